This design comes from an exercise in tuning for small area and a short achievable clock period on the open sky130 flow, not from production work.
At most, simulation tests tie the RTL to the original design; equivalence was not proved.
The runs stand in the order in which they began. Some may have run side by side, so a run need not build on the results above it, and the first need not be the original design.
Some runs may be left out. An edit can pass the tests and still lose a function that they never use.
Only the layout flow was run in runs 5, 6, 9 and 17 to 24; the RTL was not checked for function there.

<file path="flow/config.mk">
export PLATFORM = sky130hd
export DESIGN_NAME = finv_pipe
export DESIGN_NICKNAME = finv_pipe
export VERILOG_FILES = /design/flow/design.v
export SDC_FILE = /design/flow/constraint.sdc
export NUM_CORES = 4
export LEC_CHECK = 0
export CAP_MARGIN = 20
export CORE_MARGIN = 2
export CORE_UTILIZATION = 40
export SLEW_MARGIN = 20
</file>
<file path="flow/constraint.sdc">
create_clock -name core_clock -period 125.0 [get_ports {clk}]
set_input_delay 25.0000 -clock core_clock [delete_from_list [all_inputs] [get_ports {clk}]]
set_output_delay 25.0000 -clock core_clock [all_outputs]
set_load 0.01 [all_outputs]
</file>
<file path="flow/design.v">
module finv_pipe #(
   parameter int LATENCY = 2
) (
   input  logic        clk,
   input  logic        rst,
   input  logic        valid_in,
   input  logic [31:0] x,
   output logic        valid_out,
   output logic [31:0] y,
   output logic        ovf
);
   if (LATENCY != 2) begin : g_latency_check
      $error("finv_pipe: only LATENCY=2 is implemented");
   end
   typedef enum logic [1:0] {
      CLS_ZERO = 2'd0,    
      CLS_FIN  = 2'd1,    
      CLS_INF  = 2'd2,    
      CLS_NAN  = 2'd3     
   } res_cls_t;
   logic        sign_in;
   logic [7:0]  exp_in;
   logic [22:0] frac_in;
   logic [4:0]  sh;
   logic [23:0] mant;
   logic        m_one;
   logic [24:0] rem;
   logic [24:0] quo;
   logic [9:0]  be_base;
   res_cls_t    cls_d;
   logic [9:0]  be_d;
   logic [24:0] q_d;
   logic        st_d;
   assign sign_in = x[31];
   assign exp_in  = x[30:23];
   assign frac_in = x[22:0];
   always_comb begin
      sh = '0;
      for (int i = 0; i < 23; i++) begin
         if (frac_in[i]) sh = 5'(23 - i);
      end
   end
   assign mant  = (exp_in == 8'd0) ? ({1'b0, frac_in} << sh) : {1'b1, frac_in};
   assign m_one = (mant == 24'h80_0000);
   always_comb begin
      rem = 25'h100_0000 - {1'b0, mant};
      quo = '0;
      for (int i = 24; i >= 0; i--) begin
         rem = rem << 1;
         if (rem >= {1'b0, mant}) begin
            rem    = rem - {1'b0, mant};
            quo[i] = 1'b1;
         end
      end
   end
   assign be_base = (exp_in != 8'd0) ? (10'd253 - {2'b00, exp_in})
                                     : (10'd252 + {5'b0, sh});
   always_comb begin
      cls_d = CLS_FIN;
      be_d  = be_base + {9'b0, m_one};
      q_d   = m_one ? 25'h0 : quo;
      st_d  = m_one ? 1'b0 : (rem != 25'h0);
      if (exp_in == 8'hFF) begin
         cls_d = (frac_in != 23'h0) ? CLS_NAN : CLS_ZERO;
         q_d   = {2'b00, frac_in};
         st_d  = 1'b0;
      end else if (exp_in == 8'd0 && frac_in == 23'h0) begin
         cls_d = CLS_INF;
      end
   end
   logic        v1;
   logic        s1;
   res_cls_t    cls1;
   logic [9:0]  be1;
   logic [24:0] q1;
   logic        st1;
   always_ff @(posedge clk) begin
      if (rst) begin
         v1   <= 1'b0;
         s1   <= 1'b0;
         cls1 <= CLS_ZERO;
         be1  <= '0;
         q1   <= '0;
         st1  <= 1'b0;
      end else begin
         v1   <= valid_in;
         s1   <= sign_in;
         cls1 <= cls_d;
         be1  <= be_d;
         q1   <= q_d;
         st1  <= st_d;
      end
   end
   logic        rnd;
   logic        carry;
   logic [22:0] frac_r;
   logic [9:0]  be_r;
   logic [31:0] y_d;
   logic        ovf_d;
   assign rnd             = q1[1] & (q1[0] | st1 | q1[2]);
   assign {carry, frac_r} = {1'b0, q1[24:2]} + 24'(rnd);
   assign be_r            = be1 + {9'b0, carry};
   always_comb begin
      y_d   = 32'h0;
      ovf_d = 1'b0;
      case (cls1)
         CLS_FIN: begin
            if ($signed(be_r) >= 10'sd255) begin
               y_d   = {s1, 8'hFF, 23'h0};
               ovf_d = 1'b1;
            end else if ($signed(be_r) > 10'sd0) begin
               y_d = {s1, be_r[7:0], frac_r};
            end
         end
         CLS_INF: begin
            y_d   = {s1, 8'hFF, 23'h0};
            ovf_d = 1'b1;
         end
         CLS_NAN: y_d = {s1, 8'hFF, 1'b1, q1[21:0]};
         default: y_d = 32'h0;
      endcase
   end
   always_ff @(posedge clk) begin
      if (rst) begin
         valid_out <= 1'b0;
         y         <= 32'h0;
         ovf       <= 1'b0;
      end else begin
         valid_out <= v1;
         y         <= y_d;
         ovf       <= ovf_d;
      end
   end
endmodule
</file>
<file path="flow/run.sh">
#!/bin/bash
# synth_recipe.tcl (not shown) runs the flow's synth.tcl, then flattens the netlist and writes it again
# the make line also repeats each setting of config.mk as NAME=value (left out here)
make -C /OpenROAD-flow-scripts/flow DESIGN_CONFIG=/design/flow/config.mk WORK_HOME=/design/flow/orfs CLKGATE_MAP_FILE= SYNTH_SCRIPT=/design/flow/synth_recipe.tcl finish
</file>
==> results of run 1 <==
## cell type report
cell class,instances,area (sq um)
Clock buffer,9,225
Clock inverter,7,82.6
Fill cell,9666,49100
Inverter,209,800
Multi-Input combinational cell,5023,39300
Sequential cell,74,1480
Tap cell,1287,1610
Timing Repair Buffer,679,5680
## Yosys cell counts, types with 37 or more instances
| cell type | n |
|---|---|
| or3_1 | 50 |
| a22oi_1 | 37 |
| inv_1 | 205 |
| a21boi_0 | 62 |
| nor2_1 | 488 |
| xor2_1 | 218 |
| clkbuf_1 | 119 |
| a211oi_1 | 68 |
| and3_1 | 45 |
| mux2i_1 | 62 |
| nand2b_1 | 75 |
| nor3_1 | 176 |
| nand4_1 | 111 |
| xnor2_1 | 241 |
| dfxtp_1 | 74 |
| a21oi_1 | 347 |
| a21o_1 | 410 |
| ha_1 | 589 |
| and2_1 | 55 |
| nand3_1 | 124 |
| mux2_2 | 278 |
| a31oi_1 | 53 |
| o21bai_1 | 46 |
| nor2b_1 | 69 |
| o31ai_1 | 39 |
| o211ai_1 | 41 |
| nand2_1 | 444 |
| o21ai_0 | 337 |
| o21a_1 | 137 |
## what timing repair did
item | in CTS | in global routing
setup buffers | 11 | 242
resized for setup | 33 | 450
endpoints found under the setup margin | 2 | 3
cloned | 2 | 12
pin swaps | 6 | 343
## through the flow
stage / std cells / hold WS [ns]
after floorplan: 5492 / 0.394
after global placement: 7005 / 0.397
after detailed placement: 7005 / 0.400
after CTS: 7034 / 0.411
after global routing: 7288 / 0.419
final: 7288 / 0.410
## critical path, delay by kind of cell
kind,cells,cell delay (ns)
buffers and inverters,22,3.46
AOI/OAI and AO/OA,391,72.95
adders and majority gates,25,7.65
xor gates and xnor gates,1,0.09
muxes,4,1.37
and+or+nand+nor,84,11.75
## layer usage
metal  up-vias  part of all wire, %  global-route usage, %
li1      21700                    -                      -
met1     21300                   43                   38.8
met2      1707                   46                   51.1
met3       389                  7.0                   3.63
met4         6                  4.1                   9.74
met5         -                0.025                      0
## cells by family after synthesis
| group | after synthesis | share of synthesized area (%) |
|---|---|---|
| buffers and inverters | 398 | 4.01 |
| AOI/OAI and AO/OA | 1861 | 32.2 |
| xor gates and xnor gates | 460 | 10.2 |
| muxes | 343 | 9.61 |
| and+or+nand+nor | 1767 | 21.6 |
| DFF | 74 | 3.74 |
| adders and majority gates | 589 | 18.6 |
## sequential cells by signal (all words and copies together) (netlist names)
name	flops
be1	10
cls1	2
ovf	1
q1	25
s1	1
st1	1
v1	1
valid_out	1
y	32
## worst max path at each step
stage	start	end	slack (ns)	cells after the start
4_1_cts	x[4]	st1	0.0003	533
6_report	x[20]	st1	2.84	527
3_3_place_gp	x[3]	q1[0]	-0.96	530
3_5_place_dp	x[3]	q1[0]	-1.59	528
5_1_grt	x[20]	st1	-1.94	546
2_1_floorplan	x[20]	st1	0.01	595
==> qor.yml, run 1 <==
status: "no timing/DRC/antenna violations"
fin_util_pct: 50.0
ys_types: 113
mostFrequentLayoutCell: "buf_4"
synth_ff_type: "dfxtp_1"
ys_seq_area_share_pct: 3.74
clock_sinks: 74
drt.antenna.violating_nets: 0
core_sq_mm: 0.0983
grt-ovfl-total: 0
grt_antenna_before_repair: 7
yosysWarnings: 1
hpwl_microns: 125000
crit_fanout: 29
drv_slew: 0
vias: 45000
num_rows: 115
fin_ws_ns: 2.84
start_kind: "input pin"
cts_hold_buf: 0
clk_path_buf_depth: 2
portBuffers: 68
gp_congestion: 0.981
drive_gt1_share_pct: 23.6
crit_path_end_kind: "flip-flop"
hold_violations: 0
grt_max_degree: 45
synth-seq-cells: 74
skew_ns: 0.0335
fmax_ghz: 0.00819
synth_edf_count: 0
htree_levels: 3
die_h_microns: 319
tightest_slew_ns: 1.00
hold_start: "s1"
grt_first_pass_wirelength_microns: 240000
synth.cell_area_sq_mm: 0.0396
setup_viol: 0
fp.dieW_microns: 319
cts-root-buf: "clkbuf_16"
path_common_cell: "a21o_1"
crit_path_top_delay_cell: "or2_2"
tns_ns: 0
place_area_sq_mm: 0.0445
grt_pass1_vias: 40500
pre_cts_ws_ns: -1.59
syn_to_final_growth_pct: 24.2
clk_latency_ns: 0.39
nets: 6620
r2r-end: "y[26]"
cts_buffers: 9
path_class: "input pin to flip-flop"
slew-limit-headroom_pct: 32.4
ios: 69
first_pass_iters: 5
postSynthCellCount: 5492
cts_tree: "done"
reg2reg_from: "q1[2]"
finalCriticalPeriod_ns: 122.16
async_flop_share_pct: 0
wire_per_inst_microns: 22.7
r2r_slack_ns: 119.80
synth_area_leaders: "ha_1 19%, mux2_2 7.9%, a21o_1 7.8%"
max_cap_violations: 0
final_area_sq_mm: 0.0492
start_util_pct: 40.3
hp-class: "flip-flop to flip-flop"
drtIter0Drc: 3887
wl_microns: 166000
antenna_cells: 0
hold_depth: 2
layout_common_cells: "563 x buf_4, 530 x ha_1, 457 x nor2_1, 428 x nand2_1, 410 x a21o_1"
via_per_inst: 6.18
syn_area_per_cell_sq_um: 7.21
whs_endpoint: "y[31]"
worstRegToRegCells: 21
track_usage_pct: 29.9
drc: 0
rsz0062_at_grt: "yes"
fin_crit_sh_pct: 97.7
synth_top_area_share_pct: 18.6
clkSlewWorstSetupHoldPaths_ns: 0.10
crit_required_ns: 125.29
worstPathArrival_ns: 122.45
netlist.top_cell.by_area: "ha_1"
dieArea_sq_mm: 0.101
slowest_delay_ns: 0.60
Power of run 1 is not shown: default switching activity piles up to over one toggle a cycle in this logic, so the estimate is an artifact.
==> run 2, diff against run 1 <==
==> flow/design.v (replaced) <==
module finv_pipe #(
   parameter int LATENCY = 2
) (
   input  logic        clk,
   input  logic        rst,
   input  logic        valid_in,
   input  logic [31:0] x,
   output logic        valid_out,
   output logic [31:0] y,
   output logic        ovf
);
   if (LATENCY != 2) begin : g_latency_check
      $error("finv_pipe: only LATENCY=2 is implemented");
   end
   localparam int ND = 12;    
   localparam int W  = 25;    
   function automatic logic [2:0] qsel_f(input logic [6:0] n_u, input logic [2:0] d3);
      logic signed [6:0] n, m2, m1, m0, mm1;
      n = $signed(n_u);
      case (d3)
         3'd0: begin m2 = 7'sd12; m1 = 7'sd4; m0 = -7'sd5; mm1 = -7'sd13; end
         3'd1: begin m2 = 7'sd14; m1 = 7'sd4; m0 = -7'sd5; mm1 = -7'sd15; end
         3'd2: begin m2 = 7'sd15; m1 = 7'sd4; m0 = -7'sd5; mm1 = -7'sd16; end
         3'd3: begin m2 = 7'sd16; m1 = 7'sd5; m0 = -7'sd6; mm1 = -7'sd17; end
         3'd4: begin m2 = 7'sd18; m1 = 7'sd5; m0 = -7'sd6; mm1 = -7'sd19; end
         3'd5: begin m2 = 7'sd20; m1 = 7'sd5; m0 = -7'sd6; mm1 = -7'sd21; end
         3'd6: begin m2 = 7'sd22; m1 = 7'sd6; m0 = -7'sd7; mm1 = -7'sd22; end
         default: begin m2 = 7'sd24; m1 = 7'sd6; m0 = -7'sd7; mm1 = -7'sd24; end
      endcase
      qsel_f = {n < m0,
                (n >= m2) || (n < mm1),
                ((n >= m1) && (n < m2)) || ((n >= mm1) && (n < m0))};
   endfunction
   logic        s_a;
   logic [7:0]  e_a;
   logic [22:0] f_a;
   logic [22:0] mf_a;      
   logic        nan_a, inf_a, zro_a;
   logic [7:0]  eb_a;      
   logic [W-1:0] dm_a, r1_a;
   logic [2:0]  q2_a;
   assign s_a = x[31];
   assign e_a = x[30:23];
   assign f_a = x[22:0];
   always_comb begin
      nan_a = (e_a == 8'hFF) && (f_a != 23'h0);
      zro_a = ((e_a == 8'hFF) && (f_a == 23'h0)) || (e_a == 8'hFE);
      inf_a = (e_a == 8'h00) && (f_a[22:21] == 2'b00);
      if (e_a != 8'h00) begin
         mf_a = f_a;
         eb_a = 8'd253 - e_a;
      end else if (f_a[22]) begin
         mf_a = {f_a[21:0], 1'b0};
         eb_a = 8'd253;
      end else begin
         mf_a = {f_a[20:0], 2'b00};
         eb_a = 8'd254;
      end
   end
   assign dm_a = {2'b01, mf_a};
   assign r1_a = W'(1 << 24) - (mf_a[22] ? dm_a : (dm_a << 1));
   assign q2_a = qsel_f(r1_a[W-1:W-7], mf_a[22:20]);
   logic         v1, s1, nan1, zro1, inf1;
   logic [7:0]   eb1;
   logic [22:0]  mf1;
   logic [2:0]   q21;
   always_ff @(posedge clk) begin
      if (rst) v1 <= 1'b0;
      else     v1 <= valid_in;
      s1   <= s_a;
      nan1 <= nan_a;
      zro1 <= zro_a;
      inf1 <= inf_a;
      eb1  <= eb_a;
      mf1  <= mf_a;
      q21  <= q2_a;
   end
   logic [W-1:0] dm;
   logic [ND:0][W-1:0] ws, wc;
   logic [ND:0]  qn, q2, q1;    
   assign dm    = {2'b01, mf1};
   assign ws[1] = ~(mf1[22] ? dm : (dm << 1));
   assign wc[1] = W'(1) + (W'(1) << 24);
   for (genvar j = 2; j <= ND; j++) begin : g_row
      logic [W-1:0] s4, c4, opn, op;
      logic         one, two, sub, neg;
      assign s4 = ws[j-1] << 2;
      assign c4 = wc[j-1] << 2;
      if (j == 2) begin : g_q2
         assign {neg, two, one} = q21;
      end else begin : g_qs
         finv_qsel u_qsel (.s(ws[j-1][W-1:W-7]), .c(wc[j-1][W-1:W-7]), .d3(mf1[22:20]),
                           .one(one), .two(two), .neg(neg));
      end
      assign sub   = ~neg & (one | two);
      assign qn[j] = neg;
      assign q2[j] = two;
      assign q1[j] = one;
      for (genvar i = 0; i < W; i++) begin : g_op
         finv_aoi22 u_m (.a1(one), .a2(dm[i]), .b1(two), .b2((i > 0) ? dm[i-1] : 1'b0),
                         .y(opn[i]));
         finv_xnor2 u_x (.a(opn[i]), .b(sub), .y(op[i]));
      end
      assign ws[j][1:0] = op[1:0];
      assign wc[j][0]   = sub;
      assign wc[j][2:1] = 2'b00;
      if (j == 2) begin : g_first
         assign ws[j][2] = ~(s4[2] ^ op[2]);
         assign wc[j][3] = s4[2] | op[2];
         for (genvar i = 3; i < W; i++) begin : g_h
            if (i < W - 1) begin : g_c
               finv_ha u_h (.a(s4[i]), .b(op[i]), .s(ws[j][i]), .co(wc[j][i+1]));
            end else begin : g_t
               assign ws[j][i] = s4[i] ^ op[i];
            end
         end
      end else begin : g_rest
         for (genvar i = 2; i < W; i++) begin : g_f
            if (i == 3 || i == 4) begin : g_h
               finv_ha u_h (.a(s4[i]), .b(op[i]), .s(ws[j][i]), .co(wc[j][i+1]));
            end else if (i < W - 1) begin : g_c
               finv_fa u_f (.a(s4[i]), .b(c4[i]), .c(op[i]), .s(ws[j][i]), .co(wc[j][i+1]));
            end else begin : g_t
               assign ws[j][i] = s4[i] ^ c4[i] ^ op[i];
            end
         end
      end
   end
   logic         s2, nan2, zro2, inf2;
   logic [7:0]   eb2;
   logic [22:0]  mf2;
   logic [W-1:0] ws2;
   logic [W-1:0] wc2;
   logic [ND:2]  qn2, qt2, qo2;
   always_ff @(posedge clk) begin
      if (rst) valid_out <= 1'b0;
      else     valid_out <= v1;
      s2   <= s1;
      nan2 <= nan1;
      zro2 <= zro1;
      inf2 <= inf1;
      eb2  <= eb1;
      mf2  <= mf1;
      ws2  <= ws[ND];
      wc2  <= {wc[ND][W-1:3], 2'b00, wc[ND][0]};
      qn2  <= qn[ND:2];
      qt2  <= q2[ND:2];
      qo2  <= q1[ND:2];
   end
   logic [W+1:0] mx, tp, tm;
   logic         up, dn;
   assign mx = {4'b0001, mf2};
   assign tp = {ws2, 2'b00} + {wc2, 2'b00} - mx;
   assign tm = {ws2, 2'b00} + {wc2, 2'b00} + mx;
   assign up = ~tp[W+1];
   assign dn = tm[W+1];
   logic [23:0] pv, nv, sq;
   always_comb begin
      pv = '0;
      nv = '0;
      pv[23:22] = {~mf2[22], mf2[22]};
      for (int j = 2; j <= ND; j++) begin
         pv[2*(ND-j) +: 2] = {qt2[j] & ~qn2[j], qo2[j] & ~qn2[j]};
         nv[2*(ND-j) +: 2] = {qt2[j] & qn2[j], qo2[j] & qn2[j]};
      end
   end
   assign sq = pv + ~nv + 24'(!dn);
   logic        cy;
   logic [7:0]  ebp;
   logic        of, uf;
   assign cy  = sq[23];
   assign ebp = eb2 + 8'd1;
   assign of  = (eb2 == 8'd254) && cy;
   assign uf  = (eb2 == 8'd0) && !cy;
   always_comb begin
      y   = 32'h0;
      ovf = 1'b0;
      if (nan2)
         y = {s2, 8'hFF, 1'b1, mf2[21:0]};
      else if (inf2 || (!zro2 && of)) begin
         y   = {s2, 8'hFF, 23'h0};
         ovf = 1'b1;
      end else if (!zro2 && !uf)
         y = {s2, cy ? ebp : eb2, sq[21:0], up | dn};
   end
endmodule
module finv_qsel (
   input  logic [6:0] s,
   input  logic [6:0] c,
   input  logic [2:0] d3,
   output logic       one,
   output logic       two,
   output logic       neg
);
   logic signed [6:0] n, m2, m1, m0, mm1;
   assign n = $signed(s + c);
   always_comb begin
      case (d3)
         3'd0: begin m2 = 7'sd12; m1 = 7'sd4; m0 = -7'sd5; mm1 = -7'sd13; end
         3'd1: begin m2 = 7'sd14; m1 = 7'sd4; m0 = -7'sd5; mm1 = -7'sd15; end
         3'd2: begin m2 = 7'sd15; m1 = 7'sd4; m0 = -7'sd5; mm1 = -7'sd16; end
         3'd3: begin m2 = 7'sd16; m1 = 7'sd5; m0 = -7'sd6; mm1 = -7'sd17; end
         3'd4: begin m2 = 7'sd18; m1 = 7'sd5; m0 = -7'sd6; mm1 = -7'sd19; end
         3'd5: begin m2 = 7'sd20; m1 = 7'sd5; m0 = -7'sd6; mm1 = -7'sd21; end
         3'd6: begin m2 = 7'sd22; m1 = 7'sd6; m0 = -7'sd7; mm1 = -7'sd22; end
         default: begin m2 = 7'sd24; m1 = 7'sd6; m0 = -7'sd7; mm1 = -7'sd24; end
      endcase
   end
   assign neg = (n < m0);
   assign two = (n >= m2) || (n < mm1);
   assign one = ((n >= m1) && (n < m2)) || ((n >= mm1) && (n < m0));
endmodule
module finv_fa (
   input  logic a,
   input  logic b,
   input  logic c,
   output logic s,
   output logic co
);
   assign s  = a ^ b ^ c;
   assign co = (a & b) | (a & c) | (b & c);
endmodule
module finv_ha (
   input  logic a,
   input  logic b,
   output logic s,
   output logic co
);
   assign s  = a ^ b;
   assign co = a & b;
endmodule
module finv_aoi22 (
   input  logic a1,
   input  logic a2,
   input  logic b1,
   input  logic b2,
   output logic y
);
   assign y = ~((a1 & a2) | (b1 & b2));
endmodule
module finv_xnor2 (
   input  logic a,
   input  logic b,
   output logic y
);
   assign y = ~(a ^ b);
endmodule
--- a/flow/config.mk
+++ b/flow/config.mk
@@ -11 +11,3 @@
 export SLEW_MARGIN = 20
+export SYNTH_HIERARCHICAL = 1
+export SYNTH_MINIMUM_KEEP_SIZE = 0
==> qor.yml, run 2 <==
drt.antenna.violating_nets: 0  # unchanged
wire_per_inst_microns: 20.3  # was 22.7 microns
rsz0062_at_grt: "no"  # was yes
async_flop_share_pct: 0  # unchanged
r2r-end: "ws2[16]"  # was y[26]
hp-class: "flip-flop to flip-flop"  # unchanged
track_usage_pct: 22.0  # was 29.9%
post_cts_buffers: 0  # was 11
grt_max_degree: 73  # was 45
cts_buffers: 17  # was 9
clk_path_buf_depth: 2  # unchanged
htree_levels: 4  # was 3
grt_first_pass_wirelength_microns: 119000  # was 240000 microns
drv_slew: 0  # unchanged
mostFrequentLayoutCell: "xnor2_1"  # was buf_4
largest_register: "ws2"  # was y
synth.cell_area_sq_mm: 0.0262  # was 0.0396 sq mm
crit_fanout: 27  # was 29
netlist.top_cell.by_area: "fa_1"  # was ha_1
wl_met2_microns: 35800  # was 76800 microns
path_common_cell: "nor2_1"  # was a21o_1
clk_latency_ns: 0.44  # was 0.39 ns
synth_top_area_share_pct: 16.1  # was 18.6%
clock_sinks: 156  # was 74
synth_edf_count: 0  # unchanged
cts-root-buf: "clkbuf_16"  # unchanged
reg2reg_from: "q21[1]"  # was q1[2]
top_layer_used: "met4"  # was met5
crit_required_ns: 125.32  # was 125.29 ns
grt-ovfl-total: 0  # unchanged
crit_path_top_delay_cell: "a32o_2"  # was or2_2
fp.dieW_microns: 260  # was 319 microns
cts_hold_buf: 0  # unchanged
fmax_ghz: 0.0217  # was 0.00819 GHz
cts_tree: "done"  # unchanged
crit_cells: 154  # was 527
crit_path_end: "ws2[16]"  # was st1
status: "no timing/DRC/antenna violations"  # unchanged
syn_to_final_growth_pct: 10.4  # was 24.2%
dr_wl_met3_microns: 2730  # was 11500 microns
slew-limit-headroom_pct: 36.5  # was 32.4%
wl_microns: 74000  # was 166000 microns
ys_seq_area_share_pct: 11.9  # was 3.74%
via_per_inst: 5.69  # was 6.18
start_util_pct: 40.5  # was 40.3%
hpwl_microns: 57300  # was 125000 microns
drc: 0  # unchanged
gp_congestion: 0.896  # was 0.981
ctsResizeCount: 0  # was 33
crit_path_end_kind: "flip-flop"  # unchanged
tns_ns: 0  # unchanged
slowest_delay_ns: 0.84  # was 0.60 ns
synth_area_leaders: "fa_1 16%, ha_1 15%, xnor2_1 13%"  # was ha_1 19%, mux2_2 7.9%, a21o_1 7.8%
start_kind: "flip-flop"  # was input pin
clkSlewWorstSetupHoldPaths_ns: 0.07  # was 0.10 ns
fin_crit_sh_pct: 36.8  # was 97.7%
ys_types: 101  # was 113
grt_pass1_vias: 21200  # was 40500
synth_ff_type: "dfxtp_1"  # unchanged
path_class: "flip-flop to flip-flop"  # was input pin to flip-flop
synth.top_cells.by_count: "397 x xnor2_1, 314 x ha_1, 275 x a22oi_2"  # was 589 x ha_1, 488 x nor2_1, 444 x nand2_1
largest_reg_flops: 25  # was 32
num_rows: 93  # was 115
wl_met1_microns: 33700  # was 70500 microns
first_pass_iters: 7  # was 5
drive_gt1_share_pct: 16.1  # was 23.6%
yosysWarnings: 8  # was 1
setup_viol: 0  # unchanged
core_sq_mm: 0.0646  # was 0.0983 sq mm
synth-seq-cells: 156  # was 74
startpoint: "q21[1]"  # was x[20]
layout_common_cells: "397 x xnor2_1, 314 x ha_1, 275 x a22oi_2, 210 x fa_1, 153 x dfxtp_1"  # was 563 x buf_4, 530 x ha_1, 457 x nor2_1, 428 x nand2_1, 410 x a21o_1
holdWs_ns: 0.328  # was 0.410 ns
max_cap_violations: 0  # unchanged
dieArea_sq_mm: 0.0675  # was 0.101 sq mm
critPathBufInv: 12  # was 22
die_h_microns: 260  # was 319 microns
skew_ns: 0.0155  # was 0.0335 ns
ios: 69  # unchanged
synth.most_common_cell: "xnor2_1"  # was ha_1
r2r_slack_ns: 78.99  # was 119.80 ns
syn_area_per_cell_sq_um: 9.88  # was 7.21 sq um
worstRegToRegCells: 154  # was 21
tightest_slew_ns: 0.943  # was 1.00 ns
vias: 20700  # was 45000
worstPathArrival_ns: 46.33  # was 122.45 ns
postSynthCellCount: 2650  # was 5492
portBuffers: 68  # unchanged
finalCriticalPeriod_ns: 46.01  # was 122.16 ns
cp_top_family: "compound AO/OA/AOI/OAI gates"  # unchanged
hold_violations: 0  # unchanged
drtIter0Drc: 1387  # was 3887
nets: 3329  # was 6620
grt_antenna_before_repair: 3  # was 7
[run 2: cell count changes after synthesis, sizes merged, moves of 210 or more]
cell | before | now
a21o | 410 | 19
ha | 589 | 314
nor2 | 490 | 139
fa | 0 | 210
a22oi | 37 | 277
nand2 | 445 | 118
mux2 | 280 | 0
a21oi | 350 | 112
[run 2: logic make-up after synthesis]
family          share of synthesized area (%)
simple gates                             9.67
fa+ha+maj                                31.1
xor+xnor                                 15.1
flops                                    11.9
compound gates                           27.9
mux                                      1.64
other cells                            0.0287
buf+inv                                  2.61
[run 2: layout make-up]
cell class,count,area [sq um]
multi-input combinational,2366,22600
inverter,111,417
antenna,1,2.50
sequential,156,3130
clock buffer,18,439
tap,855,1070
clock inverter,14,146
fill,6124,35700
timing repair buffer,118,1060
[run 2: worst min path at each step]
stage | depth (start not counted) | endpoint | start | slack (ns)
floorplan | 0 | eb2[0] | eb1[0] | 0.31
global route | 0 | eb2[1] | eb1[1] | 0.33
CTS | 0 | eb2[1] | eb1[1] | 0.33
finish | 0 | eb2[6] | eb1[6] | 0.33
detailed placement | 0 | eb2[1] | eb1[1] | 0.31
global placement | 0 | s2 | s1 | 0.31
[run 2: worst reg2reg max path: cells and delay by family (launching register included)]
kind,cells,cell delay [ns]
adders and majority gates,39,14.92
DFF,1,0.31
xor gates and xnor gates,21,5.17
and+or+nand+nor,42,5.65
buffers and inverters,12,4.72
AOI/OAI and AO/OA,40,15.13
[run 2: modules after synthesis, one instance, submodules excluded]
module | area [sq um] | flip-flops and latches
finv_ha | 12.5 | 0
finv_pipe | 8950 | 156
finv_aoi22 | 12.5 | 0
finv_xnor2 | 8.76 | 0
finv_qsel | 686 | 0
finv_fa | 20.0 | 0
[run 2: metal layers]
metal,vias up,track usage (%)
met5,-,0
met4,0,5.72
met3,87,1.98
met2,438,37.8
met1,10300,29.6
li1,9903,-
[run 2: metrics by stage]
step                setup slack (ns)  cells  util (%)  cell area [sq um]
CTS                            79.04   3638      44.7              28900
detailed placement             79.21   3606      43.8              28300
global placement               80.77   3606      43.8              28300
finish                         78.99   3639      44.7              28900
floorplan                      59.80   2692         -              26300
global route                   75.75   3638      44.7              28900
Power of run 2 is left out for the same reason.
==> run 3, diff against run 2 <==
--- a/flow/config.mk
+++ b/flow/config.mk
@@ -11,3 +11 @@
 export SLEW_MARGIN = 20
-export SYNTH_HIERARCHICAL = 1
-export SYNTH_MINIMUM_KEEP_SIZE = 0
==> qor.yml, run 3 <==
slowest_delay_ns: 0.88  # was 0.84 ns
synth_ff_type: "dfxtp_1"  # unchanged
synth-seq-cells: 156  # unchanged
tns_ns: 0  # unchanged
syn_to_final_growth_pct: 8.99  # was 10.4%
grt_antenna_before_repair: 1  # was 3
nets: 3474  # was 3329
skew_ns: 0.0208  # was 0.0155 ns
wl_microns: 76400  # was 74000 microns
largest_reg_flops: 25  # unchanged
fin_util_pct: 43.9  # was 44.7%
grt-ovfl-total: 0  # unchanged
synth.cell_area_sq_mm: 0.0253  # was 0.0262 sq mm
synth_top_area_share_pct: 15.9  # was 16.1%
ios: 69  # unchanged
cp_top_family: "compound AO/OA/AOI/OAI gates"  # unchanged
drv_slew: 0  # unchanged
setup_viol: 0  # unchanged
drt.antenna.violating_nets: 0  # unchanged
clock_sinks: 156  # unchanged
hold_start: "eb1[2]"  # was eb1[6]
startpoint: "q21[2]"  # was q21[1]
hpwl_microns: 60300  # was 57300 microns
ys_types: 92  # was 101
crit_fanout: 50  # was 27
wire_per_inst_microns: 20.2  # was 20.3 microns
crit_path_top_delay_cell: "a21oi_2"  # was a32o_2
cts_hold_buf: 0  # unchanged
finalCriticalPeriod_ns: 44.98  # was 46.01 ns
filler_cell_count: 6175  # was 6124
post_cts_buffers: 0  # unchanged
clkSlewWorstSetupHoldPaths_ns: 0.08  # was 0.07 ns
syn_area_per_cell_sq_um: 8.57  # was 9.88 sq um
status: "no timing/DRC/antenna violations"  # unchanged
portBuffers: 68  # unchanged
crit_path_end_kind: "flip-flop"  # unchanged
synth_area_leaders: "ha_1 16%, fa_1 16%, dfxtp_1 12%"  # was fa_1 16%, ha_1 15%, xnor2_1 13%
reg2reg_from: "q21[2]"  # was q21[1]
hold_violations: 0  # unchanged
critPathBufInv: 22  # was 12
slew-limit-headroom_pct: 25.0  # was 36.5%
cts_tree: "done"  # unchanged
synth.top_cells.by_count: "321 x ha_1, 321 x inv_1, 202 x a22oi_1"  # was 397 x xnor2_1, 314 x ha_1, 275 x a22oi_2
grt_max_degree: 51  # was 73
vias: 21200  # was 20700
num_rows: 92  # was 93
netlist.top_cell.by_area: "ha_1"  # was fa_1
dieArea_sq_mm: 0.0652  # was 0.0675 sq mm
htree_levels: 4  # unchanged
grt_first_pass_wirelength_microns: 122000  # was 119000 microns
fin_cells: 3777  # was 3639
fin_crit_sh_pct: 36.0  # was 36.8%
start_kind: "flip-flop"  # unchanged
first_pass_iters: 8  # was 7
yosysWarnings: 2  # was 8
largest_register: "ws2"  # unchanged
cts-root-buf: "clkbuf_16"  # unchanged
globalRouteMet3Util_pct: 1.59  # was 1.98%
rsz0062_at_grt: "no"  # unchanged
layout_common_cells: "321 x inv_1, 321 x ha_1, 202 x a22oi_1, 200 x fa_1, 199 x xnor2_1"  # was 397 x xnor2_1, 314 x ha_1, 275 x a22oi_2, 210 x fa_1, 153 x dfxtp_1
met2_usage_pct: 39.6  # was 37.8%
gp_congestion: 0.956  # was 0.896
path_class: "flip-flop to flip-flop"  # unchanged
cts_buffers: 17  # unchanged
grtUsageMet1_pct: 32.3  # was 29.6%
ctsResizeCount: 0  # unchanged
grt_pass1_vias: 21200  # about the same
final_area_sq_mm: 0.0275  # was 0.0289 sq mm
crit_required_ns: 125.34  # was 125.32 ns
antenna_cells: 0  # was 1
track_usage_pct: 23.5  # was 22.0%
fmax_ghz: 0.0222  # was 0.0217 GHz
fp.dieW_microns: 255  # was 260 microns
path_common_cell: "fa_1"  # was nor2_1
placed_cells: 3745  # was 3606
drc: 0  # unchanged
hp-class: "flip-flop to flip-flop"  # unchanged
start_util_pct: 40.3  # was 40.5%
clk_path_buf_depth: 2  # unchanged
core_sq_mm: 0.0627  # was 0.0646 sq mm
clk_latency_ns: 0.45  # was 0.44 ns
drtIter0Drc: 1649  # was 1387
grt.busiest_layer: "met2"  # unchanged
ys_seq_area_share_pct: 12.4  # was 11.9%
postSynthCellCount: 2949  # was 2650
synth_edf_count: 0  # unchanged
tightest_slew_ns: 1.10  # was 0.943 ns
worstPathArrival_ns: 45.32  # was 46.33 ns
place_area_sq_mm: 0.0269  # was 0.0283 sq mm
via_per_inst: 5.61  # was 5.69
async_flop_share_pct: 0  # unchanged
drive_gt1_share_pct: 5.90  # was 16.1%
die_h_microns: 255  # was 260 microns
max_cap_violations: 0  # unchanged
[run 3: kinds of logic after synthesis]
kind of cell	after synthesis	share of synthesized area [%]
compound gates	779	21.5
simple gates	562	11.2
fa+ha+maj	523	31.8
buf+inv	496	7.54
xor+xnor	370	13.0
flops	156	12.4
mux	63	2.62
[run 3: path summary, 6_finish.rpt]
path | to | slack (ns) | depth (start not counted)
min | eb2[2] | 0.33 | 0
min reg2reg | eb2[2] | 0.33 | 0
max | ws2[5] | 80.02 | 163
max reg2reg | ws2[5] | 80.02 | 163
[run 3: routing by layer]
| metal | vias up | wire length [microns] |
|---|---|---|
| li1 | 10100 | - |
| met1 | 10300 | 34700 |
| met2 | 598 | 36400 |
| met3 | 99 | 3410 |
| met4 | 0 | 1870 |
| met5 | - | 0 |
[run 3: layout make-up]
cell class | instances | area, sq um | share of cell area, %
Multi-Input combinational cell | 2297 | 20400 | 74.1
Sequential cell | 156 | 3120 | 11.3
Inverter | 323 | 1210 | 4.40
Timing Repair Buffer | 123 | 1090 | 3.97
Tap cell | 846 | 1060 | 3.84
Clock buffer | 17 | 425 | 1.54
Clock inverter | 15 | 206 | 0.750
[run 3: metrics by stage]
| stage | setup WS [ns] | hold WS, ns |
|---|---|---|
| final | 80.02 | 0.328 |
| after global routing | 76.69 | 0.332 |
| after CTS | 78.67 | 0.330 |
| after detailed placement | 78.76 | 0.312 |
| after global placement | 80.10 | 0.311 |
| after floorplan | 86.10 | 0.310 |
Power of run 3 is left out for the same reason.
==> run 4, diff against run 3 <==
==> flow/flow/run.sh (new file) <==
#!/bin/bash
# Standard layout, with timing repair asked to leave 95 ns of setup slack
# so that the resizer works toward a short achieved period. Each tool's
# output is in orfs/logs; make's own output is in make.log.
set -euo pipefail
bash standard.sh SETUP_SLACK_MARGIN=95 finish > make.log 2>&1
==> flow/standard.sh (new file) <==
#!/bin/bash
# synth_recipe.tcl (not shown) runs the flow's synth.tcl, then flattens the netlist and writes it again
# the make line also repeats each setting of config.mk as NAME=value (left out here)
make -C /OpenROAD-flow-scripts/flow DESIGN_CONFIG=/design/flow/config.mk WORK_HOME=/design/flow/orfs CLKGATE_MAP_FILE= SYNTH_SCRIPT=/design/flow/synth_recipe.tcl "${@:-finish}"
removed: flow/run.sh
==> qor.yml, run 4 <==
syn_area_per_cell_sq_um: 8.57  # unchanged
vias: 23800  # was 21200
ys_types: 92  # unchanged
synth-seq-cells: 156  # unchanged
synth_mux_area_share_pct: 2.62  # unchanged
fp.dieW_microns: 255  # unchanged
r2r-end: "ws2[23]"  # was ws2[5]
fmax_ghz: 0.0290  # was 0.0222 GHz
synth_ff_type: "dfxtp_1"  # unchanged
hold_depth: 0  # unchanged
postSynthCellCount: 2949  # unchanged
synth_edf_count: 0  # unchanged
crit_path_top_delay_cell: "fa_2"  # was a21oi_2
filler_cell_count: 5459  # was 6175
place_area_sq_mm: 0.0279  # was 0.0269 sq mm
drtIter0Drc: 2016  # was 1649
fin_ws_ns: 90.52  # was 80.02 ns
status: "no timing/DRC/antenna violations"  # unchanged
nets: 3840  # was 3474
cts-root-buf: "clkbuf_16"  # unchanged
synth-xor-area-share_pct: 13.0  # unchanged
ys_seq_area_share_pct: 12.4  # unchanged
grt_max_degree: 49  # was 51
cts_tree: "done"  # unchanged
reg2reg_from: "q21[2]"  # unchanged
crit_fanout: 8  # was 50
whs_endpoint: "eb2[4]"  # was eb2[2]
clkSlewWorstSetupHoldPaths_ns: 0.08  # about the same
first_pass_iters: 8  # unchanged
crit_required_ns: 125.32  # was 125.34 ns
hold_start: "eb1[4]"  # was eb1[2]
drv_slew: 0  # unchanged
synth.top_cells.by_count: "321 x ha_1, 321 x inv_1, 202 x a22oi_1"  # unchanged
hpwl_microns: 59600  # was 60300 microns
core_sq_mm: 0.0627  # unchanged
tns_ns: 0  # unchanged
synth_top_area_share_pct: 15.9  # unchanged
drc: 0  # unchanged
largest_reg_flops: 25  # unchanged
final_area_sq_mm: 0.0340  # was 0.0275 sq mm
drive_gt1_share_pct: 29.9  # was 5.90%
rsz0062_at_grt: "yes"  # was no
start_util_pct: 40.3  # unchanged
hp-class: "flip-flop to flip-flop"  # unchanged
synth-adder-area-share_pct: 31.8  # unchanged
crit_path_end_kind: "flip-flop"  # unchanged
drt.antenna.violating_nets: 0  # unchanged
track_usage_pct: 26.8  # was 23.5%
skew_ns: 0.0215  # was 0.0208 ns
slew-limit-headroom_pct: 31.8  # was 25.0%
num_rows: 92  # unchanged
hold_violations: 0  # unchanged
clock_sinks: 156  # unchanged
ios: 69  # unchanged
tightest_slew_ns: 1.02  # was 1.10 ns
async_flop_share_pct: 0  # unchanged
gp_congestion: 0.918  # was 0.956
via_per_inst: 5.75  # was 5.61
mostFrequentLayoutCell: "buf_4"
synth.cell_area_sq_mm: 0.0253  # unchanged
portBuffers: 68  # unchanged
antenna_cells: 0  # unchanged
synth_area_leaders: "ha_1 16%, fa_1 16%, dfxtp_1 12%"  # unchanged
grt_pass1_vias: 23800  # was 21200
wire_per_inst_microns: 21.8  # was 20.2 microns
clk_latency_ns: 0.44  # was 0.45 ns
htree_levels: 4  # unchanged
pre_cts_ws_ns: 81.87  # was 78.76 ns
die_h_microns: 255  # unchanged
max_cap_violations: 0  # unchanged
path_common_cell: "buf_4"  # was fa_1
grt_first_pass_wirelength_microns: 138000  # was 122000 microns
syn_to_final_growth_pct: 34.6  # was 8.99%
path_class: "flip-flop to flip-flop"  # unchanged
grt_antenna_before_repair: 0  # was 1
worstRegToRegCells: 180  # was 163
finalCriticalPeriod_ns: 34.48  # was 44.98 ns
worstPathArrival_ns: 34.80  # was 45.32 ns
setup_viol: 0  # unchanged
fin_util_pct: 54.2  # was 43.9%
fin_crit_sh_pct: 27.6  # was 36.0%
start_kind: "flip-flop"  # unchanged
r2r_slack_ns: 90.52  # was 80.02 ns
synth-compound-area-share_pct: 21.5  # unchanged
dieArea_sq_mm: 0.0652  # unchanged
yosysWarnings: 2  # unchanged
slowest_delay_ns: 0.63  # was 0.88 ns
netlist.top_cell.by_area: "ha_1"  # unchanged
cts_buffers: 17  # unchanged
grt-ovfl-total: 0  # unchanged
wl_microns: 90500  # was 76400 microns
synth_comb_area_leader: "adder cells"  # unchanged
largest_register: "ws2"  # unchanged
layout_common_cells: "300 x buf_4, 299 x inv_1, 275 x ha_1, 183 x a22oi_1, 162 x fa_1"  # was 321 x inv_1, 321 x ha_1, 202 x a22oi_1, 200 x fa_1, 199 x xnor2_1
yosys.area_share.simple_pct: 11.2  # unchanged
clk_path_buf_depth: 2  # unchanged
-- run 4: cell types whose count changed in the layout (fill, tap and decap cells not counted), moves of 37 or more --
cell	before	now
o21ai_0	144	94
fa_1	200	162
buf_4	55	300
ha_4	0	37
xnor2_1	199	150
buf_6	0	78
ha_1	321	275
fa_2	0	38
a21oi_1	121	77
xnor2_2	3	45
-- run 4: how the worst max path moves through the flow --
stage / startpoint / end / slack [ns] / cells after the start
after floorplan: q21[1] / ws2[12] / 91.34 / 173
after global placement: q21[2] / ws2[11] / 83.20 / 167
after detailed placement: q21[2] / ws2[16] / 81.87 / 165
after CTS: q21[2] / ws2[16] / 91.35 / 174
after global routing: q21[2] / ws2[5] / 89.30 / 174
final: q21[2] / ws2[23] / 90.52 / 180
-- run 4: metal layers --
layer	vias to the layer above	wire [microns]	global-route usage (%)
li1	11000	-	-
met1	11800	37800	35.5
met2	895	43400	45.6
met3	209	5670	2.38
met4	0	3590	9.05
met5	-	0	0
-- run 4: worst max-delay path, delay by kind of cell, from the launching register on --
kind | cells | cell delay, ns
DFF | 1 | 0.36
adders and majority gates | 33 | 12.00
AOI/OAI and AO/OA | 47 | 8.76
muxes | 4 | 0.83
xor gates and xnor gates | 14 | 2.24
buffers and inverters | 53 | 6.18
and+or+nand+nor | 29 | 3.95
-- run 4: final cells by class --
class	instances	area [sq um]	area share (%)
well taps	846	1060	3.11
repair inverters	1	8.76	0.0258
repair buffers	463	4390	12.9
multi-input cells	2322	23600	69.3
clock buffers	18	429	1.26
flip-flops and latches	156	3150	9.26
clock inverters	14	149	0.438
inverters	323	1250	3.67
-- run 4: per-stage QoR --
stage | hold slack (ns) | std cells
after detailed placement | 0.314 | 3741
after global placement | 0.311 | 3741
after CTS | 0.329 | 4058
after floorplan | 0.310 | 2949
after global routing | 0.333 | 4143
final | 0.327 | 4143
-- run 4: logic make-up (layout without fill, tap and decap cells) --
kind of cell | count (synthesis) | after routing
compound gates | 779 | 794
simple gates | 562 | 567
mux | 63 | 68
fa+ha+maj | 523 | 523
xor+xnor | 370 | 370
flops | 156 | 156
buf+inv | 496 | 819
-- run 4: timing repair --
item	4_1_cts	5_1_grt
cloned	40	2
gates resized for setup	468	160
setup endpoints to repair	91	90
hold buffers	0	0
pin swaps	172	170
setup buffers	245	83
Power of run 4 is left out for the same reason.
==> run 5, diff against run 4 <==
==> flow/design.v (replaced) <==
module finv_pipe #(
   parameter int LATENCY = 2
) (
   input  logic        clk,
   input  logic        rst,
   input  logic        valid_in,
   input  logic [31:0] x,
   output logic        valid_out,
   output logic [31:0] y,
   output logic        ovf
);
   if (LATENCY != 2) begin : g_latency_check
      $error("finv_pipe: only LATENCY=2 is implemented");
   end
   localparam int ND = 12;    
   localparam int W  = 25;    
   localparam int KA = 2;     
   function automatic logic [3:0] qsel_f(input logic [6:0] s, input logic [6:0] c,
                                         input logic [2:0] d3);
      logic signed [6:0] n, m2, m1, m0, mm1;
      logic ge2, ge1, ge0, gem1;
      n = $signed(s + c);
      m1 = d3[2] ? 7'sd6 : 7'sd4;
      m0 = d3[2] ? -7'sd8 : -7'sd5;
      case (d3)
         3'd0: begin m2 = 7'sd12; mm1 = -7'sd13; end
         3'd1: begin m2 = 7'sd14; mm1 = -7'sd15; end
         3'd2: begin m2 = 7'sd15; mm1 = -7'sd16; end
         3'd3: begin m2 = 7'sd16; mm1 = -7'sd18; end
         3'd4: begin m2 = 7'sd18; mm1 = -7'sd20; end
         3'd5: begin m2 = 7'sd20; mm1 = -7'sd20; end
         3'd6: begin m2 = 7'sd22; mm1 = -7'sd22; end
         default: begin m2 = 7'sd24; mm1 = -7'sd24; end
      endcase
      ge2  = (n >= m2);
      ge1  = (n >= m1);
      ge0  = (n >= m0);
      gem1 = (n >= mm1);
      qsel_f = {ge1, ~ge0, ge2 | ~gem1, (ge1 & ~ge2) | (gem1 & ~ge0)};
   endfunction
   logic        s_a;
   logic [7:0]  e_a;
   logic [22:0] f_a;
   logic [22:0] mf_a;      
   logic        nan_a, inf_a, zro_a;
   logic [7:0]  eb_a;      
   logic [W-1:0] dm_a;
   assign s_a = x[31];
   assign e_a = x[30:23];
   assign f_a = x[22:0];
   always_comb begin
      nan_a = (e_a == 8'hFF) && (f_a != 23'h0);
      zro_a = ((e_a == 8'hFF) && (f_a == 23'h0)) || (e_a == 8'hFE);
      inf_a = (e_a == 8'h00) && (f_a[22:21] == 2'b00);
      if (e_a != 8'h00) begin
         mf_a = f_a;
         eb_a = 8'd253 - e_a;
      end else if (f_a[22]) begin
         mf_a = {f_a[21:0], 1'b0};
         eb_a = 8'd253;
      end else begin
         mf_a = {f_a[20:0], 2'b00};
         eb_a = 8'd254;
      end
   end
   logic [KA+1:0][W-1:0] as, ac;
   logic [KA+1:2][2:0]   qa;
   assign dm_a  = {2'b01, mf_a};
   assign as[1] = ~(mf_a[22] ? dm_a : (dm_a << 1));
   assign ac[1] = W'(1) + (W'(1) << 24);
   for (genvar j = 2; j <= KA + 1; j++) begin : g_arow
      logic [3:0]   q;
      logic [W-1:0] s4, c4, op;
      assign q  = qsel_f(as[j-1][W-1:W-7], ac[j-1][W-1:W-7], mf_a[22:20]);
      assign qa[j] = q[2:0];
      assign s4 = as[j-1] << 2;
      assign c4 = ac[j-1] << 2;
      assign op = ((q[1] ? (dm_a << 1) : '0) | (q[0] ? dm_a : '0)) ^ {W{q[3]}};
      assign as[j] = s4 ^ c4 ^ op;
      assign ac[j] = {(s4[W-2:0] & c4[W-2:0]) | (s4[W-2:0] & op[W-2:0]) | (c4[W-2:0] & op[W-2:0]), q[3]};
   end
   logic         v1, s1, nan1, zro1, inf1;
   logic [7:0]   eb1;
   logic [22:0]  mf1;
   logic [KA+1:2][2:0] qa1;
   always_ff @(posedge clk) begin
      if (rst) v1 <= 1'b0;
      else     v1 <= valid_in;
      s1   <= s_a;
      nan1 <= nan_a;
      zro1 <= zro_a;
      inf1 <= inf_a;
      eb1  <= eb_a;
      mf1  <= mf_a;
      qa1  <= qa;
   end
   logic [W-1:0] dm;
   logic [ND:0][W-1:0] ws, wc;
   logic [ND:0]  qn, q2, q1;    
   assign dm    = {2'b01, mf1};
   assign ws[1] = ~(mf1[22] ? dm : (dm << 1));
   assign wc[1] = W'(1) + (W'(1) << 24);
   for (genvar j = 2; j <= ND; j++) begin : g_row
      logic [3:0]   q;
      logic [W-1:0] s4, c4, op;
      if (j <= KA + 1) begin : g_qa
         assign q = {~qa1[j][2] & (qa1[j][1] | qa1[j][0]), qa1[j]};
      end else begin : g_qs
         assign q = qsel_f(ws[j-1][W-1:W-7], wc[j-1][W-1:W-7], mf1[22:20]);
      end
      assign qn[j] = q[2];
      assign q2[j] = q[1];
      assign q1[j] = q[0];
      assign s4 = ws[j-1] << 2;
      assign c4 = wc[j-1] << 2;
      assign op = ((q[1] ? (dm << 1) : '0) | (q[0] ? dm : '0)) ^ {W{q[3]}};
      assign ws[j] = s4 ^ c4 ^ op;
      assign wc[j] = {(s4[W-2:0] & c4[W-2:0]) | (s4[W-2:0] & op[W-2:0]) | (c4[W-2:0] & op[W-2:0]), q[3]};
   end
   logic         s2, nan2, zro2, inf2;
   logic [7:0]   eb2;
   logic [22:0]  mf2;
   logic [W-1:0] ws2;
   logic [W-1:0] wc2;
   logic [ND:2]  qn2, qt2, qo2;
   always_ff @(posedge clk) begin
      if (rst) valid_out <= 1'b0;
      else     valid_out <= v1;
      s2   <= s1;
      nan2 <= nan1;
      zro2 <= zro1;
      inf2 <= inf1;
      eb2  <= eb1;
      mf2  <= mf1;
      ws2  <= ws[ND];
      wc2  <= {wc[ND][W-1:3], 2'b00, wc[ND][0]};
      qn2  <= qn[ND:2];
      qt2  <= q2[ND:2];
      qo2  <= q1[ND:2];
   end
   logic [W+1:0] mx, tp, tm;
   logic         up, dn;
   assign mx = {4'b0001, mf2};
   assign tp = {ws2, 2'b00} + {wc2, 2'b00} - mx;
   assign tm = {ws2, 2'b00} + {wc2, 2'b00} + mx;
   assign up = ~tp[W+1];
   assign dn = tm[W+1];
   logic [23:0] pv, nv, sq;
   always_comb begin
      pv = '0;
      nv = '0;
      pv[23:22] = {~mf2[22], mf2[22]};
      for (int j = 2; j <= ND; j++) begin
         pv[2*(ND-j) +: 2] = {qt2[j] & ~qn2[j], qo2[j] & ~qn2[j]};
         nv[2*(ND-j) +: 2] = {qt2[j] & qn2[j], qo2[j] & qn2[j]};
      end
   end
   logic [23:0] sq0, sq1;
   assign sq0 = pv + ~nv;
   assign sq1 = pv + ~nv + 24'd1;
   function automatic logic [32:0] pack(input logic [23:0] sq, input logic b0,
                                        input logic s, input logic nan, input logic inf,
                                        input logic zro, input logic [7:0] eb,
                                        input logic [22:0] mf);
      logic cy, of, uf;
      cy = sq[23];
      of = (eb == 8'd254) && cy;
      uf = (eb == 8'd0) && !cy;
      if (nan)
         pack = {1'b0, s, 8'hFF, 1'b1, mf[21:0]};
      else if (inf || (!zro && of))
         pack = {1'b1, s, 8'hFF, 23'h0};
      else if (!zro && !uf)
         pack = {1'b0, s, cy ? eb + 8'd1 : eb, sq[21:0], b0};
      else
         pack = 33'h0;
   endfunction
   logic [32:0] r0, r1;
   assign r0 = pack(sq0, 1'b1, s2, nan2, inf2, zro2, eb2, mf2);
   assign r1 = pack(sq1, up, s2, nan2, inf2, zro2, eb2, mf2);
   assign {ovf, y} = dn ? r0 : r1;
endmodule
==> flow/run.sh (new file) <==
#!/bin/bash
# synth_recipe.tcl (not shown) runs the flow's synth.tcl, then flattens the netlist and writes it again
# the make line also repeats each setting of config.mk as NAME=value (left out here)
make -C /OpenROAD-flow-scripts/flow DESIGN_CONFIG=/design/flow/config.mk WORK_HOME=/design/flow/orfs CLKGATE_MAP_FILE= SYNTH_SCRIPT=/design/flow/synth_recipe.tcl finish
removed: flow/flow/run.sh
removed: flow/standard.sh
==> qor.yml, run 5 <==
drtIter0Drc: 1772  # was 2016
cts_tree: "done"  # unchanged
drt.antenna.violating_nets: 0  # unchanged
start_util_pct: 40.6  # was 40.3%
status: "no timing/DRC/antenna violations"  # unchanged
path_class: "flip-flop to flip-flop"  # unchanged
synth_ff_type: "dfxtp_1"  # unchanged
synth_edf_count: 0  # unchanged
post_cts_buffers: 0  # was 245
cts_buffers: 17  # unchanged
via_per_inst: 5.62  # was 5.75
fin_crit_sh_pct: 32.1  # was 27.6%
fp.dieW_microns: 254  # was 255 microns
netlist.top_cell.by_area: "fa_1"  # was ha_1
dieArea_sq_mm: 0.0648  # was 0.0652 sq mm
die_h_microns: 254  # was 255 microns
grt_first_pass_wirelength_microns: 117000  # was 138000 microns
clock_sinks: 159  # was 156
largest_reg_flops: 25  # unchanged
grt_max_degree: 55  # was 49
vias: 20900  # was 23800
htree_levels: 4  # unchanged
synth.cell_area_sq_mm: 0.0251  # was 0.0253 sq mm
first_pass_iters: 6  # was 8
ios: 69  # unchanged
portBuffers: 68  # unchanged
worstPathArrival_ns: 40.47  # was 34.80 ns
slew-limit-headroom_pct: 24.3  # was 31.8%
crit_path_end_kind: "flip-flop"  # unchanged
crit_path_top_delay_cell: "o21ai_2"  # was fa_2
num_rows: 91  # was 92
core_sq_mm: 0.0618  # was 0.0627 sq mm
antenna_cells: 0  # unchanged
skew_ns: 0.0144  # was 0.0215 ns
track_usage_pct: 23.0  # was 26.8%
finalCriticalPeriod_ns: 40.16  # was 34.48 ns
tightest_slew_ns: 1.13  # was 1.02 ns
synth_top_area_share_pct: 16.0  # was 15.9%
max_cap_violations: 0  # unchanged
yosysWarnings: 1  # was 2
syn_area_per_cell_sq_um: 8.58  # was 8.57 sq um
drc: 0  # unchanged
grt_pass1_vias: 20800  # was 23800
critPathBufInv: 14  # was 53
cts-root-buf: "clkbuf_16"  # unchanged
start_kind: "flip-flop"  # unchanged
grt-ovfl-total: 0  # unchanged
drive_gt1_share_pct: 4.92  # was 29.9%
wire_per_inst_microns: 19.8  # was 21.8 microns
ctsResizeCount: 0  # was 468
postSynthCellCount: 2926  # was 2949
largest_register: "ws2"  # unchanged
gp_congestion: 0.927  # was 0.918
clk_path_buf_depth: 2  # unchanged
clkSlewWorstSetupHoldPaths_ns: 0.07  # was 0.08 ns
slowest_delay_ns: 0.92  # was 0.63 ns
synth.most_common_cell: "ha_1"
cp_top_family: "compound AO/OA/AOI/OAI gates"  # was adder cells
hpwl_microns: 56300  # was 59600 microns
clk_latency_ns: 0.45  # was 0.44 ns
nets: 3418  # was 3840
setup_viol: 0  # unchanged
path_common_cell: "fa_1"  # was buf_4
tns_ns: 0  # unchanged
async_flop_share_pct: 0  # unchanged
syn_to_final_growth_pct: 8.24  # was 34.6%
hp-class: "flip-flop to flip-flop"  # unchanged
mostFrequentLayoutCell: "ha_1"  # was buf_4
layout_common_cells: "309 x ha_1, 300 x inv_1, 229 x xnor2_1, 220 x a22oi_1, 200 x fa_1"  # was 300 x buf_4, 299 x inv_1, 275 x ha_1, 183 x a22oi_1, 162 x fa_1
grt_antenna_before_repair: 1  # was 0
fmax_ghz: 0.0249  # was 0.0290 GHz
hold_violations: 0  # unchanged
filler_cell_count: 5998  # was 5459
synth.top_cells.by_count: "309 x ha_1, 300 x inv_1, 229 x xnor2_1"  # was 321 x ha_1, 321 x inv_1, 202 x a22oi_1
synth_area_leaders: "fa_1 16%, ha_1 15%, dfxtp_1 13%"  # was ha_1 16%, fa_1 16%, dfxtp_1 12%
ys_seq_area_share_pct: 12.7  # was 12.4%
crit_required_ns: 125.31  # was 125.32 ns
cts_hold_buf: 0  # unchanged
rsz0062_at_grt: "no"  # was yes
drv_slew: 0  # unchanged
crit_fanout: 52  # was 8
synth-seq-cells: 159  # was 156
ys_types: 87  # was 92
wl_microns: 73600  # was 90500 microns
run 5: final timing paths:
kind | from | slack, ns | depth (start not counted) | to
hold / removal | eb1[2] | 0.32 | 0 | eb2[2]
setup reg to reg | qa1[2] | 84.84 | 147 | ws2[15]
setup / recovery | qa1[2] | 84.84 | 147 | ws2[15]
hold reg to reg | eb1[2] | 0.32 | 0 | eb2[2]
run 5: kinds of logic after synthesis:
| kind of cell | share of synthesized area [%] |
|---|---|
| XOR/XNOR | 13.6 |
| buffers and inverters | 7.55 |
| AND/OR/NAND/NOR | 9.90 |
| AO/OA/AOI/OAI | 21.8 |
| adder cells (fa/ha/maj) | 31.4 |
| multiplexers | 3.07 |
| flip-flops | 12.7 |
run 5: cell type report:
cell class	instances	area [sq um]	area share [%]
repair buffers	123	1090	4.03
multi-input cells	2271	20100	74.1
clock inverters	13	151	0.557
flip-flops and latches	159	3190	11.7
clock buffers	19	433	1.59
well taps	837	1050	3.85
inverters	302	1130	4.17
run 5: worst register-to-register path, delay by kind of cell, from the launching register on:
family | cells | cell delay, ns
xor+xnor | 23 | 5.48
buf+inv | 14 | 1.77
fa+ha+maj | 33 | 12.78
mux | 1 | 0.15
compound gates | 52 | 13.57
flops | 1 | 0.31
simple gates | 24 | 5.95
run 5: metrics by stage:
step	setup WS [ns]	instance area [sq um]	util [%]	hold slack, ns	std cells
global route	81.65	27200	43.9	0.337	3724
finish	84.84	27200	43.9	0.322	3724
detailed placement	84.29	26600	43.0	0.313	3692
CTS	84.30	27200	43.9	0.325	3724
global placement	85.61	26600	43.0	0.313	3692
floorplan	89.31	25100	-	0.310	2926
run 5: routing by layer:
metal / up-vias / track usage [%] / routed length, microns
li1: 10000 / - / -
met1: 10200 / 31.4 / 33700
met2: 621 / 39.0 / 35100
met3: 74 / 2.18 / 3420
met4: 0 / 5.41 / 1360
met5: - / 0 / 0
Power of run 5 is left out for the same reason.
==> run 6, diff against run 5 <==
--- a/flow/design.v
+++ b/flow/design.v
@@ -17,2 +17,3 @@
    localparam int KA = 2;     
+   localparam int LB = 11;    
    function automatic logic [3:0] qsel_f(input logic [6:0] s, input logic [6:0] c,
@@ -96,2 +97,10 @@
    end
+   logic         s2, nan2, zro2, inf2;
+   logic [7:0]   eb2;
+   logic [22:0]  mf2;
+   logic [W-1:0] ws2;
+   logic [W-1:0] wc2;
+   logic [LB:2]  qn2, qt2, qo2;
+   logic [W-1:0] dm2;
+   assign dm2 = {2'b01, mf2};
    logic [W-1:0] dm;
@@ -104,3 +113,13 @@
       logic [3:0]   q;
-      logic [W-1:0] s4, c4, op;
+      logic [W-1:0] s_in, c_in, m, s4, c4, op;
+      logic [2:0]   d3;
+      if (j == LB + 1) begin : g_c2
+         assign s_in = ws2;
+         assign c_in = wc2;
+      end else begin : g_c1
+         assign s_in = ws[j-1];
+         assign c_in = wc[j-1];
+      end
+      assign m  = (j <= LB) ? dm : dm2;
+      assign d3 = (j <= LB) ? mf1[22:20] : mf2[22:20];
       if (j <= KA + 1) begin : g_qa
@@ -108,3 +127,3 @@
       end else begin : g_qs
-         assign q = qsel_f(ws[j-1][W-1:W-7], wc[j-1][W-1:W-7], mf1[22:20]);
+         assign q = qsel_f(s_in[W-1:W-7], c_in[W-1:W-7], d3);
       end
@@ -113,5 +132,5 @@
       assign q1[j] = q[0];
-      assign s4 = ws[j-1] << 2;
-      assign c4 = wc[j-1] << 2;
-      assign op = ((q[1] ? (dm << 1) : '0) | (q[0] ? dm : '0)) ^ {W{q[3]}};
+      assign s4 = s_in << 2;
+      assign c4 = c_in << 2;
+      assign op = ((q[1] ? (m << 1) : '0) | (q[0] ? m : '0)) ^ {W{q[3]}};
       assign ws[j] = s4 ^ c4 ^ op;
@@ -119,8 +138,2 @@
    end
-   logic         s2, nan2, zro2, inf2;
-   logic [7:0]   eb2;
-   logic [22:0]  mf2;
-   logic [W-1:0] ws2;
-   logic [W-1:0] wc2;
-   logic [ND:2]  qn2, qt2, qo2;
    always_ff @(posedge clk) begin
@@ -134,7 +147,7 @@
       mf2  <= mf1;
-      ws2  <= ws[ND];
-      wc2  <= {wc[ND][W-1:3], 2'b00, wc[ND][0]};
-      qn2  <= qn[ND:2];
-      qt2  <= q2[ND:2];
-      qo2  <= q1[ND:2];
+      ws2  <= ws[LB];
+      wc2  <= {wc[LB][W-1:3], 2'b00, wc[LB][0]};
+      qn2  <= qn[LB:2];
+      qt2  <= q2[LB:2];
+      qo2  <= q1[LB:2];
    end
@@ -143,4 +156,12 @@
    assign mx = {4'b0001, mf2};
-   assign tp = {ws2, 2'b00} + {wc2, 2'b00} - mx;
-   assign tm = {ws2, 2'b00} + {wc2, 2'b00} + mx;
+   logic [W-1:0] fs, fc;
+   if (LB == ND) begin : g_fr
+      assign fs = ws2;
+      assign fc = wc2;
+   end else begin : g_fw
+      assign fs = ws[ND];
+      assign fc = wc[ND];
+   end
+   assign tp = {fs, 2'b00} + {fc, 2'b00} - mx;
+   assign tm = {fs, 2'b00} + {fc, 2'b00} + mx;
    assign up = ~tp[W+1];
@@ -153,4 +174,9 @@
       for (int j = 2; j <= ND; j++) begin
-         pv[2*(ND-j) +: 2] = {qt2[j] & ~qn2[j], qo2[j] & ~qn2[j]};
-         nv[2*(ND-j) +: 2] = {qt2[j] & qn2[j], qo2[j] & qn2[j]};
+         if (j <= LB) begin
+            pv[2*(ND-j) +: 2] = {qt2[j] & ~qn2[j], qo2[j] & ~qn2[j]};
+            nv[2*(ND-j) +: 2] = {qt2[j] & qn2[j], qo2[j] & qn2[j]};
+         end else begin
+            pv[2*(ND-j) +: 2] = {q2[j] & ~qn[j], q1[j] & ~qn[j]};
+            nv[2*(ND-j) +: 2] = {q2[j] & qn[j], q1[j] & qn[j]};
+         end
       end
==> qor.yml, run 6 <==
synth.cell_area_sq_mm: 0.0264  # was 0.0251 sq mm
postSynthCellCount: 3173  # was 2926
cts-root-buf: "clkbuf_16"  # unchanged
r2r_slack_ns: 87.41  # was 84.84 ns
ys_types: 89  # was 87
synth_edf_count: 0  # unchanged
crit_path_top_delay_cell: "a22o_1"  # was o21ai_2
cts_hold_buf: 0  # unchanged
async_flop_share_pct: 0  # unchanged
crit_fanout: 51  # was 52
fp.dieW_microns: 261  # was 254 microns
die_h_microns: 261  # was 254 microns
first_pass_iters: 6  # unchanged
netlist.top_cell.by_area: "fa_1"  # unchanged
drv_slew: 0  # unchanged
drtIter0Drc: 1731  # was 1772
clk_path_buf_depth: 2  # unchanged
ctsResizeCount: 0  # unchanged
grt-ovfl-total: 0  # unchanged
worstPathArrival_ns: 37.89  # was 40.47 ns
tns_ns: 0  # unchanged
via_per_inst: 5.64  # was 5.62
crit_path_end_kind: "flip-flop"  # unchanged
synth_ff_type: "dfxtp_1"  # unchanged
antenna_cells: 0  # unchanged
ys_seq_area_share_pct: 11.8  # was 12.7%
start_kind: "flip-flop"  # unchanged
fmax_ghz: 0.0266  # was 0.0249 GHz
gp_congestion: 0.898  # was 0.927
hold_violations: 0  # unchanged
syn_to_final_growth_pct: 8.16  # was 8.24%
wire_per_inst_microns: 19.5  # was 19.8 microns
portBuffers: 68  # unchanged
finalCriticalPeriod_ns: 37.59  # was 40.16 ns
cts_tree: "done"  # unchanged
skew_ns: 0.00841  # was 0.0144 ns
track_usage_pct: 23.0  # about the same
hold_start: "nan1"  # was eb1[2]
vias: 22500  # was 20900
synth-seq-cells: 156  # was 159
path_common_cell: "fa_1"  # unchanged
hold_depth: 0  # unchanged
clock_sinks: 156  # was 159
drt.antenna.violating_nets: 0  # unchanged
yosysWarnings: 1  # unchanged
layout_common_cells: "371 x inv_1, 310 x ha_1, 208 x a22oi_1, 201 x fa_1, 187 x nand2_1"  # was 309 x ha_1, 300 x inv_1, 229 x xnor2_1, 220 x a22oi_1, 200 x fa_1
synth.most_common_cell: "inv_1"  # was ha_1
dieArea_sq_mm: 0.0680  # was 0.0648 sq mm
htree_levels: 4  # unchanged
start_util_pct: 40.3  # was 40.6%
max_cap_violations: 0  # unchanged
synth.top_cells.by_count: "371 x inv_1, 310 x ha_1, 208 x a22oi_1"  # was 309 x ha_1, 300 x inv_1, 229 x xnor2_1
syn_area_per_cell_sq_um: 8.31  # was 8.58 sq um
largest_register: "ws2"  # unchanged
hpwl_microns: 59300  # was 56300 microns
setup_viol: 0  # unchanged
grt_antenna_before_repair: 0  # was 1
mostFrequentLayoutCell: "inv_1"  # was ha_1
fin_crit_sh_pct: 30.1  # was 32.1%
whs_endpoint: "nan2"  # was eb2[2]
reg2reg_from: "qa1[2]"  # unchanged
path_class: "flip-flop to flip-flop"  # unchanged
crit_required_ns: 125.29  # was 125.31 ns
drive_gt1_share_pct: 5.50  # was 4.92%
grt_first_pass_wirelength_microns: 125000  # was 117000 microns
cts_buffers: 17  # unchanged
core_sq_mm: 0.0655  # was 0.0618 sq mm
largest_reg_flops: 25  # unchanged
post_cts_buffers: 0  # unchanged
wl_microns: 77700  # was 73600 microns
drc: 0  # unchanged
grt_max_degree: 57  # was 55
worstRegToRegCells: 124  # was 147
synth_top_area_share_pct: 15.3  # was 16.0%
ios: 69  # unchanged
grt_pass1_vias: 22100  # was 20800
clk_latency_ns: 0.44  # was 0.45 ns
num_rows: 94  # was 91
status: "no timing/DRC/antenna violations"  # unchanged
clkSlewWorstSetupHoldPaths_ns: 0.07  # about the same
slowest_delay_ns: 0.93  # was 0.92 ns
r2r-end: "ws2[20]"  # was ws2[15]
tightest_slew_ns: 1.07  # was 1.13 ns
hp-class: "flip-flop to flip-flop"  # unchanged
rsz0062_at_grt: "no"  # unchanged
slew-limit-headroom_pct: 28.9  # was 24.3%
nets: 3661  # was 3418
synth_area_leaders: "fa_1 15%, ha_1 15%, dfxtp_1 12%"  # was fa_1 16%, ha_1 15%, dfxtp_1 13%
-- run 6: cell count changes in the layout (fill, tap and decap cells not counted), moves of 20 or more --
cell,before,now
a21oi_1,148,170
nor2_1,101,124
nand2_1,157,187
a32oi_1,1,21
xnor2_1,229,182
inv_1,300,371
-- run 6: logic make-up after synthesis --
| family | count (synthesis) | share of synthesized area (%) |
|---|---|---|
| xor+xnor | 352 | 11.8 |
| fa+ha+maj | 511 | 30.0 |
| buf+inv | 583 | 8.45 |
| flops | 156 | 11.8 |
| simple gates | 583 | 10.8 |
| mux | 72 | 2.78 |
| compound gates | 916 | 24.3 |
-- run 6: worst max path at each step --
stage	start	to	slack, ns	depth (start not counted)
finish	qa1[2]	ws2[20]	87.41	124
global route	qa1[2]	ws2[20]	84.66	124
CTS	qa1[2]	ws2[20]	87.44	124
detailed placement	qa1[2]	ws2[20]	87.46	124
global placement	qa1[2]	ws2[20]	87.61	124
floorplan	mf2[22]	y[5]	91.55	38
-- run 6: cell type report --
cell class	count	area [sq um]
Fill cell	6484	37000
Multi-Input combinational cell	2434	21100
Sequential cell	156	3130
Inverter	377	1420
Timing Repair Buffer	129	1140
Tap cell	864	1080
Clock buffer	17	425
Clock inverter	15	198
-- run 6: metal layers --
metal	share of wire [%]	up-vias	global-route usage, %
met4	2.6	0	6.71
li1	-	10900	-
met2	47	612	38.7
met1	46	10900	31.2
met5	0	-	0
met3	4.8	100	2.22
-- run 6: worst max-delay path, delay by kind of cell (launching register included) --
kind	cells	cell delay, ns
DFF	1	0.31
AOI/OAI and AO/OA	45	15.61
buffers and inverters	13	1.94
and+or+nand+nor	21	3.37
xor gates and xnor gates	15	4.32
adders and majority gates	30	11.74
-- run 6: metrics by stage --
step / utilization (%) / cells / instance area [sq um] / setup WS (ns) / hold slack, ns
floorplan: - / 3173 / 26400 / 91.55 / 0.310
global placement: 42.6 / 3960 / 27900 / 87.61 / 0.311
detailed placement: 42.6 / 3960 / 27900 / 87.46 / 0.312
CTS: 43.5 / 3992 / 28500 / 87.44 / 0.329
global route: 43.5 / 3992 / 28500 / 84.66 / 0.333
finish: 43.5 / 3992 / 28500 / 87.41 / 0.329
Power of run 6 is left out for the same reason.
==> run 7, diff against run 6 <==
--- a/flow/design.v
+++ b/flow/design.v
@@ -16,3 +16,3 @@
    localparam int W  = 25;    
-   localparam int KA = 2;     
+   localparam int KA = 3;     
    localparam int LB = 11;    
==> qor.yml, run 7 <==
grt_pass1_vias: 22500  # was 22100
ys_types: 93  # was 89
crit_required_ns: 100.00  # was 125.29 ns
nets: 3728  # was 3661
hold_depth: 0  # unchanged
clk_latency_ns: 0.45  # was 0.44 ns
drtIter0Drc: 1899  # was 1731
postSynthCellCount: 3253  # was 3173
worstRegToRegCells: 118  # was 124
fmax_ghz: 0.0278  # was 0.0266 GHz
fin_cells: 4054  # was 3992
path_common_cell: "a21o_1"  # was fa_1
crit_path_top_delay_cell: "dfxtp_1"  # was a22o_1
cts_buffers: 17  # unchanged
first_pass_iters: 5  # was 6
drt.antenna.violating_nets: 0  # unchanged
placed_cells: 4022  # was 3960
grt_first_pass_wirelength_microns: 127000  # was 125000 microns
antenna_cells: 0  # unchanged
synth.top_cells.by_count: "367 x inv_1, 311 x ha_1, 211 x nand2_1"  # was 371 x inv_1, 310 x ha_1, 208 x a22oi_1
hpwl_microns: 61200  # was 59300 microns
clock_sinks: 159  # was 156
drc: 0  # unchanged
largest_reg_flops: 25  # unchanged
crit_path_end_kind: "output pin"  # was flip-flop
track_usage_pct: 22.8  # was 23.0%
reg2reg_from: "qa1[2]"  # unchanged
max_cap_violations: 0  # unchanged
finalCriticalPeriod_ns: 36.03  # was 37.59 ns
core_sq_mm: 0.0661  # was 0.0655 sq mm
hold_start: "eb1[0]"  # was nan1
fp.dieW_microns: 263  # was 261 microns
ios: 69  # unchanged
fin_crit_sh_pct: 28.8  # was 30.1%
setup_viol: 0  # unchanged
synth_top_area_share_pct: 15.3  # about the same
r2r-end: "ws2[19]"  # was ws2[20]
vias: 23200  # was 22500
crit_fanout: 24  # was 51
layout_common_cells: "367 x inv_1, 311 x ha_1, 211 x nand2_1, 207 x a22oi_1, 205 x fa_1"  # was 371 x inv_1, 310 x ha_1, 208 x a22oi_1, 201 x fa_1, 187 x nand2_1
ctsResizeCount: 0  # unchanged
htree_levels: 4  # unchanged
filler_cell_count: 6650  # was 6484
whs_endpoint: "eb2[0]"  # was nan2
ys_seq_area_share_pct: 11.9  # was 11.8%
synth.cell_area_sq_mm: 0.0268  # was 0.0264 sq mm
synth_area_leaders: "fa_1 15%, ha_1 15%, dfxtp_1 12%"  # unchanged
tns_ns: 0  # unchanged
slowest_delay_ns: 0.86  # was 0.93 ns
mostFrequentLayoutCell: "inv_1"  # unchanged
dieArea_sq_mm: 0.0692  # was 0.0680 sq mm
multi_input_area_sq_mm: 0.0215  # was 0.0211 sq mm
wl_microns: 79200  # was 77700 microns
wire_per_inst_microns: 19.5  # about the same
grt-ovfl-total: 0  # unchanged
post_cts_buffers: 0  # unchanged
die_h_microns: 263  # was 261 microns
clk_path_buf_depth: 2  # unchanged
cts_hold_buf: 0  # unchanged
yosysWarnings: 1  # unchanged
synth.most_common_cell: "inv_1"  # unchanged
cts-root-buf: "clkbuf_16"  # unchanged
synth-seq-cells: 159  # was 156
via_per_inst: 5.72  # was 5.64
cts_tree: "done"  # unchanged
start_util_pct: 40.6  # was 40.3%
pre_cts_ws_ns: 89.59  # was 87.46 ns
fin_ws_ns: 88.97  # was 87.41 ns
register_area_sq_mm: 0.00320  # was 0.00313 sq mm
drv_slew: 0  # unchanged
start_kind: "flip-flop"  # unchanged
r2r_slack_ns: 92.85  # was 87.41 ns
skew_ns: 0.0125  # was 0.00841 ns
gp_congestion: 0.892  # was 0.898
fin_util_pct: 43.7  # was 43.5%
async_flop_share_pct: 0  # unchanged
status: "no timing/DRC/antenna violations"  # unchanged
synth_ff_type: "dfxtp_1"  # unchanged
synth_edf_count: 0  # unchanged
drive_gt1_share_pct: 4.95  # was 5.50%
grt_antenna_before_repair: 5  # was 0
portBuffers: 68  # unchanged
worstPathArrival_ns: 11.03  # was 37.89 ns
tightest_slew_ns: 0.977  # was 1.07 ns
netlist.top_cell.by_area: "fa_1"  # unchanged
slew-limit-headroom_pct: 33.2  # was 28.9%
hold_violations: 0  # unchanged
clkSlewWorstSetupHoldPaths_ns: 0.07  # about the same
path_class: "flip-flop to output pin"  # was flip-flop to flip-flop
hp-class: "flip-flop to flip-flop"  # unchanged
largest_register: "ws2"  # unchanged
num_rows: 94  # unchanged
syn_to_final_growth_pct: 7.72  # was 8.16%
grt_max_degree: 57  # unchanged
rsz0062_at_grt: "no"  # unchanged
syn_area_per_cell_sq_um: 8.25  # was 8.31 sq um
==> run 7: layout make-up <==
class / count / area share [%]
Multi-Input combinational cell: 2500 / 74.3
Sequential cell: 159 / 11.1
Inverter: 369 / 4.79
Timing Repair Buffer: 130 / 3.97
Tap cell: 864 / 3.74
Clock buffer: 21 / 1.56
Clock inverter: 11 / 0.623
==> run 7: worst max-delay path, delay by kind of cell (launching register included) <==
kind	cells	cell delay [ns]
AOI/OAI and AO/OA	23	4.10
xor gates and xnor gates	3	0.97
adders and majority gates	4	1.21
buffers and inverters	3	0.76
DFF	1	0.86
and+or+nand+nor	7	2.62
==> run 7: how the worst max path moves through the flow <==
| stage | to | cells past startpoint | slack [ns] | startpoint |
|---|---|---|---|---|
| global route | y[17] | 38 | 88.17 | mf2[22] |
| finish | y[20] | 40 | 88.97 | mf2[22] |
| CTS | y[17] | 40 | 89.12 | mf2[22] |
| global placement | qa1[6] | 44 | 89.77 | x[27] |
| detailed placement | qa1[6] | 44 | 89.59 | x[27] |
| floorplan | qa1[6] | 41 | 91.66 | x[23] |
==> run 7: metrics by stage <==
step,cell area [sq um],hold WS [ns]
floorplan,26800,0.310
global placement,28300,0.310
detailed placement,28300,0.312
CTS,28900,0.319
global route,28900,0.331
finish,28900,0.317
==> run 7: cell families after synthesis <==
kind of cell / share of synthesized area [%]
adder cells (fa/ha/maj): 29.8
flip-flops: 11.9
AND/OR/NAND/NOR: 11.7
buffers and inverters: 8.44
XOR/XNOR: 11.0
multiplexers: 2.37
AO/OA/AOI/OAI: 24.8
==> run 7: routing by layer <==
metal  global-route usage (%)  wire length, microns  vias up
met5                        0                     0        -
met4                     6.78                  2200        0
met3                     2.32                  3890      115
met2                     37.9                 37000      646
met1                     31.1                 36100    11200
li1                         -                     -    11200
Power of run 7 is left out for the same reason.
==> run 8, diff against run 7 <==
--- a/flow/config.mk
+++ b/flow/config.mk
@@ -9,3 +9,4 @@
 export CORE_MARGIN = 2
-export CORE_UTILIZATION = 40
+export CORE_UTILIZATION = 60
+export CTS_BUF_LIST = sky130_fd_sc_hd__clkbuf_4 sky130_fd_sc_hd__clkbuf_8
 export SLEW_MARGIN = 20
==> qor.yml, run 8 <==
status: "no timing/DRC/antenna violations"  # unchanged
dr_wl_met3_microns: 7460  # was 3890 microns
fmax_ghz: 0.0280  # was 0.0278 GHz
mostFrequentLayoutCell: "inv_1"  # unchanged
finalCriticalPeriod_ns: 35.74  # was 36.03 ns
drv_slew: 0  # unchanged
post_cts_buffers: 0  # unchanged
hold_depth: 0  # unchanged
ctsResizeCount: 0  # unchanged
ys_seq_area_share_pct: 11.9  # unchanged
synth.cell_area_sq_mm: 0.0268  # unchanged
hold_violations: 0  # unchanged
vias: 24200  # was 23200
layout_common_cells: "367 x inv_1, 311 x ha_1, 211 x nand2_1, 207 x a22oi_1, 205 x fa_1"  # unchanged
cts-root-buf: "clkbuf_8"  # was clkbuf_16
startpoint: "mf2[22]"  # unchanged
crit_fanout: 24  # unchanged
rsz0062_at_grt: "no"  # unchanged
yosysWarnings: 1  # unchanged
reg2reg_from: "qa1[2]"  # unchanged
antenna_cells: 0  # unchanged
slowest_delay_ns: 0.92  # was 0.86 ns
via_per_inst: 6.38  # was 5.72
synth_top_area_share_pct: 15.3  # unchanged
cts_hold_buf: 0  # unchanged
die_h_microns: 215  # was 263 microns
async_flop_share_pct: 0  # unchanged
postSynthCellCount: 3253  # unchanged
clock_sinks: 159  # unchanged
setup_viol: 0  # unchanged
ios: 69  # unchanged
fp.dieW_microns: 215  # was 263 microns
cts_buffers: 17  # unchanged
hold_start: "s1"  # was eb1[0]
largest_reg_flops: 25  # unchanged
fin_crit_sh_pct: 28.6  # was 28.8%
hp-class: "flip-flop to flip-flop"  # unchanged
worstPathArrival_ns: 10.74  # was 11.03 ns
portBuffers: 68  # unchanged
path_class: "flip-flop to output pin"  # unchanged
cts_tree: "done"  # unchanged
first_pass_iters: 6  # was 5
start_util_pct: 60.7  # was 40.6%
netlist.top_cell.by_area: "fa_1"  # unchanged
clk_latency_ns: 0.50  # was 0.45 ns
path_common_cell: "a21oi_1"  # was a21o_1
dieArea_sq_mm: 0.0464  # was 0.0692 sq mm
filler_cell_count: 3835  # was 6650
grt_max_degree: 58  # was 57
drtIter0Drc: 2429  # was 1899
synth_edf_count: 0  # unchanged
core_sq_mm: 0.0442  # was 0.0661 sq mm
whs_endpoint: "s2"  # was eb2[0]
r2r_slack_ns: 92.16  # was 92.85 ns
synth.top_cells.by_count: "367 x inv_1, 311 x ha_1, 211 x nand2_1"  # unchanged
r2r-end: "ws2[20]"  # was ws2[19]
slew-limit-headroom_pct: 26.9  # was 33.2%
wl_met1_microns: 35200  # was 36100 microns
synth-seq-cells: 159  # unchanged
drive_gt1_share_pct: 5.25  # was 4.95%
num_rows: 77  # was 94
wl_met2_microns: 36400  # was 37000 microns
ys_types: 93  # unchanged
nets: 3738  # was 3728
tightest_slew_ns: 1.09  # was 0.977 ns
clk_path_buf_depth: 2  # unchanged
synth_ff_type: "dfxtp_1"  # unchanged
start_kind: "flip-flop"  # unchanged
top_layer_used: "met4"  # unchanged
grt_first_pass_wirelength_microns: 130000  # was 127000 microns
grt_antenna_before_repair: 0  # was 5
track_usage_pct: 35.1  # was 22.8%
synth.most_common_cell: "inv_1"  # unchanged
worstRegToRegCells: 120  # was 118
largest_register: "ws2"  # unchanged
clkSlewWorstSetupHoldPaths_ns: 0.10  # was 0.07 ns
max_cap_violations: 0  # unchanged
syn_to_final_growth_pct: 6.16  # was 7.72%
wl_microns: 81600  # was 79200 microns
grt_pass1_vias: 23500  # was 22500
cp_top_family: "compound AO/OA/AOI/OAI gates"  # unchanged
tns_ns: 0  # unchanged
crit_required_ns: 100.00  # about the same
skew_ns: 0.0157  # was 0.0125 ns
grt-ovfl-total: 0  # unchanged
htree_levels: 4  # unchanged
hpwl_microns: 61000  # was 61200 microns
synth_area_leaders: "fa_1 15%, ha_1 15%, dfxtp_1 12%"  # unchanged
drc: 0  # unchanged
critPathBufInv: 5  # was 3
drt.antenna.violating_nets: 0  # unchanged
crit_path_top_delay_cell: "nor2b_1"  # was dfxtp_1
crit_path_end_kind: "output pin"  # unchanged
gp_congestion: 0.954  # was 0.892
syn_area_per_cell_sq_um: 8.25  # unchanged
wire_per_inst_microns: 21.5  # was 19.5 microns
-- run 8: cell counts after synthesis --
Identical to the previous run, type by type.
-- run 8: worst max-delay path by stage --
stage	end	slack, ns	cells after the start
2_1_floorplan	qa1[6]	91.66	41
3_3_place_gp	qa1[6]	90.16	45
3_5_place_dp	qa1[6]	89.91	47
4_1_cts	y[14]	89.41	42
5_1_grt	y[14]	88.41	42
6_report	y[14]	89.26	42
-- run 8: logic make-up after synthesis --
family	after synthesis	share of synthesized area, %
compound gates	963	24.8
xor+xnor	332	11.0
flops	159	11.9
mux	63	2.37
simple gates	625	11.7
fa+ha+maj	517	29.8
buf+inv	594	8.44
-- run 8: cell type report --
cell class / count / area, sq um / share of cell area [%]
multi-input cells: 2500 / 21500 / 75.4
flip-flops and latches: 159 / 3190 / 11.2
inverters: 369 / 1390 / 4.86
repair buffers: 140 / 1220 / 4.29
well taps: 592 / 741 / 2.60
clock buffers: 19 / 262 / 0.918
clock inverters: 13 / 199 / 0.698
-- run 8: layer usage --
layer	vias up	track usage, %
met1	11700	48.5
met3	169	6.98
met4	0	11.9
li1	11200	-
met5	-	0
met2	1039	54.9
-- run 8: through the flow --
| stage | setup slack, ns | cells | hold WS (ns) | cell area (sq um) | util [%] |
|---|---|---|---|---|---|
| floorplan | 91.66 | 3253 | 0.310 | 26800 | - |
| global placement | 90.16 | 3760 | 0.311 | 28000 | 63.3 |
| detailed placement | 89.91 | 3760 | 0.314 | 28000 | 63.3 |
| CTS | 89.41 | 3792 | 0.328 | 28500 | 64.4 |
| global route | 88.41 | 3792 | 0.327 | 28500 | 64.4 |
| finish | 89.26 | 3792 | 0.325 | 28500 | 64.4 |
Power of run 8 is left out for the same reason.
==> run 9, diff against run 8 <==
--- a/flow/design.v
+++ b/flow/design.v
@@ -16,3 +16,3 @@
    localparam int W  = 25;    
-   localparam int KA = 3;     
+   localparam int KA = 2;     
    localparam int LB = 11;    
--- a/flow/config.mk
+++ b/flow/config.mk
@@ -7,6 +7,6 @@
 export LEC_CHECK = 0
+export ABC_AREA = 1
 export CAP_MARGIN = 20
 export CORE_MARGIN = 2
-export CORE_UTILIZATION = 60
-export CTS_BUF_LIST = sky130_fd_sc_hd__clkbuf_4 sky130_fd_sc_hd__clkbuf_8
+export CORE_UTILIZATION = 40
 export SLEW_MARGIN = 20
==> qor.yml, run 9 <==
cts_buffers: 17  # unchanged
path_common_cell: "nand2_1"  # was a21oi_1
largest_register: "ws2"  # unchanged
register_area_sq_mm: 0.00312  # was 0.00319 sq mm
slew-limit-headroom_pct: 18.7  # was 26.9%
crit_fanout: 22  # was 24
startpoint: "mf2[22]"  # unchanged
fin_crit_sh_pct: 28.7  # was 28.6%
core_sq_mm: 0.0616  # was 0.0442 sq mm
slowest_delay_ns: 0.59  # was 0.92 ns
setup_viol: 0  # unchanged
multi_input_area_sq_mm: 0.0189  # was 0.0215 sq mm
synth_ff_type: "dfxtp_1"  # unchanged
crit_path_end: "y[21]"  # was y[14]
synth_edf_count: 0  # unchanged
drt.antenna.violating_nets: 0  # unchanged
start_kind: "flip-flop"  # unchanged
syn_area_per_cell_sq_um: 7.63  # was 8.25 sq um
synth-seq-cells: 156  # was 159
filler_cell_count: 6266  # was 3835
postSynthCellCount: 3262  # was 3253
clk_latency_ns: 0.47  # was 0.50 ns
wl_microns: 74700  # was 81600 microns
grt_pass1_vias: 21000  # was 23500
netlist.top_cell.by_area: "fa_1"  # unchanged
synth_top_area_share_pct: 16.2  # was 15.3%
hp-class: "flip-flop to flip-flop"  # unchanged
max_cap_violations: 0  # unchanged
crit_required_ns: 100.00  # about the same
r2r-end: "ws2[12]"  # was ws2[20]
grt-ovfl-total: 0  # unchanged
cts-root-buf: "clkbuf_16"  # was clkbuf_8
grt_antenna_before_repair: 3  # was 0
worstPathArrival_ns: 10.87  # was 10.74 ns
largest_reg_flops: 25  # unchanged
finalCriticalPeriod_ns: 35.87  # was 35.74 ns
nets: 3799  # was 3738
synth.most_common_cell: "inv_1"  # unchanged
clk_path_buf_depth: 2  # unchanged
post_cts_buffers: 0  # unchanged
via_per_inst: 5.31  # was 6.38
fin_ws_ns: 89.13  # was 89.26 ns
fp.dieW_microns: 254  # was 215 microns
reg2reg_from: "mf1[17]"  # was qa1[2]
path_class: "flip-flop to output pin"  # unchanged
start_util_pct: 40.4  # was 60.7%
track_usage_pct: 23.5  # was 35.1%
synth.top_cells.by_count: "620 x inv_1, 379 x nand2_1, 332 x xor2_1"  # was 367 x inv_1, 311 x ha_1, 211 x nand2_1
hpwl_microns: 59800  # was 61000 microns
die_h_microns: 254  # was 215 microns
synth_area_leaders: "fa_1 16%, ha_1 16%, dfxtp_1 13%"  # was fa_1 15%, ha_1 15%, dfxtp_1 12%
fmax_ghz: 0.0279  # was 0.0280 GHz
htree_levels: 4  # unchanged
ctsResizeCount: 0  # unchanged
clkSlewWorstSetupHoldPaths_ns: 0.07  # was 0.10 ns
ys_types: 62  # was 93
cts_hold_buf: 0  # unchanged
tightest_slew_ns: 1.21  # was 1.09 ns
num_rows: 91  # was 77
gp_congestion: 0.903  # was 0.954
clock_sinks: 156  # was 159
drv_slew: 0  # unchanged
worstRegToRegCells: 172  # was 120
placed_cells: 4071  # was 3760
fin_util_pct: 43.9  # was 64.4%
yosysWarnings: 1  # unchanged
drive_gt1_share_pct: 4.75  # was 5.25%
status: "no timing/DRC/antenna violations"  # unchanged
portBuffers: 68  # unchanged
skew_ns: 0.0177  # was 0.0157 ns
ios: 69  # unchanged
ys_seq_area_share_pct: 12.5  # was 11.9%
crit_path_end_kind: "output pin"  # unchanged
r2r_slack_ns: 90.86  # was 92.16 ns
crit_path_top_delay_cell: "clkdlybuf4s50_1"  # was nor2b_1
cts_tree: "done"  # unchanged
layout_common_cells: "620 x inv_1, 379 x nand2_1, 332 x xor2_1, 310 x ha_1, 225 x o22ai_1"  # was 367 x inv_1, 311 x ha_1, 211 x nand2_1, 207 x a22oi_1, 205 x fa_1
first_pass_iters: 7  # was 6
fin_cells: 4104  # was 3792
drtIter0Drc: 1735  # was 2429
dieArea_sq_mm: 0.0643  # was 0.0464 sq mm
mostFrequentLayoutCell: "inv_1"  # unchanged
hold_violations: 0  # unchanged
synth.cell_area_sq_mm: 0.0249  # was 0.0268 sq mm
rsz0062_at_grt: "no"  # unchanged
tns_ns: 0  # unchanged
wire_per_inst_microns: 18.2  # was 21.5 microns
syn_to_final_growth_pct: 8.47  # was 6.16%
hold_depth: 0  # unchanged
drc: 0  # unchanged
grt_first_pass_wirelength_microns: 118000  # was 130000 microns
async_flop_share_pct: 0  # unchanged
pre_cts_ws_ns: 89.77  # was 89.91 ns
vias: 21800  # was 24200
grt_max_degree: 44  # was 58
[run 9: final cells by class]
type	instances	share of cell area (%)
Tap cell	837	3.88
Timing Repair Buffer	102	3.46
Clock buffer	19	1.64
Antenna cell	1	0.00926
Inverter	644	8.95
Clock inverter	13	0.625
Multi-Input combinational cell	2332	69.9
Sequential cell	156	11.6
[run 9: layer usage]
metal / global-route usage (%) / vias to the layer above / wire, microns
li1: - / 10700 / -
met1: 32.5 / 10300 / 34400
met2: 38.4 / 652 / 33900
met3: 3.35 / 103 / 4630
met4: 5.85 / 2 / 1660
met5: 0 / - / 14
[run 9: worst min-delay path by stage]
stage | start | endpoint | slack [ns]
global placement | s1 | s2 | 0.31
detailed placement | eb1[1] | eb2[1] | 0.31
floorplan | eb1[0] | eb2[0] | 0.31
finish | eb1[6] | eb2[6] | 0.33
global route | s1 | s2 | 0.33
CTS | eb1[1] | eb2[1] | 0.33
[run 9: worst max-delay path, delay by kind of cell, from the launching register on]
| kind | cells | cell delay [ns] |
|---|---|---|
| AND/OR/NAND/NOR | 21 | 3.58 |
| buffers and inverters | 7 | 2.25 |
| AO/OA/AOI/OAI | 12 | 2.18 |
| adder cells (fa/ha/maj) | 4 | 1.41 |
| flip-flops | 1 | 0.52 |
| XOR/XNOR | 2 | 0.43 |
[run 9: stage by stage]
stage	instance area, sq um	hold slack (ns)
6_report	27000	0.326
5_1_grt	27000	0.334
2_1_floorplan	24900	0.310
3_3_place_gp	26400	0.310
3_5_place_dp	26400	0.313
4_1_cts	27000	0.328
[run 9: cell families after synthesis]
family	share of synthesized area (%)
adder cells (fa/ha/maj)	31.7
flip-flops	12.5
XOR/XNOR	12.9
AO/OA/AOI/OAI	17.6
AND/OR/NAND/NOR	13.3
buffers and inverters	11.8
multiplexers	0.0402
Power of run 9 is left out for the same reason.
==> run 10, diff against run 9 <==
--- a/flow/design.v
+++ b/flow/design.v
@@ -135,4 +135,16 @@
       assign op = ((q[1] ? (m << 1) : '0) | (q[0] ? m : '0)) ^ {W{q[3]}};
-      assign ws[j] = s4 ^ c4 ^ op;
-      assign wc[j] = {(s4[W-2:0] & c4[W-2:0]) | (s4[W-2:0] & op[W-2:0]) | (c4[W-2:0] & op[W-2:0]), q[3]};
+      assign ws[j][1:0] = op[1:0];
+      assign wc[j][0]   = q[3];
+      assign wc[j][2:1] = 2'b00;
+      for (genvar i = 2; i < W; i++) begin : g_b
+         if (j == 2 || i == 3 || i == 4 || i == W - 1) begin : g_l
+            if (i < W - 1) begin : g_c
+               assign {wc[j][i+1], ws[j][i]} = 2'(s4[i]) + 2'(c4[i]) + 2'(op[i]);
+            end else begin : g_t
+               assign ws[j][i] = s4[i] ^ c4[i] ^ op[i];
+            end
+         end else begin : g_f
+            finv_fa u_f (.a(s4[i]), .b(c4[i]), .c(op[i]), .s(ws[j][i]), .co(wc[j][i+1]));
+         end
+      end
    end
@@ -208 +220,11 @@
 endmodule
+module finv_fa (
+   input  logic a,
+   input  logic b,
+   input  logic c,
+   output logic s,
+   output logic co
+);
+   assign s  = a ^ b ^ c;
+   assign co = (a & b) | (a & c) | (b & c);
+endmodule
==> flow/flow/run.sh (new file) <==
#!/bin/bash
set -euo pipefail
bash standard.sh "BUFFER_PORTS_ARGS=-buffer_cell sky130_fd_sc_hd__buf_2" finish > make.log 2>&1
==> flow/standard.sh (new file) <==
#!/bin/bash
# synth_recipe.tcl (not shown) runs the flow's synth.tcl, then flattens the netlist and writes it again
# the make line also repeats each setting of config.mk as NAME=value (left out here)
make -C /OpenROAD-flow-scripts/flow DESIGN_CONFIG=/design/flow/config.mk WORK_HOME=/design/flow/orfs CLKGATE_MAP_FILE= SYNTH_SCRIPT=/design/flow/synth_recipe.tcl "${@:-finish}"
--- a/flow/config.mk
+++ b/flow/config.mk
@@ -11,2 +11,5 @@
 export CORE_UTILIZATION = 40
+export CTS_BUF_LIST = sky130_fd_sc_hd__clkbuf_4 sky130_fd_sc_hd__clkbuf_8
 export SLEW_MARGIN = 20
+export SYNTH_HIERARCHICAL = 1
+export SYNTH_MINIMUM_KEEP_SIZE = 0
removed: flow/run.sh
==> qor.yml, run 10 <==
status: "no timing/DRC/antenna violations"  # unchanged
cts-root-buf: "clkbuf_8"  # was clkbuf_16
postSynthCellCount: 3048  # was 3262
via_per_inst: 5.45  # was 5.31
crit_fanout: 28  # was 22
crit_path_top_delay_cell: "clkinv_1"  # was clkdlybuf4s50_1
grtUsageMet1_pct: 31.6  # was 32.5%
final_area_sq_mm: 0.0253  # was 0.0270 sq mm
max_cap_violations: 0  # unchanged
netlist.top_cell.by_area: "fa_1"  # unchanged
tns_ns: 0  # unchanged
crit_required_ns: 100.00  # about the same
die_h_microns: 249  # was 254 microns
mostFrequentLayoutCell: "nand2_1"  # was inv_1
setup_viol: 0  # unchanged
synth_area_leaders: "fa_1 18%, ha_1 16%, dfxtp_1 13%"  # was fa_1 16%, ha_1 16%, dfxtp_1 13%
grt_pass1_vias: 20200  # was 21000
cts_hold_buf: 0  # unchanged
wl_microns: 72700  # was 74700 microns
grt_max_degree: 74  # was 44
largest_reg_flops: 25  # unchanged
synth_top_area_share_pct: 17.5  # was 16.2%
drt.antenna.violating_nets: 0  # unchanged
clk_latency_ns: 0.53  # was 0.47 ns
core_sq_mm: 0.0591  # was 0.0616 sq mm
fp.dieW_microns: 249  # was 254 microns
layout_common_cells: "475 x nand2_1, 352 x inv_1, 327 x xor2_1, 303 x ha_1, 230 x o22ai_1"  # was 620 x inv_1, 379 x nand2_1, 332 x xor2_1, 310 x ha_1, 225 x o22ai_1
synth-seq-cells: 156  # unchanged
drc: 0  # unchanged
globalRouteMet3Util_pct: 3.26  # was 3.35%
hold_violations: 0  # unchanged
synth.cell_area_sq_mm: 0.0240  # was 0.0249 sq mm
post_cts_buffers: 0  # unchanged
clk_path_buf_depth: 2  # unchanged
finalCriticalPeriod_ns: 36.48  # was 35.87 ns
nets: 3581  # was 3799
drtIter0Drc: 1650  # was 1735
ys_seq_area_share_pct: 13.0  # was 12.5%
hp-class: "flip-flop to flip-flop"  # unchanged
wire_per_inst_microns: 19.0  # was 18.2 microns
synth_ff_type: "dfxtp_1"  # unchanged
portBuffers: 68  # unchanged
cts_buffers: 17  # unchanged
synth_edf_count: 0  # unchanged
syn_area_per_cell_sq_um: 7.87  # was 7.63 sq um
grt_antenna_before_repair: 2  # was 3
slowest_delay_ns: 0.71  # was 0.59 ns
grt.busiest_layer: "met2"  # unchanged
slew-limit-headroom_pct: 26.9  # was 18.7%
ctsResizeCount: 0  # unchanged
num_rows: 89  # was 91
track_usage_pct: 23.3  # was 23.5%
syn_to_final_growth_pct: 5.63  # was 8.47%
synth.most_common_cell: "nand2_1"  # was inv_1
grt-ovfl-total: 0  # unchanged
place_area_sq_mm: 0.0250  # was 0.0264 sq mm
drive_gt1_share_pct: 6.53  # was 4.75%
cts_tree: "done"  # unchanged
tightest_slew_ns: 1.09  # was 1.21 ns
largest_register: "ws2"  # unchanged
start_util_pct: 40.5  # was 40.4%
drv_slew: 0  # unchanged
skew_ns: 0.0295  # was 0.0177 ns
ys_types: 63  # was 62
gp_congestion: 0.896  # was 0.903
met2_usage_pct: 38.0  # was 38.4%
ios: 69  # unchanged
rsz0062_at_grt: "no"  # unchanged
clock_sinks: 156  # unchanged
fin_crit_sh_pct: 29.2  # was 28.7%
hpwl_microns: 56800  # was 59800 microns
path_class: "flip-flop to output pin"  # unchanged
path_common_cell: "nand2_1"  # unchanged
first_pass_iters: 6  # was 7
fmax_ghz: 0.0274  # was 0.0279 GHz
clkSlewWorstSetupHoldPaths_ns: 0.09  # was 0.07 ns
start_kind: "flip-flop"  # unchanged
vias: 20800  # was 21800
yosysWarnings: 7  # was 1
worstPathArrival_ns: 11.48  # was 10.87 ns
async_flop_share_pct: 0  # unchanged
dieArea_sq_mm: 0.0619  # was 0.0643 sq mm
grt_first_pass_wirelength_microns: 114000  # was 118000 microns
crit_path_end_kind: "output pin"  # unchanged
synth.top_cells.by_count: "475 x nand2_1, 352 x inv_1, 327 x xor2_1"  # was 620 x inv_1, 379 x nand2_1, 332 x xor2_1
htree_levels: 4  # unchanged
## run 10: changes by cell type in the layout (fill, tap and decap cells not counted), moves of 17 or more
cell and delta:
clkbuf_16 -17, buf_2 +68, o211ai_1 -21, inv_1 -268, clkbuf_8 +17, o21ai_0 -28
buf_4 -18, clkdlybuf4s50_1 -68, nand2_1 +96, nand3_1 +21, clkinv_1 +23
## run 10: logic make-up (layout without fill, tap and decap cells)
kind of cell             count (synthesis)  count (layout)  share of synthesized area [%]
other                                    0               2                              0
multiplexers                             1               1                         0.0418
adder cells (fa/ha/maj)                514             514                           33.4
AND/OR/NAND/NOR                        858             858                           15.6
XOR/XNOR                               352             352                           12.9
buffers and inverters                  515             513                           8.18
AO/OA/AOI/OAI                          652             652                           16.9
flip-flops                             156             156                           13.0
## run 10: cell type report
class / instances / area, sq um
inverter: 397 / 1490
timing repair buffer: 84 / 460
antenna: 2 / 5.00
clock inverter: 14 / 115
multi-input combinational: 2377 / 18900
tap: 773 / 967
sequential: 156 / 3120
clock buffer: 18 / 248
fill: 6002 / 33800
## run 10: metal layers
metal,vias up,share of wire (%)
li1,10300,-
met1,9890,46
met2,556,46
met3,87,5.4
met4,0,2.8
met5,-,0
## run 10: critical path: cells and delay by family (launching register included)
family | cells | cell delay, ns
buffers and inverters | 5 | 1.91
xor gates and xnor gates | 3 | 0.67
AOI/OAI and AO/OA | 17 | 3.01
adders and majority gates | 5 | 1.68
and+or+nand+nor | 22 | 3.36
DFF | 1 | 0.34
## run 10: path summary, 6_finish.rpt
kind              cells after the start  slack, ns    start       to
hold / removal                        0       0.33   eb1[2]   eb2[2]
setup reg to reg                    156      89.89  mf1[15]  ws2[22]
hold reg to reg                       0       0.33   eb1[2]   eb2[2]
setup / recovery                     52      88.52  ws2[18]     y[3]
## run 10: metrics by stage
step	setup slack [ns]	hold slack [ns]	std cells	utilization [%]
after floorplan	92.31	0.310	3048	-
after CTS	88.62	0.331	3819	42.8
after global placement	89.18	0.310	3787	42.2
final	88.52	0.329	3821	42.8
after global routing	87.02	0.334	3820	42.8
after detailed placement	89.23	0.312	3787	42.2
## run 10: Yosys stat by module, one instance, submodules excluded
module | cell area, sq um | copies in the design | flip-flops and latches
finv_fa | 20.0 | 200 | 0
finv_pipe | 20000 | 1 | 156
Power of run 10 is left out for the same reason.
==> run 11, diff against run 10 <==
==> flow/run.sh (new file) <==
#!/bin/bash
# synth_recipe.tcl (not shown) runs the flow's synth.tcl, then flattens the netlist and writes it again
# the make line also repeats each setting of config.mk as NAME=value (left out here)
make -C /OpenROAD-flow-scripts/flow DESIGN_CONFIG=/design/flow/config.mk WORK_HOME=/design/flow/orfs CLKGATE_MAP_FILE= SYNTH_SCRIPT=/design/flow/synth_recipe.tcl finish
--- a/flow/config.mk
+++ b/flow/config.mk
@@ -11,3 +11,2 @@
 export CORE_UTILIZATION = 40
-export CTS_BUF_LIST = sky130_fd_sc_hd__clkbuf_4 sky130_fd_sc_hd__clkbuf_8
 export SLEW_MARGIN = 20
removed: flow/flow/run.sh
removed: flow/standard.sh
==> qor.yml, run 11 <==
ys_types: 63  # unchanged
grt-ovfl-total: 0  # unchanged
crit_path_top_delay_cell: "clkinv_1"  # unchanged
fin_ws_ns: 88.16  # was 88.52 ns
antenna_cells: 0  # was 2
largest_register: "ws2"  # unchanged
cts_tree: "done"  # unchanged
clk_path_buf_depth: 2  # unchanged
filler_cell_count: 5990  # was 6002
layout_common_cells: "475 x nand2_1, 352 x inv_1, 327 x xor2_1, 303 x ha_1, 230 x o22ai_1"  # unchanged
cts_buffers: 17  # unchanged
gp_congestion: 0.905  # was 0.896
first_pass_iters: 9  # was 6
via_per_inst: 5.46  # was 5.45
drv_slew: 0  # unchanged
multi_input_area_sq_mm: 0.0189  # about the same
clk_latency_ns: 0.46  # was 0.53 ns
drive_gt1_share_pct: 4.27  # was 6.53%
postSynthCellCount: 3048  # unchanged
largest_reg_flops: 25  # unchanged
post_cts_buffers: 0  # unchanged
yosys.area_share.simple_pct: 15.6  # unchanged
mostFrequentLayoutCell: "nand2_1"  # unchanged
yosysWarnings: 7  # unchanged
syn_area_per_cell_sq_um: 7.87  # unchanged
tns_ns: 0  # unchanged
synth_top_area_share_pct: 17.5  # unchanged
synth_comb_area_leader: "adder cells"  # unchanged
slew-limit-headroom_pct: 27.8  # was 26.9%
fp.dieW_microns: 249  # unchanged
ios: 69  # unchanged
grt_antenna_before_repair: 3  # was 2
async_flop_share_pct: 0  # unchanged
grt_first_pass_wirelength_microns: 117000  # was 114000 microns
netlist.top_cell.by_area: "fa_1"  # unchanged
synth_mux_area_share_pct: 0.0418  # unchanged
drtIter0Drc: 1538  # was 1650
rsz0062_at_grt: "no"  # unchanged
clkSlewWorstSetupHoldPaths_ns: 0.07  # was 0.09 ns
slowest_delay_ns: 0.72  # was 0.71 ns
synth-adder-area-share_pct: 33.4  # unchanged
start_kind: "flip-flop"  # unchanged
track_usage_pct: 23.9  # was 23.3%
worstPathArrival_ns: 11.84  # was 11.48 ns
hp-class: "flip-flop to flip-flop"  # unchanged
path_common_cell: "nand2_1"  # unchanged
synth_edf_count: 0  # unchanged
register_area_sq_mm: 0.00312  # unchanged
synth.cell_area_sq_mm: 0.0240  # unchanged
core_sq_mm: 0.0591  # unchanged
grt_max_degree: 47  # was 74
ctsResizeCount: 0  # unchanged
synth-compound-area-share_pct: 16.9  # unchanged
synth_ff_type: "dfxtp_1"  # unchanged
fmax_ghz: 0.0271  # was 0.0274 GHz
num_rows: 89  # unchanged
path_class: "flip-flop to output pin"  # unchanged
wire_per_inst_microns: 19.4  # was 19.0 microns
setup_viol: 0  # unchanged
cts-root-buf: "clkbuf_16"  # was clkbuf_8
drc: 0  # unchanged
fin_util_pct: 43.7  # was 42.8%
synth.top_cells.by_count: "475 x nand2_1, 352 x inv_1, 327 x xor2_1"  # unchanged
fin_crit_sh_pct: 29.5  # was 29.2%
clock_sinks: 156  # unchanged
hpwl_microns: 57600  # was 56800 microns
synth-seq-cells: 156  # unchanged
finalCriticalPeriod_ns: 36.84  # was 36.48 ns
nets: 3582  # was 3581
crit_fanout: 28  # unchanged
wl_microns: 74000  # was 72700 microns
max_cap_violations: 0  # unchanged
drt.antenna.violating_nets: 0  # unchanged
cts_hold_buf: 0  # unchanged
tightest_slew_ns: 1.08  # was 1.09 ns
die_h_microns: 249  # unchanged
crit_path_end_kind: "output pin"  # unchanged
grt_pass1_vias: 20400  # was 20200
ys_seq_area_share_pct: 13.0  # unchanged
htree_levels: 4  # unchanged
hold_violations: 0  # unchanged
start_util_pct: 40.5  # unchanged
dieArea_sq_mm: 0.0619  # unchanged
crit_required_ns: 100.00  # about the same
skew_ns: 0.0217  # was 0.0295 ns
synth_area_leaders: "fa_1 18%, ha_1 16%, dfxtp_1 13%"  # unchanged
status: "no timing/DRC/antenna violations"  # unchanged
pre_cts_ws_ns: 88.83  # was 89.23 ns
syn_to_final_growth_pct: 7.91  # was 5.63%
portBuffers: 68  # unchanged
vias: 20900  # was 20800
synth-xor-area-share_pct: 12.9  # unchanged
synth.most_common_cell: "nand2_1"  # unchanged
[run 11: metrics by stage]
stage               hold slack [ns]  instances  area (sq um)
finish                        0.323       3820         25900
global route                  0.327       3820         25900
CTS                           0.320       3820         25900
detailed placement            0.313       3788         25300
global placement              0.310       3787         25300
floorplan                     0.310       3048         24000
[run 11: worst paths after layout]
path	slack [ns]	end	from	cells after the start
max	88.16	y[3]	ws2[18]	52
min reg2reg	0.32	s2	s1	0
max reg2reg	89.87	ws2[22]	mf1[15]	155
min	0.32	s2	s1	0
[run 11: cell type report]
cell class | instances | share of cell area, %
timing repair buffer | 85 | 3.11
inverter | 397 | 5.76
sequential | 156 | 12.1
clock buffer | 18 | 1.66
clock inverter | 14 | 0.551
tap | 773 | 3.74
multi-input combinational | 2377 | 73.1
[run 11: worst max-delay path, delay by kind of cell (launching register included)]
kind            cells  cell delay [ns]
simple gates       22             3.32
buf+inv             5             2.30
xor+xnor            3             0.66
compound gates     17             3.03
fa+ha+maj           5             1.70
flops               1             0.34
[run 11: logic make-up after synthesis]
| logic type | after synthesis |
|---|---|
| buffers and inverters | 515 |
| AO/OA/AOI/OAI | 652 |
| AND/OR/NAND/NOR | 858 |
| multiplexers | 1 |
| XOR/XNOR | 352 |
| adder cells (fa/ha/maj) | 514 |
| flip-flops | 156 |
[run 11: layer usage]
layer	GRT usage (%)	share of wire [%]	vias up
met1	32.3	45	9901
met3	3.95	6.1	96
met5	0	0	-
li1	-	-	10300
met4	7.19	2.8	0
met2	39.2	46	597
[run 11: modules after synthesis (local to each module, per instance)]
module     flip-flops and latches  copies in the design  cells
finv_pipe                     156                     1   2848
finv_fa                         0                   200      1
Power of run 11 is left out for the same reason.
==> run 12, diff against run 11 <==
==> flow/flow/run.sh (new file) <==
#!/bin/bash
set -euo pipefail
bash standard.sh "BUFFER_PORTS_ARGS=-buffer_cell sky130_fd_sc_hd__buf_2" SETUP_SLACK_MARGIN=92 finish > make.log 2>&1
==> flow/standard.sh (new file) <==
#!/bin/bash
# synth_recipe.tcl (not shown) runs the flow's synth.tcl, then flattens the netlist and writes it again
# the make line also repeats each setting of config.mk as NAME=value (left out here)
make -C /OpenROAD-flow-scripts/flow DESIGN_CONFIG=/design/flow/config.mk WORK_HOME=/design/flow/orfs CLKGATE_MAP_FILE= SYNTH_SCRIPT=/design/flow/synth_recipe.tcl "${@:-finish}"
--- a/flow/config.mk
+++ b/flow/config.mk
@@ -11,2 +11,3 @@
 export CORE_UTILIZATION = 40
+export CTS_BUF_LIST = sky130_fd_sc_hd__clkbuf_4 sky130_fd_sc_hd__clkbuf_8
 export SLEW_MARGIN = 20
removed: flow/run.sh
==> qor.yml, run 12 <==
cp_top_family: "compound AO/OA/AOI/OAI gates"  # was simple AND/OR/NAND/NOR gates
grt_pass1_vias: 20800  # was 20400
htree_levels: 4  # unchanged
wire_per_inst_microns: 19.4  # about the same
drv_slew: 0  # unchanged
startpoint: "ws2[18]"  # unchanged
synth.top_cells.by_count: "475 x nand2_1, 352 x inv_1, 327 x xor2_1"  # unchanged
mostFrequentLayoutCell: "nand2_1"  # unchanged
fin_cells: 3910  # was 3820
synth_area_leaders: "fa_1 18%, ha_1 16%, dfxtp_1 13%"  # unchanged
ys_types: 63  # unchanged
path_class: "flip-flop to output pin"  # unchanged
fmax_ghz: 0.0301  # was 0.0271 GHz
vias: 21400  # was 20900
dieArea_sq_mm: 0.0619  # unchanged
ios: 69  # unchanged
fin_util_pct: 45.9  # was 43.7%
r2r-end: "ws2[22]"  # unchanged
drive_gt1_share_pct: 14.3  # was 4.27%
cts_buffers: 17  # unchanged
cts_tree: "done"  # unchanged
reg2reg_from: "mf1[17]"  # was mf1[15]
core_sq_mm: 0.0591  # unchanged
cts_hold_buf: 0  # unchanged
r2r_slack_ns: 94.28  # was 89.87 ns
drtIter0Drc: 1631  # was 1538
syn_to_final_growth_pct: 13.3  # was 7.91%
slowest_delay_ns: 0.35  # was 0.72 ns
fp.dieW_microns: 249  # unchanged
worstPathArrival_ns: 8.23  # was 11.84 ns
netlist.top_cell.by_area: "fa_1"  # unchanged
fin_crit_sh_pct: 26.6  # was 29.5%
grt_max_degree: 74  # was 47
crit_path_end_kind: "output pin"  # unchanged
rsz0062_at_grt: "yes"  # was no
tightest_slew_ns: 1.05  # was 1.08 ns
gp_congestion: 0.896  # was 0.905
largest_register: "ws2"  # unchanged
worstRegToRegCells: 155  # unchanged
finalCriticalPeriod_ns: 33.23  # was 36.84 ns
multi_input_area_sq_mm: 0.0198  # was 0.0189 sq mm
critPathBufInv: 5  # unchanged
place_area_sq_mm: 0.0250  # was 0.0253 sq mm
hold_violations: 0  # unchanged
via_per_inst: 5.48  # was 5.46
clock_sinks: 156  # unchanged
largest_reg_flops: 25  # unchanged
slew-limit-headroom_pct: 29.9  # was 27.8%
clk_latency_ns: 0.53  # was 0.46 ns
grt_antenna_before_repair: 2  # was 3
skew_ns: 0.0304  # was 0.0217 ns
crit_cells: 51  # was 52
layout_common_cells: "459 x nand2_1, 336 x inv_1, 314 x xor2_1, 291 x ha_1, 222 x o22ai_1"  # was 475 x nand2_1, 352 x inv_1, 327 x xor2_1, 303 x ha_1, 230 x o22ai_1
postSynthCellCount: 3048  # unchanged
tns_ns: 0  # unchanged
max_cap_violations: 0  # unchanged
grt-ovfl-total: 0  # unchanged
synth_edf_count: 0  # unchanged
synth_top_area_share_pct: 17.5  # unchanged
filler_cell_count: 5823  # was 5990
hpwl_microns: 56800  # was 57600 microns
ys_seq_area_share_pct: 13.0  # unchanged
clk_path_buf_depth: 2  # unchanged
path_common_cell: "nand2_1"  # unchanged
register_area_sq_mm: 0.00314  # was 0.00312 sq mm
drc: 0  # unchanged
synth_ff_type: "dfxtp_1"  # unchanged
nets: 3671  # was 3582
first_pass_iters: 8  # was 9
track_usage_pct: 23.8  # was 23.9%
hp-class: "flip-flop to flip-flop"  # unchanged
synth-seq-cells: 156  # unchanged
placed_cells: 3787  # was 3788
crit_fanout: 10  # was 28
crit_required_ns: 100.00  # about the same
drt.antenna.violating_nets: 0  # unchanged
status: "no timing/DRC/antenna violations"  # unchanged
crit_path_end: "y[17]"  # was y[3]
yosysWarnings: 7  # unchanged
clkSlewWorstSetupHoldPaths_ns: 0.09  # was 0.07 ns
portBuffers: 68  # unchanged
setup_viol: 0  # unchanged
synth.most_common_cell: "nand2_1"  # unchanged
cts-root-buf: "clkbuf_8"  # was clkbuf_16
synth.cell_area_sq_mm: 0.0240  # unchanged
async_flop_share_pct: 0  # unchanged
wl_microns: 75800  # was 74000 microns
crit_path_top_delay_cell: "dfxtp_2"  # was clkinv_1
syn_area_per_cell_sq_um: 7.87  # unchanged
final_area_sq_mm: 0.0272  # was 0.0259 sq mm
die_h_microns: 249  # unchanged
start_kind: "flip-flop"  # unchanged
grt_first_pass_wirelength_microns: 117000  # about the same
start_util_pct: 40.5  # unchanged
num_rows: 89  # unchanged
run 12: worst min path at each step:
stage               startpoint     end  slack (ns)  cells past startpoint
finish                  eb1[2]  eb2[2]        0.33                      0
global route              inf1    inf2        0.33                      0
CTS                     eb1[2]  eb2[2]        0.33                      0
detailed placement      eb1[2]  eb2[2]        0.31                      0
global placement        eb1[3]  eb2[3]        0.31                      0
floorplan               eb1[0]  eb2[0]        0.31                      0
run 12: area by class of cell:
type | instances | area share [%]
sequential | 156 | 11.5
timing repair inverter | 7 | 0.129
tap | 773 | 3.56
antenna | 1 | 0.00921
timing repair buffer | 165 | 4.53
clock inverter | 14 | 0.424
clock buffer | 18 | 0.912
inverter | 397 | 6.03
multi-input combinational | 2379 | 72.9
run 12: logic make-up (layout without fill, tap and decap cells):
logic type	count (synthesis)	after routing	synth area share [%]
multiplexers	1	1	0.0418
flip-flops	156	156	13.0
AO/OA/AOI/OAI	652	653	16.9
XOR/XNOR	352	352	12.9
AND/OR/NAND/NOR	858	859	15.6
adder cells (fa/ha/maj)	514	514	33.4
buffers and inverters	515	601	8.18
other	0	1	0
run 12: routing by layer:
| layer | part of all wire, % | up-vias | routed length, microns | global-route usage [%] |
|---|---|---|---|---|
| li1 | - | 10500 | - | - |
| met1 | 44 | 10200 | 33700 | 32.0 |
| met2 | 46 | 632 | 35200 | 39.3 |
| met3 | 6.0 | 108 | 4540 | 3.53 |
| met4 | 3.2 | 0 | 2390 | 7.65 |
| met5 | 0 | - | 0 | 0 |
run 12: through the flow:
stage | worst slack, ns | hold WS, ns
floorplan | 92.31 | 0.310
CTS | 91.67 | 0.331
global placement | 89.18 | 0.310
finish | 91.77 | 0.328
detailed placement | 89.23 | 0.312
global route | 91.32 | 0.334
run 12: per-module statistics from Yosys (local to each module, per instance):
module,flops+latches,cells,times used
finv_fa,0,1,200
finv_pipe,156,2848,1
run 12: what timing repair did:
action                                  in CTS  in global routing
setup buffers                               48                 30
pin swaps                                   50                 50
resized for setup                          151                122
gates cloned                                 4                  8
endpoints found under the setup margin      86                 87
Power of run 12 is left out for the same reason.
==> run 13, diff against run 12 <==
==> flow/flow/run.sh (replaced) <==
#!/bin/bash
set -euo pipefail
bash standard.sh "BUFFER_PORTS_ARGS=-buffer_cell sky130_fd_sc_hd__buf_2" SETUP_SLACK_MARGIN=90 finish > make.log 2>&1
==> qor.yml, run 13 <==
fmax_ghz: 0.0291  # was 0.0301 GHz
grt_first_pass_wirelength_microns: 114000  # was 117000 microns
synth.cell_area_sq_mm: 0.0240  # unchanged
largest_reg_flops: 25  # unchanged
synth_area_leaders: "fa_1 18%, ha_1 16%, dfxtp_1 13%"  # unchanged
clk_path_buf_depth: 2  # unchanged
track_usage_pct: 23.3  # was 23.8%
register_area_sq_mm: 0.00312  # was 0.00314 sq mm
async_flop_share_pct: 0  # unchanged
htree_levels: 4  # unchanged
slew-limit-headroom_pct: 27.6  # was 29.9%
worstRegToRegCells: 149  # was 155
clkSlewWorstSetupHoldPaths_ns: 0.09  # about the same
dieArea_sq_mm: 0.0619  # unchanged
multi_input_area_sq_mm: 0.0190  # was 0.0198 sq mm
hpwl_microns: 56800  # unchanged
first_pass_iters: 8  # unchanged
synth_top_area_share_pct: 17.5  # unchanged
gp_congestion: 0.896  # unchanged
wl_microns: 73300  # was 75800 microns
path_common_cell: "nand2_1"  # unchanged
ios: 69  # unchanged
hold_depth: 0  # unchanged
grt_max_degree: 74  # unchanged
clk_latency_ns: 0.53  # about the same
fin_crit_sh_pct: 27.5  # was 26.6%
hold_violations: 0  # unchanged
hp-class: "flip-flop to flip-flop"  # unchanged
ys_seq_area_share_pct: 13.0  # unchanged
drt.antenna.violating_nets: 0  # unchanged
tns_ns: 0  # unchanged
mostFrequentLayoutCell: "nand2_1"  # unchanged
synth.most_common_cell: "nand2_1"  # unchanged
cts-root-buf: "clkbuf_8"  # unchanged
postSynthCellCount: 3048  # unchanged
skew_ns: 0.0323  # was 0.0304 ns
path_class: "flip-flop to output pin"  # unchanged
grt-ovfl-total: 0  # unchanged
cts_buffers: 17  # unchanged
rsz0062_at_grt: "no"  # was yes
fp.dieW_microns: 249  # unchanged
cts_hold_buf: 0  # unchanged
die_h_microns: 249  # unchanged
netlist.top_cell.by_area: "fa_1"  # unchanged
crit_path_top_delay_cell: "fa_1"  # was dfxtp_2
drc: 0  # unchanged
nets: 3606  # was 3671
grt_pass1_vias: 20200  # was 20800
grt_antenna_before_repair: 2  # unchanged
syn_to_final_growth_pct: 7.01  # was 13.3%
wire_per_inst_microns: 19.1  # was 19.4 microns
setup_viol: 0  # unchanged
final_area_sq_mm: 0.0257  # was 0.0272 sq mm
r2r_slack_ns: 92.72  # was 94.28 ns
core_sq_mm: 0.0591  # unchanged
via_per_inst: 5.45  # was 5.48
place_area_sq_mm: 0.0250  # unchanged
synth_ff_type: "dfxtp_1"  # unchanged
crit_required_ns: 100.00  # about the same
reg2reg_from: "qa1[0]"  # was mf1[17]
crit_fanout: 28  # was 10
portBuffers: 68  # unchanged
tightest_slew_ns: 1.08  # was 1.05 ns
drive_gt1_share_pct: 8.17  # was 14.3%
filler_cell_count: 5984  # was 5823
drtIter0Drc: 1759  # was 1631
whs_endpoint: "eb2[2]"  # unchanged
clock_sinks: 156  # unchanged
finalCriticalPeriod_ns: 34.31  # was 33.23 ns
hold_start: "eb1[2]"  # unchanged
fin_ws_ns: 90.69  # was 91.77 ns
r2r-end: "ws2[20]"  # was ws2[22]
synth-seq-cells: 156  # unchanged
status: "no timing/DRC/antenna violations"  # unchanged
crit_path_end_kind: "output pin"  # unchanged
layout_common_cells: "472 x nand2_1, 343 x inv_1, 327 x xor2_1, 303 x ha_1, 230 x o22ai_1"  # was 459 x nand2_1, 336 x inv_1, 314 x xor2_1, 291 x ha_1, 222 x o22ai_1
start_util_pct: 40.5  # unchanged
max_cap_violations: 0  # unchanged
pre_cts_ws_ns: 89.23  # unchanged
largest_register: "ws2"  # unchanged
slowest_delay_ns: 0.41  # was 0.35 ns
synth.top_cells.by_count: "475 x nand2_1, 352 x inv_1, 327 x xor2_1"  # unchanged
yosysWarnings: 7  # unchanged
cts_tree: "done"  # unchanged
ys_types: 63  # unchanged
num_rows: 89  # unchanged
drv_slew: 0  # unchanged
synth_edf_count: 0  # unchanged
worstPathArrival_ns: 9.31  # was 8.23 ns
vias: 21000  # was 21400
syn_area_per_cell_sq_um: 7.87  # unchanged
start_kind: "flip-flop"  # unchanged
## run 13: cell counts after synthesis
No cell type changed its count.
## run 13: kinds of logic after synthesis
logic type	count (synthesis)	share of synthesized area, %
and+or+nand+nor	858	15.6
AOI/OAI and AO/OA	652	16.9
buffers and inverters	515	8.18
adders and majority gates	514	33.4
xor gates and xnor gates	352	12.9
DFF	156	13.0
muxes	1	0.0418
## run 13: through the flow
step	hold slack, ns	std cells	utilization, %
global route	0.334	3845	43.4
detailed placement	0.312	3787	42.2
CTS	0.331	3819	42.9
finish	0.330	3845	43.4
floorplan	0.310	3048	-
global placement	0.310	3787	42.2
## run 13: critical path, delay by kind of cell (launching register included)
family,cells,cell delay [ns]
XOR/XNOR,3,0.50
buffers and inverters,8,1.29
AND/OR/NAND/NOR,21,2.37
flip-flops,1,0.34
AO/OA/AOI/OAI,16,2.64
adder cells (fa/ha/maj),5,1.66
## run 13: cell type report
cell class | instances | share of cell area [%]
diodes | 1 | 0.00975
clock buffers | 18 | 0.966
clock inverters | 14 | 0.449
inverters | 397 | 6.16
multi-input cells | 2378 | 74.0
flip-flops and latches | 156 | 12.2
well taps | 773 | 3.77
repair buffers | 102 | 2.37
repair inverters | 6 | 0.117
## run 13: worst max path at each step
stage | start | endpoint
final | ws2[18] | y[22]
after global routing | ws2[18] | y[3]
after CTS | ws2[18] | y[3]
after detailed placement | ws2[18] | y[3]
after global placement | ws2[18] | y[3]
after floorplan | ws2[18] | y[22]
## run 13: Yosys stat by module, one instance, submodules excluded
module,copies in the design,flops+latches,cells inside,area (sq um)
finv_pipe,1,156,2848,20000
finv_fa,200,0,1,20.0
## run 13: metal layers
metal	vias up	GRT usage, %	share of wire [%]
met2	616	38.0	46
met5	-	0	0.13
met4	2	7.39	3.0
met3	99	3.26	5.4
met1	9931	31.6	46
li1	10300	-	-
## run 13: timing repair
action                     CTS  global route
setup endpoints to repair   33            84
gates cloned                 0             7
pin swaps                    0             1
setup buffers                0            18
gates resized for setup      8            48
Power of run 13 is left out for the same reason.
==> run 14, diff against run 13 <==
==> flow/flow/run.sh (replaced) <==
#!/bin/bash
set -euo pipefail
bash standard.sh "BUFFER_PORTS_ARGS=-buffer_cell sky130_fd_sc_hd__buf_2" SETUP_SLACK_MARGIN=89 finish > make.log 2>&1
==> qor.yml, run 14 <==
status: "no timing/DRC/antenna violations"  # unchanged
grt_max_degree: 74  # unchanged
place_area_sq_mm: 0.0250  # unchanged
synth.most_common_cell: "nand2_1"  # unchanged
async_flop_share_pct: 0  # unchanged
max_cap_violations: 0  # unchanged
ios: 69  # unchanged
tightest_slew_ns: 1.09  # was 1.08 ns
pre_cts_ws_ns: 89.23  # unchanged
worstPathArrival_ns: 10.04  # was 9.31 ns
skew_ns: 0.0315  # was 0.0323 ns
via_per_inst: 5.44  # was 5.45
path_common_cell: "nand2_1"  # unchanged
gp_congestion: 0.896  # unchanged
grt_antenna_before_repair: 2  # unchanged
final_area_sq_mm: 0.0255  # was 0.0257 sq mm
track_usage_pct: 23.3  # unchanged
clock_sinks: 156  # unchanged
cts-root-buf: "clkbuf_8"  # unchanged
postSynthCellCount: 3048  # unchanged
synth.cell_area_sq_mm: 0.0240  # unchanged
finalCriticalPeriod_ns: 35.04  # was 34.31 ns
crit_fanout: 28  # unchanged
fp.dieW_microns: 249  # unchanged
reg2reg_from: "qa1[0]"  # unchanged
grt_pass1_vias: 20200  # unchanged
rsz0062_at_grt: "no"  # unchanged
core_sq_mm: 0.0591  # unchanged
nets: 3594  # was 3606
wire_per_inst_microns: 19.0  # was 19.1 microns
hp-class: "flip-flop to flip-flop"  # unchanged
fin_crit_sh_pct: 28.0  # was 27.5%
grt-ovfl-total: 0  # unchanged
layout_common_cells: "474 x nand2_1, 346 x inv_1, 327 x xor2_1, 303 x ha_1, 230 x o22ai_1"  # was 472 x nand2_1, 343 x inv_1, 327 x xor2_1, 303 x ha_1, 230 x o22ai_1
grt_first_pass_wirelength_microns: 114000  # unchanged
path_class: "flip-flop to output pin"  # unchanged
netlist.top_cell.by_area: "fa_1"  # unchanged
drv_slew: 0  # unchanged
cts_buffers: 17  # unchanged
fmax_ghz: 0.0285  # was 0.0291 GHz
drive_gt1_share_pct: 7.49  # was 8.17%
hpwl_microns: 56800  # unchanged
wl_met1_microns: 33300  # was 33400 microns
tns_ns: 0  # unchanged
mostFrequentLayoutCell: "nand2_1"  # unchanged
cts_hold_buf: 0  # unchanged
crit_path_end_kind: "output pin"  # unchanged
filler_cell_count: 5990  # was 5984
r2r_slack_ns: 91.88  # was 92.72 ns
largest_register: "ws2"  # unchanged
ys_types: 63  # unchanged
syn_area_per_cell_sq_um: 7.87  # unchanged
crit_path_top_delay_cell: "fa_1"  # unchanged
first_pass_iters: 5  # was 8
clkSlewWorstSetupHoldPaths_ns: 0.09  # about the same
synth.top_cells.by_count: "475 x nand2_1, 352 x inv_1, 327 x xor2_1"  # unchanged
synth_edf_count: 0  # unchanged
htree_levels: 4  # unchanged
synth_area_leaders: "fa_1 18%, ha_1 16%, dfxtp_1 13%"  # unchanged
fin_ws_ns: 89.96  # was 90.69 ns
fin_util_pct: 43.1  # was 43.4%
startpoint: "ws2[18]"  # unchanged
synth-seq-cells: 156  # unchanged
slowest_delay_ns: 0.41  # about the same
vias: 20800  # was 21000
setup_viol: 0  # unchanged
synth_top_area_share_pct: 17.5  # unchanged
portBuffers: 68  # unchanged
dr_wl_met3_microns: 4000  # was 3990 microns
syn_to_final_growth_pct: 6.34  # was 7.01%
clk_latency_ns: 0.52  # was 0.53 ns
num_rows: 89  # unchanged
crit_required_ns: 100.00  # about the same
slew-limit-headroom_pct: 27.0  # was 27.6%
start_util_pct: 40.5  # unchanged
ys_seq_area_share_pct: 13.0  # unchanged
die_h_microns: 249  # unchanged
yosysWarnings: 7  # unchanged
top_layer_used: "met5"  # unchanged
wl_microns: 72700  # was 73300 microns
clk_path_buf_depth: 2  # unchanged
wl_met2_microns: 33300  # was 33700 microns
synth_ff_type: "dfxtp_1"  # unchanged
dieArea_sq_mm: 0.0619  # unchanged
drt.antenna.violating_nets: 0  # unchanged
hold_violations: 0  # unchanged
largest_reg_flops: 25  # unchanged
drtIter0Drc: 1710  # was 1759
hold_start: "eb1[2]"  # unchanged
drc: 0  # unchanged
cts_tree: "done"  # unchanged
start_kind: "flip-flop"  # unchanged
run 14: logic make-up after synthesis:
family	Yosys count	share of synthesized area (%)
adders and majority gates	514	33.4
and+or+nand+nor	858	15.6
xor gates and xnor gates	352	12.9
DFF	156	13.0
AOI/OAI and AO/OA	652	16.9
muxes	1	0.0418
buffers and inverters	515	8.18
run 14: per-module statistics from Yosys (local to each module, per instance):
module,cells inside,flops+latches,cell area (sq um)
finv_pipe,2848,156,20000
finv_fa,1,0,20.0
run 14: critical path, delay by kind of cell (launching register included):
kind	cells	cell delay, ns
compound gates	17	2.85
simple gates	22	2.83
fa+ha+maj	5	1.67
buf+inv	5	1.22
xor+xnor	3	0.65
flops	1	0.34
run 14: area by class of cell:
type | count | area [sq um] | area share [%]
diodes | 1 | 2.50 | 0.00982
clock inverters | 14 | 115 | 0.452
well taps | 773 | 967 | 3.79
repair inverters | 1 | 5.00 | 0.0196
clock buffers | 18 | 248 | 0.972
inverters | 397 | 1550 | 6.08
multi-input cells | 2377 | 18900 | 74.2
flip-flops and latches | 156 | 3120 | 12.3
repair buffers | 96 | 554 | 2.17
run 14: worst paths after layout:
path / end / cells after the start
max: y[3] / 52
min: eb2[2] / 0
max reg2reg: ws2[22] / 157
min reg2reg: eb2[2] / 0
run 14: timing repair:
action,4_1_cts,5_1_grt
gates resized for setup,1,30
setup buffers,0,12
gates cloned,0,1
endpoints found under the setup margin,7,74
run 14: routing by layer:
layer / up-vias / GRT usage [%]
li1: 10300 / -
met1: 9864 / 31.6
met2: 582 / 38.0
met3: 84 / 3.26
met4: 2 / 7.39
met5: - / 0
run 14: metrics by stage:
stage | instances | hold WS (ns)
after floorplan | 3048 | 0.310
after global routing | 3833 | 0.334
after CTS | 3819 | 0.331
final | 3833 | 0.328
after detailed placement | 3787 | 0.312
after global placement | 3787 | 0.310
Power of run 14 is left out for the same reason.
==> run 15, diff against run 14 <==
==> flow/flow/run.sh (replaced) <==
#!/bin/bash
set -euo pipefail
bash standard.sh "BUFFER_PORTS_ARGS=-buffer_cell sky130_fd_sc_hd__buf_2" SETUP_SLACK_MARGIN=91 finish > make.log 2>&1
==> qor.yml, run 15 <==
finalCriticalPeriod_ns: 33.53  # was 35.04 ns
nets: 3634  # was 3594
fin_crit_sh_pct: 26.8  # was 28.0%
core_sq_mm: 0.0591  # unchanged
grt_max_degree: 74  # unchanged
synth_top_area_share_pct: 17.5  # unchanged
crit_required_ns: 100.00  # about the same
synth_edf_count: 0  # unchanged
tightest_slew_ns: 1.06  # was 1.09 ns
postSynthCellCount: 3048  # unchanged
clock_sinks: 156  # unchanged
synth.top_cells.by_count: "475 x nand2_1, 352 x inv_1, 327 x xor2_1"  # unchanged
clk_latency_ns: 0.53  # was 0.52 ns
drv_slew: 0  # unchanged
wire_per_inst_microns: 19.2  # was 19.0 microns
drive_gt1_share_pct: 10.6  # was 7.49%
cts_tree: "done"  # unchanged
setup_viol: 0  # unchanged
hold_start: "eb1[2]"  # unchanged
status: "no timing/DRC/antenna violations"  # unchanged
dieArea_sq_mm: 0.0619  # unchanged
cts-root-buf: "clkbuf_8"  # unchanged
largest_register: "ws2"  # unchanged
synth.most_common_cell: "nand2_1"  # unchanged
cts_hold_buf: 0  # unchanged
crit_path_end_kind: "output pin"  # unchanged
slew-limit-headroom_pct: 29.4  # was 27.0%
worstPathArrival_ns: 8.53  # was 10.04 ns
fp.dieW_microns: 249  # unchanged
rsz0062_at_grt: "no"  # unchanged
clk_path_buf_depth: 2  # unchanged
critPathBufInv: 5  # unchanged
yosysWarnings: 7  # unchanged
syn_area_per_cell_sq_um: 7.87  # unchanged
via_per_inst: 5.46  # was 5.44
start_util_pct: 40.5  # unchanged
crit_path_top_delay_cell: "fa_1"  # unchanged
max_cap_violations: 0  # unchanged
syn_to_final_growth_pct: 9.34  # was 6.34%
largest_reg_flops: 25  # unchanged
num_rows: 89  # unchanged
drt.antenna.violating_nets: 0  # unchanged
ios: 69  # unchanged
cts_buffers: 17  # unchanged
portBuffers: 68  # unchanged
first_pass_iters: 6  # was 5
async_flop_share_pct: 0  # unchanged
hpwl_microns: 56800  # unchanged
startpoint: "ws2[18]"  # unchanged
path_class: "flip-flop to output pin"  # unchanged
layout_common_cells: "468 x nand2_1, 342 x inv_1, 324 x xor2_1, 296 x ha_1, 223 x o22ai_1"  # was 474 x nand2_1, 346 x inv_1, 327 x xor2_1, 303 x ha_1, 230 x o22ai_1
grt_first_pass_wirelength_microns: 115000  # was 114000 microns
synth-seq-cells: 156  # unchanged
path_common_cell: "nand2_1"  # unchanged
synth_ff_type: "dfxtp_1"  # unchanged
hold_violations: 0  # unchanged
drtIter0Drc: 1734  # was 1710
synth.cell_area_sq_mm: 0.0240  # unchanged
die_h_microns: 249  # unchanged
vias: 21100  # was 20800
crit_fanout: 19  # was 28
htree_levels: 4  # unchanged
mostFrequentLayoutCell: "nand2_1"  # unchanged
fin_util_pct: 44.3  # was 43.1%
gp_congestion: 0.896  # unchanged
tns_ns: 0  # unchanged
skew_ns: 0.0313  # was 0.0315 ns
wl_microns: 74200  # was 72700 microns
clkSlewWorstSetupHoldPaths_ns: 0.10  # was 0.09 ns
grt_pass1_vias: 20300  # was 20200
ys_types: 63  # unchanged
slowest_delay_ns: 0.50  # was 0.41 ns
track_usage_pct: 23.4  # was 23.3%
grt-ovfl-total: 0  # unchanged
drc: 0  # unchanged
hp-class: "flip-flop to flip-flop"  # unchanged
fmax_ghz: 0.0298  # was 0.0285 GHz
reg2reg_from: "mf1[16]"  # was qa1[0]
cp_top_family: "compound AO/OA/AOI/OAI gates"  # unchanged
netlist.top_cell.by_area: "fa_1"  # unchanged
start_kind: "flip-flop"  # unchanged
synth_area_leaders: "fa_1 18%, ha_1 16%, dfxtp_1 13%"  # unchanged
grt_antenna_before_repair: 3  # was 2
ys_seq_area_share_pct: 13.0  # unchanged
[run 15: kinds of logic after synthesis]
family                   count (synthesis)  synth area share, %
AO/OA/AOI/OAI                          652                 16.9
XOR/XNOR                               352                 12.9
adder cells (fa/ha/maj)                514                 33.4
buffers and inverters                  515                 8.18
flip-flops                             156                 13.0
multiplexers                             1               0.0418
AND/OR/NAND/NOR                        858                 15.6
[run 15: path summary, 6_finish.rpt]
kind              to  slack [ns]  depth (start not counted)
min reg2reg   eb2[2]        0.33                          0
max reg2reg  ws2[22]       93.61                        153
min           eb2[2]        0.33                          0
max             y[4]       91.47                         48
[run 15: layout make-up]
type                            instances  area, sq um
Antenna cell                            1         2.50
Clock inverter                         14          115
Multi-Input combinational cell       2378        19200
Inverter                              397         1590
Fill cell                            5926        32900
Sequential cell                       156         3130
Tap cell                              773          967
Timing Repair inverter                  7         35.0
Timing Repair Buffer                  129          885
Clock buffer                           18          248
[run 15: worst register-to-register path, delay by kind of cell, from the launching register on]
| kind | cells | cell delay, ns |
|---|---|---|
| xor gates and xnor gates | 15 | 3.13 |
| adders and majority gates | 27 | 10.45 |
| AOI/OAI and AO/OA | 42 | 6.75 |
| and+or+nand+nor | 46 | 5.92 |
| buffers and inverters | 23 | 4.29 |
| DFF | 1 | 0.69 |
[run 15: per-stage QoR]
step	setup slack [ns]	hold WS [ns]	cell area, sq um	cells
floorplan	92.31	0.310	24000	3048
global placement	89.18	0.310	25000	3787
detailed placement	89.23	0.312	25000	3787
CTS	91.02	0.331	25600	3833
global route	90.97	0.334	26200	3873
finish	91.47	0.327	26200	3873
[run 15: layer usage]
layer  part of all wire, %  track usage (%)
met1                    45             31.8
met2                    46             38.4
met3                   6.0             3.39
met4                   2.8             7.34
met5                 0.018                0
[run 15: what timing repair did]
| item | 4_1_cts | 5_1_grt |
|---|---|---|
| pin swaps | 8 | 36 |
| setup buffers | 12 | 31 |
| resized for setup | 37 | 94 |
| endpoints found under the setup margin | 81 | 84 |
| hold endpoints to repair | 0 | 0 |
| cloned | 2 | 8 |
[run 15: modules after synthesis, one instance, submodules excluded]
module	cell area, sq um	cells inside
finv_pipe	20000	2848
finv_fa	20.0	1
Power of run 15 is left out for the same reason.
==> run 16, diff against run 15 <==
==> flow/flow/run.sh (replaced) <==
#!/bin/bash
set -euo pipefail
bash standard.sh "BUFFER_PORTS_ARGS=-buffer_cell sky130_fd_sc_hd__buf_2" SETUP_SLACK_MARGIN=90 finish > make.log 2>&1
--- a/flow/config.mk
+++ b/flow/config.mk
@@ -10,3 +10,3 @@
 export CORE_MARGIN = 2
-export CORE_UTILIZATION = 40
+export CORE_UTILIZATION = 60
 export CTS_BUF_LIST = sky130_fd_sc_hd__clkbuf_4 sky130_fd_sc_hd__clkbuf_8
==> qor.yml, run 16 <==
postSynthCellCount: 3048  # unchanged
layout_common_cells: "473 x nand2_1, 343 x inv_1, 326 x xor2_1, 303 x ha_1, 230 x o22ai_1"  # was 468 x nand2_1, 342 x inv_1, 324 x xor2_1, 296 x ha_1, 223 x o22ai_1
rsz0062_at_grt: "yes"  # was no
max_cap_violations: 0  # unchanged
vias: 21800  # was 21100
hpwl_microns: 57800  # was 56800 microns
async_flop_share_pct: 0  # unchanged
synth_edf_count: 0  # unchanged
grt_first_pass_wirelength_microns: 117000  # was 115000 microns
worstPathArrival_ns: 9.47  # was 8.53 ns
hp-class: "flip-flop to flip-flop"  # unchanged
clk_path_buf_depth: 2  # unchanged
crit_path_end_kind: "output pin"  # unchanged
fp.dieW_microns: 204  # was 249 microns
gp_congestion: 0.973  # was 0.896
drive_gt1_share_pct: 7.98  # was 10.6%
tns_ns: 0  # unchanged
drv_slew: 0  # unchanged
core_sq_mm: 0.0395  # was 0.0591 sq mm
finalCriticalPeriod_ns: 34.47  # was 33.53 ns
fin_crit_sh_pct: 27.6  # was 26.8%
ios: 69  # unchanged
nets: 3604  # was 3634
cts_buffers: 17  # unchanged
tightest_slew_ns: 0.975  # was 1.06 ns
holdWs_ns: 0.327  # about the same
drtIter0Drc: 2013  # was 1734
wl_microns: 74700  # was 74200 microns
grt_antenna_before_repair: 0  # was 3
mostFrequentLayoutCell: "nand2_1"  # unchanged
antenna_cells: 0  # was 1
slowest_delay_ns: 0.41  # was 0.50 ns
wire_per_inst_microns: 20.8  # was 19.2 microns
track_usage_pct: 36.0  # was 23.4%
first_pass_iters: 7  # was 6
status: "no timing/DRC/antenna violations"  # unchanged
grt-ovfl-total: 0  # unchanged
grt_max_degree: 53  # was 74
start_kind: "flip-flop"  # unchanged
cts_hold_buf: 0  # unchanged
largest_register: "ws2"  # unchanged
fmax_ghz: 0.0290  # was 0.0298 GHz
path_common_cell: "nand2_1"  # unchanged
startpoint: "wc2[18]"  # was ws2[18]
crit_path_top_delay_cell: "fa_1"  # unchanged
slew-limit-headroom_pct: 34.8  # was 29.4%
clock_sinks: 156  # unchanged
crit_fanout: 19  # unchanged
wl_met1_microns: 32300  # was 33400 microns
synth_top_area_share_pct: 17.5  # unchanged
yosysWarnings: 7  # unchanged
final_area_sq_mm: 0.0254  # was 0.0262 sq mm
clkSlewWorstSetupHoldPaths_ns: 0.11  # was 0.10 ns
wl_met2_microns: 34000  # was 34300 microns
r2r_slack_ns: 92.29  # was 93.61 ns
hold_violations: 0  # unchanged
synth_area_leaders: "fa_1 18%, ha_1 16%, dfxtp_1 13%"  # unchanged
clk_latency_ns: 0.51  # was 0.53 ns
synth_ff_type: "dfxtp_1"  # unchanged
r2r-end: "ws2[12]"  # was ws2[22]
reg2reg_from: "mf1[12]"  # was mf1[16]
crit_required_ns: 100.00  # about the same
synth-seq-cells: 156  # unchanged
grt_pass1_vias: 21500  # was 20300
setup_viol: 0  # unchanged
syn_to_final_growth_pct: 5.87  # was 9.34%
fin_ws_ns: 90.53  # was 91.47 ns
num_rows: 73  # was 89
drc: 0  # unchanged
die_h_microns: 204  # was 249 microns
top_layer_used: "met4"  # was met5
via_per_inst: 6.06  # was 5.46
synth.cell_area_sq_mm: 0.0240  # unchanged
pre_cts_ws_ns: 89.26  # was 89.23 ns
place_area_sq_mm: 0.0247  # was 0.0250 sq mm
start_util_pct: 60.6  # was 40.5%
dr_wl_met3_microns: 5720  # was 4460 microns
largest_reg_flops: 25  # unchanged
crit_path_end: "y[20]"  # was y[4]
dieArea_sq_mm: 0.0416  # was 0.0619 sq mm
worstRegToRegCells: 154  # was 153
netlist.top_cell.by_area: "fa_1"  # unchanged
syn_area_per_cell_sq_um: 7.87  # unchanged
portBuffers: 68  # unchanged
path_class: "flip-flop to output pin"  # unchanged
ys_types: 63  # unchanged
htree_levels: 4  # unchanged
ys_seq_area_share_pct: 13.0  # unchanged
skew_ns: 0.0312  # was 0.0313 ns
cts_tree: "done"  # unchanged
synth.top_cells.by_count: "475 x nand2_1, 352 x inv_1, 327 x xor2_1"  # unchanged
drt.antenna.violating_nets: 0  # unchanged
cts-root-buf: "clkbuf_8"  # unchanged
synth.most_common_cell: "nand2_1"  # unchanged
-- run 16: Yosys stat by module, one instance, submodules excluded --
module | cells inside | cell area [sq um]
finv_fa | 1 | 20.0
finv_pipe | 2848 | 20000
-- run 16: logic make-up after synthesis --
logic type	after synthesis	synth area share [%]
and+or+nand+nor	858	15.6
muxes	1	0.0418
buffers and inverters	515	8.18
xor gates and xnor gates	352	12.9
adders and majority gates	514	33.4
AOI/OAI and AO/OA	652	16.9
DFF	156	13.0
-- run 16: worst min-delay path by stage --
stage | startpoint | end | slack (ns) | cells after the start
floorplan | eb1[0] | eb2[0] | 0.31 | 0
global placement | zro1 | zro2 | 0.31 | 0
detailed placement | eb1[7] | eb2[7] | 0.31 | 0
CTS | eb1[0] | eb2[0] | 0.33 | 0
global route | eb1[6] | eb2[6] | 0.34 | 0
finish | eb1[4] | eb2[4] | 0.33 | 0
-- run 16: cell type report --
| class | instances | area [sq um] |
|---|---|---|
| Clock inverter | 14 | 165 |
| Inverter | 397 | 1590 |
| Timing Repair Buffer | 100 | 618 |
| Multi-Input combinational cell | 2377 | 18900 |
| Fill cell | 3569 | 14200 |
| Tap cell | 525 | 657 |
| Sequential cell | 156 | 3120 |
| Clock buffer | 18 | 248 |
| Timing Repair inverter | 7 | 35.0 |
-- run 16: critical path: cells and delay by family (launching register included) --
family / cells / cell delay [ns]
flip-flops: 1 / 0.36
XOR/XNOR: 3 / 0.67
AO/OA/AOI/OAI: 17 / 2.42
adder cells (fa/ha/maj): 5 / 1.69
AND/OR/NAND/NOR: 22 / 2.50
buffers and inverters: 7 / 1.29
-- run 16: metal layers --
| metal | up-vias | global-route usage [%] |
|---|---|---|
| met1 | 10400 | 48.1 |
| li1 | 10300 | - |
| met2 | 898 | 58.1 |
| met4 | 0 | 13.3 |
| met3 | 164 | 6.78 |
| met5 | - | 0 |
-- run 16: repair_timing --
| item | in CTS | in global routing |
|---|---|---|
| cloned | 0 | 8 |
| hold endpoints to repair | 0 | 0 |
| resized for setup | 8 | 51 |
| endpoints found under the setup margin | 33 | 84 |
| pin swaps | 0 | 2 |
| setup buffers | 0 | 10 |
-- run 16: through the flow --
| step | std cells | utilization [%] |
|---|---|---|
| after global placement | 3544 | 62.4 |
| after floorplan | 3048 | - |
| after global routing | 3594 | 64.2 |
| final | 3594 | 64.2 |
| after detailed placement | 3544 | 62.4 |
| after CTS | 3576 | 63.5 |
Power of run 16 is left out for the same reason.
==> run 17, diff against run 16 <==
--- a/flow/design.v
+++ b/flow/design.v
@@ -16,3 +16,3 @@
    localparam int W  = 25;    
-   localparam int KA = 2;     
+   localparam int KA = 3;     
    localparam int LB = 11;    
--- a/flow/config.mk
+++ b/flow/config.mk
@@ -10,3 +10,3 @@
 export CORE_MARGIN = 2
-export CORE_UTILIZATION = 60
+export CORE_UTILIZATION = 40
 export CTS_BUF_LIST = sky130_fd_sc_hd__clkbuf_4 sky130_fd_sc_hd__clkbuf_8
==> qor.yml, run 17 <==
crit_path_end: "qa1[6]"  # was y[20]
hpwl_microns: 58100  # was 57800 microns
drv_slew: 0  # unchanged
clock_sinks: 159  # was 156
fmax_ghz: 0.0290  # about the same
crit_path_end_kind: "flip-flop"  # was output pin
mostFrequentLayoutCell: "nand2_1"  # unchanged
cts_hold_buf: 0  # unchanged
cp_top_family: "compound AO/OA/AOI/OAI gates"  # was simple AND/OR/NAND/NOR gates
netlist.top_cell.by_area: "fa_1"  # unchanged
via_per_inst: 5.50  # was 6.06
r2r_slack_ns: 92.71  # was 92.29 ns
vias: 21500  # was 21800
core_sq_mm: 0.0614  # was 0.0395 sq mm
cts_buffers: 17  # unchanged
path_class: "input pin to flip-flop"  # was flip-flop to output pin
crit_required_ns: 125.40  # was 100.00 ns
syn_to_final_growth_pct: 6.65  # was 5.87%
die_h_microns: 253  # was 204 microns
portBuffers: 68  # unchanged
synth_edf_count: 0  # unchanged
largest_register: "ws2"  # unchanged
finalCriticalPeriod_ns: 34.44  # was 34.47 ns
hp-class: "flip-flop to flip-flop"  # unchanged
start_util_pct: 40.3  # was 60.6%
fin_crit_sh_pct: 27.6  # about the same
slowest_delay_ns: 0.54  # was 0.41 ns
critPathBufInv: 13  # was 7
drive_gt1_share_pct: 9.14  # was 7.98%
postSynthCellCount: 3110  # was 3048
synth-seq-cells: 159  # was 156
status: "no timing/DRC/antenna violations"  # unchanged
num_rows: 91  # was 73
drtIter0Drc: 1579  # was 2013
tightest_slew_ns: 1.09  # was 0.975 ns
grt_max_degree: 45  # was 53
syn_area_per_cell_sq_um: 7.95  # was 7.87 sq um
yosysWarnings: 7  # unchanged
htree_levels: 4  # unchanged
crit_fanout: 23  # was 19
largest_reg_flops: 25  # unchanged
wire_per_inst_microns: 19.1  # was 20.8 microns
dieArea_sq_mm: 0.0638  # was 0.0416 sq mm
start_kind: "input pin"  # was flip-flop
gp_congestion: 0.923  # was 0.973
async_flop_share_pct: 0  # unchanged
setup_viol: 0  # unchanged
cts_tree: "done"  # unchanged
skew_ns: 0.0250  # was 0.0312 ns
synth_ff_type: "dfxtp_1"  # unchanged
fp.dieW_microns: 253  # was 204 microns
max_cap_violations: 0  # unchanged
rsz0062_at_grt: "yes"  # unchanged
tns_ns: 0  # unchanged
path_common_cell: "nor2_1"  # was nand2_1
synth.top_cells.by_count: "477 x nand2_1, 344 x inv_1, 334 x xor2_1"  # was 475 x nand2_1, 352 x inv_1, 327 x xor2_1
synth.most_common_cell: "nand2_1"  # unchanged
reg2reg_from: "mf1[13]"  # was mf1[12]
track_usage_pct: 23.4  # was 36.0%
nets: 3670  # was 3604
startpoint: "x[23]"  # was wc2[18]
grt_pass1_vias: 20900  # was 21500
clkSlewWorstSetupHoldPaths_ns: 0.11  # about the same
clk_path_buf_depth: 2  # unchanged
grt_antenna_before_repair: 0  # unchanged
slew-limit-headroom_pct: 27.3  # was 34.8%
ys_types: 77  # was 63
ios: 69  # unchanged
wl_microns: 74800  # was 74700 microns
synth.cell_area_sq_mm: 0.0247  # was 0.0240 sq mm
synth_top_area_share_pct: 17.4  # was 17.5%
crit_cells: 56  # was 54
cts-root-buf: "clkbuf_8"  # unchanged
crit_path_top_delay_cell: "fa_1"  # unchanged
synth_area_leaders: "fa_1 17%, ha_1 15%, dfxtp_1 13%"  # was fa_1 18%, ha_1 16%, dfxtp_1 13%
worstPathArrival_ns: 34.85  # was 9.47 ns
layout_common_cells: "474 x nand2_1, 340 x inv_1, 331 x xor2_1, 305 x ha_1, 215 x fa_1"  # was 473 x nand2_1, 343 x inv_1, 326 x xor2_1, 303 x ha_1, 230 x o22ai_1
drc: 0  # unchanged
ys_seq_area_share_pct: 12.9  # was 13.0%
hold_violations: 0  # unchanged
grt-ovfl-total: 0  # unchanged
clk_latency_ns: 0.50  # was 0.51 ns
first_pass_iters: 7  # unchanged
r2r-end: "ws2[2]"  # was ws2[12]
worstRegToRegCells: 129  # was 154
grt_first_pass_wirelength_microns: 118000  # was 117000 microns
drt.antenna.violating_nets: 0  # unchanged
run 17: per-stage QoR:
step | setup slack, ns | instance area (sq um) | hold slack (ns) | utilization, % | std cells
after global routing | 89.95 | 26400 | 0.346 | 43.0 | 3918
after CTS | 90.06 | 26200 | 0.339 | 42.7 | 3909
after detailed placement | 89.04 | 25700 | 0.312 | 41.8 | 3870
final | 90.56 | 26400 | 0.340 | 43.0 | 3919
after floorplan | 90.68 | 24700 | 0.310 | - | 3110
after global placement | 88.90 | 25700 | 0.310 | 41.8 | 3870
run 17: modules after synthesis, one instance, submodules excluded:
module     flops+latches  times used  cells inside  cell area, sq um
finv_pipe            159           1          2911             20700
finv_fa                0         199             1              20.0
run 17: final cells by class:
type / instances / area, sq um
clock buffer: 18 / 241
timing repair buffer: 108 / 658
multi-input combinational: 2445 / 19600
fill: 6134 / 35000
inverter: 383 / 1470
clock inverter: 14 / 166
tap: 790 / 988
sequential: 159 / 3180
timing repair inverter: 1 / 5.00
antenna: 1 / 2.50
run 17: logic make-up (layout without fill, tap and decap cells):
group           after synthesis  in the layout  share of synthesized area [%]
compound gates              680            680                           17.0
xor+xnor                    361            361                           12.8
fa+ha+maj                   520            520                           32.9
buf+inv                     507            524                           8.33
flops                       159            159                           12.9
other cells                   0              1                              0
simple gates                883            884                           16.1
run 17: worst reg2reg max path, delay by kind of cell (launching register included):
kind / cells / cell delay, ns
adders and majority gates: 23 / 9.40
DFF: 1 / 0.71
AOI/OAI and AO/OA: 33 / 7.35
buffers and inverters: 18 / 5.83
xor gates and xnor gates: 14 / 3.66
and+or+nand+nor: 41 / 5.19
run 17: timing repair:
action / 4_1_cts / 5_1_grt
gates cloned: 1 / 2
endpoints found under the setup margin: 36 / 36
endpoints found under the hold margin: 0 / 0
pin swaps: 0 / 5
resized for setup: 14 / 28
setup buffers: 6 / 7
run 17: how the worst min path moves through the flow:
stage                start     end  slack [ns]  depth (start not counted)
floorplan           eb1[0]  eb2[0]        0.31                          0
CTS                 eb1[1]  eb2[1]        0.34                          0
global placement        s1      s2        0.31                          0
detailed placement  eb1[1]  eb2[1]        0.31                          0
finish                  s1      s2        0.34                          0
global route        eb1[1]  eb2[1]        0.35                          0
run 17: layer usage:
metal | wire (microns) | track usage [%] | up-vias | part of all wire [%]
met2 | 34800 | 38.6 | 614 | 46
li1 | - | - | 10500 | -
met1 | 34500 | 32.3 | 10400 | 46
met4 | 1830 | 6.88 | 0 | 2.4
met3 | 3800 | 2.34 | 79 | 5.1
met5 | 0 | 0 | - | 0
Power of run 17 is left out for the same reason.
==> run 18, diff against run 17 <==
--- a/flow/design.v
+++ b/flow/design.v
@@ -16,4 +16,4 @@
    localparam int W  = 25;    
-   localparam int KA = 3;     
-   localparam int LB = 11;    
+   localparam int KA = 2;     
+   localparam int LB = 12;    
    function automatic logic [3:0] qsel_f(input logic [6:0] s, input logic [6:0] c,
==> qor.yml, run 18 <==
status: "no timing/DRC/antenna violations"  # unchanged
tns_ns: 0  # unchanged
synth-seq-cells: 159  # unchanged
crit_fanout: 22  # was 23
clk_latency_ns: 0.53  # was 0.50 ns
synth-adder-area-share_pct: 33.7  # was 32.9%
r2r-end: "ws2[16]"  # was ws2[2]
yosysWarnings: 7  # unchanged
crit_path_end_kind: "flip-flop"  # unchanged
clkSlewWorstSetupHoldPaths_ns: 0.09  # was 0.11 ns
fp.dieW_microns: 249  # was 253 microns
critPathBufInv: 9  # was 13
die_h_microns: 249  # was 253 microns
grt_max_degree: 55  # was 45
crit_path_top_delay_cell: "o22ai_1"  # was fa_1
largest_reg_flops: 25  # unchanged
grt_pass1_vias: 20700  # was 20900
slew-limit-headroom_pct: 26.7  # was 27.3%
via_per_inst: 5.64  # was 5.50
synth_top_area_share_pct: 17.6  # was 17.4%
cp_top_family: "simple AND/OR/NAND/NOR gates"  # was compound AO/OA/AOI/OAI gates
wire_per_inst_microns: 21.2  # was 19.1 microns
synth-xor-area-share_pct: 12.6  # was 12.8%
drive_gt1_share_pct: 11.9  # was 9.14%
fin_crit_sh_pct: 26.7  # was 27.6%
crit_path_end: "qa1[3]"  # was qa1[6]
start_kind: "input pin"  # unchanged
worstRegToRegCells: 166  # was 129
cts_buffers: 17  # unchanged
mostFrequentLayoutCell: "nand2_1"  # unchanged
synth_area_leaders: "fa_1 18%, ha_1 16%, dfxtp_1 13%"  # was fa_1 17%, ha_1 15%, dfxtp_1 13%
netlist.top_cell.by_area: "fa_1"  # unchanged
drt.antenna.violating_nets: 0  # unchanged
cts_hold_buf: 0  # unchanged
vias: 21500  # about the same
postSynthCellCount: 2987  # was 3110
tightest_slew_ns: 1.10  # was 1.09 ns
nets: 3582  # was 3670
crit_cells: 37  # was 56
clock_sinks: 159  # unchanged
drc: 0  # unchanged
cts_tree: "done"  # unchanged
wl_microns: 80900  # was 74800 microns
largest_register: "ws2"  # unchanged
dieArea_sq_mm: 0.0619  # was 0.0638 sq mm
grt_antenna_before_repair: 1  # was 0
max_cap_violations: 0  # unchanged
finalCriticalPeriod_ns: 33.42  # was 34.44 ns
syn_area_per_cell_sq_um: 8.02  # was 7.95 sq um
synth.top_cells.by_count: "440 x nand2_1, 352 x inv_1, 320 x xor2_1"  # was 477 x nand2_1, 344 x inv_1, 334 x xor2_1
core_sq_mm: 0.0591  # was 0.0614 sq mm
synth_mux_area_share_pct: 0.0418  # was 0%
hold_depth: 0  # unchanged
gp_congestion: 0.960  # was 0.923
synth.cell_area_sq_mm: 0.0240  # was 0.0247 sq mm
ios: 69  # unchanged
drv_slew: 0  # unchanged
htree_levels: 4  # unchanged
cts-root-buf: "clkbuf_8"  # unchanged
ys_seq_area_share_pct: 13.3  # was 12.9%
first_pass_iters: 7  # unchanged
path_common_cell: "inv_1"  # was nor2_1
syn_to_final_growth_pct: 9.31  # was 6.65%
start_util_pct: 40.5  # was 40.3%
synth-compound-area-share_pct: 16.6  # was 17.0%
r2r_slack_ns: 92.02  # was 92.71 ns
clk_path_buf_depth: 2  # unchanged
antenna_cells: 0  # was 1
grt_first_pass_wirelength_microns: 120000  # was 118000 microns
startpoint: "x[23]"  # unchanged
hpwl_microns: 59500  # was 58100 microns
setup_viol: 0  # unchanged
yosys.area_share.simple_pct: 15.4  # was 16.1%
hold_violations: 0  # unchanged
portBuffers: 68  # unchanged
fmax_ghz: 0.0299  # was 0.0290 GHz
synth.most_common_cell: "nand2_1"  # unchanged
skew_ns: 0.0288  # was 0.0250 ns
num_rows: 89  # was 91
track_usage_pct: 25.2  # was 23.4%
hp-class: "flip-flop to flip-flop"  # unchanged
async_flop_share_pct: 0  # unchanged
grt-ovfl-total: 0  # unchanged
synth_edf_count: 0  # unchanged
crit_required_ns: 125.40  # about the same
slowest_delay_ns: 0.79  # was 0.54 ns
layout_common_cells: "434 x nand2_1, 333 x inv_1, 316 x xor2_1, 308 x ha_1, 229 x o22ai_1"  # was 474 x nand2_1, 340 x inv_1, 331 x xor2_1, 305 x ha_1, 215 x fa_1
rsz0062_at_grt: "no"  # was yes
path_class: "input pin to flip-flop"  # unchanged
worstPathArrival_ns: 33.82  # was 34.85 ns
synth_ff_type: "dfxtp_1"  # unchanged
synth_comb_area_leader: "adder cells"  # unchanged
ys_types: 60  # was 77
reg2reg_from: "mf1[20]"  # was mf1[13]
drtIter0Drc: 1735  # was 1579
-- run 18: changes by cell type in the layout (fill, tap and decap cells not counted), moves of 10 or more --
cell | before | now
o21ai_0 | 158 | 105
nand2_1 | 474 | 434
nor2_1 | 143 | 113
buf_4 | 36 | 61
clkinv_1 | 23 | 2
clkinvlp_2 | 1 | 18
o21a_1 | 5 | 21
o22ai_1 | 213 | 229
clkinvlp_4 | 5 | 20
xor2_1 | 331 | 316
a31oi_1 | 25 | 11
dfxtp_1 | 158 | 146
fa_1 | 215 | 205
o21ai_1 | 11 | 1
-- run 18: worst min-delay path by stage --
stage,start,endpoint,slack (ns)
detailed placement,eb1[3],eb2[3],0.31
floorplan,eb1[0],eb2[0],0.31
global placement,eb1[3],eb2[3],0.31
global route,eb1[3],eb2[3],0.34
CTS,nan1,nan2,0.33
finish,nan1,nan2,0.33
-- run 18: logic make-up (layout without fill, tap and decap cells) --
kind of cell | count (synthesis) | after routing
DFF | 159 | 159
and+or+nand+nor | 808 | 813
xor gates and xnor gates | 344 | 344
buffers and inverters | 520 | 567
AOI/OAI and AO/OA | 635 | 635
muxes | 1 | 1
adders and majority gates | 520 | 520
-- run 18: worst reg2reg max path: cells and delay by family, from the launching register on --
kind | cells | cell delay [ns]
adder cells (fa/ha/maj) | 29 | 11.26
AND/OR/NAND/NOR | 58 | 7.31
AO/OA/AOI/OAI | 41 | 6.62
buffers and inverters | 22 | 3.85
XOR/XNOR | 16 | 3.14
flip-flops | 1 | 0.71
-- run 18: metal layers --
layer / share of wire [%] / vias to the layer above / global-route usage [%]
li1: - / 10200 / -
met1: 42 / 10300 / 32.5
met2: 45 / 768 / 40.6
met3: 7.5 / 192 / 5.25
met4: 4.5 / 2 / 10.8
met5: 0.14 / - / 1.31
-- run 18: modules after synthesis (local to each module, per instance) --
| module | times used | cells |
|---|---|---|
| finv_fa | 200 | 1 |
| finv_pipe | 1 | 2787 |
-- run 18: layout make-up --
class,count,area (sq um)
clock buffers,19,249
clock inverters,12,125
fillers,5804,32900
inverters,380,1580
multi-input cells,2313,19000
flip-flops and latches,159,3210
well taps,773,967
repair buffers,135,922
repair inverters,21,116
-- run 18: through the flow --
| stage | worst slack (ns) | util [%] | cell area, sq um | instances | hold WS [ns] |
|---|---|---|---|---|---|
| after floorplan | 93.83 | - | 24000 | 2987 | 0.310 |
| final | 91.58 | 44.3 | 26200 | 3812 | 0.332 |
| after global routing | 89.80 | 44.3 | 26200 | 3812 | 0.335 |
| after global placement | 89.16 | 42.1 | 24900 | 3710 | 0.313 |
| after detailed placement | 87.98 | 42.1 | 24900 | 3710 | 0.312 |
| after CTS | 90.04 | 43.1 | 25500 | 3759 | 0.333 |
-- run 18: repair_timing --
action / in CTS / in global routing
resized for setup: 36 / 76
gates cloned: 13 / 15
endpoints found under the setup margin: 51 / 51
pin swaps: 0 / 11
setup buffers: 5 / 38
Power of run 18 is left out for the same reason.
==> run 19, diff against run 18 <==
--- a/flow/design.v
+++ b/flow/design.v
@@ -17,3 +17,3 @@
    localparam int KA = 2;     
-   localparam int LB = 12;    
+   localparam int LB = 11;    
    function automatic logic [3:0] qsel_f(input logic [6:0] s, input logic [6:0] c,
@@ -47,3 +47,2 @@
    logic [7:0]  eb_a;      
-   logic [W-1:0] dm_a;
    assign s_a = x[31];
@@ -66,18 +65,7 @@
    end
-   logic [KA+1:0][W-1:0] as, ac;
-   logic [KA+1:2][2:0]   qa;
-   assign dm_a  = {2'b01, mf_a};
-   assign as[1] = ~(mf_a[22] ? dm_a : (dm_a << 1));
-   assign ac[1] = W'(1) + (W'(1) << 24);
-   for (genvar j = 2; j <= KA + 1; j++) begin : g_arow
-      logic [3:0]   q;
-      logic [W-1:0] s4, c4, op;
-      assign q  = qsel_f(as[j-1][W-1:W-7], ac[j-1][W-1:W-7], mf_a[22:20]);
-      assign qa[j] = q[2:0];
-      assign s4 = as[j-1] << 2;
-      assign c4 = ac[j-1] << 2;
-      assign op = ((q[1] ? (dm_a << 1) : '0) | (q[0] ? dm_a : '0)) ^ {W{q[3]}};
-      assign as[j] = s4 ^ c4 ^ op;
-      assign ac[j] = {(s4[W-2:0] & c4[W-2:0]) | (s4[W-2:0] & op[W-2:0]) | (c4[W-2:0] & op[W-2:0]), q[3]};
-   end
+   localparam logic [191:0] Q2TBL = 192'h000000000249249249249249db6db6db6db6d6db6db68000;
+   localparam logic [1535:0] Q3TBL = 1536'h000000000000000000249249249249249249249249249249249249249249249249492492db6db6db6db6db6db6db6db6db6db6db6dadb6db6db6db6db6db6db6db6db6d000000000000000000000000000000000249249249249249249249249db6db6db6db6db6db6db6db6db6dadb6db6db6db6db6db6db6db6da00000000000000000049249249249249249249252492492db6db6db6d6db6db6db6db6db6d00000000000000004924924924924a492db6db6db6dadb6db6db6db40000000;
+   logic [KA+1:2][2:0] qa;
+   assign qa[2] = Q2TBL[3 * mf_a[22:17] +: 3];
+   assign qa[3] = Q3TBL[3 * mf_a[22:14] +: 3];
    logic         v1, s1, nan1, zro1, inf1;
==> qor.yml, run 19 <==
fin_util_pct: 43.6  # was 44.3%
grt_first_pass_wirelength_microns: 121000  # was 120000 microns
clk_latency_ns: 0.51  # was 0.53 ns
clock_sinks: 156  # was 159
filler_cell_count: 5835  # was 5804
holdWs_ns: 0.334  # was 0.332 ns
gp_congestion: 0.998  # was 0.960
cp_top_family: "compound AO/OA/AOI/OAI gates"  # was simple AND/OR/NAND/NOR gates
fmax_ghz: 0.0290  # was 0.0299 GHz
start_kind: "flip-flop"  # was input pin
hpwl_microns: 62200  # was 59500 microns
portBuffers: 68  # unchanged
setup_viol: 0  # unchanged
vias: 21100  # was 21500
cts_tree: "done"  # unchanged
drt.antenna.violating_nets: 0  # unchanged
fp.dieW_microns: 245  # was 249 microns
die_h_microns: 245  # was 249 microns
critPathBufInv: 4  # was 9
drtIter0Drc: 1632  # was 1735
num_rows: 88  # was 89
nets: 3489  # was 3582
fin_crit_sh_pct: 27.6  # was 26.7%
ios: 69  # unchanged
clk_path_buf_depth: 2  # unchanged
grt_antenna_before_repair: 3  # was 1
fin_cells: 3751  # was 3812
synth_ff_type: "dfxtp_1"  # unchanged
syn_to_final_growth_pct: 7.89  # was 9.31%
path_class: "flip-flop to output pin"  # was input pin to flip-flop
synth.most_common_cell: "nand2_1"  # unchanged
crit_fanout: 25  # was 22
core_sq_mm: 0.0577  # was 0.0591 sq mm
layout_common_cells: "489 x nand2_1, 319 x xor2_1, 306 x inv_1, 273 x ha_1, 209 x fa_1"  # was 434 x nand2_1, 333 x inv_1, 316 x xor2_1, 308 x ha_1, 229 x o22ai_1
rsz0062_at_grt: "yes"  # was no
synth-seq-cells: 156  # was 159
synth_top_area_share_pct: 17.9  # was 17.6%
synth_edf_count: 0  # unchanged
slowest_delay_ns: 0.73  # was 0.79 ns
htree_levels: 4  # unchanged
via_per_inst: 5.62  # was 5.64
cts-root-buf: "clkbuf_8"  # unchanged
drv_slew: 0  # unchanged
crit_path_top_delay_cell: "dfxtp_1"  # was o22ai_1
finalCriticalPeriod_ns: 34.49  # was 33.42 ns
syn_area_per_cell_sq_um: 7.90  # was 8.02 sq um
dieArea_sq_mm: 0.0603  # was 0.0619 sq mm
skew_ns: 0.0264  # was 0.0288 ns
track_usage_pct: 26.0  # was 25.2%
netlist.top_cell.by_area: "fa_1"  # unchanged
cts_buffers: 17  # unchanged
drive_gt1_share_pct: 9.48  # was 11.9%
grt_max_degree: 32  # was 55
drc: 0  # unchanged
slew-limit-headroom_pct: 27.7  # was 26.7%
largest_register: "ws2"  # unchanged
wire_per_inst_microns: 21.1  # was 21.2 microns
crit_path_end_kind: "output pin"  # was flip-flop
max_cap_violations: 0  # unchanged
ys_types: 67  # was 60
synth.cell_area_sq_mm: 0.0233  # was 0.0240 sq mm
crit_required_ns: 100.00  # was 125.40 ns
hp-class: "flip-flop to flip-flop"  # unchanged
first_pass_iters: 5  # was 7
worstPathArrival_ns: 9.49  # was 33.82 ns
status: "no timing/DRC/antenna violations"  # unchanged
tightest_slew_ns: 1.08  # was 1.10 ns
placed_cells: 3691  # was 3710
start_util_pct: 40.4  # was 40.5%
tns_ns: 0  # unchanged
synth_area_leaders: "fa_1 18%, ha_1 15%, dfxtp_1 13%"  # was fa_1 18%, ha_1 16%, dfxtp_1 13%
grt-ovfl-total: 0  # unchanged
hold_violations: 0  # unchanged
synth.top_cells.by_count: "489 x nand2_1, 323 x xor2_1, 317 x inv_1"  # was 440 x nand2_1, 352 x inv_1, 320 x xor2_1
clkSlewWorstSetupHoldPaths_ns: 0.10  # was 0.09 ns
wl_microns: 79200  # was 80900 microns
grt_pass1_vias: 20600  # was 20700
postSynthCellCount: 2954  # was 2987
ys_seq_area_share_pct: 13.4  # was 13.3%
mostFrequentLayoutCell: "nand2_1"  # unchanged
async_flop_share_pct: 0  # unchanged
yosysWarnings: 7  # unchanged
largest_reg_flops: 25  # unchanged
==> run 19: changes by cell type after synthesis, moves of 20 or more <==
cell,before,now
ha_1,310,273
clkinv_1,3,23
inv_1,352,317
nand2_1,440,489
o21ai_1,1,33
o22ai_1,229,208
clkbuf_1,112,86
==> run 19: timing repair <==
item	4_1_cts	5_1_grt
pin swaps	0	3
gates resized for setup	7	53
cloned	0	12
setup buffers	0	14
hold buffers	0	0
setup endpoints to repair	22	84
==> run 19: area by class of cell <==
cell class | instances | area, sq um | area share (%)
Timing Repair inverter | 11 | 55.1 | 0.219
Antenna cell | 1 | 2.50 | 0.00994
Sequential cell | 156 | 3120 | 12.4
Multi-Input combinational cell | 2314 | 18500 | 73.5
Tap cell | 765 | 957 | 3.80
Inverter | 368 | 1470 | 5.86
Clock inverter | 14 | 195 | 0.776
Clock buffer | 18 | 248 | 0.985
Timing Repair Buffer | 104 | 613 | 2.44
==> run 19: final timing paths <==
check	from	to	slack [ns]	cells past startpoint
worst max register to register	mf1[18]	ws2[16]	92.47	157
worst min-delay path	eb1[7]	eb2[7]	0.33	0
worst min register to register	eb1[7]	eb2[7]	0.33	0
worst max-delay path	mf2[22]	y[20]	90.51	45
==> run 19: cell families (layout without fill, tap and decap cells) <==
kind of cell,Yosys count,in the layout,share of synthesized area [%]
and+or+nand+nor,841,841,15.9
AOI/OAI and AO/OA,641,642,17.0
buffers and inverters,485,515,8.04
adders and majority gates,483,483,32.6
xor gates and xnor gates,347,347,13.0
DFF,156,156,13.4
muxes,1,1,0.0429
other,0,1,0
==> run 19: Yosys stat by module (local to each module, per instance) <==
module     cell area (sq um)  flops+latches  cells
finv_fa                 20.0              0      1
finv_pipe              19300            156   2754
==> run 19: per-stage QoR <==
step	setup slack, ns	cell area, sq um
floorplan	92.61	23300
global placement	89.70	24300
detailed placement	89.73	24300
CTS	90.01	24800
global route	89.97	25200
finish	90.51	25200
==> run 19: metal layers <==
metal / vias to the layer above / track usage (%) / share of wire (%)
met5: - / 0 / 0.015
met4: 2 / 10.9 / 4.2
met3: 140 / 3.46 / 6.3
met2: 757 / 41.5 / 45
met1: 10200 / 35.3 / 44
li1: 9990 / - / -
Power of run 19 is left out for the same reason.
==> run 20, diff against run 19 <==
--- a/flow/design.v
+++ b/flow/design.v
@@ -16,4 +16,4 @@
    localparam int W  = 25;    
-   localparam int KA = 2;     
-   localparam int LB = 11;    
+   localparam int KA = 3;     
+   localparam int LB = 12;    
    function automatic logic [3:0] qsel_f(input logic [6:0] s, input logic [6:0] c,
@@ -67,2 +67,3 @@
    localparam logic [1535:0] Q3TBL = 1536'h000000000000000000249249249249249249249249249249249249249249249249492492db6db6db6db6db6db6db6db6db6db6db6dadb6db6db6db6db6db6db6db6db6d000000000000000000000000000000000249249249249249249249249db6db6db6db6db6db6db6db6db6dadb6db6db6db6db6db6db6db6da00000000000000000049249249249249249249252492492db6db6db6d6db6db6db6db6db6d00000000000000004924924924924a492db6db6db6dadb6db6db6db40000000;
+   localparam logic [12287:0] Q4TBL = 12288'h000000000000000000000000000000000000249249249249249249249249249249249249249249249249249249249249249249249249249249249249249249249249249249249249db6db6db6db6db6db6db6db6db6db6db6db6db6db6db6db6db6db6db6db6db6db6db6db6db6db6db6db6b6db6db6db6db6db6db6db6db6db6db6db6db6db6db6db6db6db6db6db6db6db6db6db6db6db6db6db6db6db6d000000000000000000000000000000000000000000000000000000000000000000000000000000249249249249249249249249249249249249249249249249249249249249249249249249249249249249249249492492492492492492492492492492492492492492db6db6db6db6db6db6db6db6db6db6db6db6db6b6db6db6db6db6db6db6db6db6db6db6db6db6db6db6db6db6db6db6db6db6db6db6db6db6d000000000000000000000000000000000000000000000000000000000000000000000000009249249249249249249249249249249249249249249249249249249249249249249249249252492492492492492492492492492492492492492492492492492492492492db6db6db6db6db6db6dadb6db6db6db6db6db6db6db6db6db6db6db6db6db6db6db6db6db6db6db40000000000000000000000000000000000000000000000000000000000000000000000249249249249249249249249249249249249249249249249249249249249249249249249492492db6db6db6db6db6db6db6db6db6db6db6db6db6db6db6db6db6db6b6db6db6db6db6db6db6db6db6db6db6db6db6db6db6db6db6db6db6d000000000000000000000000000000000000000000000000000000000000000000009249249249249249249249249249249249249249249249249249249252492492492492492492492492492db6db6db6db6db6db6db6db6db6db6b6db6db6db6db6db6db6db6db6db6db6db6db6db6db6db6db6db6d000000000000000000000000000000000000000000000000000000000000000249249249249249249249249249249249249249249249db6db6db6db6db6db6db6db6db6db6db6db6db6db6db6db6db6db6db6db6db5b6db6db6db6db6db6db6db6db6db6db6db6db6db6db6db6db6db6db40a00000000000000000000000000000000000001249249249249249249249249249249249249249249249249249292492492492492492db6db6db6db6db6db6db6db6db6db6db5b6db6db6db6db6db6db6db6db6db6db6db6db6db6db6db6db6db6800000000000000000000000000000000000000924924924924924924924924924924924924924924924a492492492492492492492492492492492492492db6db6db6dadb6db6db6db6db6db6db6db6db6db6db6db6db6db6da0000000000000000000000000000000000004924924924924924924924924924924924924924924a492492492db6db6db6db6db6db6db6db6db6db6db6dadb6db6db6db6db6db6db6db6db6db6db6db6db6db4000000000000000000000000000000000124924924924924924924924924924924924924924a492492492492492492492db6db6db6db6db6dadb6db6db6db6db6db6db6db6db6db6db6db6da00000000000000000000000000000000049249249249249249249249249249249249292492492492492db6db6db6db6db6db6db6d6db6db6db6db6db6db6db6db6db6db6db68000000000000000000000000000000009249249249249249249249249249249249252492492492492db6db6db6db6db5b6db6db6db6db6db6db6db6db6db6db6da0000000000000000000000000000000924924924924924924924924924924924a492492492492db6db6db6db6db6db6d6db6db6db6db6db6db6db6db68000000000000000000000000000000249249249249249249249249252492492db6db6db6db6db6db6db6db6dadb6db6db6db6db6db6db6db40000000000000000000000000000009249249249249249249249249492492492db6db6db6db6db6db6b6db6db6db6db6db6db6db6d000000000000000000000000000009249249249249249249249252db6db6db6db6db6db6db6b6db6db6db6db6db6db6db6d000000000000000;
    logic [KA+1:2][2:0] qa;
@@ -70,2 +71,3 @@
    assign qa[3] = Q3TBL[3 * mf_a[22:14] +: 3];
+   assign qa[4] = Q4TBL[3 * mf_a[22:11] +: 3];
    logic         v1, s1, nan1, zro1, inf1;
--- a/flow/config.mk
+++ b/flow/config.mk
@@ -11,3 +11,2 @@
 export CORE_UTILIZATION = 40
-export CTS_BUF_LIST = sky130_fd_sc_hd__clkbuf_4 sky130_fd_sc_hd__clkbuf_8
 export SLEW_MARGIN = 20
==> qor.yml, run 20 <==
status: "no timing/DRC/antenna violations"  # unchanged
globalRouteMet3Util_pct: 3.68  # was 3.46%
critPathBufInv: 4  # unchanged
crit_path_top_delay_cell: "a21oi_1"  # was dfxtp_1
hpwl_microns: 64500  # was 62200 microns
drt.antenna.violating_nets: 0  # unchanged
ios: 69  # unchanged
synth_top_area_share_pct: 17.7  # was 17.9%
start_kind: "flip-flop"  # unchanged
start_util_pct: 40.5  # was 40.4%
core_sq_mm: 0.0578  # was 0.0577 sq mm
nets: 3527  # was 3489
drc: 0  # unchanged
antenna_cells: 0  # was 1
met2_usage_pct: 45.6  # was 41.5%
path_class: "flip-flop to output pin"  # unchanged
num_rows: 88  # unchanged
via_per_inst: 5.77  # was 5.62
grt_pass1_vias: 21400  # was 20600
fmax_ghz: 0.0299  # was 0.0290 GHz
clk_path_buf_depth: 2  # unchanged
fin_util_pct: 43.9  # was 43.6%
grt_antenna_before_repair: 2  # was 3
netlist.top_cell.by_area: "fa_1"  # unchanged
synth.most_common_cell: "nand2_1"  # unchanged
dieArea_sq_mm: 0.0604  # was 0.0603 sq mm
crit_fanout: 17  # was 25
yosysWarnings: 7  # unchanged
drv_slew: 0  # unchanged
final_area_sq_mm: 0.0254  # was 0.0252 sq mm
syn_to_final_growth_pct: 8.37  # was 7.89%
synth_edf_count: 0  # unchanged
cts_buffers: 17  # unchanged
tightest_slew_ns: 1.04  # was 1.08 ns
slew-limit-headroom_pct: 30.1  # was 27.7%
mostFrequentLayoutCell: "nand2_1"  # unchanged
largest_reg_flops: 25  # unchanged
clkSlewWorstSetupHoldPaths_ns: 0.08  # was 0.10 ns
cts-root-buf: "clkbuf_16"  # was clkbuf_8
vias: 22000  # was 21100
die_h_microns: 246  # was 245 microns
grtUsageMet1_pct: 37.4  # was 35.3%
drive_gt1_share_pct: 8.57  # was 9.48%
fp.dieW_microns: 246  # was 245 microns
place_area_sq_mm: 0.0244  # was 0.0243 sq mm
crit_path_end_kind: "output pin"  # unchanged
crit_required_ns: 100.00  # about the same
setup_viol: 0  # unchanged
synth_ff_type: "dfxtp_1"  # unchanged
async_flop_share_pct: 0  # unchanged
layout_common_cells: "507 x nand2_1, 318 x inv_1, 305 x xor2_1, 251 x ha_1, 207 x fa_1"  # was 489 x nand2_1, 319 x xor2_1, 306 x inv_1, 273 x ha_1, 209 x fa_1
skew_ns: 0.0138  # was 0.0264 ns
portBuffers: 68  # unchanged
worstPathArrival_ns: 8.45  # was 9.49 ns
filler_cell_count: 5824  # was 5835
clk_latency_ns: 0.49  # was 0.51 ns
max_cap_violations: 0  # unchanged
synth.cell_area_sq_mm: 0.0234  # was 0.0233 sq mm
wl_microns: 84400  # was 79200 microns
cp_top_family: "compound AO/OA/AOI/OAI gates"  # unchanged
grt.busiest_layer: "met2"  # unchanged
finalCriticalPeriod_ns: 33.45  # was 34.49 ns
fin_cells: 3812  # was 3751
fin_crit_sh_pct: 26.8  # was 27.6%
synth_area_leaders: "fa_1 18%, dfxtp_1 14%, ha_1 13%"  # was fa_1 18%, ha_1 15%, dfxtp_1 13%
synth.top_cells.by_count: "507 x nand2_1, 331 x inv_1, 306 x xor2_1"  # was 489 x nand2_1, 323 x xor2_1, 317 x inv_1
hold_violations: 0  # unchanged
track_usage_pct: 27.7  # was 26.0%
placed_cells: 3757  # was 3691
ys_types: 65  # was 67
drtIter0Drc: 2041  # was 1632
postSynthCellCount: 3026  # was 2954
htree_levels: 4  # unchanged
rsz0062_at_grt: "no"  # was yes
syn_area_per_cell_sq_um: 7.73  # was 7.90 sq um
ys_seq_area_share_pct: 13.9  # was 13.4%
synth-seq-cells: 162  # was 156
clock_sinks: 162  # was 156
largest_register: "ws2"  # unchanged
gp_congestion: 0.962  # was 0.998
path_common_cell: "nand2_1"
tns_ns: 0  # unchanged
grt_first_pass_wirelength_microns: 129000  # was 121000 microns
slowest_delay_ns: 0.81  # was 0.73 ns
grt-ovfl-total: 0  # unchanged
wire_per_inst_microns: 22.1  # was 21.1 microns
grt_max_degree: 37  # was 32
first_pass_iters: 8  # was 5
cts_tree: "done"  # unchanged
hp-class: "flip-flop to flip-flop"  # unchanged
cts_hold_buf: 0  # unchanged
-- run 20: area by class of cell --
type,count,area [sq um],share of cell area (%)
multi-input cells,2365,18300,72.3
flip-flops and latches,162,3250,12.8
inverters,358,1430,5.66
well taps,765,957,3.78
repair buffers,118,718,2.83
clock buffers,18,439,1.73
clock inverters,14,165,0.651
repair inverters,12,60.1,0.237
-- run 20: metrics by stage --
| stage | setup WS (ns) | hold slack [ns] |
|---|---|---|
| after floorplan | 94.57 | 0.310 |
| after global placement | 90.68 | 0.311 |
| after detailed placement | 89.84 | 0.312 |
| after CTS | 90.15 | 0.323 |
| after global routing | 89.93 | 0.333 |
| final | 91.55 | 0.324 |
-- run 20: routing by layer --
layer  up-vias  part of all wire, %  wire, microns
met4         0                  3.8           3190
li1      10200                    -              -
met2       834                   46          38600
met5         -                    0              0
met1     10800                   44          37300
met3       151                  6.3           5280
-- run 20: worst paths after layout --
| kind | startpoint | end | slack (ns) | depth (start not counted) |
|---|---|---|---|---|
| worst max-delay path | qo2[12] | y[14] | 91.55 | 28 |
| worst min-delay path | eb1[7] | eb2[7] | 0.32 | 0 |
| worst max register to register | mf1[14] | ws2[16] | 92.57 | 154 |
| worst min register to register | eb1[7] | eb2[7] | 0.32 | 0 |
-- run 20: logic make-up after synthesis --
group	share of synthesized area (%)
flops	13.9
xor+xnor	12.3
buf+inv	8.17
simple gates	16.4
fa+ha+maj	31.2
mux	0.128
compound gates	17.9
-- run 20: what timing repair did --
item	CTS	global route
resized for setup	0	44
setup buffers	0	10
cloned	1	12
endpoints found under the setup margin	40	51
-- run 20: worst register-to-register path: cells and delay by family (launching register included) --
kind                     cells  cell delay, ns
AO/OA/AOI/OAI               38            6.54
XOR/XNOR                    15            3.41
buffers and inverters       19            3.52
flip-flops                   1            0.39
AND/OR/NAND/NOR             49            5.89
adder cells (fa/ha/maj)     33           12.53
-- run 20: Yosys stat by module, one instance, submodules excluded --
module | flops+latches | cell area, sq um
finv_pipe | 162 | 19400
finv_fa | 0 | 20.0
Power of run 20 is left out for the same reason.
==> run 21, diff against run 20 <==
==> flow/flow/run.sh (replaced) <==
#!/bin/bash
set -euo pipefail
bash standard.sh "BUFFER_PORTS_ARGS=-buffer_cell sky130_fd_sc_hd__buf_2" SETUP_SLACK_MARGIN=92 finish > make.log 2>&1
--- a/flow/config.mk
+++ b/flow/config.mk
@@ -11,2 +11,3 @@
 export CORE_UTILIZATION = 40
+export CTS_BUF_LIST = sky130_fd_sc_hd__clkbuf_4 sky130_fd_sc_hd__clkbuf_8
 export SLEW_MARGIN = 20
==> qor.yml, run 21 <==
status: "no timing/DRC/antenna violations"  # unchanged
start_kind: "flip-flop"  # unchanged
cts-root-buf: "clkbuf_8"  # was clkbuf_16
synth.top_cells.by_count: "507 x nand2_1, 331 x inv_1, 306 x xor2_1"  # unchanged
syn_area_per_cell_sq_um: 7.73  # unchanged
synth_top_area_share_pct: 17.7  # unchanged
hold_start: "eb1[7]"  # unchanged
largest_reg_flops: 25  # unchanged
track_usage_pct: 27.9  # was 27.7%
fp.dieW_microns: 246  # unchanged
pre_cts_ws_ns: 89.84  # unchanged
gp_congestion: 0.962  # unchanged
num_rows: 88  # unchanged
drv_slew: 0  # unchanged
clkSlewWorstSetupHoldPaths_ns: 0.11  # was 0.08 ns
fin_util_pct: 44.5  # was 43.9%
crit_path_end_kind: "output pin"  # unchanged
nets: 3572  # was 3527
fmax_ghz: 0.0309  # was 0.0299 GHz
max_cap_violations: 0  # unchanged
slowest_delay_ns: 0.47  # was 0.81 ns
rsz0062_at_grt: "no"  # unchanged
synth_edf_count: 0  # unchanged
vias: 22300  # was 22000
hold_violations: 0  # unchanged
synth.cell_area_sq_mm: 0.0234  # unchanged
crit_required_ns: 100.00  # about the same
fin_crit_sh_pct: 25.9  # was 26.8%
grt.busiest_layer: "met2"  # unchanged
largest_register: "ws2"  # unchanged
grtUsageMet1_pct: 37.4  # about the same
mostFrequentLayoutCell: "nand2_1"  # unchanged
clk_latency_ns: 0.58  # was 0.49 ns
path_class: "flip-flop to output pin"  # unchanged
layout_common_cells: "501 x nand2_1, 311 x inv_1, 300 x xor2_1, 251 x ha_1, 207 x fa_1"  # was 507 x nand2_1, 318 x inv_1, 305 x xor2_1, 251 x ha_1, 207 x fa_1
fin_ws_ns: 92.59  # was 91.55 ns
grt-ovfl-total: 0  # unchanged
async_flop_share_pct: 0  # unchanged
setup_viol: 0  # unchanged
htree_levels: 4  # unchanged
critPathBufInv: 8  # was 4
via_per_inst: 5.78  # was 5.77
hpwl_microns: 64500  # unchanged
clock_sinks: 162  # unchanged
drtIter0Drc: 2196  # was 2041
first_pass_iters: 6  # was 8
cts_buffers: 17  # unchanged
die_h_microns: 246  # unchanged
wire_per_inst_microns: 22.3  # was 22.1 microns
core_sq_mm: 0.0578  # unchanged
reg2reg_from: "qa1[0]"  # was mf1[14]
drc: 0  # unchanged
crit_fanout: 17  # unchanged
dieArea_sq_mm: 0.0604  # unchanged
postSynthCellCount: 3026  # unchanged
worstPathArrival_ns: 7.41  # was 8.45 ns
portBuffers: 68  # unchanged
synth_ff_type: "dfxtp_1"  # unchanged
synth-seq-cells: 162  # unchanged
syn_to_final_growth_pct: 9.86  # was 8.37%
ios: 69  # unchanged
finalCriticalPeriod_ns: 32.41  # was 33.45 ns
cts_tree: "done"  # unchanged
cp_top_family: "simple AND/OR/NAND/NOR gates"  # was compound AO/OA/AOI/OAI gates
grt_max_degree: 37  # unchanged
drt.antenna.violating_nets: 0  # unchanged
globalRouteMet3Util_pct: 3.80  # was 3.68%
wl_microns: 86200  # was 84400 microns
skew_ns: 0.0255  # was 0.0138 ns
synth.most_common_cell: "nand2_1"  # unchanged
met2_usage_pct: 45.5  # was 45.6%
start_util_pct: 40.5  # unchanged
grt_pass1_vias: 21400  # about the same
grt_first_pass_wirelength_microns: 129000  # about the same
slew-limit-headroom_pct: 34.8  # was 30.1%
synth_area_leaders: "fa_1 18%, dfxtp_1 14%, ha_1 13%"  # unchanged
startpoint: "qo2[12]"  # unchanged
drive_gt1_share_pct: 10.9  # was 8.57%
tns_ns: 0  # unchanged
crit_path_top_delay_cell: "nor2_1"  # was a21oi_1
ys_seq_area_share_pct: 13.9  # unchanged
antenna_cells: 0  # unchanged
cts_hold_buf: 0  # unchanged
grt_antenna_before_repair: 2  # unchanged
hp-class: "flip-flop to flip-flop"  # unchanged
tightest_slew_ns: 0.965  # was 1.04 ns
netlist.top_cell.by_area: "fa_1"  # unchanged
yosysWarnings: 7  # unchanged
clk_path_buf_depth: 2  # unchanged
filler_cell_count: 5799  # was 5824
ys_types: 65  # unchanged
-- run 21: path summary, 6_finish.rpt --
check / slack [ns] / depth (start not counted) / endpoint
setup reg to reg: 93.97 / 150 / ws2[15]
setup / recovery: 92.59 / 35 / y[11]
hold reg to reg: 0.33 / 0 / eb2[7]
hold / removal: 0.33 / 0 / eb2[7]
-- run 21: timing repair --
item,CTS,global route
setup buffers,1,42
gates resized for setup,25,64
endpoints found under the setup margin,71,77
gates cloned,4,21
pin swaps,0,5
-- run 21: stage by stage --
stage / instance area, sq um / std cells / hold WS [ns]
2_1_floorplan: 23400 / 3026 / 0.310
3_3_place_gp: 24400 / 3755 / 0.311
3_5_place_dp: 24400 / 3757 / 0.312
4_1_cts: 25000 / 3794 / 0.326
5_1_grt: 25700 / 3857 / 0.340
6_report: 25700 / 3857 / 0.328
-- run 21: final cells by class --
class	count	area, sq um	share of cell area (%)
Timing Repair Buffer	151	985	3.83
Tap cell	765	957	3.72
Clock buffer	18	248	0.964
Sequential cell	162	3260	12.7
Timing Repair inverter	22	110	0.428
Multi-Input combinational cell	2367	18500	72.0
Inverter	358	1480	5.74
Clock inverter	14	165	0.643
-- run 21: logic make-up (layout without fill, tap and decap cells) --
group           after synthesis  count (layout)  share of synthesized area (%)
simple gates                896             898                           16.4
compound gates              676             677                           17.9
buf+inv                     500             563                           8.17
fa+ha+maj                   460             460                           31.2
xor+xnor                    329             329                           12.3
flops                       162             162                           13.9
mux                           3               3                          0.128
-- run 21: modules after synthesis, one instance, submodules excluded --
module | cells | times used
finv_fa | 1 | 199
finv_pipe | 2827 | 1
-- run 21: per-layer routing --
metal / vias to the layer above / part of all wire (%)
li1: 10400 / -
met3: 190 / 6.4
met4: 0 / 4.1
met2: 918 / 46
met5: - / 0
met1: 10800 / 43
-- run 21: worst reg2reg max path, delay by kind of cell (launching register included) --
kind	cells	cell delay, ns
DFF	1	0.42
AOI/OAI and AO/OA	40	7.36
xor gates and xnor gates	15	3.18
adders and majority gates	31	11.89
buffers and inverters	25	3.81
and+or+nand+nor	39	4.25
Power of run 21 is left out for the same reason.
==> run 22, diff against run 21 <==
==> flow/flow/run.sh (replaced) <==
#!/bin/bash
set -euo pipefail
bash standard.sh "BUFFER_PORTS_ARGS=-buffer_cell sky130_fd_sc_hd__buf_2" SETUP_SLACK_MARGIN=93 finish > make.log 2>&1
--- a/flow/config.mk
+++ b/flow/config.mk
@@ -11,3 +11,2 @@
 export CORE_UTILIZATION = 40
-export CTS_BUF_LIST = sky130_fd_sc_hd__clkbuf_4 sky130_fd_sc_hd__clkbuf_8
 export SLEW_MARGIN = 20
==> qor.yml, run 22 <==
fin_util_pct: 45.7  # was 44.5%
synth_mux_area_share_pct: 0.128  # unchanged
num_rows: 88  # unchanged
synth.cell_area_sq_mm: 0.0234  # unchanged
mostFrequentLayoutCell: "nand2_1"  # unchanged
status: "no timing/DRC/antenna violations"  # unchanged
yosys.area_share.simple_pct: 16.4  # unchanged
slew-limit-headroom_pct: 35.1  # was 34.8%
synth-compound-area-share_pct: 17.9  # unchanged
ys_seq_area_share_pct: 13.9  # unchanged
start_kind: "flip-flop"  # unchanged
multi_input_area_sq_mm: 0.0187  # was 0.0185 sq mm
synth_edf_count: 0  # unchanged
r2r_slack_ns: 94.80  # was 93.97 ns
grt_first_pass_wirelength_microns: 131000  # was 129000 microns
synth_top_area_share_pct: 17.7  # unchanged
synth-adder-area-share_pct: 31.2  # unchanged
tightest_slew_ns: 0.961  # was 0.965 ns
drv_slew: 0  # unchanged
gp_congestion: 0.962  # unchanged
cts_buffers: 17  # unchanged
vias: 22500  # was 22300
skew_ns: 0.0154  # was 0.0255 ns
cts-root-buf: "clkbuf_16"  # was clkbuf_8
crit_path_top_delay_cell: "dfxtp_1"  # was nor2_1
grt-ovfl-total: 0  # unchanged
netlist.top_cell.by_area: "fa_1"  # unchanged
via_per_inst: 5.79  # was 5.78
register_area_sq_mm: 0.00326  # about the same
grt_pass1_vias: 21600  # was 21400
synth_comb_area_leader: "adder cells"  # unchanged
max_cap_violations: 0  # unchanged
worstPathArrival_ns: 6.43  # was 7.41 ns
dieArea_sq_mm: 0.0604  # unchanged
fin_crit_sh_pct: 25.1  # was 25.9%
synth.top_cells.by_count: "507 x nand2_1, 331 x inv_1, 306 x xor2_1"  # unchanged
crit_path_end_kind: "output pin"  # unchanged
postSynthCellCount: 3026  # unchanged
clkSlewWorstSetupHoldPaths_ns: 0.08  # was 0.11 ns
drive_gt1_share_pct: 12.9  # was 10.9%
drtIter0Drc: 2169  # was 2196
setup_viol: 0  # unchanged
clk_path_buf_depth: 2  # unchanged
die_h_microns: 246  # unchanged
crit_required_ns: 100.00  # about the same
synth.most_common_cell: "nand2_1"  # unchanged
htree_levels: 4  # unchanged
first_pass_iters: 7  # was 6
synth_ff_type: "dfxtp_1"  # unchanged
syn_to_final_growth_pct: 13.0  # was 9.86%
yosysWarnings: 7  # unchanged
wl_microns: 87200  # was 86200 microns
rsz0062_at_grt: "no"  # unchanged
synth-xor-area-share_pct: 12.3  # unchanged
start_util_pct: 40.5  # unchanged
fmax_ghz: 0.0318  # was 0.0309 GHz
grt_max_degree: 37  # unchanged
filler_cell_count: 5730  # was 5799
ys_types: 65  # unchanged
crit_fanout: 17  # unchanged
hpwl_microns: 64500  # unchanged
finalCriticalPeriod_ns: 31.43  # was 32.41 ns
antenna_cells: 0  # unchanged
synth-seq-cells: 162  # unchanged
tns_ns: 0  # unchanged
async_flop_share_pct: 0  # unchanged
grt_antenna_before_repair: 2  # unchanged
clock_sinks: 162  # unchanged
cp_top_family: "simple AND/OR/NAND/NOR gates"  # unchanged
portBuffers: 68  # unchanged
slowest_delay_ns: 0.41  # was 0.47 ns
syn_area_per_cell_sq_um: 7.73  # unchanged
largest_register: "ws2"  # unchanged
critPathBufInv: 9  # was 8
hp-class: "flip-flop to flip-flop"  # unchanged
largest_reg_flops: 25  # unchanged
drt.antenna.violating_nets: 0  # unchanged
track_usage_pct: 28.2  # was 27.9%
clk_latency_ns: 0.49  # was 0.58 ns
cts_hold_buf: 0  # unchanged
core_sq_mm: 0.0578  # unchanged
hold_violations: 0  # unchanged
cts_tree: "done"  # unchanged
layout_common_cells: "495 x nand2_1, 310 x inv_1, 298 x xor2_1, 251 x ha_1, 205 x fa_1"  # was 501 x nand2_1, 311 x inv_1, 300 x xor2_1, 251 x ha_1, 207 x fa_1
ios: 69  # unchanged
drc: 0  # unchanged
wire_per_inst_microns: 22.4  # was 22.3 microns
nets: 3609  # was 3572
path_class: "flip-flop to output pin"  # unchanged
fp.dieW_microns: 246  # unchanged
synth_area_leaders: "fa_1 18%, dfxtp_1 14%, ha_1 13%"  # unchanged
run 22: cell counts after synthesis:
No cell type changed its count.
run 22: cells by family after synthesis:
kind of cell	Yosys count
AND/OR/NAND/NOR	896
AO/OA/AOI/OAI	676
buffers and inverters	500
adder cells (fa/ha/maj)	460
XOR/XNOR	329
flip-flops	162
multiplexers	3
run 22: routing by layer:
layer	vias up	wire [microns]	GRT usage [%]
met5	-	0	0
met1	11000	37300	38.1
li1	10400	-	-
met2	972	40000	45.8
met4	0	3760	10.6
met3	183	6110	3.73
run 22: cell type report:
class	instances	share of cell area, %
clock buffers	18	1.66
repair buffers	185	4.81
well taps	765	3.62
multi-input cells	2368	70.8
clock inverters	14	0.625
flip-flops and latches	162	12.3
repair inverters	24	0.473
inverters	358	5.64
run 22: stage by stage:
step	hold slack (ns)	setup WS (ns)	std cells	instance area, sq um
2_1_floorplan	0.310	94.57	3026	23400
3_3_place_gp	0.311	90.68	3755	24400
3_5_place_dp	0.312	89.84	3757	24400
4_1_cts	0.323	93.01	3817	25500
5_1_grt	0.333	92.82	3894	26400
6_report	0.323	93.57	3894	26400
run 22: worst register-to-register path: cells and delay by family (launching register included):
| family | cells | cell delay [ns] |
|---|---|---|
| xor+xnor | 14 | 3.05 |
| flops | 1 | 0.51 |
| simple gates | 39 | 4.08 |
| compound gates | 41 | 7.34 |
| buf+inv | 21 | 2.93 |
| fa+ha+maj | 30 | 12.17 |
run 22: what timing repair did:
item,CTS,global route
endpoints found under the setup margin,83,83
setup buffers,13,63
endpoints found under the hold margin,0,0
gates resized for setup,54,92
gates cloned,15,14
pin swaps,1,31
run 22: modules after synthesis (local to each module, per instance):
module	flops+latches	cell area, sq um	times used
finv_pipe	162	19400	1
finv_fa	0	20.0	199
run 22: worst paths after layout:
kind / from / to / depth (start not counted)
setup / recovery: qo2[12] / y[13] / 37
hold / removal: eb1[7] / eb2[7] / 0
setup reg to reg: mf1[11] / ws2[22] / 145
hold reg to reg: eb1[7] / eb2[7] / 0
Power of run 22 is left out for the same reason.
==> run 23, diff against run 22 <==
==> flow/flow/run.sh (replaced) <==
#!/bin/bash
set -euo pipefail
bash standard.sh "BUFFER_PORTS_ARGS=-buffer_cell sky130_fd_sc_hd__buf_2" SETUP_SLACK_MARGIN=94 finish > make.log 2>&1
==> qor.yml, run 23 <==
cts_buffers: 17  # unchanged
finalCriticalPeriod_ns: 30.78  # was 31.43 ns
num_rows: 88  # unchanged
fp.dieW_microns: 246  # unchanged
synth.top_cells.by_count: "507 x nand2_1, 331 x inv_1, 306 x xor2_1"  # unchanged
whs_endpoint: "eb2[7]"  # unchanged
synth_ff_type: "dfxtp_1"  # unchanged
tightest_slew_ns: 0.948  # was 0.961 ns
ys_seq_area_share_pct: 13.9  # unchanged
largest_reg_flops: 25  # unchanged
cts_tree: "done"  # unchanged
synth.cell_area_sq_mm: 0.0234  # unchanged
postSynthCellCount: 3026  # unchanged
worstPathArrival_ns: 5.78  # was 6.43 ns
crit_fanout: 4  # was 17
grt_max_degree: 36  # was 37
rsz0062_at_grt: "yes"  # was no
track_usage_pct: 28.6  # was 28.2%
synth.most_common_cell: "nand2_1"  # unchanged
yosysWarnings: 7  # unchanged
wire_per_inst_microns: 22.6  # was 22.4 microns
first_pass_iters: 6  # was 7
crit_required_ns: 100.00  # about the same
tns_ns: 0  # unchanged
slew-limit-headroom_pct: 36.7  # was 35.1%
r2r_slack_ns: 95.43  # was 94.80 ns
clkSlewWorstSetupHoldPaths_ns: 0.07  # was 0.08 ns
crit_path_end_kind: "output pin"  # unchanged
die_h_microns: 246  # unchanged
clk_latency_ns: 0.49  # about the same
syn_area_per_cell_sq_um: 7.73  # unchanged
hold_depth: 0  # unchanged
start_util_pct: 40.5  # unchanged
grt.busiest_layer: "met2"  # unchanged
grt-ovfl-total: 0  # unchanged
syn_to_final_growth_pct: 17.5  # was 13.0%
met2_usage_pct: 46.9  # was 45.8%
hold_violations: 0  # unchanged
layout_common_cells: "488 x nand2_1, 300 x inv_1, 288 x xor2_1, 241 x ha_1, 201 x fa_1"  # was 495 x nand2_1, 310 x inv_1, 298 x xor2_1, 251 x ha_1, 205 x fa_1
htree_levels: 4  # unchanged
setup_viol: 0  # unchanged
nets: 3652  # was 3609
grtUsageMet1_pct: 38.0  # was 38.1%
clk_path_buf_depth: 2  # unchanged
via_per_inst: 5.81  # was 5.79
fin_cells: 3937  # was 3894
grt_pass1_vias: 22100  # was 21600
final_area_sq_mm: 0.0275  # was 0.0264 sq mm
synth_top_area_share_pct: 17.7  # unchanged
r2r-end: "ws2[16]"  # was ws2[22]
core_sq_mm: 0.0578  # unchanged
max_cap_violations: 0  # unchanged
clock_sinks: 162  # unchanged
path_class: "flip-flop to output pin"  # unchanged
antenna_cells: 0  # unchanged
ys_types: 65  # unchanged
grt_first_pass_wirelength_microns: 132000  # was 131000 microns
wl_microns: 89200  # was 87200 microns
drive_gt1_share_pct: 16.9  # was 12.9%
hpwl_microns: 64500  # unchanged
fmax_ghz: 0.0325  # was 0.0318 GHz
mostFrequentLayoutCell: "nand2_1"  # unchanged
netlist.top_cell.by_area: "fa_1"  # unchanged
fin_ws_ns: 94.22  # was 93.57 ns
worstRegToRegCells: 149  # was 145
vias: 22900  # was 22500
dieArea_sq_mm: 0.0604  # unchanged
synth-seq-cells: 162  # unchanged
slowest_delay_ns: 0.34  # was 0.41 ns
crit_path_top_delay_cell: "ha_1"  # was dfxtp_1
synth_edf_count: 0  # unchanged
ios: 69  # unchanged
status: "no timing/DRC/antenna violations"  # unchanged
fin_crit_sh_pct: 24.6  # was 25.1%
drv_slew: 0  # unchanged
drc: 0  # unchanged
globalRouteMet3Util_pct: 3.86  # was 3.73%
hp-class: "flip-flop to flip-flop"  # unchanged
hold_start: "eb1[7]"  # unchanged
portBuffers: 68  # unchanged
pre_cts_ws_ns: 89.84  # unchanged
drtIter0Drc: 2179  # was 2169
start_kind: "flip-flop"  # unchanged
grt_antenna_before_repair: 1  # was 2
drt.antenna.violating_nets: 0  # unchanged
async_flop_share_pct: 0  # unchanged
placed_cells: 3757  # unchanged
cts-root-buf: "clkbuf_16"  # unchanged
reg2reg_from: "qa1[1]"  # was mf1[11]
skew_ns: 0.0169  # was 0.0154 ns
gp_congestion: 0.962  # unchanged
largest_register: "ws2"  # unchanged
place_area_sq_mm: 0.0244  # unchanged
synth_area_leaders: "fa_1 18%, dfxtp_1 14%, ha_1 13%"  # unchanged
cts_hold_buf: 0  # unchanged
run 23: repair_timing:
| item | CTS | global route |
|---|---|---|
| setup buffers | 40 | 79 |
| resized for setup | 127 | 168 |
| cloned | 20 | 9 |
| endpoints found under the setup margin | 84 | 84 |
| pin swaps | 20 | 83 |
| endpoints found under the hold margin | 0 | 0 |
run 23: cell type report:
cell class	count	area, sq um
sequential	162	3290
fill	5636	30300
multi-input combinational	2369	19300
timing repair inverter	23	119
tap	765	957
clock inverter	14	165
timing repair buffer	228	1670
inverter	358	1520
clock buffer	18	439
run 23: modules after synthesis, one instance, submodules excluded:
module | cells inside | cell area [sq um] | times used
finv_fa | 1 | 20.0 | 199
finv_pipe | 2827 | 19400 | 1
run 23: per-layer routing:
layer / up-vias / share of wire, %
met1: 11200 / 43
met3: 224 / 6.8
met4: 0 / 4.6
li1: 10500 / -
met5: - / 0
met2: 978 / 46
run 23: how the worst max path moves through the flow:
stage                          to  startpoint  cells past startpoint  slack (ns)
final                       y[11]      wc2[0]                     35       94.22
after global routing      ws2[16]      qa1[1]                    157       93.72
after CTS                   y[12]     qo2[12]                     28       94.01
after detailed placement  ws2[18]     mf1[22]                    154       89.84
after global placement    ws2[16]     mf1[22]                    155       90.68
after floorplan             y[14]      ws2[0]                     34       94.57
run 23: cells by family (layout without fill, tap and decap cells):
| group | Yosys count | after routing | share of synthesized area [%] |
|---|---|---|---|
| flip-flops | 162 | 162 | 13.9 |
| AO/OA/AOI/OAI | 676 | 677 | 17.9 |
| AND/OR/NAND/NOR | 896 | 900 | 16.4 |
| multiplexers | 3 | 3 | 0.128 |
| buffers and inverters | 500 | 641 | 8.17 |
| adder cells (fa/ha/maj) | 460 | 460 | 31.2 |
| XOR/XNOR | 329 | 329 | 12.3 |
run 23: through the flow:
step                      util (%)  hold slack, ns
after floorplan                  -           0.310
after global placement        42.3           0.311
after detailed placement      42.3           0.312
after CTS                     45.0           0.323
after global routing          47.6           0.333
final                         47.6           0.325
run 23: worst max-delay path, delay by kind of cell (launching register included):
kind            cells  cell delay [ns]
compound gates     11             1.66
xor+xnor            1             0.11
fa+ha+maj           3             0.67
buf+inv             8             0.78
flops               1             0.33
simple gates       12             1.73
Power of run 23 is left out for the same reason.
==> run 24, diff against run 23 <==
--- a/flow/design.v
+++ b/flow/design.v
@@ -185,26 +185,22 @@
    end
-   logic [23:0] sq0, sq1;
-   assign sq0 = pv + ~nv;
-   assign sq1 = pv + ~nv + 24'd1;
-   function automatic logic [32:0] pack(input logic [23:0] sq, input logic b0,
-                                        input logic s, input logic nan, input logic inf,
-                                        input logic zro, input logic [7:0] eb,
-                                        input logic [22:0] mf);
-      logic cy, of, uf;
-      cy = sq[23];
-      of = (eb == 8'd254) && cy;
-      uf = (eb == 8'd0) && !cy;
-      if (nan)
-         pack = {1'b0, s, 8'hFF, 1'b1, mf[21:0]};
-      else if (inf || (!zro && of))
-         pack = {1'b1, s, 8'hFF, 23'h0};
-      else if (!zro && !uf)
-         pack = {1'b0, s, cy ? eb + 8'd1 : eb, sq[21:0], b0};
-      else
-         pack = 33'h0;
-   endfunction
-   logic [32:0] r0, r1;
-   assign r0 = pack(sq0, 1'b1, s2, nan2, inf2, zro2, eb2, mf2);
-   assign r1 = pack(sq1, up, s2, nan2, inf2, zro2, eb2, mf2);
-   assign {ovf, y} = dn ? r0 : r1;
+   logic [21:0] sq0, sq1;
+   logic [22:0] fr;
+   logic        cy, of, uf;
+   assign sq0 = pv[21:0] + ~nv[21:0];
+   assign sq1 = pv[21:0] + ~nv[21:0] + 22'd1;
+   assign fr  = dn ? {sq0, 1'b1} : {sq1, up};
+   assign cy  = (mf2 == 23'h0);
+   assign of  = (eb2 == 8'd254) && cy;
+   assign uf  = (eb2 == 8'd0) && !cy;
+   always_comb begin
+      y   = 32'h0;
+      ovf = 1'b0;
+      if (nan2)
+         y = {s2, 8'hFF, 1'b1, mf2[21:0]};
+      else if (inf2 || (!zro2 && of)) begin
+         y   = {s2, 8'hFF, 23'h0};
+         ovf = 1'b1;
+      end else if (!zro2 && !uf)
+         y = {s2, cy ? eb2 + 8'd1 : eb2, fr};
+   end
 endmodule
==> flow/flow/run.sh (replaced) <==
#!/bin/bash
set -euo pipefail
bash standard.sh "BUFFER_PORTS_ARGS=-buffer_cell sky130_fd_sc_hd__buf_2" SETUP_SLACK_MARGIN=92 finish > make.log 2>&1
==> qor.yml, run 24 <==
ys_seq_area_share_pct: 13.8  # was 13.9%
postSynthCellCount: 2989  # was 3026
skew_ns: 0.0209  # was 0.0169 ns
max_cap_violations: 0  # unchanged
wl_microns: 83300  # was 89200 microns
cts-root-buf: "clkbuf_16"  # unchanged
fp.dieW_microns: 246  # about the same
start_kind: "flip-flop"  # unchanged
cp_top_family: "simple AND/OR/NAND/NOR gates"  # unchanged
synth_ff_type: "dfxtp_1"  # unchanged
gp_congestion: 0.959  # was 0.962
hold_violations: 0  # unchanged
cts_tree: "done"  # unchanged
register_area_sq_mm: 0.00326  # was 0.00329 sq mm
hp-class: "flip-flop to flip-flop"  # unchanged
syn_area_per_cell_sq_um: 7.84  # was 7.73 sq um
grt-ovfl-total: 0  # unchanged
synth.top_cells.by_count: "481 x nand2_1, 311 x inv_1, 296 x xor2_1"  # was 507 x nand2_1, 331 x inv_1, 306 x xor2_1
dieArea_sq_mm: 0.0605  # was 0.0604 sq mm
ios: 69  # unchanged
yosysWarnings: 7  # unchanged
grt_max_degree: 45  # was 36
filler_cell_count: 5681  # was 5636
crit_path_top_delay_cell: "ha_2"  # was ha_1
nets: 3543  # was 3652
grt_first_pass_wirelength_microns: 125000  # was 132000 microns
async_flop_share_pct: 0  # unchanged
startpoint: "ws2[4]"  # was wc2[0]
fmax_ghz: 0.0309  # was 0.0325 GHz
slew-limit-headroom_pct: 29.5  # was 36.7%
first_pass_iters: 5  # was 6
synth_edf_count: 0  # unchanged
synth_area_leaders: "fa_1 18%, dfxtp_1 14%, ha_1 13%"  # unchanged
path_class: "flip-flop to output pin"  # unchanged
synth-seq-cells: 162  # unchanged
critPathBufInv: 11  # was 8
netlist.top_cell.by_area: "fa_1"  # unchanged
drc: 0  # unchanged
grt_antenna_before_repair: 3  # was 1
num_rows: 88  # unchanged
clock_sinks: 162  # unchanged
synth_top_area_share_pct: 17.7  # about the same
rsz0062_at_grt: "yes"  # unchanged
layout_common_cells: "475 x nand2_1, 296 x inv_1, 290 x xor2_1, 250 x ha_1, 206 x fa_1"  # was 488 x nand2_1, 300 x inv_1, 288 x xor2_1, 241 x ha_1, 201 x fa_1
grt_pass1_vias: 21200  # was 22100
reg2reg_from: "mf1[22]"  # was qa1[1]
synth.cell_area_sq_mm: 0.0234  # about the same
hpwl_microns: 61600  # was 64500 microns
hold_start: "eb1[4]"  # was eb1[7]
ys_types: 74  # was 65
htree_levels: 4  # unchanged
tns_ns: 0  # unchanged
multi_input_area_sq_mm: 0.0187  # was 0.0193 sq mm
via_per_inst: 5.71  # was 5.81
syn_to_final_growth_pct: 11.0  # was 17.5%
vias: 21800  # was 22900
path_common_cell: "inv_1"
worstPathArrival_ns: 7.32  # was 5.78 ns
start_util_pct: 40.5  # about the same
drv_slew: 0  # unchanged
setup_viol: 0  # unchanged
crit_fanout: 6  # was 4
clkSlewWorstSetupHoldPaths_ns: 0.06  # was 0.07 ns
slowest_delay_ns: 0.37  # was 0.34 ns
portBuffers: 68  # unchanged
wire_per_inst_microns: 21.8  # was 22.6 microns
clk_latency_ns: 0.47  # was 0.49 ns
tightest_slew_ns: 1.06  # was 0.948 ns
core_sq_mm: 0.0578  # unchanged
mostFrequentLayoutCell: "nand2_1"  # unchanged
holdWs_ns: 0.328  # was 0.325 ns
largest_reg_flops: 25  # unchanged
status: "no timing/DRC/antenna violations"  # unchanged
largest_register: "ws2"  # unchanged
drtIter0Drc: 2006  # was 2179
finalCriticalPeriod_ns: 32.32  # was 30.78 ns
antenna_cells: 0  # unchanged
cts_buffers: 17  # unchanged
die_h_microns: 246  # about the same
crit_required_ns: 100.00  # about the same
drt.antenna.violating_nets: 0  # unchanged
synth.most_common_cell: "nand2_1"  # unchanged
clk_path_buf_depth: 2  # unchanged
fin_crit_sh_pct: 25.9  # was 24.6%
crit_path_end_kind: "output pin"  # unchanged
drive_gt1_share_pct: 12.3  # was 16.9%
track_usage_pct: 26.8  # was 28.6%
run 24: changes by cell type after synthesis, moves of 9 or more:
cell,delta
nor2_1,+39
inv_1,-20
nand2_4,+17
o221ai_1,-20
xor2_1,-10
o22ai_1,-18
nand3_1,-9
nand3_2,+9
nand2_2,+14
clkinv_1,+18
clkbuf_1,-26
nor3_1,-10
nand2_1,-26
run 24: layout make-up:
| cell class | instances | area share, % |
|---|---|---|
| Tap cell | 765 | 3.68 |
| Sequential cell | 162 | 12.5 |
| Multi-Input combinational cell | 2362 | 71.9 |
| Clock buffer | 18 | 1.65 |
| Clock inverter | 14 | 0.736 |
| Timing Repair Buffer | 143 | 3.60 |
| Timing Repair inverter | 13 | 0.250 |
| Inverter | 351 | 5.66 |
run 24: worst register-to-register path: cells and delay by family (launching register included):
| family | cells | cell delay (ns) |
|---|---|---|
| compound gates | 48 | 8.67 |
| xor+xnor | 15 | 3.08 |
| fa+ha+maj | 28 | 11.29 |
| buf+inv | 17 | 2.67 |
| flops | 1 | 0.64 |
| simple gates | 39 | 4.69 |
run 24: routing by layer:
| layer | vias up | wire length, microns | track usage, % |
|---|---|---|---|
| met3 | 191 | 5710 | 4.71 |
| met4 | 0 | 4130 | 11.9 |
| met1 | 10500 | 35800 | 35.0 |
| met5 | - | 0 | 0 |
| met2 | 926 | 37700 | 43.1 |
| li1 | 10200 | - | - |
run 24: Yosys stat by module, one instance, submodules excluded:
module / cells inside / times used / area, sq um / flip-flops and latches
finv_pipe: 2790 / 1 / 19400 / 162
finv_fa: 1 / 199 / 20.0 / 0
run 24: metrics by stage:
step	cell area, sq um	util [%]	setup slack, ns	instances
2_1_floorplan	23400	-	94.06	2989
6_report	26000	45.0	92.68	3828
5_1_grt	26000	45.0	91.86	3828
3_3_place_gp	24400	42.3	90.05	3735
3_5_place_dp	24400	42.3	89.08	3735
4_1_cts	25200	43.6	92.05	3774
run 24: final timing paths:
| check | depth (start not counted) | endpoint | slack, ns |
|---|---|---|---|
| setup / recovery | 48 | y[22] | 92.68 |
| hold / removal | 0 | eb2[4] | 0.33 |
| setup reg to reg | 147 | ws2[20] | 93.81 |
| hold reg to reg | 0 | eb2[4] | 0.33 |
run 24: kinds of logic after synthesis:
family,synth area share (%)
XOR/XNOR,12.1
adder cells (fa/ha/maj),31.1
multiplexers,0.0855
AO/OA/AOI/OAI,17.1
AND/OR/NAND/NOR,17.6
flip-flops,13.8
buffers and inverters,8.14
run 24: timing repair:
item / CTS / global route
resized for setup: 42 / 81
gates cloned: 7 / 11
hold buffers: 0 / 0
endpoints found under the setup margin: 52 / 56
setup buffers: 0 / 43
pin swaps: 1 / 17
Power of run 24 is left out for the same reason.
==> run 25, diff against run 24 <==
--- a/flow/design.v
+++ b/flow/design.v
@@ -190,3 +190,3 @@
    assign sq1 = pv[21:0] + ~nv[21:0] + 22'd1;
-   assign fr  = dn ? {sq0, 1'b1} : {sq1, up};
+   finv_fmux u_fmux (.a({sq0, 1'b1}), .b({sq1, up}), .s(dn), .y(fr));
    assign cy  = (mf2 == 23'h0);
@@ -216 +216,9 @@
 endmodule
+module finv_fmux (
+   input  logic [22:0] a,
+   input  logic [22:0] b,
+   input  logic        s,
+   output logic [22:0] y
+);
+   assign y = s ? a : b;
+endmodule
==> flow/flow/run.sh (replaced) <==
#!/bin/bash
set -euo pipefail
bash standard.sh "BUFFER_PORTS_ARGS=-buffer_cell sky130_fd_sc_hd__buf_2" SETUP_SLACK_MARGIN=93 finish > make.log 2>&1
==> qor.yml, run 25 <==
synth.most_common_cell: "nand2_1"  # unchanged
synth_edf_count: 0  # unchanged
hp-class: "flip-flop to flip-flop"  # unchanged
nets: 3591  # was 3543
synth.top_cells.by_count: "501 x nand2_1, 324 x inv_1, 308 x xor2_1"  # was 481 x nand2_1, 311 x inv_1, 296 x xor2_1
mostFrequentLayoutCell: "nand2_1"  # unchanged
syn_area_per_cell_sq_um: 7.73  # was 7.84 sq um
slowest_delay_ns: 0.39  # was 0.37 ns
rsz0062_at_grt: "no"  # was yes
crit_path_top_delay_cell: "o21ai_0"  # was ha_2
slew-limit-headroom_pct: 30.9  # was 29.5%
crit_fanout: 24  # was 6
cts_hold_buf: 0  # unchanged
ios: 69  # unchanged
skew_ns: 0.0154  # was 0.0209 ns
cts-root-buf: "clkbuf_16"  # unchanged
setup_viol: 0  # unchanged
dr_wl_met3_microns: 6060  # was 5710 microns
postSynthCellCount: 3032  # was 2989
core_sq_mm: 0.0578  # unchanged
path_common_cell: "nand2_1"  # was inv_1
fmax_ghz: 0.0322  # was 0.0309 GHz
cp_top_family: "compound AO/OA/AOI/OAI gates"  # was simple AND/OR/NAND/NOR gates
clock_sinks: 162  # unchanged
dieArea_sq_mm: 0.0605  # unchanged
synth_top_area_share_pct: 17.7  # unchanged
via_per_inst: 5.76  # was 5.71
synth-seq-cells: 162  # unchanged
crit_path_end_kind: "output pin"  # unchanged
grt-ovfl-total: 0  # unchanged
clk_latency_ns: 0.49  # was 0.47 ns
layout_common_cells: "491 x nand2_1, 303 x xor2_1, 300 x inv_1, 247 x ha_1, 217 x o22ai_1"  # was 475 x nand2_1, 296 x inv_1, 290 x xor2_1, 250 x ha_1, 206 x fa_1
syn_to_final_growth_pct: 12.3  # was 11.0%
drc: 0  # unchanged
htree_levels: 4  # unchanged
top_layer_used: "met4"  # unchanged
place_area_sq_mm: 0.0244  # about the same
first_pass_iters: 5  # unchanged
netlist.top_cell.by_area: "fa_1"  # unchanged
cts_buffers: 17  # unchanged
fp.dieW_microns: 246  # unchanged
drv_slew: 0  # unchanged
grt_antenna_before_repair: 1  # was 3
largest_reg_flops: 25  # unchanged
yosysWarnings: 7  # unchanged
num_rows: 88  # unchanged
critPathBufInv: 4  # was 11
grt_first_pass_wirelength_microns: 127000  # was 125000 microns
tightest_slew_ns: 1.03  # was 1.06 ns
drt.antenna.violating_nets: 0  # unchanged
synth_area_leaders: "fa_1 18%, dfxtp_1 14%, ha_1 13%"  # unchanged
clk_path_buf_depth: 2  # unchanged
portBuffers: 68  # unchanged
drive_gt1_share_pct: 12.2  # was 12.3%
gp_congestion: 0.957  # was 0.959
vias: 22300  # was 21800
fin_util_pct: 45.5  # was 45.0%
synth.cell_area_sq_mm: 0.0234  # unchanged
cts_tree: "done"  # unchanged
max_cap_violations: 0  # unchanged
synth_ff_type: "dfxtp_1"  # unchanged
finalCriticalPeriod_ns: 31.10  # was 32.32 ns
ys_types: 64  # was 74
clkSlewWorstSetupHoldPaths_ns: 0.07  # was 0.06 ns
worstPathArrival_ns: 6.10  # was 7.32 ns
start_util_pct: 40.5  # unchanged
hpwl_microns: 64700  # was 61600 microns
die_h_microns: 246  # unchanged
track_usage_pct: 27.6  # was 26.8%
start_kind: "flip-flop"  # unchanged
final_area_sq_mm: 0.0263  # was 0.0260 sq mm
wl_microns: 85900  # was 83300 microns
path_class: "flip-flop to output pin"  # unchanged
wire_per_inst_microns: 22.1  # was 21.8 microns
grt_pass1_vias: 21800  # was 21200
async_flop_share_pct: 0  # unchanged
tns_ns: 0  # unchanged
largest_register: "ws2"  # unchanged
crit_required_ns: 100.00  # about the same
hold_violations: 0  # unchanged
fin_crit_sh_pct: 24.9  # was 25.9%
grt_max_degree: 42  # was 45
drtIter0Drc: 1882  # was 2006
wl_met2_microns: 40000  # was 37700 microns
wl_met1_microns: 35900  # was 35800 microns
ys_seq_area_share_pct: 13.8  # unchanged
status: "no timing/DRC/antenna violations"  # unchanged
[run 25: cell count changes after synthesis, sizes merged, moves of 7 or more]
cell	change
clkbuf	+32
nand3	+10
xor2	+13
nor2	-7
o22ai	+37
inv	+18
o21ai	-35
clkinv	-20
nand2	-11
[run 25: metal layers]
| metal | global-route usage, % | vias to the layer above |
|---|---|---|
| met5 | 0 | - |
| met4 | 12.7 | 0 |
| met3 | 4.60 | 198 |
| met2 | 45.7 | 931 |
| met1 | 34.8 | 10800 |
| li1 | - | 10400 |
[run 25: metrics by stage]
| step | instances | hold slack (ns) | worst slack (ns) |
|---|---|---|---|
| 6_report | 3878 | 0.329 | 93.90 |
| 5_1_grt | 3876 | 0.337 | 92.78 |
| 4_1_cts | 3820 | 0.329 | 93.04 |
| 3_5_place_dp | 3751 | 0.312 | 89.92 |
| 3_3_place_gp | 3751 | 0.313 | 90.75 |
| 2_1_floorplan | 3032 | 0.310 | 95.72 |
[run 25: final timing paths]
kind,to,slack [ns],depth (start not counted),from
worst max-delay path,y[10],93.90,31,ws2[4]
worst min-delay path,eb2[1],0.33,0,eb1[1]
worst max register to register,ws2[13],94.57,150,mf1[14]
worst min register to register,eb2[1],0.33,0,eb1[1]
[run 25: layout make-up]
type                            instances  area [sq um]
Multi-Input combinational cell       2376         18700
Clock inverter                         14           171
Antenna cell                            2          5.00
Timing Repair Buffer                  164          1110
Fill cell                            5663         31500
Timing Repair inverter                 28           155
Sequential cell                       162          3270
Clock buffer                           18           429
Inverter                              349          1520
Tap cell                              765           957
[run 25: worst reg2reg max path: cells and delay by family (launching register included)]
family	cells	cell delay, ns
AOI/OAI and AO/OA	37	6.40
and+or+nand+nor	50	5.86
adders and majority gates	25	10.44
buffers and inverters	23	3.67
xor gates and xnor gates	15	3.51
DFF	1	0.45
[run 25: Yosys stat by module (local to each module, per instance)]
module,area (sq um),cells inside,flops+latches,times used
finv_pipe,19100,2759,162,1
finv_fmux,300,74,0,1
finv_fa,20.0,1,0,199
[run 25: cells by family (layout without fill, tap and decap cells)]
family	after synthesis	after routing	synth area share, %
AOI/OAI and AO/OA	647	647	16.9
xor gates and xnor gates	341	341	12.8
adders and majority gates	459	459	31.1
buffers and inverters	497	573	8.18
DFF	162	162	13.8
muxes	1	1	0.0427
other	1	3	0.0160
and+or+nand+nor	924	927	17.0
[run 25: what timing repair did]
item	in CTS	in global routing
setup buffers	20	41
pin swaps	0	40
cloned	17	15
endpoints found under the setup margin	51	51
resized for setup	52	97
Power of run 25 is left out for the same reason.
==> run 26, diff against run 25 <==
==> flow/flow/run.sh (replaced) <==
#!/bin/bash
set -euo pipefail
bash standard.sh "BUFFER_PORTS_ARGS=-buffer_cell sky130_fd_sc_hd__buf_2" SETUP_SLACK_MARGIN=92 finish > make.log 2>&1
==> qor.yml, run 26 <==
yosysWarnings: 7  # unchanged
portBuffers: 68  # unchanged
cts_tree: "done"  # unchanged
slowest_delay_ns: 0.41  # was 0.39 ns
tns_ns: 0  # unchanged
r2r-end: "ws2[23]"  # was ws2[13]
layout_common_cells: "492 x nand2_1, 305 x xor2_1, 300 x inv_1, 251 x ha_1, 223 x o22ai_1"  # was 491 x nand2_1, 303 x xor2_1, 300 x inv_1, 247 x ha_1, 217 x o22ai_1
wire_per_inst_microns: 22.1  # about the same
skew_ns: 0.0153  # was 0.0154 ns
vias: 22100  # was 22300
ios: 69  # unchanged
hold_depth: 0  # unchanged
first_pass_iters: 6  # was 5
start_util_pct: 40.5  # unchanged
fp.dieW_microns: 246  # unchanged
max_cap_violations: 0  # unchanged
cts-root-buf: "clkbuf_16"  # unchanged
gp_congestion: 0.957  # unchanged
rsz0062_at_grt: "no"  # unchanged
synth_ff_type: "dfxtp_1"  # unchanged
synth_mux_area_share_pct: 0.0427  # unchanged
synth.most_common_cell: "nand2_1"  # unchanged
hold_start: "eb1[2]"  # was eb1[1]
synth_edf_count: 0  # unchanged
drc: 0  # unchanged
met2_usage_pct: 45.2  # was 45.7%
via_per_inst: 5.74  # was 5.76
fmax_ghz: 0.0321  # was 0.0322 GHz
clkSlewWorstSetupHoldPaths_ns: 0.07  # about the same
finalCriticalPeriod_ns: 31.13  # was 31.10 ns
htree_levels: 4  # unchanged
dieArea_sq_mm: 0.0605  # unchanged
fin_util_pct: 44.8  # was 45.5%
mostFrequentLayoutCell: "nand2_1"  # unchanged
num_rows: 88  # unchanged
setup_viol: 0  # unchanged
hold_violations: 0  # unchanged
crit_fanout: 24  # unchanged
drtIter0Drc: 2007  # was 1882
tightest_slew_ns: 1.04  # was 1.03 ns
postSynthCellCount: 3032  # unchanged
synth_area_leaders: "fa_1 18%, dfxtp_1 14%, ha_1 13%"  # unchanged
grt-ovfl-total: 0  # unchanged
globalRouteMet3Util_pct: 4.79  # was 4.60%
hp-class: "flip-flop to flip-flop"  # unchanged
synth_top_area_share_pct: 17.7  # unchanged
holdWs_ns: 0.329  # about the same
clk_latency_ns: 0.49  # about the same
grt_first_pass_wirelength_microns: 126000  # was 127000 microns
synth-adder-area-share_pct: 31.1  # unchanged
worstPathArrival_ns: 6.13  # was 6.10 ns
synth.cell_area_sq_mm: 0.0234  # unchanged
core_sq_mm: 0.0578  # unchanged
r2r_slack_ns: 93.92  # was 94.57 ns
pre_cts_ws_ns: 89.92  # unchanged
drive_gt1_share_pct: 10.8  # was 12.2%
hpwl_microns: 64700  # unchanged
crit_required_ns: 100.00  # about the same
grt.busiest_layer: "met2"  # unchanged
synth-xor-area-share_pct: 12.8  # unchanged
grtUsageMet1_pct: 34.6  # was 34.8%
yosys.area_share.simple_pct: 17.0  # unchanged
netlist.top_cell.by_area: "fa_1"  # unchanged
syn_to_final_growth_pct: 10.7  # was 12.3%
antenna_cells: 0  # was 2
ys_seq_area_share_pct: 13.8  # unchanged
fin_ws_ns: 93.87  # was 93.90 ns
start_kind: "flip-flop"  # unchanged
synth-compound-area-share_pct: 16.9  # unchanged
grt_max_degree: 42  # unchanged
whs_endpoint: "eb2[2]"  # was eb2[1]
path_class: "flip-flop to output pin"  # unchanged
fin_crit_sh_pct: 24.9  # about the same
synth.top_cells.by_count: "501 x nand2_1, 324 x inv_1, 308 x xor2_1"  # unchanged
crit_path_top_delay_cell: "o21ai_0"  # unchanged
synth_comb_area_leader: "adder cells"  # unchanged
status: "no timing/DRC/antenna violations"  # unchanged
drv_slew: 0  # unchanged
clock_sinks: 162  # unchanged
die_h_microns: 246  # unchanged
syn_area_per_cell_sq_um: 7.73  # unchanged
wl_microns: 85100  # was 85900 microns
nets: 3566  # was 3591
reg2reg_from: "mf1[12]"  # was mf1[14]
clk_path_buf_depth: 2  # unchanged
grt_pass1_vias: 21700  # was 21800
async_flop_share_pct: 0  # unchanged
crit_path_end_kind: "output pin"  # unchanged
ys_types: 64  # unchanged
path_common_cell: "nand2_1"  # unchanged
slew-limit-headroom_pct: 30.8  # was 30.9%
track_usage_pct: 27.3  # was 27.6%
largest_reg_flops: 25  # unchanged
largest_register: "ws2"  # unchanged
grt_antenna_before_repair: 1  # unchanged
synth-seq-cells: 162  # unchanged
worstRegToRegCells: 155  # was 150
cts_buffers: 17  # unchanged
drt.antenna.violating_nets: 0  # unchanged
[run 26: modules after synthesis, one instance, submodules excluded]
module,times used,flip-flops and latches,cells inside,area [sq um]
finv_fa,199,0,1,20.0
finv_pipe,1,162,2759,19100
finv_fmux,1,0,74,300
[run 26: worst max-delay path by stage]
stage / start / end / slack [ns] / cells past startpoint
after floorplan: ws2[4] / y[1] / 95.72 / 29
final: ws2[4] / y[10] / 93.87 / 31
after detailed placement: mf1[12] / ws2[13] / 89.92 / 152
after global routing: qa1[1] / ws2[20] / 91.89 / 157
after global placement: mf1[15] / ws2[13] / 90.75 / 152
after CTS: qa1[0] / ws2[13] / 92.07 / 157
[run 26: cell families after synthesis]
| group | Yosys count |
|---|---|
| AO/OA/AOI/OAI | 647 |
| XOR/XNOR | 341 |
| adder cells (fa/ha/maj) | 459 |
| buffers and inverters | 497 |
| flip-flops | 162 |
| multiplexers | 1 |
| other | 1 |
| AND/OR/NAND/NOR | 924 |
[run 26: area by class of cell]
cell class / instances / area (sq um)
repair inverters: 26 / 138
multi-input cells: 2375 / 18500
flip-flops and latches: 162 / 3260
well taps: 765 / 957
clock inverters: 14 / 171
clock buffers: 18 / 429
inverters: 349 / 1520
fillers: 5703 / 31900
repair buffers: 142 / 942
[run 26: stage by stage]
step	instances	instance area [sq um]
6_report	3851	25900
4_1_cts	3796	25200
3_5_place_dp	3751	24400
2_1_floorplan	3032	23400
5_1_grt	3851	25900
3_3_place_gp	3751	24400
[run 26: critical path, delay by kind of cell (launching register included)]
family | cells | cell delay, ns
AND/OR/NAND/NOR | 15 | 1.62
XOR/XNOR | 2 | 0.46
AO/OA/AOI/OAI | 8 | 1.77
flip-flops | 1 | 0.30
buffers and inverters | 4 | 0.81
adder cells (fa/ha/maj) | 2 | 0.68
[run 26: routing by layer]
metal | vias to the layer above | share of wire (%)
met5 | - | 0
met4 | 0 | 4.8
met3 | 210 | 7.0
met2 | 942 | 46
met1 | 10700 | 42
li1 | 10300 | -
[run 26: timing repair]
action	4_1_cts	5_1_grt
cloned	8	21
hold buffers	0	0
setup buffers	5	34
endpoints found under the setup margin	51	51
resized for setup	28	76
pin swaps	0	6
Power of run 26 is left out for the same reason.
==> run 27, diff against run 26 <==
--- a/flow/config.mk
+++ b/flow/config.mk
@@ -11,2 +11,3 @@
 export CORE_UTILIZATION = 40
+export CTS_BUF_LIST = sky130_fd_sc_hd__clkbuf_8
 export SLEW_MARGIN = 20
==> qor.yml, run 27 <==
rsz0062_at_grt: "no"  # unchanged
slew-limit-headroom_pct: 30.5  # was 30.8%
cts_tree: "done"  # unchanged
filler_cell_count: 5721  # was 5703
multi_input_area_sq_mm: 0.0185  # about the same
drtIter0Drc: 1811  # was 2007
ios: 69  # unchanged
via_per_inst: 5.75  # was 5.74
wl_microns: 85000  # was 85100 microns
drive_gt1_share_pct: 10.8  # about the same
hpwl_microns: 64700  # unchanged
gp_congestion: 0.957  # unchanged
grt_max_degree: 42  # unchanged
tightest_slew_ns: 1.04  # about the same
wire_per_inst_microns: 22.1  # about the same
start_kind: "flip-flop"  # unchanged
syn_area_per_cell_sq_um: 7.73  # unchanged
clkSlewWorstSetupHoldPaths_ns: 0.10  # was 0.07 ns
dieArea_sq_mm: 0.0605  # unchanged
synth.cell_area_sq_mm: 0.0234  # unchanged
synth.most_common_cell: "nand2_1"  # unchanged
path_class: "flip-flop to output pin"  # unchanged
fp.dieW_microns: 246  # unchanged
crit_path_top_delay_cell: "o21ai_0"  # unchanged
htree_levels: 4  # unchanged
status: "no timing/DRC/antenna violations"  # unchanged
drc: 0  # unchanged
drt.antenna.violating_nets: 0  # unchanged
register_area_sq_mm: 0.00326  # unchanged
crit_required_ns: 100.00  # about the same
fin_crit_sh_pct: 24.9  # about the same
postSynthCellCount: 3032  # unchanged
antenna_cells: 0  # unchanged
hold_start: "eb1[5]"  # was eb1[2]
start_util_pct: 40.5  # unchanged
syn_to_final_growth_pct: 9.72  # was 10.7%
path_common_cell: "nand2_1"  # unchanged
synth_area_leaders: "fa_1 18%, dfxtp_1 14%, ha_1 13%"  # unchanged
clk_latency_ns: 0.57  # was 0.49 ns
ys_seq_area_share_pct: 13.8  # unchanged
clock_sinks: 162  # unchanged
worstPathArrival_ns: 6.12  # was 6.13 ns
synth_edf_count: 0  # unchanged
grt-ovfl-total: 0  # unchanged
track_usage_pct: 27.2  # was 27.3%
async_flop_share_pct: 0  # unchanged
synth_top_area_share_pct: 17.7  # unchanged
nets: 3566  # unchanged
synth_ff_type: "dfxtp_1"  # unchanged
grt_pass1_vias: 21700  # about the same
r2r-end: "ws2[13]"  # was ws2[23]
clk_path_buf_depth: 2  # unchanged
max_cap_violations: 0  # unchanged
skew_ns: 0.0183  # was 0.0153 ns
whs_endpoint: "eb2[5]"  # was eb2[2]
netlist.top_cell.by_area: "fa_1"  # unchanged
grt_antenna_before_repair: 1  # unchanged
drv_slew: 0  # unchanged
cts-root-buf: "clkbuf_8"  # was clkbuf_16
worstRegToRegCells: 156  # was 155
num_rows: 88  # unchanged
ys_types: 64  # unchanged
largest_register: "ws2"  # unchanged
largest_reg_flops: 25  # unchanged
cts_buffers: 17  # unchanged
first_pass_iters: 5  # was 6
grt_first_pass_wirelength_microns: 126000  # about the same
hp-class: "flip-flop to flip-flop"  # unchanged
mostFrequentLayoutCell: "nand2_1"  # unchanged
hold_violations: 0  # unchanged
portBuffers: 68  # unchanged
cts_hold_buf: 0  # unchanged
core_sq_mm: 0.0578  # unchanged
synth-seq-cells: 162  # unchanged
slowest_delay_ns: 0.38  # was 0.41 ns
setup_viol: 0  # unchanged
fmax_ghz: 0.0321  # about the same
reg2reg_from: "mf1[12]"  # unchanged
synth.top_cells.by_count: "501 x nand2_1, 324 x inv_1, 308 x xor2_1"  # unchanged
die_h_microns: 246  # unchanged
crit_fanout: 24  # unchanged
tns_ns: 0  # unchanged
finalCriticalPeriod_ns: 31.12  # was 31.13 ns
vias: 22100  # about the same
layout_common_cells: "492 x nand2_1, 305 x xor2_1, 301 x inv_1, 251 x ha_1, 223 x o22ai_1"  # was 492 x nand2_1, 305 x xor2_1, 300 x inv_1, 251 x ha_1, 223 x o22ai_1
r2r_slack_ns: 93.97  # was 93.92 ns
hold_depth: 0  # unchanged
crit_path_end_kind: "output pin"  # unchanged
yosysWarnings: 7  # unchanged
[run 27: area by class of cell]
class                   instances  share of cell area (%)
well taps                     765                    3.72
flip-flops and latches        162                    12.7
clock buffers                  17                   0.910
inverters                     349                    5.91
repair inverters               26                   0.536
repair buffers                142                    3.60
multi-input cells            2375                    72.0
clock inverters                15                   0.682
[run 27: metrics by stage]
stage	hold slack, ns	worst slack (ns)	util, %	instances	cell area, sq um
5_1_grt	0.345	91.92	44.5	3851	25700
3_5_place_dp	0.312	89.92	42.2	3751	24400
4_1_cts	0.336	92.06	43.3	3796	25000
6_report	0.336	93.88	44.5	3851	25700
3_3_place_gp	0.313	90.75	42.2	3751	24400
2_1_floorplan	0.310	95.72	-	3032	23400
[run 27: logic make-up after synthesis]
group | count (synthesis) | share of synthesized area, %
and+or+nand+nor | 924 | 17.0
adders and majority gates | 459 | 31.1
xor gates and xnor gates | 341 | 12.8
DFF | 162 | 13.8
buffers and inverters | 497 | 8.18
AOI/OAI and AO/OA | 647 | 16.9
other | 1 | 0.0160
muxes | 1 | 0.0427
[run 27: what timing repair did]
action	CTS	global route
gates resized for setup	28	74
pin swaps	0	7
gates cloned	8	20
setup endpoints to repair	51	51
setup buffers	5	35
[run 27: how the worst max path moves through the flow]
stage / from / depth (start not counted) / to / slack, ns
final: ws2[4] / 31 / y[22] / 93.88
after floorplan: ws2[4] / 29 / y[1] / 95.72
after global placement: mf1[15] / 152 / ws2[13] / 90.75
after global routing: qa1[0] / 158 / ws2[23] / 91.92
after detailed placement: mf1[12] / 152 / ws2[13] / 89.92
after CTS: qa1[0] / 157 / ws2[13] / 92.06
[run 27: worst max-delay path: cells and delay by family, from the launching register on]
kind | cells | cell delay (ns)
compound gates | 8 | 1.84
simple gates | 15 | 1.46
buf+inv | 4 | 0.82
fa+ha+maj | 2 | 0.67
xor+xnor | 2 | 0.44
flops | 1 | 0.31
[run 27: routing by layer]
layer  vias to the layer above  part of all wire [%]  track usage [%]
met5                         -                     0                0
met4                         0                   4.9             12.0
met3                       220                   7.6             5.36
met2                       945                    46             45.1
met1                     10700                    41             34.3
li1                      10300                     -                -
[run 27: Yosys stat by module (local to each module, per instance)]
module | flip-flops and latches | area, sq um | copies in the design | cells inside
finv_fa | 0 | 20.0 | 199 | 1
finv_fmux | 0 | 300 | 1 | 74
finv_pipe | 162 | 19100 | 1 | 2759
Power of run 27 is left out for the same reason.
==> run 28, diff against run 27 <==
--- a/flow/config.mk
+++ b/flow/config.mk
@@ -7,3 +7,3 @@
 export LEC_CHECK = 0
-export ABC_AREA = 1
+export ABC_AREA = 0
 export CAP_MARGIN = 20
==> qor.yml, run 28 <==
die_h_microns: 260  # was 246 microns
drive_gt1_share_pct: 12.0  # was 10.8%
syn_area_per_cell_sq_um: 8.43  # was 7.73 sq um
synth.most_common_cell: "nand2_1"  # unchanged
largest_register: "ws2"  # unchanged
synth.top_cells.by_count: "274 x nand2_1, 273 x xnor2_1, 251 x ha_1"  # was 501 x nand2_1, 324 x inv_1, 308 x xor2_1
slew-limit-headroom_pct: 23.9  # was 30.5%
hold_violations: 0  # unchanged
synth_area_leaders: "fa_1 16%, dfxtp_1 12%, ha_1 12%"  # was fa_1 18%, dfxtp_1 14%, ha_1 13%
tightest_slew_ns: 1.14  # was 1.04 ns
rsz0062_at_grt: "no"  # unchanged
drtIter0Drc: 2556  # was 1811
skew_ns: 0.0341  # was 0.0183 ns
largest_reg_flops: 25  # unchanged
yosysWarnings: 7  # unchanged
synth-seq-cells: 162  # unchanged
tns_ns: 0  # unchanged
hold_start: "eb1[2]"  # was eb1[5]
ys_types: 87  # was 64
gp_congestion: 0.945  # was 0.957
grt-ovfl-total: 0  # unchanged
register_area_sq_mm: 0.00325  # was 0.00326 sq mm
startpoint: "ws2[3]"  # was ws2[4]
fin_crit_sh_pct: 25.5  # was 24.9%
reg2reg_from: "qa1[2]"  # was mf1[12]
worstPathArrival_ns: 6.86  # was 6.12 ns
track_usage_pct: 25.9  # was 27.2%
cts_buffers: 17  # unchanged
yosys.area_share.simple_pct: 12.5  # was 17.0%
netlist.top_cell.by_area: "fa_1"  # unchanged
wire_per_inst_microns: 23.1  # was 22.1 microns
core_sq_mm: 0.0654  # was 0.0578 sq mm
dr_wl_met3_microns: 6470  # was 6490 microns
wl_met2_microns: 42300  # was 39300 microns
synth_comb_area_leader: "adder cells"  # unchanged
status: "no timing/DRC/antenna violations"  # unchanged
setup_viol: 0  # unchanged
synth.cell_area_sq_mm: 0.0263  # was 0.0234 sq mm
wl_met1_microns: 38700  # was 35100 microns
synth_mux_area_share_pct: 3.24  # was 0.0427%
syn_to_final_growth_pct: 9.39  # was 9.72%
wl_microns: 90900  # was 85000 microns
nets: 3556  # was 3566
clk_latency_ns: 0.55  # was 0.57 ns
clock_sinks: 162  # unchanged
grt_antenna_before_repair: 2  # was 1
synth_ff_type: "dfxtp_1"  # unchanged
multi_input_area_sq_mm: 0.0223  # was 0.0185 sq mm
drt.antenna.violating_nets: 0  # unchanged
layout_common_cells: "271 x nand2_1, 261 x xnor2_1, 251 x ha_1, 206 x fa_1, 160 x o21ai_0"  # was 492 x nand2_1, 305 x xor2_1, 301 x inv_1, 251 x ha_1, 223 x o22ai_1
ios: 69  # unchanged
mostFrequentLayoutCell: "nand2_1"  # unchanged
cts_tree: "done"  # unchanged
antenna_cells: 0  # unchanged
grt_first_pass_wirelength_microns: 139000  # was 126000 microns
vias: 24800  # was 22100
synth-compound-area-share_pct: 27.5  # was 16.9%
postSynthCellCount: 3118  # was 3032
crit_fanout: 23  # was 24
grt_pass1_vias: 24200  # was 21700
cts_hold_buf: 0  # unchanged
drv_slew: 0  # unchanged
top_layer_used: "met5"  # was met4
fp.dieW_microns: 260  # was 246 microns
first_pass_iters: 10  # was 5
synth-xor-area-share_pct: 10.9  # was 12.8%
dieArea_sq_mm: 0.0678  # was 0.0605 sq mm
start_util_pct: 40.2  # was 40.5%
clk_path_buf_depth: 2  # unchanged
synth_edf_count: 0  # unchanged
path_class: "flip-flop to output pin"  # unchanged
synth_top_area_share_pct: 15.8  # was 17.7%
portBuffers: 68  # unchanged
synth-adder-area-share_pct: 27.9  # was 31.1%
drc: 0  # unchanged
start_kind: "flip-flop"  # unchanged
cts-root-buf: "clkbuf_8"  # unchanged
async_flop_share_pct: 0  # unchanged
fmax_ghz: 0.0314  # was 0.0321 GHz
hp-class: "flip-flop to flip-flop"  # unchanged
ys_seq_area_share_pct: 12.3  # was 13.8%
max_cap_violations: 0  # unchanged
via_per_inst: 6.29  # was 5.75
num_rows: 94  # was 88
finalCriticalPeriod_ns: 31.86  # was 31.12 ns
hpwl_microns: 63600  # was 64700 microns
crit_path_end_kind: "output pin"  # unchanged
crit_required_ns: 100.00  # about the same
filler_cell_count: 6412  # was 5721
clkSlewWorstSetupHoldPaths_ns: 0.10  # about the same
grt_max_degree: 56  # was 42
htree_levels: 4  # unchanged
[run 28: changes by cell type after synthesis, sizes merged, moves of 110 or more]
| cell | change |
|---|---|
| a22oi | +146 |
| xor2 | -255 |
| inv | -231 |
| xnor2 | +241 |
| clkbuf | +110 |
| o22ai | -217 |
| nand2 | -252 |
[run 28: cell families (layout without fill, tap and decap cells)]
group,Yosys count,count (layout)
compound gates,999,1006
xor+xnor,327,327
other cells,1,1
fa+ha+maj,462,462
flops,162,162
simple gates,700,706
mux,82,84
buf+inv,385,328
[run 28: metal layers]
metal / GRT usage, % / vias up
met5: 0 / -
met4: 9.35 / 2
met3: 3.92 / 243
met2: 42.9 / 1129
met1: 34.2 / 12100
li1: - / 11300
[run 28: cell type report]
cell class,count,share of cell area [%]
multi-input combinational,2586,77.6
sequential,162,11.3
timing repair buffer,182,4.38
tap,864,3.76
inverter,114,1.63
clock buffer,18,0.861
clock inverter,14,0.422
[run 28: worst paths after layout]
path | endpoint | cells after the start | slack, ns
setup reg to reg | ws2[14] | 128 | 93.64
hold reg to reg | eb2[2] | 0 | 0.33
hold / removal | eb2[2] | 0 | 0.33
setup / recovery | y[22] | 25 | 93.14
[run 28: critical path, cell delays in order, from the launching register on]
cell,delay (ns)
dfxtp_1,0.32
ha_1,0.33
a41o_1,0.27
a21oi_1,0.23
o21bai_1,0.10
a21oi_1,0.25
o21bai_1,0.10
a21oi_1,0.24
o21bai_1,0.10
a21oi_1,0.31
o21ai_0,0.23
o41a_1,0.39
a21oi_1,0.27
nor2b_1,0.09
o21a_1,0.23
nor2_1,0.13
xnor2_1,0.26
ha_1,0.34
o21bai_1,0.17
a21oi_1,0.42
o311ai_0,0.26
xnor2_2,0.17
buf_4,0.33
mux2_2,0.42
a31o_2,0.21
buf_2,0.15
[run 28: per-stage QoR]
stage	utilization [%]	area (sq um)	worst slack, ns	hold slack (ns)	instances
after floorplan	-	26300	92.64	0.310	3118
after global placement	41.7	27300	87.84	0.310	3847
after detailed placement	41.7	27300	86.86	0.312	3848
after CTS	43.1	28200	92.02	0.337	3904
after global routing	44.0	28800	91.89	0.340	3940
final	44.0	28800	93.14	0.329	3940
[run 28: repair_timing]
action | CTS | global route
setup buffers | 15 | 29
resized for setup | 56 | 72
cloned | 9 | 7
pin swaps | 11 | 17
setup endpoints to repair | 51 | 51
[run 28: modules after synthesis, one instance, submodules excluded]
module	flip-flops and latches	times used
finv_fa	0	199
finv_pipe	162	1
finv_fmux	0	1
Power of run 28 is left out for the same reason.
==> run 29, diff against run 28 <==
==> flow/run.sh (new file) <==
#!/bin/bash
# synth_recipe.tcl (not shown) runs the flow's synth.tcl, then flattens the netlist and writes it again
# the make line also repeats each setting of config.mk as NAME=value (left out here)
make -C /OpenROAD-flow-scripts/flow DESIGN_CONFIG=/design/flow/config.mk WORK_HOME=/design/flow/orfs CLKGATE_MAP_FILE= SYNTH_SCRIPT=/design/flow/synth_recipe.tcl finish
--- a/flow/config.mk
+++ b/flow/config.mk
@@ -7,3 +7,3 @@
 export LEC_CHECK = 0
-export ABC_AREA = 0
+export ABC_AREA = 1
 export CAP_MARGIN = 20
removed: flow/flow/run.sh
removed: flow/standard.sh
==> qor.yml, run 29 <==
r2r_slack_ns: 89.73  # was 93.64 ns
tightest_slew_ns: 1.03  # was 1.14 ns
slowest_delay_ns: 0.68  # was 0.42 ns
worstRegToRegCells: 152  # was 128
syn_to_final_growth_pct: 7.45  # was 9.39%
cp_top_family: "adder cells"  # was compound AO/OA/AOI/OAI gates
cts_buffers: 17  # unchanged
vias: 21700  # was 24800
rsz0062_at_grt: "no"  # unchanged
grt_first_pass_wirelength_microns: 125000  # was 139000 microns
ys_seq_area_share_pct: 13.8  # was 12.3%
r2r-end: "ws2[13]"  # was ws2[14]
grt_antenna_before_repair: 1  # was 2
synth_ff_type: "dfxtp_1"  # unchanged
nets: 3497  # was 3556
ctsResizeCount: 0  # was 56
fin_crit_sh_pct: 28.2  # was 25.5%
register_area_sq_mm: 0.00324  # was 0.00325 sq mm
async_flop_share_pct: 0  # unchanged
wl_microns: 81800  # was 90900 microns
first_pass_iters: 8  # was 10
clk_path_buf_depth: 2  # unchanged
synth_area_leaders: "fa_1 18%, dfxtp_1 14%, ha_1 13%"  # was fa_1 16%, dfxtp_1 12%, ha_1 12%
synth_top_area_share_pct: 17.7  # was 15.8%
core_sq_mm: 0.0578  # was 0.0654 sq mm
num_rows: 88  # was 94
layout_common_cells: "501 x nand2_1, 324 x inv_1, 308 x xor2_1, 251 x ha_1, 223 x o22ai_1"  # was 271 x nand2_1, 261 x xnor2_1, 251 x ha_1, 206 x fa_1, 160 x o21ai_0
fin_util_pct: 43.5  # was 44.0%
grt_pass1_vias: 21600  # was 24200
clk_latency_ns: 0.57  # was 0.55 ns
drt.antenna.violating_nets: 0  # unchanged
drtIter0Drc: 2074  # was 2556
fmax_ghz: 0.0284  # was 0.0314 GHz
gp_congestion: 0.942  # was 0.945
ios: 69  # unchanged
ys_types: 64  # was 87
clock_sinks: 162  # unchanged
finalCriticalPeriod_ns: 35.27  # was 31.86 ns
die_h_microns: 246  # was 260 microns
start_kind: "flip-flop"  # unchanged
tns_ns: 0  # unchanged
synth.top_cells.by_count: "501 x nand2_1, 324 x inv_1, 308 x xor2_1"  # was 274 x nand2_1, 273 x xnor2_1, 251 x ha_1
critPathBufInv: 24  # was 2
status: "no timing/DRC/antenna violations"  # unchanged
htree_levels: 4  # unchanged
mostFrequentLayoutCell: "nand2_1"  # unchanged
crit_required_ns: 125.44  # was 100.00 ns
start_util_pct: 40.5  # was 40.2%
postSynthCellCount: 3032  # was 3118
yosysWarnings: 7  # unchanged
hold_violations: 0  # unchanged
crit_cells: 152  # was 25
crit_path_top_delay_cell: "fa_1"  # was a21oi_1
cts-root-buf: "clkbuf_8"  # unchanged
fp.dieW_microns: 246  # was 260 microns
place_area_sq_mm: 0.0247  # was 0.0273 sq mm
crit_path_end: "ws2[13]"  # was y[22]
reg2reg_from: "mf1[15]"  # was qa1[2]
grt_max_degree: 47  # was 56
worstPathArrival_ns: 35.71  # was 6.86 ns
path_common_cell: "nand2_1"  # was a21oi_1
portBuffers: 68  # unchanged
netlist.top_cell.by_area: "fa_1"  # unchanged
via_per_inst: 5.73  # was 6.29
wire_per_inst_microns: 21.6  # was 23.1 microns
skew_ns: 0.0220  # was 0.0341 ns
path_class: "flip-flop to flip-flop"  # was flip-flop to output pin
placed_cells: 3750  # was 3848
cts_tree: "done"  # unchanged
max_cap_violations: 0  # unchanged
crit_fanout: 26  # was 23
drv_slew: 0  # unchanged
synth.most_common_cell: "nand2_1"  # unchanged
synth_edf_count: 0  # unchanged
synth.cell_area_sq_mm: 0.0234  # was 0.0263 sq mm
drc: 0  # unchanged
largest_register: "ws2"  # unchanged
synth-seq-cells: 162  # unchanged
dieArea_sq_mm: 0.0605  # was 0.0678 sq mm
syn_area_per_cell_sq_um: 7.73  # was 8.43 sq um
cts_hold_buf: 0  # unchanged
drive_gt1_share_pct: 4.81  # was 12.0%
final_area_sq_mm: 0.0252  # was 0.0288 sq mm
slew-limit-headroom_pct: 31.0  # was 23.9%
setup_viol: 0  # unchanged
hp-class: "flip-flop to flip-flop"  # unchanged
filler_cell_count: 5783  # was 6412
hpwl_microns: 64500  # was 63600 microns
post_cts_buffers: 0  # was 15
track_usage_pct: 27.0  # was 25.9%
grt-ovfl-total: 0  # unchanged
fin_cells: 3784  # was 3940
startpoint: "mf1[15]"  # was ws2[3]
largest_reg_flops: 25  # unchanged
crit_path_end_kind: "flip-flop"  # was output pin
multi_input_area_sq_mm: 0.0183  # was 0.0223 sq mm
clkSlewWorstSetupHoldPaths_ns: 0.10  # about the same
run 29: metal layers:
layer  GRT usage, %  wire (microns)
met5              0              13
met4           10.4            2880
met3           4.41            5580
met2           45.6           38900
met1           34.2           34500
run 29: cell type report:
class                   instances  share of cell area, %
inverters                     349                   5.20
well taps                     765                   3.80
multi-input cells            2373                   72.7
clock inverters                13                  0.636
flip-flops and latches        162                   12.9
repair buffers                101                   3.69
diodes                          2                 0.0199
clock buffers                  19                   1.04
run 29: kinds of logic (layout without fill, tap and decap cells):
family / after synthesis / in the layout / synth area share (%)
AND/OR/NAND/NOR: 924 / 924 / 17.0
AO/OA/AOI/OAI: 647 / 647 / 16.9
buffers and inverters: 497 / 482 / 8.18
adder cells (fa/ha/maj): 459 / 459 / 31.1
XOR/XNOR: 341 / 341 / 12.8
flip-flops: 162 / 162 / 13.8
other: 1 / 3 / 0.0160
multiplexers: 1 / 1 / 0.0427
run 29: worst register-to-register path: cells and delay by family (launching register included):
kind / cells / cell delay, ns
flip-flops: 1 / 0.62
AO/OA/AOI/OAI: 41 / 8.21
AND/OR/NAND/NOR: 47 / 5.59
XOR/XNOR: 16 / 3.70
adder cells (fa/ha/maj): 24 / 10.10
buffers and inverters: 24 / 6.98
run 29: worst min-delay path by stage:
stage | startpoint | to | slack (ns) | depth (start not counted)
after floorplan | eb1[0] | eb2[0] | 0.31 | 0
after global placement | eb1[7] | eb2[7] | 0.31 | 0
after detailed placement | eb1[7] | eb2[7] | 0.31 | 0
after CTS | eb1[1] | eb2[1] | 0.34 | 0
after global routing | eb1[1] | eb2[1] | 0.34 | 0
final | eb1[1] | eb2[1] | 0.34 | 0
run 29: modules after synthesis, one instance, submodules excluded:
module / times used / flip-flops and latches / area (sq um)
finv_fa: 199 / 0 / 20.0
finv_fmux: 1 / 0 / 300
finv_pipe: 1 / 162 / 19100
run 29: through the flow:
step | setup WS (ns) | hold WS (ns)
final | 89.73 | 0.336
after global routing | 86.80 | 0.344
after CTS | 89.94 | 0.338
after detailed placement | 90.02 | 0.312
after global placement | 90.92 | 0.311
after floorplan | 95.72 | 0.310
Power of run 29 is left out for the same reason.

port drivers added, routing unchanged:
No port has a modelled driver above. Below, the same layouts with a new extraction and two added sets of constraints. Step 1 assumes that a clkbuf_16 drives the clock port and a buf_2 every other input. Step 2 adds t to the input delays and takes it off the output delays; t is the mean of the earliest and latest rising clock arrival at the registers after step 1. Input paths then give back, and output paths get back, about the clock's delay inside the block. Three values: ideal, step 1, step 2; two values: the first two.
run | t, ns | slack for setup (ns) | worst setup path at the end | slew at the worst register clock pin (ns) | worst slew at a driven data input, ns
run 1 | 0.434 | 2.838 / 2.868 / 2.433 | input to register | 0.10 / 0.10 | 0.05
run 2 | 0.482 | 78.986 / 78.986 / 78.986 | register to register | 0.08 / 0.08 | 0.05
run 3 | 0.490 | 80.021 / 80.021 / 80.021 | register to register | 0.08 / 0.08 | 0.04
run 4 | 0.483 | 90.521 / 90.521 / 90.521 | register to register | 0.08 / 0.08 | 0.06
run 5 | 0.490 | 84.845 / 84.845 / 84.845 | register to register | 0.08 / 0.08 | 0.07
run 6 | 0.483 | 87.406 / 87.406 / 87.406 | register to register | 0.08 / 0.08 | 0.05
run 7 | 0.500 | 88.971 / 88.918 / 89.380 | input to register | 0.08 / 0.08 | 0.05
run 8 | 0.540 | 89.263 / 89.218 / 89.758 | register to output | 0.10 / 0.10 | 0.05
run 9 | 0.518 | 89.127 / 89.071 / 89.590 | register to output | 0.08 / 0.08 | 0.07
run 10 | 0.565 | 88.520 / 88.466 / 89.031 | register to output | 0.12 / 0.12 | 0.05
run 11 | 0.522 | 88.159 / 88.096 / 88.618 | register to output | 0.09 / 0.09 | 0.07
run 12 | 0.566 | 91.772 / 91.714 / 92.183 | input to register | 0.12 / 0.12 | 0.05
run 13 | 0.564 | 90.687 / 90.630 / 91.194 | register to output | 0.12 / 0.12 | 0.05
run 14 | 0.561 | 89.964 / 89.906 / 90.468 | register to output | 0.12 / 0.12 | 0.05
run 15 | 0.569 | 91.471 / 91.418 / 91.513 | input to register | 0.12 / 0.12 | 0.05
run 16 | 0.544 | 90.533 / 90.486 / 91.030 | register to output | 0.12 / 0.12 | 0.05
run 17 | 0.540 | 90.556 / 90.579 / 90.040 | input to register | 0.11 / 0.11 | 0.07
run 18 | 0.567 | 91.576 / 91.611 / 91.045 | input to register | 0.12 / 0.12 | 0.04
run 19 | 0.550 | 90.507 / 90.459 / 91.009 | register to output | 0.12 / 0.12 | 0.09
run 20 | 0.540 | 91.547 / 91.488 / 92.028 | register to output | 0.09 / 0.09 | 0.04
run 21 | 0.621 | 92.589 / 92.532 / 93.153 | register to output | 0.13 / 0.13 | 0.04
run 22 | 0.546 | 93.570 / 93.506 / 94.051 | register to output | 0.09 / 0.09 | 0.04
run 23 | 0.538 | 94.222 / 94.164 / 94.702 | register to output | 0.09 / 0.09 | 0.04
run 24 | 0.522 | 92.681 / 92.623 / 93.146 | register to output | 0.09 / 0.09 | 0.03
run 25 | 0.538 | 93.902 / 93.846 / 94.384 | register to output | 0.08 / 0.08 | 0.05
run 26 | 0.542 | 93.873 / 93.814 / 93.924 | register to register | 0.08 / 0.08 | 0.05
run 27 | 0.611 | 93.877 / 93.826 / 93.970 | register to register | 0.11 / 0.11 | 0.05
run 28 | 0.583 | 93.136 / 93.085 / 93.641 | register to register | 0.13 / 0.13 | 0.05
run 29 | 0.615 | 89.733 / 89.733 / 89.733 | register to register | 0.11 / 0.11 | 0.08
After both steps setup and hold are still met in every run listed. For run 18, which loses most, drivers alone change the setup slack by +0.035 ns; drivers and shift together by -0.531 ns.
